This is an optimization exercise on Yosys and OpenROAD, whose aim is small area, a short achievable clock period and few clock cycles, not a production implementation. Where RTL was checked, it was by simulation tests only, not by an equivalence proof against the original. The runs stand in the order in which they began. Some may have run side by side, so a run need not build on the results above it, and the first need not be the original design. Not every run is shown, and edits may drop behaviour that the tests do not exercise. Function not checked in run 1: the RTL went through the layout flow alone. Power and IR drop assume default switching activity.

--- design.v ---
package fpga_sys_pkg;
	localparam int LINE_W = 128;  
	localparam int MASK_W = 16;  
	localparam int ADDR_W = 32;  
	localparam int LINE_OFS = 4;  
	localparam int LINE_IDX_W = ADDR_W - LINE_OFS;  
	localparam int IO_AW = 14;  
	localparam int IO_DW = 32;
	localparam int LED_W = 3;
	localparam logic [IO_AW-1:0] LED_BASE = 14'h3f80;  
	typedef enum logic {
		CMD_READ = 1'b0,
		CMD_WRITE = 1'b1
	} cmd_e;
	typedef enum logic {
		MST_UART = 1'b0,
		MST_DC = 1'b1
	} master_e;
endpackage
`timescale 1ns/100ps
module bus_arbiter (
	input logic i_clk,
	input logic i_rst_n,
	input logic i_uart_wstart_rq,
	input logic i_uart_rstart_rq,
	input logic [fpga_sys_pkg::ADDR_W-1:0] i_uart_win_addr,
	input logic [fpga_sys_pkg::ADDR_W-1:0] i_uart_rin_addr,
	input logic [fpga_sys_pkg::LINE_W-1:0] i_uart_in_wdata,
	input logic [fpga_sys_pkg::MASK_W-1:0] i_uart_in_mask,
	output logic o_uart_finish_wresp,
	output logic o_uart_finish_mrd,
	output logic o_uart_rdat_m_valid,
	output logic [fpga_sys_pkg::LINE_W-1:0] o_uart_rdat_m_data,
	input logic i_dc_wstart_rq,
	input logic i_dc_rstart_rq,
	input logic [fpga_sys_pkg::ADDR_W-1:0] i_dc_win_addr,
	input logic [fpga_sys_pkg::ADDR_W-1:0] i_dc_rin_addr,
	input logic [fpga_sys_pkg::LINE_W-1:0] i_dc_in_wdata,
	input logic [fpga_sys_pkg::MASK_W-1:0] i_dc_in_mask,
	output logic o_dc_finish_wresp,
	output logic o_dc_finish_mrd,
	output logic o_dc_rdat_m_valid,
	output logic [fpga_sys_pkg::LINE_W-1:0] o_dc_rdat_m_data,
	output logic o_dc_rqfull,
	output logic o_cmd_valid,
	output fpga_sys_pkg::cmd_e o_cmd_type,
	output logic [fpga_sys_pkg::LINE_IDX_W-1:0] o_cmd_line,
	output logic [fpga_sys_pkg::LINE_W-1:0] o_cmd_wdata,
	output logic [fpga_sys_pkg::MASK_W-1:0] o_cmd_mask,
	input logic i_wr_done,
	input logic i_rd_valid,
	input logic [fpga_sys_pkg::LINE_W-1:0] i_rd_data
);
logic uart_pend;  
logic dc_pend;
fpga_sys_pkg::cmd_e uart_type;
fpga_sys_pkg::cmd_e dc_type;
logic busy;  
fpga_sys_pkg::master_e owner;  
fpga_sys_pkg::master_e gnt;
logic [fpga_sys_pkg::ADDR_W-1:0] gnt_addr;
logic dc_out;  
logic uart_sel;
logic dc_sel;
always_ff @(posedge i_clk or negedge i_rst_n) begin
	if (!i_rst_n) begin
		uart_pend <= 1'b0;
		uart_type <= fpga_sys_pkg::CMD_READ;
		dc_pend <= 1'b0;
		dc_type <= fpga_sys_pkg::CMD_READ;
	end else begin
		if (i_uart_wstart_rq | i_uart_rstart_rq) begin
			uart_pend <= 1'b1;
			uart_type <= i_uart_wstart_rq ? fpga_sys_pkg::CMD_WRITE : fpga_sys_pkg::CMD_READ;
		end else if (o_cmd_valid & (gnt == fpga_sys_pkg::MST_UART)) begin
			uart_pend <= 1'b0;  
		end
		if (i_dc_wstart_rq | i_dc_rstart_rq) begin
			dc_pend <= 1'b1;
			dc_type <= i_dc_wstart_rq ? fpga_sys_pkg::CMD_WRITE : fpga_sys_pkg::CMD_READ;
		end else if (o_cmd_valid & (gnt == fpga_sys_pkg::MST_DC)) begin
			dc_pend <= 1'b0;
		end
	end
end
always_comb begin
	if (uart_pend & dc_pend)
		gnt = (owner == fpga_sys_pkg::MST_UART) ? fpga_sys_pkg::MST_DC : fpga_sys_pkg::MST_UART;
	else if (dc_pend)
		gnt = fpga_sys_pkg::MST_DC;
	else
		gnt = fpga_sys_pkg::MST_UART;
end
assign o_cmd_valid = ~busy & (uart_pend | dc_pend);
always_comb begin
	if (gnt == fpga_sys_pkg::MST_DC) begin
		o_cmd_type = dc_type;
		gnt_addr = (dc_type == fpga_sys_pkg::CMD_WRITE) ? i_dc_win_addr : i_dc_rin_addr;
		o_cmd_wdata = i_dc_in_wdata;
		o_cmd_mask = i_dc_in_mask;
	end else begin
		o_cmd_type = uart_type;
		gnt_addr = (uart_type == fpga_sys_pkg::CMD_WRITE) ? i_uart_win_addr : i_uart_rin_addr;
		o_cmd_wdata = i_uart_in_wdata;
		o_cmd_mask = i_uart_in_mask;
	end
end
assign o_cmd_line = gnt_addr[fpga_sys_pkg::ADDR_W-1:fpga_sys_pkg::LINE_OFS];  
always_ff @(posedge i_clk or negedge i_rst_n) begin
	if (!i_rst_n) begin
		busy <= 1'b0;
		owner <= fpga_sys_pkg::MST_DC;  
	end else if (o_cmd_valid) begin
		busy <= 1'b1;
		owner <= gnt;
	end else if (i_wr_done | i_rd_valid) begin
		busy <= 1'b0;
	end
end
always_ff @(posedge i_clk or negedge i_rst_n) begin
	if (!i_rst_n)
		dc_out <= 1'b0;
	else if (i_dc_wstart_rq | i_dc_rstart_rq)
		dc_out <= 1'b1;
	else if (o_dc_finish_wresp | o_dc_finish_mrd)
		dc_out <= 1'b0;
end
assign o_dc_rqfull = dc_out;
assign uart_sel = busy & (owner == fpga_sys_pkg::MST_UART);
assign dc_sel = busy & (owner == fpga_sys_pkg::MST_DC);
assign o_uart_finish_wresp = i_wr_done & uart_sel;
assign o_uart_finish_mrd = i_rd_valid & uart_sel;
assign o_uart_rdat_m_valid = i_rd_valid & uart_sel;  
assign o_uart_rdat_m_data = uart_sel ? i_rd_data : '0;
assign o_dc_finish_wresp = i_wr_done & dc_sel;
assign o_dc_finish_mrd = i_rd_valid & dc_sel;
assign o_dc_rdat_m_valid = i_rd_valid & dc_sel;
assign o_dc_rdat_m_data = dc_sel ? i_rd_data : '0;
endmodule
`timescale 1ns/100ps
module line_mem_ctrl #(
	parameter int MEM_AW = 6,  
	parameter int RD_LAT = 4  
) (
	input logic i_clk,
	input logic i_rst_n,
	input logic i_cmd_valid,
	input fpga_sys_pkg::cmd_e i_cmd_type,
	input logic [fpga_sys_pkg::LINE_IDX_W-1:0] i_cmd_line,
	input logic [fpga_sys_pkg::LINE_W-1:0] i_cmd_wdata,
	input logic [fpga_sys_pkg::MASK_W-1:0] i_cmd_mask,
	output logic o_wr_done,
	output logic o_rd_valid,
	output logic [fpga_sys_pkg::LINE_W-1:0] o_rd_data
);
localparam int MEM_DEPTH = 1 << MEM_AW;
logic [fpga_sys_pkg::LINE_W-1:0] mem_array [0:MEM_DEPTH-1];
logic [MEM_AW-1:0] idx;
logic wr_cmd;
logic rd_cmd;
logic [1:0] wr_pipe;  
logic [RD_LAT-1:0] rd_pipe;  
logic [fpga_sys_pkg::LINE_W-1:0] rd_q;
assign idx = i_cmd_line[MEM_AW-1:0];
assign wr_cmd = i_cmd_valid & (i_cmd_type == fpga_sys_pkg::CMD_WRITE);
assign rd_cmd = i_cmd_valid & (i_cmd_type == fpga_sys_pkg::CMD_READ);
always_ff @(posedge i_clk) begin
	if (wr_cmd) begin
		for (int b = 0; b < fpga_sys_pkg::MASK_W; b++) begin
			if (!i_cmd_mask[b])
				mem_array[idx][b*8 +: 8] <= i_cmd_wdata[b*8 +: 8];
		end
	end
end
always_ff @(posedge i_clk) begin
	if (rd_cmd)
		rd_q <= mem_array[idx];
end
always_ff @(posedge i_clk or negedge i_rst_n) begin
	if (!i_rst_n) begin
		wr_pipe <= 2'b00;
		rd_pipe <= '0;
	end else begin
		wr_pipe <= {wr_pipe[0], wr_cmd};
		rd_pipe <= {rd_pipe[RD_LAT-2:0], rd_cmd};
	end
end
assign o_wr_done = wr_pipe[1];  
assign o_rd_valid = rd_pipe[RD_LAT-1];  
assign o_rd_data = rd_q;
endmodule
`timescale 1ns/100ps
module io_led (
	input logic i_clk,
	input logic i_rst_n,
	input logic i_dma_io_we,
	input logic [fpga_sys_pkg::IO_AW-1:0] i_dma_io_wadr,
	input logic [fpga_sys_pkg::IO_DW-1:0] i_dma_io_wdata,
	input logic [fpga_sys_pkg::IO_AW-1:0] i_dma_io_radr,
	input logic [fpga_sys_pkg::IO_DW-1:0] i_dma_io_rdata_in,
	output logic [fpga_sys_pkg::IO_DW-1:0] o_dma_io_rdata,
	output logic [fpga_sys_pkg::LED_W-1:0] o_rgb_led,
	output logic [fpga_sys_pkg::LED_W-1:0] o_rgb_led1,
	output logic [fpga_sys_pkg::LED_W-1:0] o_rgb_led2,
	output logic [fpga_sys_pkg::LED_W-1:0] o_rgb_led3
);
logic [fpga_sys_pkg::LED_W-1:0] led_q [0:3];
logic wr_hit;
logic rd_hit;
logic [fpga_sys_pkg::IO_DW-1:0] rdata_q;
assign wr_hit = i_dma_io_we &
	(i_dma_io_wadr[fpga_sys_pkg::IO_AW-1:2] == fpga_sys_pkg::LED_BASE[fpga_sys_pkg::IO_AW-1:2]);
assign rd_hit =
	(i_dma_io_radr[fpga_sys_pkg::IO_AW-1:2] == fpga_sys_pkg::LED_BASE[fpga_sys_pkg::IO_AW-1:2]);
always_ff @(posedge i_clk or negedge i_rst_n) begin
	if (!i_rst_n) begin
		for (int i = 0; i < 4; i++)
			led_q[i] <= '0;  
	end else if (wr_hit) begin
		led_q[i_dma_io_wadr[1:0]] <= i_dma_io_wdata[fpga_sys_pkg::LED_W-1:0];
	end
end
always_ff @(posedge i_clk or negedge i_rst_n) begin
	if (!i_rst_n)
		rdata_q <= '0;
	else if (rd_hit)
		rdata_q <= {{(fpga_sys_pkg::IO_DW-fpga_sys_pkg::LED_W){1'b0}},
			led_q[i_dma_io_radr[1:0]]};
	else
		rdata_q <= i_dma_io_rdata_in;
end
assign o_dma_io_rdata = rdata_q;
assign o_rgb_led = led_q[0];
assign o_rgb_led1 = led_q[1];
assign o_rgb_led2 = led_q[2];
assign o_rgb_led3 = led_q[3];
endmodule
`timescale 1ns/100ps
module fpga_sys_top #(
	parameter int MEM_AW = 5,
	parameter int RD_LAT = 4
) (
	input logic i_clk,
	input logic i_rst_n,
	input logic i_uart_wstart_rq,
	input logic i_uart_rstart_rq,
	input logic [fpga_sys_pkg::ADDR_W-1:0] i_uart_win_addr,
	input logic [fpga_sys_pkg::ADDR_W-1:0] i_uart_rin_addr,
	input logic [fpga_sys_pkg::LINE_W-1:0] i_uart_in_wdata,
	input logic [fpga_sys_pkg::MASK_W-1:0] i_uart_in_mask,
	output logic o_uart_finish_wresp,
	output logic o_uart_finish_mrd,
	output logic o_uart_rdat_m_valid,
	output logic [fpga_sys_pkg::LINE_W-1:0] o_uart_rdat_m_data,
	input logic i_dc_wstart_rq,
	input logic i_dc_rstart_rq,
	input logic [fpga_sys_pkg::ADDR_W-1:0] i_dc_win_addr,
	input logic [fpga_sys_pkg::ADDR_W-1:0] i_dc_rin_addr,
	input logic [fpga_sys_pkg::LINE_W-1:0] i_dc_in_wdata,
	input logic [fpga_sys_pkg::MASK_W-1:0] i_dc_in_mask,
	output logic o_dc_finish_wresp,
	output logic o_dc_finish_mrd,
	output logic o_dc_rdat_m_valid,
	output logic [fpga_sys_pkg::LINE_W-1:0] o_dc_rdat_m_data,
	output logic o_dc_rqfull,
	input logic i_dma_io_we,
	input logic [fpga_sys_pkg::IO_AW-1:0] i_dma_io_wadr,
	input logic [fpga_sys_pkg::IO_DW-1:0] i_dma_io_wdata,
	input logic [fpga_sys_pkg::IO_AW-1:0] i_dma_io_radr,
	input logic [fpga_sys_pkg::IO_DW-1:0] i_dma_io_rdata_in,
	output logic [fpga_sys_pkg::IO_DW-1:0] o_dma_io_rdata,
	output logic [fpga_sys_pkg::LED_W-1:0] o_rgb_led,
	output logic [fpga_sys_pkg::LED_W-1:0] o_rgb_led1,
	output logic [fpga_sys_pkg::LED_W-1:0] o_rgb_led2,
	output logic [fpga_sys_pkg::LED_W-1:0] o_rgb_led3
);
logic cmd_valid;
fpga_sys_pkg::cmd_e cmd_type;
logic [fpga_sys_pkg::LINE_IDX_W-1:0] cmd_line;
logic [fpga_sys_pkg::LINE_W-1:0] cmd_wdata;
logic [fpga_sys_pkg::MASK_W-1:0] cmd_mask;
logic wr_done;
logic rd_valid;
logic [fpga_sys_pkg::LINE_W-1:0] rd_data;
bus_arbiter u_arb (
	.i_clk(i_clk),
	.i_rst_n(i_rst_n),
	.i_uart_wstart_rq(i_uart_wstart_rq),
	.i_uart_rstart_rq(i_uart_rstart_rq),
	.i_uart_win_addr(i_uart_win_addr),
	.i_uart_rin_addr(i_uart_rin_addr),
	.i_uart_in_wdata(i_uart_in_wdata),
	.i_uart_in_mask(i_uart_in_mask),
	.o_uart_finish_wresp(o_uart_finish_wresp),
	.o_uart_finish_mrd(o_uart_finish_mrd),
	.o_uart_rdat_m_valid(o_uart_rdat_m_valid),
	.o_uart_rdat_m_data(o_uart_rdat_m_data),
	.i_dc_wstart_rq(i_dc_wstart_rq),
	.i_dc_rstart_rq(i_dc_rstart_rq),
	.i_dc_win_addr(i_dc_win_addr),
	.i_dc_rin_addr(i_dc_rin_addr),
	.i_dc_in_wdata(i_dc_in_wdata),
	.i_dc_in_mask(i_dc_in_mask),
	.o_dc_finish_wresp(o_dc_finish_wresp),
	.o_dc_finish_mrd(o_dc_finish_mrd),
	.o_dc_rdat_m_valid(o_dc_rdat_m_valid),
	.o_dc_rdat_m_data(o_dc_rdat_m_data),
	.o_dc_rqfull(o_dc_rqfull),
	.o_cmd_valid(cmd_valid),
	.o_cmd_type(cmd_type),
	.o_cmd_line(cmd_line),
	.o_cmd_wdata(cmd_wdata),
	.o_cmd_mask(cmd_mask),
	.i_wr_done(wr_done),
	.i_rd_valid(rd_valid),
	.i_rd_data(rd_data)
);
line_mem_ctrl #(.MEM_AW(MEM_AW), .RD_LAT(RD_LAT)) u_mem (
	.i_clk(i_clk),
	.i_rst_n(i_rst_n),
	.i_cmd_valid(cmd_valid),
	.i_cmd_type(cmd_type),
	.i_cmd_line(cmd_line),
	.i_cmd_wdata(cmd_wdata),
	.i_cmd_mask(cmd_mask),
	.o_wr_done(wr_done),
	.o_rd_valid(rd_valid),
	.o_rd_data(rd_data)
);
io_led u_led (
	.i_clk(i_clk),
	.i_rst_n(i_rst_n),
	.i_dma_io_we(i_dma_io_we),
	.i_dma_io_wadr(i_dma_io_wadr),
	.i_dma_io_wdata(i_dma_io_wdata),
	.i_dma_io_radr(i_dma_io_radr),
	.i_dma_io_rdata_in(i_dma_io_rdata_in),
	.o_dma_io_rdata(o_dma_io_rdata),
	.o_rgb_led(o_rgb_led),
	.o_rgb_led1(o_rgb_led1),
	.o_rgb_led2(o_rgb_led2),
	.o_rgb_led3(o_rgb_led3)
);
endmodule
--- config.mk ---
export PLATFORM = sky130hd
export DESIGN_NAME = fpga_sys_top
export DESIGN_NICKNAME = fpga_sys_top
export VERILOG_FILES = /design/flow/design.v
export SDC_FILE = /design/flow/constraint.sdc
export NUM_CORES = 4
export LEC_CHECK = 0
export CAP_MARGIN = 20
export CORE_MARGIN = 2
export CORE_UTILIZATION = 30
export PLACE_DENSITY = 0.35
export SLEW_MARGIN = 20
export SYNTH_MEMORY_MAX_BITS = 16384
--- constraint.sdc ---
create_clock -name core_clock -period 10.0 [get_ports {i_clk}]
set_input_delay 2.0000 -clock core_clock [delete_from_list [all_inputs] [get_ports {i_clk}]]
set_output_delay 2.0000 -clock core_clock [all_outputs]
set_load 0.01 [all_outputs]
--- run.sh ---
#!/bin/bash
# synth_recipe.tcl (not shown) runs the flow's synth.tcl, then flattens the netlist and writes it again
# the make line also repeats each setting of config.mk as NAME=value (left out here)
make -C /OpenROAD-flow-scripts/flow DESIGN_CONFIG=/design/flow/config.mk WORK_HOME=/design/flow/orfs CLKGATE_MAP_FILE= SYNTH_SCRIPT=/design/flow/synth_recipe.tcl finish
==> impl_metrics.env, run 1 <==
export IMPL_run_status="timing/DRC/antenna clean"
export IMPL_grt_util_met1_pct=26.1
export IMPL_count_of_final_hold_check_violations=0
export IMPL_gpl_final_weighted_congestion=0.745
export IMPL_ff_latch_area_um2=128000
export IMPL_grt_met2_usage_pct=32.2
export IMPL_critPathSlowestCell="sky130_fd_sc_hd__dfrtp_4"
export IMPL_clock_tree_buffer_depth=4
export IMPL_tightest_slew_ns=1.24
export IMPL_antenna_left=0
export IMPL_clkSlewWorstSetupHoldPaths_ns=0.06
export IMPL_worstSkewPairLatency_ns=1.02
export IMPL_crit_type="reg2out"
export IMPL_timing_final_max_slew_violations=0
export IMPL_critical_path_max_fanout=70
export IMPL_cts_hold_buf=0
export IMPL_placement_io_buffers=684
export IMPL_setup_violations_final=0
export IMPL_vias=89400
export IMPL_ys_seq_area_share_pct=76.8
export IMPL_n_fill_cell=52100
export IMPL_fp_dieH_um=750
export IMPL_post_route_drc_count=0
export IMPL_tns_ns=0
export IMPL_tritonroute_pass_1_iters=5
export IMPL_finalClockSkew_ns=0.0373
export IMPL_buffer_count_from_post_cts_setup_fixing=0
export IMPL_wire_per_inst_um=29.8
export IMPL_critPathArrivalTime_ns=4.47
export IMPL_post_synth_inst_count=9750
export IMPL_max_freq_ghz=0.154
export IMPL_drv_max_cap_violation_count=0
export IMPL_slowest_delay_ns=0.82
export IMPL_syn_avg_cell_area_um2=17.1
export IMPL_finalWirelength_um=550000
export IMPL_path_delay_family="buffers and inverters"
export IMPL_first_global_vias=91000
export IMPL_syn_nets=10300
export IMPL_die_width_um=750
export IMPL_synthesis_area_um2=167000
export IMPL_worst_hold_path_class="reg2reg"
export IMPL_final_period_minus_worst_setup_slack_ns=6.47
export IMPL_clock_sinks=4281
export IMPL_timing_critical_path_required_ns=8.00
export IMPL_initial_core_util_pct=30.1
export IMPL_use_met3_pct=2.60
export IMPL_die_area_um2=563000
export IMPL_drive_gt1_share_pct=9.50
export IMPL_crit_path_start_kind="flop"
export IMPL_detailedRoute_firstIterationViolations=7281
export IMPL_cts_tree="built"
export IMPL_grt_antenna_before_repair=76
export IMPL_syn2layout_area_growth_pct=18.9
export IMPL_cts_root_buf="sky130_fd_sc_hd__clkbuf_16"
export IMPL_final_critical_path_setup_slack_ns=3.53
export IMPL_numCtsBuffers=481
export IMPL_final_min_period_over_clock_period_pct=64.7
export IMPL_globalRouteOverflowTotal=0
export IMPL_yosys_cell_types_count=39
export IMPL_cts_repair_resize_count=0
export IMPL_boundaryPins=822
export IMPL_detailedPlace_worstSlack_ns=3.02
export IMPL_leakagePower_uw=0.0684
export IMPL_crit_chain="nor2b_4 > buf_4 > buf_4 > and2_1 > clkdlybuf4s50_1"
export IMPL_htree_num_levels=5
export IMPL_worst_ir_drop_vdd_uv=183
export IMPL_power_per_cell_area_nw_per_um2=264
export IMPL_viasPerCell=4.84
export IMPL_timing_max_slew_rel_slack_pct=16.4
export IMPL_grt_max_degree=129
export IMPL_multi_input_comb_area_um2=36000
export IMPL_grt_busiest_layer="met2"
export IMPL_rsz_0062_raised_after_global_routing="false"
export IMPL_critical_path_buffer_and_inverter_count=3
export IMPL_placeableCoreArea_um2=556000
export IMPL_timing_critical_path_mode_cell="sky130_fd_sc_hd__buf_4"
export IMPL_fp_rows=274
export IMPL_ys_warnings_count=4
export IMPL_net_count_final=11100
export IMPL_grt_first_pass_wirelength_um=745000
export IMPL_groute_usage_overall_pct=18.9
export IMPL_worst_setup_path_end_kind="primary output"
export IMPL_place_hpwl_um=340000
export IMPL_ys_seq_elements=4281
## where the power goes
part | switching [uW] | internal (uW)
clock network | 7210 | 10300
logic | 8900 | 3830
registers | 84.8 | 22100
## synth_stat cells
master                     instances  area (um2)
sky130_fd_sc_hd__nand2_1         583        2190
sky130_fd_sc_hd__o21ai_1           1        5.00
sky130_fd_sc_hd__nand4_1           2        12.5
sky130_fd_sc_hd__nand2b_1          1        6.26
sky130_fd_sc_hd__mux4_2            3        67.6
sky130_fd_sc_hd__a32oi_1           1        8.76
sky130_fd_sc_hd__a21bo_1           1        10.0
sky130_fd_sc_hd__a21boi_1          1        7.51
sky130_fd_sc_hd__nand3b_1          3        22.5
sky130_fd_sc_hd__o22ai_1        1040        6510
sky130_fd_sc_hd__buf_1            30         113
sky130_fd_sc_hd__o21ai_0           6        30.0
sky130_fd_sc_hd__nor2_2            2        12.5
sky130_fd_sc_hd__buf_4           136        1020
sky130_fd_sc_hd__buf_6            40         450
sky130_fd_sc_hd__nor2b_1           1        6.26
sky130_fd_sc_hd__mux2_2           22         248
sky130_fd_sc_hd__nor4_1          258        1610
sky130_fd_sc_hd__nor3_1            8        40.0
sky130_fd_sc_hd__and2_1          159         995
sky130_fd_sc_hd__dfrtp_1          56        1400
sky130_fd_sc_hd__dfstp_2           1        26.3
sky130_fd_sc_hd__nor3b_1           1        7.51
sky130_fd_sc_hd__nand3_1          18        90.1
sky130_fd_sc_hd__inv_1             4        15.0
sky130_fd_sc_hd__o22a_1            1        8.76
sky130_fd_sc_hd__nor3_2            3        30.0
sky130_fd_sc_hd__o21a_1            1        7.51
sky130_fd_sc_hd__nor2_1          530        1990
sky130_fd_sc_hd__buf_2           190         951
sky130_fd_sc_hd__and3_1          136         851
sky130_fd_sc_hd__o31a_1            1        8.76
sky130_fd_sc_hd__mux2i_1        2058       20600
sky130_fd_sc_hd__o31ai_1           1        7.51
sky130_fd_sc_hd__a21o_1            2        15.0
sky130_fd_sc_hd__edfxtp_1       4224      127000
sky130_fd_sc_hd__nor4b_1           1        8.76
sky130_fd_sc_hd__clkbuf_1        223         837
sky130_fd_sc_hd__a21boi_4          1        18.8
## per-stage QoR
stage	util [%]	cell area (um2)	instances	total power, uW	hold slack [ns]
6_report	35.7	199000	18500	52400	0.350
5_1_grt	35.7	199000	18400	54500	0.356
4_1_cts	35.7	198000	18400	53300	0.352
3_5_place_dp	32.9	183000	17500	35700	0.336
3_3_place_gp	32.9	183000	17500	35500	0.335
2_1_floorplan	-	167000	9750	29400	0.331
## per-layer routing
layer,vias up,wire length (um)
met5,-,34
met4,6,9450
met3,536,25900
met2,2252,268000
met1,46300,247000
li1,40200,-
## path summary, 6_finish.rpt
path,from,endpoint,slack [ns],cells after the start
max reg2reg,u_arb.owner,u_mem.rd_q[29],4.01,9
max,u_arb.busy,o_uart_rdat_m_data[77],3.53,5
min,u_mem.rd_pipe[1],u_mem.rd_pipe[2],0.35,0
min in group asynchronous,i_rst_n,u_led.rdata_q[25],0.85,1
max in group asynchronous,i_rst_n,u_arb.busy,8.14,2
min reg2reg,u_mem.rd_pipe[1],u_mem.rd_pipe[2],0.35,0
## flip-flops by register name, summed over array words and instances (netlist names)
name and flops:
u_mem.mem_array 4096, u_mem.rd_q 128, u_led.rdata_q 32, u_led.led_q 12, u_mem.rd_pipe 4, u_mem.wr_pipe 2
u_arb.busy 1, u_arb.dc_out 1, u_arb.dc_pend 1, u_arb.dc_type 1, u_arb.owner 1, u_arb.uart_pend 1
u_arb.uart_type 1
## kinds of logic after synthesis
logic type | share of synthesized area, %
buffers and inverters | 2.03
DFF | 76.8
and+or+nand+nor | 4.71
AOI/OAI and AO/OA | 3.97
muxes | 12.5
## cell type report
type	instances	share of cell area [%]
sequential	4281	64.6
inverter	4	0.00756
clock buffer	601	6.41
clock inverter	283	1.41
tap	7452	4.69
multi-input combinational	4846	18.1
timing repair buffer	964	4.73
antenna	28	0.0353
## layout by cell type, fill, tap and decap left out, drive strengths merged, types with 7 or more instances in the layout
cell type,instances
inv,14
nand2,583
o21ai,7
clkinvlp,9
buf,281
nor2,532
clkbuf,601
nand3,18
nor3,11
and3,136
dfrtp,56
clkinv,213
o22ai,1040
edfxtp,4224
bufinv,51
nor4,258
diode,28
and2,159
clkdlybuf4s50,683
mux2i,2058
mux2,22
==> run 2, diff against run 1 <==
--- a/design.v
+++ b/design.v
@@ -42,151 +42,127 @@
 	output logic o_dc_rdat_m_valid,
 	output logic [fpga_sys_pkg::LINE_W-1:0] o_dc_rdat_m_data,
 	output logic o_dc_rqfull,
-	output logic o_cmd_valid,
-	output fpga_sys_pkg::cmd_e o_cmd_type,
-	output logic [fpga_sys_pkg::LINE_IDX_W-1:0] o_cmd_line,
-	output logic [fpga_sys_pkg::LINE_W-1:0] o_cmd_wdata,
-	output logic [fpga_sys_pkg::MASK_W-1:0] o_cmd_mask,
-	input logic i_wr_done,
-	input logic i_rd_valid,
+	output logic o_we,
+	output logic [fpga_sys_pkg::LINE_IDX_W-1:0] o_wline,
+	output logic [fpga_sys_pkg::LINE_W-1:0] o_wdata,
+	output logic [fpga_sys_pkg::MASK_W-1:0] o_wmask,
+	output logic [fpga_sys_pkg::LINE_IDX_W-1:0] o_rline,
 	input logic [fpga_sys_pkg::LINE_W-1:0] i_rd_data
 );
+fpga_sys_pkg::master_e own;  
 logic uart_pend;  
 logic dc_pend;
-fpga_sys_pkg::cmd_e uart_type;
+fpga_sys_pkg::cmd_e uart_type;  
 fpga_sys_pkg::cmd_e dc_type;
-logic busy;  
-fpga_sys_pkg::master_e owner;  
-fpga_sys_pkg::master_e gnt;
-logic [fpga_sys_pkg::ADDR_W-1:0] gnt_addr;
+logic uart_fw, uart_fr;  
+logic dc_fw, dc_fr;
 logic dc_out;  
-logic uart_sel;
-logic dc_sel;
+logic uart_wr, uart_rd;  
+logic dc_wr, dc_rd;
+logic uart_srv, dc_srv;  
+logic uart_pend_n, dc_pend_n;
+fpga_sys_pkg::master_e own_n;
+assign uart_wr = i_uart_wstart_rq | (uart_pend & (uart_type == fpga_sys_pkg::CMD_WRITE));
+assign uart_rd = i_uart_rstart_rq | (uart_pend & (uart_type == fpga_sys_pkg::CMD_READ));
+assign dc_wr = i_dc_wstart_rq | (dc_pend & (dc_type == fpga_sys_pkg::CMD_WRITE));
+assign dc_rd = i_dc_rstart_rq | (dc_pend & (dc_type == fpga_sys_pkg::CMD_READ));
+assign uart_srv = (own == fpga_sys_pkg::MST_UART);
+assign dc_srv = (own == fpga_sys_pkg::MST_DC);
+assign uart_pend_n = (uart_wr | uart_rd) & ~uart_srv;
+assign dc_pend_n = (dc_wr | dc_rd) & ~dc_srv;
+always_comb begin
+	if (uart_pend_n)
+		own_n = fpga_sys_pkg::MST_UART;
+	else if (dc_pend_n)
+		own_n = fpga_sys_pkg::MST_DC;
+	else if (uart_fw | uart_fr)
+		own_n = fpga_sys_pkg::MST_UART;
+	else if (dc_fw | dc_fr)
+		own_n = fpga_sys_pkg::MST_DC;
+	else if (uart_srv & (uart_wr | uart_rd))
+		own_n = fpga_sys_pkg::MST_DC;
+	else if (dc_srv & (dc_wr | dc_rd))
+		own_n = fpga_sys_pkg::MST_UART;
+	else
+		own_n = own;
+end
 always_ff @(posedge i_clk or negedge i_rst_n) begin
 	if (!i_rst_n) begin
+		own <= fpga_sys_pkg::MST_UART;
 		uart_pend <= 1'b0;
-		uart_type <= fpga_sys_pkg::CMD_READ;
 		dc_pend <= 1'b0;
+		uart_type <= fpga_sys_pkg::CMD_READ;
 		dc_type <= fpga_sys_pkg::CMD_READ;
+		uart_fw <= 1'b0;
+		uart_fr <= 1'b0;
+		dc_fw <= 1'b0;
+		dc_fr <= 1'b0;
+		dc_out <= 1'b0;
 	end else begin
-		if (i_uart_wstart_rq | i_uart_rstart_rq) begin
-			uart_pend <= 1'b1;
+		own <= own_n;
+		uart_pend <= uart_pend_n;
+		dc_pend <= dc_pend_n;
+		if (i_uart_wstart_rq | i_uart_rstart_rq)
 			uart_type <= i_uart_wstart_rq ? fpga_sys_pkg::CMD_WRITE : fpga_sys_pkg::CMD_READ;
-		end else if (o_cmd_valid & (gnt == fpga_sys_pkg::MST_UART)) begin
-			uart_pend <= 1'b0;  
-		end
-		if (i_dc_wstart_rq | i_dc_rstart_rq) begin
-			dc_pend <= 1'b1;
+		if (i_dc_wstart_rq | i_dc_rstart_rq)
 			dc_type <= i_dc_wstart_rq ? fpga_sys_pkg::CMD_WRITE : fpga_sys_pkg::CMD_READ;
-		end else if (o_cmd_valid & (gnt == fpga_sys_pkg::MST_DC)) begin
-			dc_pend <= 1'b0;
-		end
+		uart_fw <= uart_srv & uart_wr;
+		uart_fr <= uart_srv & uart_rd;
+		dc_fw <= dc_srv & dc_wr;
+		dc_fr <= dc_srv & dc_rd;
+		if (i_dc_wstart_rq | i_dc_rstart_rq)
+			dc_out <= 1'b1;
+		else if (dc_fw | dc_fr)
+			dc_out <= 1'b0;
 	end
 end
-always_comb begin
-	if (uart_pend & dc_pend)
-		gnt = (owner == fpga_sys_pkg::MST_UART) ? fpga_sys_pkg::MST_DC : fpga_sys_pkg::MST_UART;
-	else if (dc_pend)
-		gnt = fpga_sys_pkg::MST_DC;
-	else
-		gnt = fpga_sys_pkg::MST_UART;
-end
-assign o_cmd_valid = ~busy & (uart_pend | dc_pend);
-always_comb begin
-	if (gnt == fpga_sys_pkg::MST_DC) begin
-		o_cmd_type = dc_type;
-		gnt_addr = (dc_type == fpga_sys_pkg::CMD_WRITE) ? i_dc_win_addr : i_dc_rin_addr;
-		o_cmd_wdata = i_dc_in_wdata;
-		o_cmd_mask = i_dc_in_mask;
-	end else begin
-		o_cmd_type = uart_type;
-		gnt_addr = (uart_type == fpga_sys_pkg::CMD_WRITE) ? i_uart_win_addr : i_uart_rin_addr;
-		o_cmd_wdata = i_uart_in_wdata;
-		o_cmd_mask = i_uart_in_mask;
-	end
-end
-assign o_cmd_line = gnt_addr[fpga_sys_pkg::ADDR_W-1:fpga_sys_pkg::LINE_OFS];  
-always_ff @(posedge i_clk or negedge i_rst_n) begin
-	if (!i_rst_n) begin
-		busy <= 1'b0;
-		owner <= fpga_sys_pkg::MST_DC;  
-	end else if (o_cmd_valid) begin
-		busy <= 1'b1;
-		owner <= gnt;
-	end else if (i_wr_done | i_rd_valid) begin
-		busy <= 1'b0;
-	end
-end
-always_ff @(posedge i_clk or negedge i_rst_n) begin
-	if (!i_rst_n)
-		dc_out <= 1'b0;
-	else if (i_dc_wstart_rq | i_dc_rstart_rq)
-		dc_out <= 1'b1;
-	else if (o_dc_finish_wresp | o_dc_finish_mrd)
-		dc_out <= 1'b0;
-end
+assign o_we = uart_srv ? uart_wr : dc_wr;
+assign o_wline = uart_srv ? i_uart_win_addr[fpga_sys_pkg::ADDR_W-1:fpga_sys_pkg::LINE_OFS]
+	: i_dc_win_addr[fpga_sys_pkg::ADDR_W-1:fpga_sys_pkg::LINE_OFS];
+assign o_wdata = uart_srv ? i_uart_in_wdata : i_dc_in_wdata;
+assign o_wmask = uart_srv ? i_uart_in_mask : i_dc_in_mask;
+assign o_rline = uart_srv ? i_uart_rin_addr[fpga_sys_pkg::ADDR_W-1:fpga_sys_pkg::LINE_OFS]
+	: i_dc_rin_addr[fpga_sys_pkg::ADDR_W-1:fpga_sys_pkg::LINE_OFS];
 assign o_dc_rqfull = dc_out;
-assign uart_sel = busy & (owner == fpga_sys_pkg::MST_UART);
-assign dc_sel = busy & (owner == fpga_sys_pkg::MST_DC);
-assign o_uart_finish_wresp = i_wr_done & uart_sel;
-assign o_uart_finish_mrd = i_rd_valid & uart_sel;
-assign o_uart_rdat_m_valid = i_rd_valid & uart_sel;  
-assign o_uart_rdat_m_data = uart_sel ? i_rd_data : '0;
-assign o_dc_finish_wresp = i_wr_done & dc_sel;
-assign o_dc_finish_mrd = i_rd_valid & dc_sel;
-assign o_dc_rdat_m_valid = i_rd_valid & dc_sel;
-assign o_dc_rdat_m_data = dc_sel ? i_rd_data : '0;
+assign o_uart_finish_wresp = uart_fw;
+assign o_uart_finish_mrd = uart_fr;
+assign o_uart_rdat_m_valid = uart_fr;
+assign o_uart_rdat_m_data = i_rd_data;  
+assign o_dc_finish_wresp = dc_fw;
+assign o_dc_finish_mrd = dc_fr;
+assign o_dc_rdat_m_valid = dc_fr;
+assign o_dc_rdat_m_data = i_rd_data;
 endmodule
 `timescale 1ns/100ps
 module line_mem_ctrl #(
-	parameter int MEM_AW = 6,  
-	parameter int RD_LAT = 4  
+	parameter int MEM_AW = 6  
 ) (
 	input logic i_clk,
-	input logic i_rst_n,
-	input logic i_cmd_valid,
-	input fpga_sys_pkg::cmd_e i_cmd_type,
-	input logic [fpga_sys_pkg::LINE_IDX_W-1:0] i_cmd_line,
-	input logic [fpga_sys_pkg::LINE_W-1:0] i_cmd_wdata,
-	input logic [fpga_sys_pkg::MASK_W-1:0] i_cmd_mask,
-	output logic o_wr_done,
-	output logic o_rd_valid,
+	input logic i_we,
+	input logic [fpga_sys_pkg::LINE_IDX_W-1:0] i_wline,
+	input logic [fpga_sys_pkg::LINE_W-1:0] i_wdata,
+	input logic [fpga_sys_pkg::MASK_W-1:0] i_wmask,
+	input logic [fpga_sys_pkg::LINE_IDX_W-1:0] i_rline,
 	output logic [fpga_sys_pkg::LINE_W-1:0] o_rd_data
 );
 localparam int MEM_DEPTH = 1 << MEM_AW;
 logic [fpga_sys_pkg::LINE_W-1:0] mem_array [0:MEM_DEPTH-1];
-logic [MEM_AW-1:0] idx;
-logic wr_cmd;
-logic rd_cmd;
-logic [1:0] wr_pipe;  
-logic [RD_LAT-1:0] rd_pipe;  
+logic [MEM_AW-1:0] widx;
+logic [MEM_AW-1:0] ridx;
 logic [fpga_sys_pkg::LINE_W-1:0] rd_q;
-assign idx = i_cmd_line[MEM_AW-1:0];
-assign wr_cmd = i_cmd_valid & (i_cmd_type == fpga_sys_pkg::CMD_WRITE);
-assign rd_cmd = i_cmd_valid & (i_cmd_type == fpga_sys_pkg::CMD_READ);
+assign widx = i_wline[MEM_AW-1:0];
+assign ridx = i_rline[MEM_AW-1:0];
 always_ff @(posedge i_clk) begin
-	if (wr_cmd) begin
+	if (i_we) begin
 		for (int b = 0; b < fpga_sys_pkg::MASK_W; b++) begin
-			if (!i_cmd_mask[b])
-				mem_array[idx][b*8 +: 8] <= i_cmd_wdata[b*8 +: 8];
+			if (!i_wmask[b])
+				mem_array[widx][b*8 +: 8] <= i_wdata[b*8 +: 8];
 		end
 	end
 end
 always_ff @(posedge i_clk) begin
-	if (rd_cmd)
-		rd_q <= mem_array[idx];
+	rd_q <= mem_array[ridx];
 end
-always_ff @(posedge i_clk or negedge i_rst_n) begin
-	if (!i_rst_n) begin
-		wr_pipe <= 2'b00;
-		rd_pipe <= '0;
-	end else begin
-		wr_pipe <= {wr_pipe[0], wr_cmd};
-		rd_pipe <= {rd_pipe[RD_LAT-2:0], rd_cmd};
-	end
-end
-assign o_wr_done = wr_pipe[1];  
-assign o_rd_valid = rd_pipe[RD_LAT-1];  
 assign o_rd_data = rd_q;
 endmodule
 `timescale 1ns/100ps
@@ -238,7 +214,7 @@
 `timescale 1ns/100ps
 module fpga_sys_top #(
 	parameter int MEM_AW = 5,
-	parameter int RD_LAT = 4
+	parameter int RD_LAT = 1  
 ) (
 	input logic i_clk,
 	input logic i_rst_n,
@@ -274,13 +250,11 @@
 	output logic [fpga_sys_pkg::LED_W-1:0] o_rgb_led2,
 	output logic [fpga_sys_pkg::LED_W-1:0] o_rgb_led3
 );
-logic cmd_valid;
-fpga_sys_pkg::cmd_e cmd_type;
-logic [fpga_sys_pkg::LINE_IDX_W-1:0] cmd_line;
-logic [fpga_sys_pkg::LINE_W-1:0] cmd_wdata;
-logic [fpga_sys_pkg::MASK_W-1:0] cmd_mask;
-logic wr_done;
-logic rd_valid;
+logic we;
+logic [fpga_sys_pkg::LINE_IDX_W-1:0] wline;
+logic [fpga_sys_pkg::LINE_W-1:0] wdata;
+logic [fpga_sys_pkg::MASK_W-1:0] wmask;
+logic [fpga_sys_pkg::LINE_IDX_W-1:0] rline;
 logic [fpga_sys_pkg::LINE_W-1:0] rd_data;
 bus_arbiter u_arb (
 	.i_clk(i_clk),
@@ -306,25 +280,20 @@
 	.o_dc_rdat_m_valid(o_dc_rdat_m_valid),
 	.o_dc_rdat_m_data(o_dc_rdat_m_data),
 	.o_dc_rqfull(o_dc_rqfull),
-	.o_cmd_valid(cmd_valid),
-	.o_cmd_type(cmd_type),
-	.o_cmd_line(cmd_line),
-	.o_cmd_wdata(cmd_wdata),
-	.o_cmd_mask(cmd_mask),
-	.i_wr_done(wr_done),
-	.i_rd_valid(rd_valid),
+	.o_we(we),
+	.o_wline(wline),
+	.o_wdata(wdata),
+	.o_wmask(wmask),
+	.o_rline(rline),
 	.i_rd_data(rd_data)
 );
-line_mem_ctrl #(.MEM_AW(MEM_AW), .RD_LAT(RD_LAT)) u_mem (
+line_mem_ctrl #(.MEM_AW(MEM_AW)) u_mem (
 	.i_clk(i_clk),
-	.i_rst_n(i_rst_n),
-	.i_cmd_valid(cmd_valid),
-	.i_cmd_type(cmd_type),
-	.i_cmd_line(cmd_line),
-	.i_cmd_wdata(cmd_wdata),
-	.i_cmd_mask(cmd_mask),
-	.o_wr_done(wr_done),
-	.o_rd_valid(rd_valid),
+	.i_we(we),
+	.i_wline(wline),
+	.i_wdata(wdata),
+	.i_wmask(wmask),
+	.i_rline(rline),
 	.o_rd_data(rd_data)
 );
 io_led u_led (
==> impl_metrics.env, run 2 <==
export IMPL_buffer_count_from_post_cts_setup_fixing=0
export IMPL_final_critical_path_setup_slack_ns=4.37
export IMPL_final_min_period_over_clock_period_pct=56.3
export IMPL_htree_num_levels=6
export IMPL_finalClockSkew_ns=0.0365
export IMPL_vias=122000
export IMPL_most_common_layout_cells="4096 x sky130_fd_sc_hd__edfxtp_1, 1254 x sky130_fd_sc_hd__nand2_1, 971 x sky130_fd_sc_hd__a21oi_1"
export IMPL_syn_nets=13200
export IMPL_count_of_final_hold_check_violations=0
export IMPL_biggestRegsByFlops="u_mem.mem_array: 4096 flops, u_mem.rd_q: 128 flops, u_led.rdata_q: 32 flops"
export IMPL_count_of_flip_flops_with_a_built_in_enable_after_synthesis=4096
export IMPL_net_count_final=13600
export IMPL_top_reg_by_flops="u_mem.mem_array"
export IMPL_ys_flop_type="sky130_fd_sc_hd__edfxtp_1"
export IMPL_cellInternalPower_uw=38000
export IMPL_cts_root_buf="sky130_fd_sc_hd__clkbuf_16"
export IMPL_post_synth_top_area_fraction_pct=68.6
export IMPL_ys_seq_elements=4278
export IMPL_rsz_0062_raised_after_global_routing="false"
export IMPL_gpl_final_weighted_congestion=0.789
export IMPL_final_period_minus_worst_setup_slack_ns=5.63
export IMPL_worstSkewPairLatency_ns=1.09
export IMPL_first_global_vias=120000
export IMPL_min_delay_path_depth=1
export IMPL_seq_pwr_share_pct=37.6
export IMPL_clock_tree_buffer_depth=4
export IMPL_viasPerCell=5.70
export IMPL_tightest_slew_ns=1.28
export IMPL_ys_warnings_count=4
export IMPL_timing_final_max_slew_violations=0
export IMPL_leakagePower_uw=0.0684
export IMPL_p_clk_share_pct=32.0
export IMPL_synthesis_area_um2=179000
export IMPL_worst_r2r_cell_count=9
export IMPL_synth_commonest_cells="4096 x sky130_fd_sc_hd__edfxtp_1, 1300 x sky130_fd_sc_hd__nand2_1, 971 x sky130_fd_sc_hd__a21oi_1, 897 x sky130_fd_sc_hd__nor2_1, 697 x sky130_fd_sc_hd__a211oi_1"
export IMPL_timing_max_slew_rel_slack_pct=13.6
export IMPL_postLayoutCoreUtil_pct=35.5
export IMPL_run_status="timing/DRC/antenna clean"
export IMPL_asyncSetResetFlopFracSynth_pct=1.26
export IMPL_detailedPlace_worstSlack_ns=3.30
export IMPL_cts_repair_resize_count=0
export IMPL_fp_dieH_um=777
export IMPL_post_route_drc_count=0
export IMPL_globalRouteOverflowTotal=0
export IMPL_cts_tree="built"
export IMPL_post_synth_inst_count=12700
export IMPL_combPwrFrac_pct=30.4
export IMPL_worst_setup_path_end_kind="flop"
export IMPL_critPathArrivalTime_ns=6.50
export IMPL_critical_path_max_fanout=68
export IMPL_fp_rows=283
export IMPL_netlist_top_cell_by_area="sky130_fd_sc_hd__edfxtp_1"
export IMPL_grt_antenna_before_repair=104
export IMPL_grt_max_degree=139
export IMPL_detailedRoute_firstIterationViolations=13100
export IMPL_clock_sinks=4278
export IMPL_largest_reg_flops=4096
export IMPL_swShare_pct=36.5
export IMPL_place_hpwl_um=475000
export IMPL_final_common_cell="sky130_fd_sc_hd__edfxtp_1"
export IMPL_power_per_cell_area_nw_per_um2=284
export IMPL_synth_top_area_cells="sky130_fd_sc_hd__edfxtp_1 69%, sky130_fd_sc_hd__a211oi_1 2.9%, sky130_fd_sc_hd__nand2_1 2.7%, sky130_fd_sc_hd__a21oi_1 2.7%, sky130_fd_sc_hd__mux2i_1 2.7%"
export IMPL_crit_path_start_kind="input port"
export IMPL_syn_avg_cell_area_um2=14.1
export IMPL_grt_first_pass_wirelength_um=1080000
export IMPL_clkSlewWorstSetupHoldPaths_ns=0.06
export IMPL_synth_most_common_cell="sky130_fd_sc_hd__edfxtp_1"
export IMPL_placeableCoreArea_um2=595000
export IMPL_timing_critical_path_required_ns=10.87
export IMPL_initial_core_util_pct=30.1
export IMPL_drv_max_cap_violation_count=0
export IMPL_setup_violations_final=0
export IMPL_finalWirelength_um=811000
export IMPL_die_area_um2=604000
export IMPL_fin_total_pwr_uw=59900
export IMPL_worst_ir_drop_vdd_uv=185
export IMPL_ys_seq_area_share_pct=70.8
export IMPL_wire_per_inst_um=37.9
export IMPL_yosys_cell_types_count=80
export IMPL_max_freq_ghz=0.178
export IMPL_antenna_left=0
export IMPL_placement_io_buffers=684
export IMPL_total_switching_power_uw=21900
export IMPL_cts_hold_buf=0
export IMPL_tritonroute_pass_1_iters=5
export IMPL_die_width_um=777
export IMPL_boundaryPins=822
export IMPL_tns_ns=0
export IMPL_numCtsBuffers=530
export IMPL_crit_type="in2reg"
export IMPL_groute_usage_overall_pct=25.9
export IMPL_syn2layout_area_growth_pct=17.7
export IMPL_worst_hold_path_class="reg2reg"
export IMPL_drive_gt1_share_pct=11.4
run 2: critical path: stages:
cell	delay (ns)
sky130_fd_sc_hd__buf_8	0.44
sky130_fd_sc_hd__buf_4	0.53
sky130_fd_sc_hd__mux2_8	0.84
sky130_fd_sc_hd__buf_4	0.69
sky130_fd_sc_hd__buf_4	0.57
sky130_fd_sc_hd__mux4_2	0.39
sky130_fd_sc_hd__a22oi_1	0.50
sky130_fd_sc_hd__o32ai_1	0.30
run 2: path summary, 6_finish.rpt:
kind / from / to / slack, ns
max in group asynchronous: i_rst_n / u_arb.own / 8.37
hold reg to reg: u_arb.dc_out / u_arb.dc_out / 0.49
setup / recovery: i_uart_rin_addr[5] / u_mem.rd_q[106] / 4.37
hold / removal: u_arb.dc_out / u_arb.dc_out / 0.49
min in group asynchronous: i_rst_n / u_led.rdata_q[31] / 1.09
setup reg to reg: u_arb.own / u_mem.rd_q[52] / 4.53
run 2: cells by family (layout without fill, tap and decap cells):
group,Yosys count,in the layout,synth area share (%)
AND/OR/NAND/NOR,2904,2904,6.87
buffers and inverters,1218,1977,3.26
multiplexers,805,805,5.81
other,0,59,0
flip-flops,4278,4278,70.8
AO/OA/AOI/OAI,3516,3516,13.3
run 2: layer usage:
metal | vias to the layer above | routed length (um) | GRT usage, %
met4 | 36 | 29600 | 8.97
met2 | 5453 | 380000 | 42.2
met5 | - | 247 | 0
li1 | 50500 | - | -
met1 | 64600 | 349000 | 35.2
met3 | 1139 | 51800 | 3.93
run 2: power groups by stage:
| stage | Clock (uW) | Sequential, uW | Combinational (uW) |
|---|---|---|---|
| final | 19200 | 22500 | 18200 |
| after global routing | 20100 | 22600 | 19000 |
| after CTS | 19500 | 22600 | 18300 |
| after detailed placement | 0 | 22900 | 18200 |
| after global placement | 0 | 22900 | 18100 |
| after floorplan | 0 | 22500 | 8960 |
run 2: layout make-up:
type	count	area (um2)
diodes	59	148
clock buffers	701	14600
clock inverters	255	2480
fillers	56800	384000
inverters	27	139
multi-input cells	7225	47300
flip-flops and latches	4278	127000
well taps	7837	9810
repair buffers	994	9750
run 2: stage by stage:
step                      cells  hold slack (ns)  cell area, um2
after global routing      21300            0.514          211000
after global placement    20400            0.480          194000
final                     21400            0.489          211000
after floorplan           12700            0.463          179000
after CTS                 21300            0.495          211000
after detailed placement  20400            0.481          194000
Testbench counts for the RTL of run 2, summed over its fixed seeds: cycles 2,592.
==> run 3, diff against run 2 <==
--- a/design.v
+++ b/design.v
@@ -149,6 +149,8 @@
 logic [fpga_sys_pkg::LINE_W-1:0] mem_array [0:MEM_DEPTH-1];
 logic [MEM_AW-1:0] widx;
 logic [MEM_AW-1:0] ridx;
+logic [MEM_DEPTH-1:0] rsel;
+logic [fpga_sys_pkg::LINE_W-1:0] rd_mux;
 logic [fpga_sys_pkg::LINE_W-1:0] rd_q;
 assign widx = i_wline[MEM_AW-1:0];
 assign ridx = i_rline[MEM_AW-1:0];
@@ -160,8 +162,17 @@
 		end
 	end
 end
+always_comb begin
+	for (int l = 0; l < MEM_DEPTH; l++)
+		rsel[l] = (ridx == l[MEM_AW-1:0]);
+end
+always_comb begin
+	rd_mux = '0;
+	for (int l = 0; l < MEM_DEPTH; l++)
+		rd_mux = rd_mux | (mem_array[l] & {fpga_sys_pkg::LINE_W{rsel[l]}});
+end
 always_ff @(posedge i_clk) begin
-	rd_q <= mem_array[ridx];
+	rd_q <= rd_mux;
 end
 assign o_rd_data = rd_q;
 endmodule
--- a/config.mk
+++ b/config.mk
@@ -7,7 +7,8 @@
 export LEC_CHECK = 0
 export CAP_MARGIN = 20
 export CORE_MARGIN = 2
-export CORE_UTILIZATION = 30
-export PLACE_DENSITY = 0.35
+export CORE_UTILIZATION = 40
+export PLACE_DENSITY = 0.5
+export SETUP_SLACK_MARGIN = 5
 export SLEW_MARGIN = 20
 export SYNTH_MEMORY_MAX_BITS = 16384
==> impl_metrics.env, run 3 <==
export IMPL_run_status="timing/DRC/antenna clean"
export IMPL_max_freq_ghz=0.195
export IMPL_fp_rows=231
export IMPL_syn_avg_cell_area_um2=17.2
export IMPL_globalRouteOverflowTotal=0
export IMPL_p_clk_share_pct=33.2
export IMPL_detailedRoute_firstIterationViolations=11200
export IMPL_asyncSetResetFlopFracSynth_pct=1.26
export IMPL_net_count_final=10200
export IMPL_synth_most_common_cell="sky130_fd_sc_hd__edfxtp_1"
export IMPL_syn2layout_area_growth_pct=16.4
export IMPL_critPathArrivalTime_ns=5.90
export IMPL_fp_dieH_um=636
export IMPL_crit_chain="clkdlybuf4s50_1 > mux2_8 > buf_12 > buf_4 > a21oi_1 > a211oi_1 > a211oi_1 > nand3_1"
export IMPL_grt_max_degree=185
export IMPL_synthesis_area_um2=160000
export IMPL_most_common_layout_cells="4096 x sky130_fd_sc_hd__edfxtp_1, 792 x sky130_fd_sc_hd__nor2_1, 682 x sky130_fd_sc_hd__clkdlybuf4s50_1"
export IMPL_cts_tree="built"
export IMPL_tns_ns=0
export IMPL_netlist_top_cell_by_area="sky130_fd_sc_hd__edfxtp_1"
export IMPL_startpoint="i_uart_rin_addr[8]"
export IMPL_post_synth_inst_count=9254
export IMPL_gpl_final_weighted_congestion=0.781
export IMPL_grt_antenna_before_repair=23
export IMPL_timing_final_max_slew_violations=0
export IMPL_place_hpwl_um=275000
export IMPL_post_synth_top_area_fraction_pct=77.1
export IMPL_power_per_cell_area_nw_per_um2=270
export IMPL_drv_max_cap_violation_count=0
export IMPL_rsz_0062_raised_after_global_routing="false"
export IMPL_worst_r2r_cell_count=6
export IMPL_combPwrFrac_pct=22.5
export IMPL_tritonroute_pass_1_iters=9
export IMPL_timing_max_slew_rel_slack_pct=13.5
export IMPL_tightest_slew_ns=1.30
export IMPL_critical_path_max_fanout=132
export IMPL_post_route_drc_count=0
export IMPL_wire_per_inst_um=31.2
export IMPL_crit_path_start_kind="input port"
export IMPL_min_to="u_mem.rd_q[35]"
export IMPL_die_area_um2=404000
export IMPL_worst_setup_path_end_kind="flop"
export IMPL_placement_io_buffers=684
export IMPL_critical_path_reg2reg_startpoint="u_arb.own"
export IMPL_clock_tree_buffer_depth=4
export IMPL_finalClockSkew_ns=0.0564
export IMPL_antenna_left=0
export IMPL_worst_ir_drop_vdd_uv=202
export IMPL_total_switching_power_uw=15200
export IMPL_swShare_pct=30.4
export IMPL_initial_core_util_pct=40.3
export IMPL_synth_commonest_cells="4096 x sky130_fd_sc_hd__edfxtp_1, 795 x sky130_fd_sc_hd__nor2_1, 644 x sky130_fd_sc_hd__a22oi_1, 640 x sky130_fd_sc_hd__a221oi_1, 521 x sky130_fd_sc_hd__clkbuf_1"
export IMPL_path_delay_family="buffers and inverters"
export IMPL_ys_seq_elements=4278
export IMPL_worst_hold_path_class="reg2reg"
export IMPL_crit_type="in2reg"
export IMPL_cts_root_buf="sky130_fd_sc_hd__clkbuf_16"
export IMPL_final_common_cell="sky130_fd_sc_hd__edfxtp_1"
export IMPL_worstReg2RegEnd="u_mem.mem_array[29][31]"
export IMPL_timing_critical_path_mode_cell="sky130_fd_sc_hd__a211oi_1"
export IMPL_clock_sinks=4278
export IMPL_finalWirelength_um=476000
export IMPL_ys_seq_area_share_pct=79.5
export IMPL_min_delay_path_depth=2
export IMPL_htree_num_levels=5
export IMPL_leakagePower_uw=0.0568
export IMPL_final_period_minus_worst_setup_slack_ns=5.13
export IMPL_groute_usage_overall_pct=22.7
export IMPL_count_of_flip_flops_with_a_built_in_enable_after_synthesis=4096
export IMPL_drive_gt1_share_pct=11.3
export IMPL_ys_flop_type="sky130_fd_sc_hd__edfxtp_1"
export IMPL_grt_first_pass_wirelength_um=666000
export IMPL_largest_reg_flops=4096
export IMPL_placeableCoreArea_um2=397000
export IMPL_critical_path_buffer_and_inverter_count=3
export IMPL_finalHoldWorstSlack_ns=0.470
export IMPL_critPathSlowestCell="sky130_fd_sc_hd__a211oi_1"
export IMPL_biggestRegsByFlops="u_mem.mem_array: 4096 flops, u_mem.rd_q: 128 flops, u_led.rdata_q: 32 flops"
export IMPL_fin_total_pwr_uw=50200
export IMPL_setup_violations_final=0
export IMPL_final_min_period_over_clock_period_pct=51.3
export IMPL_first_global_vias=90800
export IMPL_syn_nets=9769
export IMPL_cellInternalPower_uw=35000
export IMPL_yosys_cell_types_count=54
export IMPL_top_reg_by_flops="u_mem.mem_array"
export IMPL_ys_warnings_count=4
export IMPL_worstSkewPairLatency_ns=0.99
export IMPL_regToRegSetupSlack_ns=5.21
export IMPL_timing_critical_path_required_ns=10.77
export IMPL_numCtsBuffers=446
export IMPL_cts_hold_buf=0
export IMPL_die_width_um=636
export IMPL_boundaryPins=822
export IMPL_clkSlewWorstSetupHoldPaths_ns=0.06
export IMPL_viasPerCell=5.99
export IMPL_vias=91600
export IMPL_seq_pwr_share_pct=44.3
export IMPL_synth_top_area_cells="sky130_fd_sc_hd__edfxtp_1 77%, sky130_fd_sc_hd__a221oi_1 3.5%, sky130_fd_sc_hd__a22oi_1 3.0%, sky130_fd_sc_hd__a222oi_1 2.4%, sky130_fd_sc_hd__nor2_1 1.9%"
export IMPL_hold_path_startpoint="u_mem.mem_array[17][35]"
export IMPL_slowest_delay_ns=0.73
export IMPL_count_of_final_hold_check_violations=0
run 3: cell types whose count changed after synthesis, moves of 269 or more:
| cell | change |
|---|---|
| sky130_fd_sc_hd__nand2_1 | -1242 |
| sky130_fd_sc_hd__a22oi_1 | +602 |
| sky130_fd_sc_hd__a21oi_1 | -582 |
| sky130_fd_sc_hd__a221oi_1 | +481 |
| sky130_fd_sc_hd__mux2i_1 | -462 |
| sky130_fd_sc_hd__a211oi_1 | -444 |
| sky130_fd_sc_hd__a222oi_1 | +384 |
| sky130_fd_sc_hd__o21ai_0 | -381 |
| sky130_fd_sc_hd__buf_2 | -269 |
run 3: kinds of logic (layout without fill, tap and decap cells):
group	count (synthesis)	count (layout)	synth area share, %
other cells	0	14	0
compound gates	2720	2723	13.6
mux	168	168	1.19
buf+inv	911	1679	2.62
flops	4278	4278	79.5
simple gates	1177	1178	3.08
run 3: power groups by stage:
stage / combinational, uW / sequential, uW / clock [uW]
2_1_floorplan: 6140 / 22500 / 0
3_3_place_gp: 11100 / 22600 / 0
3_5_place_dp: 11300 / 22700 / 0
4_1_cts: 11300 / 22300 / 16900
5_1_grt: 12000 / 22300 / 17600
6_report: 11300 / 22300 / 16700
run 3: layer usage:
metal / track usage (%) / wire length (um) / vias to the layer above
met4: 6.36 / 13700 / 0
met3: 3.36 / 32800 / 607
met1: 30.8 / 197000 / 47600
met5: 0 / 0 / -
met2: 38.0 / 233000 / 3815
li1: - / - / 39500
run 3: how the worst max path moves through the flow:
stage / endpoint / slack, ns / cells after the start
2_1_floorplan: u_mem.mem_array[5][40] / 6.13 / 8
3_3_place_gp: u_mem.rd_q[125] / 3.71 / 9
3_5_place_dp: u_mem.rd_q[125] / 3.70 / 9
4_1_cts: u_mem.rd_q[23] / 4.90 / 9
5_1_grt: u_mem.rd_q[86] / 4.99 / 8
6_report: u_mem.rd_q[84] / 4.87 / 8
run 3: repair_timing:
item | in CTS | in global routing
cloned | 2 | 2
setup endpoints to repair | 45 | 74
gates resized for setup | 7 | 21
setup buffers | 0 | 7
pin swaps | 2 | 1
run 3: area by class of cell:
| cell class | count | area, um2 |
|---|---|---|
| flip-flops and latches | 4278 | 127000 |
| inverters | 10 | 37.5 |
| fillers | 33500 | 211000 |
| multi-input cells | 4069 | 29000 |
| clock inverters | 246 | 2630 |
| repair buffers | 838 | 8440 |
| clock buffers | 585 | 12200 |
| well taps | 5242 | 6560 |
| diodes | 14 | 35.0 |
run 3: stage by stage:
| stage | util [%] | cell area, um2 | setup slack [ns] | instances |
|---|---|---|---|---|
| floorplan | - | 160000 | 6.13 | 9254 |
| global placement | 43.0 | 171000 | 3.71 | 14400 |
| detailed placement | 43.0 | 171000 | 3.70 | 14400 |
| CTS | 46.8 | 186000 | 4.90 | 15300 |
| global route | 46.8 | 186000 | 4.99 | 15300 |
| finish | 46.8 | 186000 | 4.87 | 15300 |
run 3: worst reg2reg max path: cells and delay by family, from the launching register on:
family / cells / cell delay [ns]
and+or+nand+nor: 3 / 2.10
buffers and inverters: 2 / 0.95
DFF: 1 / 0.77
muxes: 1 / 0.59
Testbench counts for the RTL of run 3, summed over its fixed seeds: cycles 2,592.
==> run 4, diff against run 3 <==
--- a/design.v
+++ b/design.v
@@ -18,7 +18,9 @@
 	} master_e;
 endpackage
 `timescale 1ns/100ps
-module bus_arbiter (
+module bus_arbiter #(
+	parameter int LW = 5  
+) (
 	input logic i_clk,
 	input logic i_rst_n,
 	input logic i_uart_wstart_rq,
@@ -43,12 +45,13 @@
 	output logic [fpga_sys_pkg::LINE_W-1:0] o_dc_rdat_m_data,
 	output logic o_dc_rqfull,
 	output logic o_we,
-	output logic [fpga_sys_pkg::LINE_IDX_W-1:0] o_wline,
+	output logic [(1<<LW)-1:0] o_wsel,
 	output logic [fpga_sys_pkg::LINE_W-1:0] o_wdata,
 	output logic [fpga_sys_pkg::MASK_W-1:0] o_wmask,
-	output logic [fpga_sys_pkg::LINE_IDX_W-1:0] o_rline,
+	output logic [(1<<LW)-1:0] o_rsel,
 	input logic [fpga_sys_pkg::LINE_W-1:0] i_rd_data
 );
+localparam int NLINE = 1 << LW;
 fpga_sys_pkg::master_e own;  
 logic uart_pend;  
 logic dc_pend;
@@ -117,12 +120,16 @@
 	end
 end
 assign o_we = uart_srv ? uart_wr : dc_wr;
-assign o_wline = uart_srv ? i_uart_win_addr[fpga_sys_pkg::ADDR_W-1:fpga_sys_pkg::LINE_OFS]
-	: i_dc_win_addr[fpga_sys_pkg::ADDR_W-1:fpga_sys_pkg::LINE_OFS];
 assign o_wdata = uart_srv ? i_uart_in_wdata : i_dc_in_wdata;
 assign o_wmask = uart_srv ? i_uart_in_mask : i_dc_in_mask;
-assign o_rline = uart_srv ? i_uart_rin_addr[fpga_sys_pkg::ADDR_W-1:fpga_sys_pkg::LINE_OFS]
-	: i_dc_rin_addr[fpga_sys_pkg::ADDR_W-1:fpga_sys_pkg::LINE_OFS];
+always_comb begin
+	for (int l = 0; l < NLINE; l++) begin
+		o_wsel[l] = uart_srv ? (i_uart_win_addr[fpga_sys_pkg::LINE_OFS +: LW] == l[LW-1:0])
+			: (i_dc_win_addr[fpga_sys_pkg::LINE_OFS +: LW] == l[LW-1:0]);
+		o_rsel[l] = uart_srv ? (i_uart_rin_addr[fpga_sys_pkg::LINE_OFS +: LW] == l[LW-1:0])
+			: (i_dc_rin_addr[fpga_sys_pkg::LINE_OFS +: LW] == l[LW-1:0]);
+	end
+end
 assign o_dc_rqfull = dc_out;
 assign o_uart_finish_wresp = uart_fw;
 assign o_uart_finish_mrd = uart_fr;
@@ -139,37 +146,28 @@
 ) (
 	input logic i_clk,
 	input logic i_we,
-	input logic [fpga_sys_pkg::LINE_IDX_W-1:0] i_wline,
+	input logic [(1<<MEM_AW)-1:0] i_wsel,  
 	input logic [fpga_sys_pkg::LINE_W-1:0] i_wdata,
 	input logic [fpga_sys_pkg::MASK_W-1:0] i_wmask,
-	input logic [fpga_sys_pkg::LINE_IDX_W-1:0] i_rline,
+	input logic [(1<<MEM_AW)-1:0] i_rsel,  
 	output logic [fpga_sys_pkg::LINE_W-1:0] o_rd_data
 );
 localparam int MEM_DEPTH = 1 << MEM_AW;
 logic [fpga_sys_pkg::LINE_W-1:0] mem_array [0:MEM_DEPTH-1];
-logic [MEM_AW-1:0] widx;
-logic [MEM_AW-1:0] ridx;
-logic [MEM_DEPTH-1:0] rsel;
 logic [fpga_sys_pkg::LINE_W-1:0] rd_mux;
 logic [fpga_sys_pkg::LINE_W-1:0] rd_q;
-assign widx = i_wline[MEM_AW-1:0];
-assign ridx = i_rline[MEM_AW-1:0];
 always_ff @(posedge i_clk) begin
-	if (i_we) begin
+	for (int l = 0; l < MEM_DEPTH; l++) begin
 		for (int b = 0; b < fpga_sys_pkg::MASK_W; b++) begin
-			if (!i_wmask[b])
-				mem_array[widx][b*8 +: 8] <= i_wdata[b*8 +: 8];
+			if (i_we & i_wsel[l] & !i_wmask[b])
+				mem_array[l][b*8 +: 8] <= i_wdata[b*8 +: 8];
 		end
 	end
 end
 always_comb begin
-	for (int l = 0; l < MEM_DEPTH; l++)
-		rsel[l] = (ridx == l[MEM_AW-1:0]);
-end
-always_comb begin
 	rd_mux = '0;
 	for (int l = 0; l < MEM_DEPTH; l++)
-		rd_mux = rd_mux | (mem_array[l] & {fpga_sys_pkg::LINE_W{rsel[l]}});
+		rd_mux = rd_mux | (mem_array[l] & {fpga_sys_pkg::LINE_W{i_rsel[l]}});
 end
 always_ff @(posedge i_clk) begin
 	rd_q <= rd_mux;
@@ -262,12 +260,12 @@
 	output logic [fpga_sys_pkg::LED_W-1:0] o_rgb_led3
 );
 logic we;
-logic [fpga_sys_pkg::LINE_IDX_W-1:0] wline;
+logic [(1<<MEM_AW)-1:0] wsel;
 logic [fpga_sys_pkg::LINE_W-1:0] wdata;
 logic [fpga_sys_pkg::MASK_W-1:0] wmask;
-logic [fpga_sys_pkg::LINE_IDX_W-1:0] rline;
+logic [(1<<MEM_AW)-1:0] rsel;
 logic [fpga_sys_pkg::LINE_W-1:0] rd_data;
-bus_arbiter u_arb (
+bus_arbiter #(.LW(MEM_AW)) u_arb (
 	.i_clk(i_clk),
 	.i_rst_n(i_rst_n),
 	.i_uart_wstart_rq(i_uart_wstart_rq),
@@ -292,19 +290,19 @@
 	.o_dc_rdat_m_data(o_dc_rdat_m_data),
 	.o_dc_rqfull(o_dc_rqfull),
 	.o_we(we),
-	.o_wline(wline),
+	.o_wsel(wsel),
 	.o_wdata(wdata),
 	.o_wmask(wmask),
-	.o_rline(rline),
+	.o_rsel(rsel),
 	.i_rd_data(rd_data)
 );
 line_mem_ctrl #(.MEM_AW(MEM_AW)) u_mem (
 	.i_clk(i_clk),
 	.i_we(we),
-	.i_wline(wline),
+	.i_wsel(wsel),
 	.i_wdata(wdata),
 	.i_wmask(wmask),
-	.i_rline(rline),
+	.i_rsel(rsel),
 	.o_rd_data(rd_data)
 );
 io_led u_led (
==> flow/run.sh (new file) <==
#!/bin/bash
set -euo pipefail
bash standard.sh SETUP_SLACK_MARGIN=6.5 finish > standard_flow.log 2>&1
==> standard.sh (new file) <==
#!/bin/bash
# synth_recipe.tcl (not shown) runs the flow's synth.tcl, then flattens the netlist and writes it again
# the make line also repeats each setting of config.mk as NAME=value (left out here)
make -C /OpenROAD-flow-scripts/flow DESIGN_CONFIG=/design/flow/config.mk WORK_HOME=/design/flow/orfs CLKGATE_MAP_FILE= SYNTH_SCRIPT=/design/flow/synth_recipe.tcl "${@:-finish}"
--- a/config.mk
+++ b/config.mk
@@ -9,6 +9,5 @@
 export CORE_MARGIN = 2
 export CORE_UTILIZATION = 40
 export PLACE_DENSITY = 0.5
-export SETUP_SLACK_MARGIN = 5
 export SLEW_MARGIN = 20
 export SYNTH_MEMORY_MAX_BITS = 16384
removed: run.sh
==> impl_metrics.env, run 4 <==
export IMPL_run_status="timing/DRC/antenna clean"
export IMPL_biggestRegsByFlops="u_mem.mem_array: 4096 flops, u_mem.rd_q: 128 flops, u_led.rdata_q: 32 flops"
export IMPL_swShare_pct=31.3
export IMPL_grt_antenna_before_repair=35
export IMPL_place_hpwl_um=296000
export IMPL_seq_pwr_share_pct=43.8
export IMPL_crit_type="reg2out"
export IMPL_finalWirelength_um=573000
export IMPL_placeableCoreArea_um2=406000
export IMPL_die_area_um2=413000
export IMPL_wire_per_inst_um=33.7
export IMPL_grt_first_pass_wirelength_um=771000
export IMPL_antenna_left=0
export IMPL_yosys_cell_types_count=77
export IMPL_post_route_drc_count=0
export IMPL_cts_hold_buf=0
export IMPL_timing_critical_path_required_ns=8.00
export IMPL_final_period_minus_worst_setup_slack_ns=3.67
export IMPL_cts_tree="built"
export IMPL_setup_violations_final=0
export IMPL_min_delay_path_depth=2
export IMPL_numCtsBuffers=447
export IMPL_netlist_top_cell_by_area="sky130_fd_sc_hd__edfxtp_1"
export IMPL_detailedRoute_firstIterationViolations=12800
export IMPL_grt_max_degree=168
export IMPL_vias=100000
export IMPL_boundaryPins=822
export IMPL_critical_path_max_fanout=2
export IMPL_synth_top_area_cells="sky130_fd_sc_hd__edfxtp_1 75%, sky130_fd_sc_hd__a22oi_1 5.3%, sky130_fd_sc_hd__nand2_1 2.5%, sky130_fd_sc_hd__o22ai_1 2.0%, sky130_fd_sc_hd__mux2i_1 1.6%"
export IMPL_leakagePower_uw=0.0661
export IMPL_post_synth_inst_count=10300
export IMPL_drv_max_cap_violation_count=0
export IMPL_synthesis_area_um2=163000
export IMPL_cellInternalPower_uw=35100
export IMPL_synth_commonest_cells="4096 x sky130_fd_sc_hd__edfxtp_1, 1143 x sky130_fd_sc_hd__a22oi_1, 1065 x sky130_fd_sc_hd__nand2_1, 663 x sky130_fd_sc_hd__nor2_1, 512 x sky130_fd_sc_hd__o22ai_1"
export IMPL_fp_rows=234
export IMPL_clkSlewWorstSetupHoldPaths_ns=0.06
export IMPL_combPwrFrac_pct=24.0
export IMPL_net_count_final=11700
export IMPL_worst_r2r_cell_count=5
export IMPL_worst_hold_path_class="reg2reg"
export IMPL_clock_sinks=4278
export IMPL_drive_gt1_share_pct=23.7
export IMPL_most_common_layout_cells="4096 x sky130_fd_sc_hd__edfxtp_1, 1123 x sky130_fd_sc_hd__a22oi_1, 1028 x sky130_fd_sc_hd__nand2_1"
export IMPL_worst_ir_drop_vdd_uv=173
export IMPL_asyncSetResetFlopFracSynth_pct=1.26
export IMPL_postLayoutCoreUtil_pct=49.9
export IMPL_post_synth_top_area_fraction_pct=75.5
export IMPL_htree_num_levels=5
export IMPL_synth_most_common_cell="sky130_fd_sc_hd__edfxtp_1"
export IMPL_syn_nets=10800
export IMPL_tightest_slew_ns=1.18
export IMPL_first_global_vias=97500
export IMPL_crit_path_start_kind="flop"
export IMPL_syn_avg_cell_area_um2=15.9
export IMPL_tritonroute_pass_1_iters=6
export IMPL_rsz_0062_raised_after_global_routing="true"
export IMPL_final_min_period_over_clock_period_pct=36.7
export IMPL_syn2layout_area_growth_pct=24.2
export IMPL_timing_max_slew_rel_slack_pct=21.4
export IMPL_p_clk_share_pct=32.2
export IMPL_die_width_um=642
export IMPL_power_per_cell_area_nw_per_um2=253
export IMPL_critPathArrivalTime_ns=1.67
export IMPL_worstSkewPairLatency_ns=1.01
export IMPL_viasPerCell=5.90
export IMPL_timing_final_max_slew_violations=0
export IMPL_count_of_final_hold_check_violations=0
export IMPL_groute_usage_overall_pct=26.5
export IMPL_placement_io_buffers=684
export IMPL_fp_dieH_um=642
export IMPL_globalRouteOverflowTotal=0
export IMPL_largest_reg_flops=4096
export IMPL_worst_setup_path_end_kind="primary output"
export IMPL_initial_core_util_pct=40.1
export IMPL_ys_warnings_count=5
export IMPL_ys_flop_type="sky130_fd_sc_hd__edfxtp_1"
export IMPL_cts_root_buf="sky130_fd_sc_hd__clkbuf_16"
export IMPL_finalClockSkew_ns=0.0756
export IMPL_count_of_flip_flops_with_a_built_in_enable_after_synthesis=4096
export IMPL_final_common_cell="sky130_fd_sc_hd__edfxtp_1"
export IMPL_max_freq_ghz=0.273
export IMPL_ys_seq_area_share_pct=77.9
export IMPL_gpl_final_weighted_congestion=0.798
export IMPL_tns_ns=0
export IMPL_clock_tree_buffer_depth=4
export IMPL_total_switching_power_uw=16000
export IMPL_ys_seq_elements=4278
export IMPL_top_reg_by_flops="u_mem.mem_array"
==> run 4: cell count changes in the layout (fill, tap and decap cells not counted), sizes merged, moves of 128 or more <==
cell	change
mux2i	+240
nor2	-133
buf	+713
o22ai	+254
clkdlybuf4s50	-327
a222oi	-382
a22oi	+499
nand2	+1012
a211oi	-252
a221oi	-637
nor3	-128
nand3	+130
==> run 4: per-layer routing <==
metal / part of all wire [%] / global-route usage, %
met1: 41 / 36.6
met2: 47 / 42.4
met3: 8.2 / 4.39
met4: 3.9 / 9.77
met5: 0.0098 / 0
==> run 4: kinds of logic (layout without fill, tap and decap cells) <==
| kind of cell | after synthesis | after routing | synth area share, % |
|---|---|---|---|
| compound gates | 2470 | 2475 | 11.1 |
| buf+inv | 877 | 2136 | 2.57 |
| flops | 4278 | 4278 | 77.9 |
| mux | 425 | 427 | 2.76 |
| other cells | 0 | 13 | 0 |
| simple gates | 2204 | 2218 | 5.65 |
==> run 4: worst max-delay path, stage by stage (launching register included) <==
cell and delay, ns:
sky130_fd_sc_hd__dfxtp_4 0.45, sky130_fd_sc_hd__buf_6 0.13, sky130_fd_sc_hd__buf_6 0.09
==> run 4: repair_timing <==
action / in CTS / in global routing
endpoints found under the setup margin: 4573 / 2151
cloned: 74 / 13
resized for setup: 2575 / 154
pin swaps: 181 / 40
setup buffers: 373 / 36
==> run 4: path summary, 6_finish.rpt <==
check | start | to | slack [ns]
setup / recovery | u_mem.rd_q[126] | o_uart_rdat_m_data[126] | 6.33
hold / removal | u_mem.mem_array[30][53] | u_mem.rd_q[53] | 0.51
max in group asynchronous | i_rst_n | u_arb.own | 8.29
setup reg to reg | u_arb.own | u_mem.mem_array[18][22] | 6.67
min in group asynchronous | i_rst_n | u_led.rdata_q[29] | 1.17
hold reg to reg | u_mem.mem_array[30][53] | u_mem.rd_q[53] | 0.51
==> run 4: metrics by stage <==
stage / power, uW / hold slack, ns / instances / area (um2) / worst slack, ns
finish: 51200 / 0.509 / 17000 / 202000 / 6.33
global route: 52600 / 0.532 / 17000 / 202000 / 6.32
CTS: 51000 / 0.512 / 16900 / 201000 / 6.28
detailed placement: 32900 / 0.493 / 15600 / 176000 / 3.26
global placement: 32700 / 0.482 / 15600 / 176000 / 3.33
floorplan: 28100 / 0.452 / 10300 / 166000 / 6.24
==> run 4: power groups by stage <==
stage          logic (uW)  registers (uW)  clock network [uW]
2_1_floorplan        5610           22500                   0
3_3_place_gp        10000           22600                   0
3_5_place_dp        10200           22700                   0
4_1_cts             11900           22400               16700
5_1_grt             12700           22500               17300
6_report            12300           22400               16500
==> run 4: area by class of cell <==
| cell class | instances | area (um2) |
|---|---|---|
| diodes | 13 | 32.5 |
| clock buffers | 589 | 12200 |
| clock inverters | 245 | 2340 |
| fillers | 33500 | 204000 |
| inverters | 9 | 33.8 |
| multi-input cells | 5120 | 38000 |
| flip-flops and latches | 4278 | 127000 |
| well taps | 5428 | 6790 |
| repair buffers | 1293 | 15900 |
Testbench counts for the RTL of run 4, summed over its fixed seeds: cycles 2,592.
==> run 5, diff against run 4 <==
==> flow/run.sh (replaced) <==
#!/bin/bash
set -euo pipefail
export BUFFER_PORTS_ARGS="-buffer_cell sky130_fd_sc_hd__buf_2"
bash standard.sh SETUP_SLACK_MARGIN=6.3 "BUFFER_PORTS_ARGS=$BUFFER_PORTS_ARGS" finish > standard_flow.log 2>&1
==> impl_metrics.env, run 5 <==
export IMPL_run_status="timing/DRC/antenna clean"
export IMPL_post_synth_top_area_fraction_pct=75.5
export IMPL_placement_io_buffers=684
export IMPL_worst_setup_path_end_kind="flop"
export IMPL_yosys_cell_types_count=77
export IMPL_worstSkewPairLatency_ns=1.01
export IMPL_leakagePower_uw=0.0625
export IMPL_viasPerCell=5.80
export IMPL_clock_sinks=4278
export IMPL_syn_nets=10800
export IMPL_netlist_top_cell_by_area="sky130_fd_sc_hd__edfxtp_1"
export IMPL_boundaryPins=822
export IMPL_synth_top_area_cells="sky130_fd_sc_hd__edfxtp_1 75%, sky130_fd_sc_hd__a22oi_1 5.3%, sky130_fd_sc_hd__nand2_1 2.5%, sky130_fd_sc_hd__o22ai_1 2.0%, sky130_fd_sc_hd__mux2i_1 1.6%"
export IMPL_final_common_cell="sky130_fd_sc_hd__edfxtp_1"
export IMPL_htree_num_levels=5
export IMPL_cts_tree="built"
export IMPL_slowest_delay_ns=0.62
export IMPL_post_synth_inst_count=10300
export IMPL_crit_type="in2reg"
export IMPL_worst_ir_drop_vdd_uv=205
export IMPL_wire_per_inst_um=31.9
export IMPL_syn2layout_area_growth_pct=17.4
export IMPL_crit_chain="buf_2 > nand3b_1 > buf_6 > a22oi_2 > clkbuf_16 > a22oi_1 > nand2_1 > a2111oi_1 > nand4_1"
export IMPL_drv_max_cap_violation_count=0
export IMPL_power_per_cell_area_nw_per_um2=257
export IMPL_net_count_final=11300
export IMPL_die_width_um=642
export IMPL_max_freq_ghz=0.257
export IMPL_finish_instance_area_um2=191000
export IMPL_n_fill_cell=34500
export IMPL_count_of_final_hold_check_violations=0
export IMPL_die_area_um2=413000
export IMPL_top_reg_by_flops="u_mem.mem_array"
export IMPL_regToRegSetupSlack_ns=6.25
export IMPL_cts_root_buf="sky130_fd_sc_hd__clkbuf_16"
export IMPL_finalWirelength_um=529000
export IMPL_ys_seq_area_share_pct=77.9
export IMPL_critical_path_max_fanout=82
export IMPL_place_hpwl_um=293000
export IMPL_antenna_left=0
export IMPL_grt_first_pass_wirelength_um=708000
export IMPL_grt_antenna_before_repair=24
export IMPL_synthesis_area_um2=163000
export IMPL_worst_hold_path_class="reg2reg"
export IMPL_gpl_final_weighted_congestion=0.802
export IMPL_timing_max_slew_rel_slack_pct=15.8
export IMPL_biggestRegsByFlops="u_mem.mem_array: 4096 flops, u_mem.rd_q: 128 flops, u_led.rdata_q: 32 flops"
export IMPL_largest_reg_flops=4096
export IMPL_most_common_layout_cells="4096 x sky130_fd_sc_hd__edfxtp_1, 1135 x sky130_fd_sc_hd__a22oi_1, 1030 x sky130_fd_sc_hd__nand2_1"
export IMPL_tns_ns=0
export IMPL_count_of_flip_flops_with_a_built_in_enable_after_synthesis=4096
export IMPL_synth_most_common_cell="sky130_fd_sc_hd__edfxtp_1"
export IMPL_post_route_drc_count=0
export IMPL_timing_final_max_slew_violations=0
export IMPL_drive_gt1_share_pct=22.8
export IMPL_tritonroute_pass_1_iters=5
export IMPL_clock_tree_buffer_depth=4
export IMPL_tightest_slew_ns=1.26
export IMPL_ys_seq_elements=4278
export IMPL_numCtsBuffers=449
export IMPL_crit_path_start_kind="input port"
export IMPL_detailedRoute_firstIterationViolations=10700
export IMPL_critPathArrivalTime_ns=4.66
export IMPL_globalRouteOverflowTotal=0
export IMPL_first_global_vias=93700
export IMPL_ff_latch_area_um2=127000
export IMPL_final_min_period_over_clock_period_pct=38.9
export IMPL_finalClockSkew_ns=0.0366
export IMPL_ys_flop_type="sky130_fd_sc_hd__edfxtp_1"
export IMPL_groute_usage_overall_pct=24.1
export IMPL_syn_avg_cell_area_um2=15.9
export IMPL_setup_violations_final=0
export IMPL_ys_warnings_count=5
export IMPL_placeableCoreArea_um2=406000
export IMPL_synth_commonest_cells="4096 x sky130_fd_sc_hd__edfxtp_1, 1143 x sky130_fd_sc_hd__a22oi_1, 1065 x sky130_fd_sc_hd__nand2_1, 663 x sky130_fd_sc_hd__nor2_1, 512 x sky130_fd_sc_hd__o22ai_1"
export IMPL_asyncSetResetFlopFracSynth_pct=1.26
export IMPL_timing_critical_path_required_ns=10.77
export IMPL_fp_rows=234
export IMPL_initial_core_util_pct=40.1
export IMPL_post_dp_cell_area_um2=171000
export IMPL_clkSlewWorstSetupHoldPaths_ns=0.06
export IMPL_vias=96200
export IMPL_critPathSlowestCell="sky130_fd_sc_hd__a2111oi_1"
export IMPL_layoutNonFillerInstCount=16600
export IMPL_multi_input_comb_area_um2=36200
export IMPL_place_inst=15600
export IMPL_grt_max_degree=129
export IMPL_final_period_minus_worst_setup_slack_ns=3.89
export IMPL_fp_dieH_um=642
export IMPL_rsz_0062_raised_after_global_routing="true"
run 5: changes by cell type in the layout (fill, tap and decap cells not counted), moves of 59 or more:
| cell | before | now |
|---|---|---|
| sky130_fd_sc_hd__buf_12 | 168 | 38 |
| sky130_fd_sc_hd__buf_2 | 92 | 679 |
| sky130_fd_sc_hd__buf_4 | 300 | 104 |
| sky130_fd_sc_hd__buf_6 | 241 | 37 |
| sky130_fd_sc_hd__clkdlybuf4s50_1 | 355 | 0 |
| sky130_fd_sc_hd__dfxtp_1 | 9 | 110 |
| sky130_fd_sc_hd__dfxtp_2 | 73 | 14 |
| sky130_fd_sc_hd__nor2_2 | 102 | 289 |
| sky130_fd_sc_hd__nor2_4 | 424 | 186 |
run 5: metrics by stage:
| stage | power (uW) | setup slack [ns] | util [%] | hold WS [ns] |
|---|---|---|---|---|
| after global placement | 31800 | 3.94 | 42.0 | 0.471 |
| after CTS | 49000 | 5.68 | 46.4 | 0.493 |
| after global routing | 50800 | 6.12 | 47.1 | 0.510 |
| after floorplan | 27800 | 6.21 | - | 0.447 |
| after detailed placement | 32000 | 3.88 | 42.0 | 0.479 |
| final | 49300 | 6.11 | 47.1 | 0.490 |
run 5: worst max-delay path: cells and delay by family:
kind                   cells  cell delay (ns)
buffers and inverters      3             0.71
AO/OA/AOI/OAI              3             1.12
AND/OR/NAND/NOR            3             0.56
run 5: kinds of logic (layout without fill, tap and decap cells):
family,after synthesis,count (layout),synth area share [%]
buffers and inverters,877,1771,2.57
DFF,4278,4278,77.9
AOI/OAI and AO/OA,2470,2472,11.1
other,0,8,0
muxes,425,427,2.76
and+or+nand+nor,2204,2216,5.65
run 5: report_power, final:
group	switching, uW	internal [uW]
Clock	6980	9360
Combinational	7930	2770
Sequential	373	21900
run 5: final timing paths:
check	startpoint	to	cells past startpoint
worst max-delay path	i_dc_rin_addr[7]	u_mem.rd_q[74]	9
max in group asynchronous	i_rst_n	u_arb.own	2
min in group asynchronous	i_rst_n	u_led.rdata_q[11]	2
worst max register to register	u_arb.own	u_mem.rd_q[27]	8
worst min-delay path	u_arb.dc_out	u_arb.dc_out	1
worst min register to register	u_arb.dc_out	u_arb.dc_out	1
run 5: repair_timing:
action	CTS	global route
pin swaps	15	38
setup endpoints to repair	4219	2456
hold buffers	0	0
setup buffers	45	35
gates resized for setup	729	467
gates cloned	24	25
run 5: cell type report:
type | count | area share, %
diodes | 8 | 0.0105
clock buffers | 576 | 6.30
clock inverters | 256 | 1.22
inverters | 9 | 0.0176
multi-input cells | 5115 | 18.9
flip-flops and latches | 4278 | 66.3
well taps | 5428 | 3.55
repair buffers | 930 | 3.68
run 5: metal layers:
layer / up-vias / track usage (%) / share of wire, %
met4: 8 / 8.65 / 4.1
li1: 41700 / - / -
met2: 4090 / 40.6 / 49
met5: - / 0 / 0.010
met3: 775 / 3.51 / 7.1
met1: 49600 / 31.8 / 40
==> run 6, diff against run 5 <==
--- a/config.mk
+++ b/config.mk
@@ -8,6 +8,8 @@
 export CAP_MARGIN = 20
 export CORE_MARGIN = 2
 export CORE_UTILIZATION = 40
+export CTS_CLUSTER_DIAMETER = 100
+export CTS_CLUSTER_SIZE = 30
 export PLACE_DENSITY = 0.5
 export SLEW_MARGIN = 20
 export SYNTH_MEMORY_MAX_BITS = 16384
==> impl_metrics.env, run 6 <==
export IMPL_synth_commonest_cells="4096 x sky130_fd_sc_hd__edfxtp_1, 1143 x sky130_fd_sc_hd__a22oi_1, 1065 x sky130_fd_sc_hd__nand2_1, 663 x sky130_fd_sc_hd__nor2_1, 512 x sky130_fd_sc_hd__o22ai_1"
export IMPL_critPathArrivalTime_ns=4.69
export IMPL_tightest_slew_ns=1.22
export IMPL_detailedRoute_firstIterationViolations=10700
export IMPL_layoutNonFillerInstCount=16100
export IMPL_worst_setup_path_end_kind="flop"
export IMPL_first_global_vias=90900
export IMPL_combPwrFrac_pct=25.4
export IMPL_count_of_flip_flops_with_a_built_in_enable_after_synthesis=4096
export IMPL_final_min_period_over_clock_period_pct=38.4
export IMPL_regToRegSetupSlack_ns=6.29
export IMPL_swShare_pct=32.8
export IMPL_tns_ns=0
export IMPL_place_inst=15600
export IMPL_clkSlewWorstSetupHoldPaths_ns=0.12
export IMPL_worstSkewPairLatency_ns=0.97
export IMPL_post_synth_inst_count=10300
export IMPL_max_freq_ghz=0.260
export IMPL_worst_ir_drop_vdd_uv=186
export IMPL_crit_path_start_kind="input port"
export IMPL_gpl_final_weighted_congestion=0.802
export IMPL_numCtsBuffers=170
export IMPL_final_critical_path_setup_slack_ns=6.16
export IMPL_place_hpwl_um=293000
export IMPL_n_fill_cell=35200
export IMPL_timing_final_max_slew_violations=0
export IMPL_count_of_final_hold_check_violations=0
export IMPL_die_width_um=642
export IMPL_startpoint="i_uart_rin_addr[7]"
export IMPL_placement_io_buffers=684
export IMPL_ys_warnings_count=5
export IMPL_final_period_minus_worst_setup_slack_ns=3.84
export IMPL_timing_critical_path_required_ns=10.84
export IMPL_worstReg2RegEnd="u_mem.rd_q[83]"
export IMPL_syn_avg_cell_area_um2=15.9
export IMPL_multi_input_comb_area_um2=36200
export IMPL_yosys_cell_types_count=77
export IMPL_power_per_cell_area_nw_per_um2=230
export IMPL_crit_type="in2reg"
export IMPL_grt_busiest_layer="met2"
export IMPL_synth_top_area_cells="sky130_fd_sc_hd__edfxtp_1 75%, sky130_fd_sc_hd__a22oi_1 5.3%, sky130_fd_sc_hd__nand2_1 2.5%, sky130_fd_sc_hd__o22ai_1 2.0%, sky130_fd_sc_hd__mux2i_1 1.6%"
export IMPL_synth_most_common_cell="sky130_fd_sc_hd__edfxtp_1"
export IMPL_tritonroute_pass_1_iters=8
export IMPL_biggestRegsByFlops="u_mem.mem_array: 4096 flops, u_mem.rd_q: 128 flops, u_led.rdata_q: 32 flops"
export IMPL_final_common_cell="sky130_fd_sc_hd__edfxtp_1"
export IMPL_ff_latch_area_um2=127000
export IMPL_worst_hold_path_class="reg2reg"
export IMPL_vias=94100
export IMPL_htree_num_levels=4
export IMPL_grt_max_degree=129
export IMPL_finalClockSkew_ns=0.0628
export IMPL_initial_core_util_pct=40.1
export IMPL_cellInternalPower_uw=28200
export IMPL_grt_antenna_before_repair=29
export IMPL_hold_path_startpoint="u_arb.dc_out"
export IMPL_run_status="timing/DRC/antenna clean"
export IMPL_drv_max_cap_violation_count=0
export IMPL_p_clk_share_pct=21.6
export IMPL_timing_max_slew_rel_slack_pct=18.5
export IMPL_fp_rows=234
export IMPL_leakagePower_uw=0.0581
export IMPL_grt_first_pass_wirelength_um=702000
export IMPL_seq_pwr_share_pct=53.0
export IMPL_critical_path_max_fanout=114
export IMPL_grt_met2_usage_pct=40.5
export IMPL_detailedPlace_worstSlack_ns=3.88
export IMPL_ys_seq_area_share_pct=77.9
export IMPL_netlist_top_cell_by_area="sky130_fd_sc_hd__edfxtp_1"
export IMPL_net_count_final=11000
export IMPL_cts_root_buf="sky130_fd_sc_hd__clkbuf_16"
export IMPL_groute_usage_overall_pct=23.9
export IMPL_placeableCoreArea_um2=406000
export IMPL_post_synth_top_area_fraction_pct=75.5
export IMPL_wire_per_inst_um=32.5
export IMPL_clock_tree_buffer_depth=4
export IMPL_most_common_layout_cells="4096 x sky130_fd_sc_hd__edfxtp_1, 1136 x sky130_fd_sc_hd__a22oi_1, 1030 x sky130_fd_sc_hd__nand2_1"
export IMPL_syn_nets=10800
export IMPL_ys_seq_elements=4278
export IMPL_setup_violations_final=0
export IMPL_fin_total_pwr_uw=41900
export IMPL_clock_sinks=4278
export IMPL_cp_capture_point="u_mem.rd_q[27]"
export IMPL_synthesis_area_um2=163000
export IMPL_asyncSetResetFlopFracSynth_pct=1.26
export IMPL_rsz_0062_raised_after_global_routing="true"
export IMPL_die_area_um2=413000
export IMPL_finalWirelength_um=523000
export IMPL_antenna_left=0
export IMPL_worst_r2r_cell_count=11
export IMPL_top_reg_by_flops="u_mem.mem_array"
export IMPL_cts_tree="built"
export IMPL_grt_util_met1_pct=32.1
export IMPL_fp_dieH_um=642
export IMPL_ys_flop_type="sky130_fd_sc_hd__edfxtp_1"
export IMPL_drive_gt1_share_pct=19.7
export IMPL_use_met3_pct=2.65
export IMPL_post_route_drc_count=0
export IMPL_critical_path_reg2reg_startpoint="u_arb.own"
export IMPL_globalRouteOverflowTotal=0
export IMPL_viasPerCell=5.85
export IMPL_boundaryPins=822
export IMPL_syn2layout_area_growth_pct=11.9
export IMPL_largest_reg_flops=4096
export IMPL_total_switching_power_uw=13700
-- run 6: changes by cell type in the layout (fill, tap and decap cells not counted), moves of 6 or more --
cell                         previous run  this run
sky130_fd_sc_hd__clkbuf_16            477       194
sky130_fd_sc_hd__clkinv_2             100         4
sky130_fd_sc_hd__clkinv_1              82         1
sky130_fd_sc_hd__bufinv_16             33         5
sky130_fd_sc_hd__clkbuf_8              25         3
sky130_fd_sc_hd__clkinvlp_4            18         1
sky130_fd_sc_hd__buf_12                38        47
sky130_fd_sc_hd__nor2_2               289       295
-- run 6: kinds of logic (layout without fill, tap and decap cells) --
logic type / Yosys count / count (layout) / synth area share (%)
DFF: 4278 / 4278 / 77.9
muxes: 425 / 427 / 2.76
and+or+nand+nor: 2204 / 2215 / 5.65
AOI/OAI and AO/OA: 2470 / 2472 / 11.1
buffers and inverters: 877 / 1244 / 2.57
other: 0 / 10 / 0
-- run 6: through the flow --
step	utilization (%)	area (um2)	hold slack [ns]
global route	44.9	182000	0.524
detailed placement	42.0	171000	0.479
floorplan	-	163000	0.447
finish	44.9	182000	0.499
CTS	44.4	180000	0.506
global placement	42.0	171000	0.471
-- run 6: area by class of cell --
cell class	count	area share, %
clock inverters	28	0.229
inverters	9	0.0185
repair buffers	929	3.86
flip-flops and latches	4278	69.6
multi-input cells	5114	19.9
well taps	5428	3.72
diodes	10	0.0137
clock buffers	278	2.67
-- run 6: power groups by stage --
stage	Sequential [uW]	Clock, uW	Combinational (uW)
floorplan	22500	0	5330
global placement	22600	0	9200
detailed placement	22600	0	9340
CTS	22200	9220	10400
global route	22300	9800	11200
finish	22200	9060	10600
-- run 6: what timing repair did --
action | CTS | global route
hold buffers | 0 | 0
gates resized for setup | 962 | 229
pin swaps | 29 | 25
gates cloned | 29 | 15
setup buffers | 52 | 31
endpoints found under the setup margin | 4216 | 1653
-- run 6: critical path, stage by stage --
cell                      delay, ns
sky130_fd_sc_hd__buf_2         0.26
sky130_fd_sc_hd__nor3_4        0.08
sky130_fd_sc_hd__or2_4         0.36
sky130_fd_sc_hd__buf_12        0.23
sky130_fd_sc_hd__nand3_2       0.26
sky130_fd_sc_hd__nand2_1       0.12
sky130_fd_sc_hd__a221o_1       0.42
sky130_fd_sc_hd__or4_4         0.57
-- run 6: metal layers --
metal	vias up	share of wire [%]
li1	40800	-
met1	49000	41
met2	3600	49
met3	618	6.3
met4	10	4.2
met5	-	0.012
-- run 6: worst min-delay path by stage --
stage | endpoint | slack (ns) | depth (start not counted)
after floorplan | u_mem.rd_q[124] | 0.45 | 2
after global placement | u_arb.dc_out | 0.47 | 1
after detailed placement | u_arb.dc_type | 0.48 | 1
after CTS | u_arb.dc_type | 0.51 | 1
after global routing | u_arb.dc_type | 0.52 | 1
final | u_arb.dc_out | 0.50 | 1
==> run 7, diff against run 6 <==
--- a/config.mk
+++ b/config.mk
@@ -7,9 +7,7 @@
 export LEC_CHECK = 0
 export CAP_MARGIN = 20
 export CORE_MARGIN = 2
-export CORE_UTILIZATION = 40
-export CTS_CLUSTER_DIAMETER = 100
-export CTS_CLUSTER_SIZE = 30
-export PLACE_DENSITY = 0.5
+export CORE_UTILIZATION = 55
+export PLACE_DENSITY = 0.65
 export SLEW_MARGIN = 20
 export SYNTH_MEMORY_MAX_BITS = 16384
==> impl_metrics.env, run 7 <==
export IMPL_groute_usage_overall_pct=31.0
export IMPL_power_per_cell_area_nw_per_um2=258
export IMPL_detailedPlace_worstSlack_ns=4.15
export IMPL_drv_max_cap_violation_count=0
export IMPL_yosys_cell_types_count=77
export IMPL_timing_final_max_slew_violations=0
export IMPL_boundaryPins=822
export IMPL_wire_per_inst_um=32.2
export IMPL_first_global_vias=94000
export IMPL_ys_seq_area_share_pct=77.9
export IMPL_grt_max_degree=166
export IMPL_ys_seq_elements=4278
export IMPL_placeableCoreArea_um2=294000
export IMPL_setup_violations_final=0
export IMPL_post_synth_inst_count=10300
export IMPL_post_synth_top_area_fraction_pct=75.5
export IMPL_worst_hold_path_class="reg2reg"
export IMPL_globalRouteOverflowTotal=0
export IMPL_worst_setup_path_end_kind="flop"
export IMPL_critPathArrivalTime_ns=4.75
export IMPL_ys_flop_type="sky130_fd_sc_hd__edfxtp_1"
export IMPL_n_fill_cell=20500
export IMPL_netlist_top_cell_by_area="sky130_fd_sc_hd__edfxtp_1"
export IMPL_post_route_drc_count=0
export IMPL_count_of_final_hold_check_violations=0
export IMPL_drive_gt1_share_pct=21.0
export IMPL_synthesis_area_um2=163000
export IMPL_seq_pwr_share_pct=46.2
export IMPL_most_common_layout_cells="4096 x sky130_fd_sc_hd__edfxtp_1, 1137 x sky130_fd_sc_hd__a22oi_1, 1030 x sky130_fd_sc_hd__nand2_1"
export IMPL_swShare_pct=30.4
export IMPL_die_area_um2=301000
export IMPL_top_reg_by_flops="u_mem.mem_array"
export IMPL_placement_io_buffers=684
export IMPL_timing_max_slew_rel_slack_pct=2.95
export IMPL_count_of_flip_flops_with_a_built_in_enable_after_synthesis=4096
export IMPL_worstSkewPairLatency_ns=0.99
export IMPL_cts_tree="built"
export IMPL_timing_critical_path_required_ns=10.75
export IMPL_tritonroute_pass_1_iters=8
export IMPL_numCtsBuffers=421
export IMPL_synth_most_common_cell="sky130_fd_sc_hd__edfxtp_1"
export IMPL_fin_total_pwr_uw=48200
export IMPL_antenna_left=0
export IMPL_detailedRoute_firstIterationViolations=13900
export IMPL_clock_tree_buffer_depth=4
export IMPL_largest_reg_flops=4096
export IMPL_synth_commonest_cells="4096 x sky130_fd_sc_hd__edfxtp_1, 1143 x sky130_fd_sc_hd__a22oi_1, 1065 x sky130_fd_sc_hd__nand2_1, 663 x sky130_fd_sc_hd__nor2_1, 512 x sky130_fd_sc_hd__o22ai_1"
export IMPL_max_freq_ghz=0.250
export IMPL_final_period_minus_worst_setup_slack_ns=4.00
export IMPL_biggestRegsByFlops="u_mem.mem_array: 4096 flops, u_mem.rd_q: 128 flops, u_led.rdata_q: 32 flops"
export IMPL_place_hpwl_um=267000
export IMPL_vias=98200
export IMPL_cts_hold_buf=0
export IMPL_crit_type="in2reg"
export IMPL_synth_top_area_cells="sky130_fd_sc_hd__edfxtp_1 75%, sky130_fd_sc_hd__a22oi_1 5.3%, sky130_fd_sc_hd__nand2_1 2.5%, sky130_fd_sc_hd__o22ai_1 2.0%, sky130_fd_sc_hd__mux2i_1 1.6%"
export IMPL_tns_ns=0
export IMPL_cts_root_buf="sky130_fd_sc_hd__clkbuf_16"
export IMPL_grt_antenna_before_repair=29
export IMPL_final_min_period_over_clock_period_pct=40.0
export IMPL_syn2layout_area_growth_pct=14.6
export IMPL_fp_rows=199
export IMPL_syn_avg_cell_area_um2=15.9
export IMPL_clkSlewWorstSetupHoldPaths_ns=0.06
export IMPL_crit_path_start_kind="input port"
export IMPL_combPwrFrac_pct=20.8
export IMPL_gpl_final_weighted_congestion=0.841
export IMPL_fp_dieH_um=548
export IMPL_finalWirelength_um=484000
export IMPL_finalClockSkew_ns=0.0597
export IMPL_worst_ir_drop_vdd_uv=223
export IMPL_rsz_0062_raised_after_global_routing="true"
export IMPL_initial_core_util_pct=55.4
export IMPL_ys_warnings_count=5
export IMPL_p_clk_share_pct=33.0
export IMPL_ff_latch_area_um2=127000
export IMPL_die_width_um=548
export IMPL_tightest_slew_ns=1.46
export IMPL_final_common_cell="sky130_fd_sc_hd__edfxtp_1"
export IMPL_syn_nets=10800
export IMPL_total_switching_power_uw=14600
export IMPL_net_count_final=11200
export IMPL_htree_num_levels=5
export IMPL_grt_first_pass_wirelength_um=666000
export IMPL_leakagePower_uw=0.0618
export IMPL_multi_input_comb_area_um2=34500
export IMPL_viasPerCell=6.53
export IMPL_asyncSetResetFlopFracSynth_pct=1.26
export IMPL_cellInternalPower_uw=33600
export IMPL_final_critical_path_setup_slack_ns=6.00
export IMPL_run_status="timing/DRC/antenna clean"
export IMPL_critical_path_max_fanout=165
export IMPL_clock_sinks=4278
-- run 7: cell counts after synthesis --
No cell type changed its count.
-- run 7: layer usage --
| layer | share of wire [%] | up-vias | track usage [%] |
|---|---|---|---|
| li1 | - | 41500 | - |
| met1 | 37 | 49700 | 41.6 |
| met2 | 48 | 5954 | 49.6 |
| met3 | 10 | 977 | 5.24 |
| met4 | 5.2 | 10 | 14.8 |
| met5 | 0.013 | - | 0 |
-- run 7: area by class of cell --
| class | count | area share (%) |
|---|---|---|
| Antenna cell | 20 | 0.0268 |
| Clock buffer | 557 | 6.16 |
| Clock inverter | 231 | 1.33 |
| Inverter | 9 | 0.0181 |
| Multi-Input combinational cell | 5117 | 18.5 |
| Sequential cell | 4278 | 67.9 |
| Tap cell | 3919 | 2.62 |
| Timing Repair Buffer | 902 | 3.43 |
-- run 7: worst paths after layout --
check | start | end | slack [ns] | cells past startpoint
max | i_dc_rin_addr[8] | u_mem.rd_q[57] | 6.00 | 8
min | u_mem.mem_array[0][124] | u_mem.rd_q[124] | 0.49 | 2
max reg2reg | u_arb.own | u_mem.mem_array[1][75] | 6.33 | 4
min reg2reg | u_mem.mem_array[0][124] | u_mem.rd_q[124] | 0.49 | 2
max in group asynchronous | i_rst_n | u_arb.own | 8.42 | 1
min in group asynchronous | i_rst_n | u_arb.dc_out | 1.07 | 1
-- run 7: cells by family (layout without fill, tap and decap cells) --
| logic type | Yosys count | after routing | share of synthesized area (%) |
|---|---|---|---|
| flops | 4278 | 4278 | 77.9 |
| compound gates | 2470 | 2472 | 11.1 |
| simple gates | 2204 | 2217 | 5.65 |
| buf+inv | 877 | 1699 | 2.57 |
| mux | 425 | 428 | 2.76 |
| other cells | 0 | 20 | 0 |
-- run 7: power by group through the flow --
stage	clock, uW	combinational [uW]	sequential, uW
floorplan	0	5330	22500
global placement	0	8710	22600
detailed placement	0	8910	22700
CTS	16000	9630	22300
global route	16700	10500	22300
finish	15900	10000	22300
-- run 7: what timing repair did --
item	in CTS	in global routing
hold endpoints to repair	0	0
gates resized for setup	553	285
pin swaps	23	15
setup buffers	52	10
endpoints found under the setup margin	3112	2723
cloned	23	13
-- run 7: critical path: stages --
cell and delay, ns:
sky130_fd_sc_hd__buf_4 0.31, sky130_fd_sc_hd__mux2i_4 0.15, sky130_fd_sc_hd__buf_12 0.23, sky130_fd_sc_hd__buf_12 0.24
sky130_fd_sc_hd__nand2_1 0.30, sky130_fd_sc_hd__a21oi_1 0.13, sky130_fd_sc_hd__a2111oi_1 0.46, sky130_fd_sc_hd__nand4_1 0.32
-- run 7: through the flow --
| stage | instances | hold slack (ns) | utilization [%] | area, um2 |
|---|---|---|---|---|
| after floorplan | 10300 | 0.447 | - | 163000 |
| after global placement | 14100 | 0.473 | 57.3 | 169000 |
| after detailed placement | 14100 | 0.480 | 57.3 | 169000 |
| after CTS | 15000 | 0.491 | 63.0 | 185000 |
| after global routing | 15000 | 0.516 | 63.5 | 187000 |
| final | 15000 | 0.494 | 63.5 | 187000 |
==> run 8, diff against run 7 <==
--- a/design.v
+++ b/design.v
@@ -44,7 +44,6 @@
 	output logic o_dc_rdat_m_valid,
 	output logic [fpga_sys_pkg::LINE_W-1:0] o_dc_rdat_m_data,
 	output logic o_dc_rqfull,
-	output logic o_we,
 	output logic [(1<<LW)-1:0] o_wsel,
 	output logic [fpga_sys_pkg::LINE_W-1:0] o_wdata,
 	output logic [fpga_sys_pkg::MASK_W-1:0] o_wmask,
@@ -65,6 +64,7 @@
 logic uart_srv, dc_srv;  
 logic uart_pend_n, dc_pend_n;
 fpga_sys_pkg::master_e own_n;
+logic [LW-1:0] rline;
 assign uart_wr = i_uart_wstart_rq | (uart_pend & (uart_type == fpga_sys_pkg::CMD_WRITE));
 assign uart_rd = i_uart_rstart_rq | (uart_pend & (uart_type == fpga_sys_pkg::CMD_READ));
 assign dc_wr = i_dc_wstart_rq | (dc_pend & (dc_type == fpga_sys_pkg::CMD_WRITE));
@@ -119,15 +119,15 @@
 			dc_out <= 1'b0;
 	end
 end
-assign o_we = uart_srv ? uart_wr : dc_wr;
 assign o_wdata = uart_srv ? i_uart_in_wdata : i_dc_in_wdata;
 assign o_wmask = uart_srv ? i_uart_in_mask : i_dc_in_mask;
+assign rline = uart_srv ? i_uart_rin_addr[fpga_sys_pkg::LINE_OFS +: LW]
+	: i_dc_rin_addr[fpga_sys_pkg::LINE_OFS +: LW];
 always_comb begin
 	for (int l = 0; l < NLINE; l++) begin
-		o_wsel[l] = uart_srv ? (i_uart_win_addr[fpga_sys_pkg::LINE_OFS +: LW] == l[LW-1:0])
-			: (i_dc_win_addr[fpga_sys_pkg::LINE_OFS +: LW] == l[LW-1:0]);
-		o_rsel[l] = uart_srv ? (i_uart_rin_addr[fpga_sys_pkg::LINE_OFS +: LW] == l[LW-1:0])
-			: (i_dc_rin_addr[fpga_sys_pkg::LINE_OFS +: LW] == l[LW-1:0]);
+		o_wsel[l] = uart_srv ? (uart_wr & (i_uart_win_addr[fpga_sys_pkg::LINE_OFS +: LW] == l[LW-1:0]))
+			: (dc_wr & (i_dc_win_addr[fpga_sys_pkg::LINE_OFS +: LW] == l[LW-1:0]));
+		o_rsel[l] = (rline == l[LW-1:0]);
 	end
 end
 assign o_dc_rqfull = dc_out;
@@ -145,7 +145,6 @@
 	parameter int MEM_AW = 6  
 ) (
 	input logic i_clk,
-	input logic i_we,
 	input logic [(1<<MEM_AW)-1:0] i_wsel,  
 	input logic [fpga_sys_pkg::LINE_W-1:0] i_wdata,
 	input logic [fpga_sys_pkg::MASK_W-1:0] i_wmask,
@@ -159,7 +158,7 @@
 always_ff @(posedge i_clk) begin
 	for (int l = 0; l < MEM_DEPTH; l++) begin
 		for (int b = 0; b < fpga_sys_pkg::MASK_W; b++) begin
-			if (i_we & i_wsel[l] & !i_wmask[b])
+			if (i_wsel[l] & !i_wmask[b])
 				mem_array[l][b*8 +: 8] <= i_wdata[b*8 +: 8];
 		end
 	end
@@ -259,7 +258,6 @@
 	output logic [fpga_sys_pkg::LED_W-1:0] o_rgb_led2,
 	output logic [fpga_sys_pkg::LED_W-1:0] o_rgb_led3
 );
-logic we;
 logic [(1<<MEM_AW)-1:0] wsel;
 logic [fpga_sys_pkg::LINE_W-1:0] wdata;
 logic [fpga_sys_pkg::MASK_W-1:0] wmask;
@@ -289,7 +287,6 @@
 	.o_dc_rdat_m_valid(o_dc_rdat_m_valid),
 	.o_dc_rdat_m_data(o_dc_rdat_m_data),
 	.o_dc_rqfull(o_dc_rqfull),
-	.o_we(we),
 	.o_wsel(wsel),
 	.o_wdata(wdata),
 	.o_wmask(wmask),
@@ -298,7 +295,6 @@
 );
 line_mem_ctrl #(.MEM_AW(MEM_AW)) u_mem (
 	.i_clk(i_clk),
-	.i_we(we),
 	.i_wsel(wsel),
 	.i_wdata(wdata),
 	.i_wmask(wmask),
==> flow/run.sh (replaced) <==
#!/bin/bash
set -euo pipefail
export BUFFER_PORTS_ARGS="-buffer_cell sky130_fd_sc_hd__buf_2"
bash standard.sh SETUP_SLACK_MARGIN=6.5 "BUFFER_PORTS_ARGS=$BUFFER_PORTS_ARGS" finish > standard_flow.log 2>&1
--- a/config.mk
+++ b/config.mk
@@ -7,7 +7,7 @@
 export LEC_CHECK = 0
 export CAP_MARGIN = 20
 export CORE_MARGIN = 2
-export CORE_UTILIZATION = 55
-export PLACE_DENSITY = 0.65
+export CORE_UTILIZATION = 40
+export PLACE_DENSITY = 0.5
 export SLEW_MARGIN = 20
 export SYNTH_MEMORY_MAX_BITS = 16384
==> impl_metrics.env, run 8 <==
export IMPL_count_of_flip_flops_with_a_built_in_enable_after_synthesis=4096
export IMPL_timing_final_max_slew_violations=0
export IMPL_critical_path_buffer_and_inverter_count=5
export IMPL_crit_chain="buf_8 > clkinvlp_4 > a32o_4 > buf_12 > buf_6 > buf_16 > a222oi_1 > nand2_1 > a211oi_4 > nand4_1"
export IMPL_yosys_area_share_adder_pct=0
export IMPL_final_min_period_over_clock_period_pct=36.3
export IMPL_ys_seq_area_share_pct=79.4
export IMPL_power_per_cell_area_nw_per_um2=268
export IMPL_asyncSetResetFlopFracSynth_pct=1.26
export IMPL_finish_instance_area_um2=191000
export IMPL_detailedRoute_firstIterationViolations=10400
export IMPL_grt_max_degree=113
export IMPL_synthesis_area_um2=160000
export IMPL_cts_hold_buf=0
export IMPL_post_dp_cell_area_um2=170000
export IMPL_vias=94300
export IMPL_syn_nets=10100
export IMPL_finalClockSkew_ns=0.0526
export IMPL_wire_per_inst_um=32.4
export IMPL_worstSkewPairLatency_ns=1.00
export IMPL_synth_commonest_cells="4096 x sky130_fd_sc_hd__edfxtp_1, 929 x sky130_fd_sc_hd__a22oi_1, 655 x sky130_fd_sc_hd__nor2_1, 537 x sky130_fd_sc_hd__clkbuf_1, 518 x sky130_fd_sc_hd__a21oi_1"
export IMPL_ys_flop_type="sky130_fd_sc_hd__edfxtp_1"
export IMPL_ys_warnings_count=5
export IMPL_synth_most_common_cell="sky130_fd_sc_hd__edfxtp_1"
export IMPL_synth_xor_area_share_pct=0
export IMPL_grt_first_pass_wirelength_um=698000
export IMPL_antenna_left=0
export IMPL_most_common_layout_cells="4096 x sky130_fd_sc_hd__edfxtp_1, 894 x sky130_fd_sc_hd__a22oi_1, 496 x sky130_fd_sc_hd__a221oi_1"
export IMPL_worst_r2r_cell_count=5
export IMPL_cts_root_buf="sky130_fd_sc_hd__clkbuf_16"
export IMPL_n_fill_cell=33200
export IMPL_netlist_top_cell_by_area="sky130_fd_sc_hd__edfxtp_1"
export IMPL_syn_avg_cell_area_um2=16.7
export IMPL_drive_gt1_share_pct=25.3
export IMPL_groute_usage_overall_pct=24.0
export IMPL_clkSlewWorstSetupHoldPaths_ns=0.06
export IMPL_finalHoldWorstSlack_ns=0.522
export IMPL_die_area_um2=405000
export IMPL_placeableCoreArea_um2=399000
export IMPL_synth_comb_area_leader="compound AO/OA/AOI/OAI gates"
export IMPL_ff_latch_area_um2=127000
export IMPL_worst_hold_path_class="reg2reg"
export IMPL_synth_simple_area_share_pct=4.22
export IMPL_synth_top_area_cells="sky130_fd_sc_hd__edfxtp_1 77%, sky130_fd_sc_hd__a22oi_1 4.4%, sky130_fd_sc_hd__a221oi_1 2.8%, sky130_fd_sc_hd__a21oi_1 1.6%, sky130_fd_sc_hd__a222oi_1 1.6%"
export IMPL_fp_rows=232
export IMPL_yosys_cell_types_count=53
export IMPL_viasPerCell=5.97
export IMPL_final_period_minus_worst_setup_slack_ns=3.63
export IMPL_gpl_final_weighted_congestion=0.784
export IMPL_setup_violations_final=0
export IMPL_first_global_vias=93000
export IMPL_net_count_final=10700
export IMPL_place_hpwl_um=276000
export IMPL_clock_tree_buffer_depth=4
export IMPL_cts_tree="built"
export IMPL_syn2layout_area_growth_pct=19.6
export IMPL_synth_compound_area_share_pct=12.7
export IMPL_min_delay_path_depth=1
export IMPL_final_common_cell="sky130_fd_sc_hd__edfxtp_1"
export IMPL_worst_setup_path_end_kind="flop"
export IMPL_tns_ns=0
export IMPL_tritonroute_pass_1_iters=9
export IMPL_biggestRegsByFlops="u_mem.mem_array: 4096 flops, u_mem.rd_q: 128 flops, u_led.rdata_q: 32 flops"
export IMPL_drv_max_cap_violation_count=0
export IMPL_worst_ir_drop_vdd_uv=211
export IMPL_post_synth_inst_count=9594
export IMPL_grt_antenna_before_repair=19
export IMPL_largest_reg_flops=4096
export IMPL_slowest_delay_ns=0.40
export IMPL_path_delay_family="compound AO/OA/AOI/OAI gates"
export IMPL_run_status="timing/DRC/antenna clean"
export IMPL_fp_dieH_um=636
export IMPL_multi_input_comb_area_um2=33500
export IMPL_post_synth_top_area_fraction_pct=76.9
export IMPL_fin_total_pwr_uw=51200
export IMPL_critPathArrivalTime_ns=4.41
export IMPL_rsz_0062_raised_after_global_routing="true"
export IMPL_tightest_slew_ns=1.07
export IMPL_finalWirelength_um=511000
export IMPL_globalRouteOverflowTotal=0
export IMPL_numCtsBuffers=447
export IMPL_leakagePower_uw=0.0597
export IMPL_htree_num_levels=5
export IMPL_timing_critical_path_required_ns=10.78
export IMPL_die_width_um=636
export IMPL_post_route_drc_count=0
export IMPL_path_depth=10
export IMPL_crit_type="in2reg"
export IMPL_crit_path_start_kind="input port"
export IMPL_timing_max_slew_rel_slack_pct=28.7
export IMPL_yosys_mux_area_fraction_pct=1.16
export IMPL_placement_io_buffers=684
export IMPL_boundaryPins=822
export IMPL_count_of_final_hold_check_violations=0
export IMPL_ys_seq_elements=4278
export IMPL_postLayoutCoreUtil_pct=48.0
export IMPL_clock_sinks=4278
export IMPL_critical_path_max_fanout=34
export IMPL_max_freq_ghz=0.275
export IMPL_top_reg_by_flops="u_mem.mem_array"
export IMPL_initial_core_util_pct=40.1
export IMPL_critPathSlowestCell="sky130_fd_sc_hd__a32o_4"
==> run 8: power by group <==
group          internal (uW)  switching [uW]
registers              21900             475
clock network           9530            6980
logic                   3800            8570
total                  35200           16000
==> run 8: cell type report <==
cell class / instances / share of cell area (%)
clock buffers: 583 / 6.34
diodes: 5 / 0.00654
flip-flops and latches: 4278 / 66.5
multi-input cells: 4435 / 17.5
well taps: 5265 / 3.44
clock inverters: 252 / 1.30
repair buffers: 985 / 4.88
inverters: 6 / 0.0157
==> run 8: kinds of logic (layout without fill, tap and decap cells) <==
group,Yosys count,count (layout)
buffers and inverters,893,1826
other,0,5
and+or+nand+nor,1516,1523
DFF,4278,4278
muxes,162,162
AOI/OAI and AO/OA,2745,2750
==> run 8: what timing repair did <==
action / 4_1_cts / 5_1_grt
resized for setup: 814 / 175
setup buffers: 78 / 23
pin swaps: 53 / 61
cloned: 45 / 22
endpoints found under the setup margin: 4218 / 848
==> run 8: path summary, 6_finish.rpt <==
path                             startpoint                      end  slack (ns)
max in group asynchronous           i_rst_n                u_arb.own        8.41
min in group asynchronous           i_rst_n        u_led.rdata_q[17]        1.06
hold / removal                 u_arb.dc_out             u_arb.dc_out        0.52
hold reg to reg                u_arb.dc_out             u_arb.dc_out        0.52
setup / recovery           i_dc_rin_addr[5]           u_mem.rd_q[69]        6.37
setup reg to reg                  u_arb.own  u_mem.mem_array[17][94]        6.68
==> run 8: metal layers <==
layer / vias to the layer above / track usage [%] / wire length [um]
met2: 3801 / 40.9 / 254000
met4: 8 / 6.49 / 15600
li1: 40500 / - / -
met5: - / 0 / 48
met1: 49300 / 32.0 / 206000
met3: 705 / 3.75 / 35800
==> run 8: stage by stage <==
step	cells	setup slack, ns
global route	15800	6.38
detailed placement	14800	3.78
global placement	14800	3.83
finish	15800	6.37
CTS	15800	6.23
floorplan	9594	6.30
Testbench counts for the RTL of run 8, summed over its fixed seeds: cycles 2,592.
==> run 9, diff against run 8 <==
--- a/config.mk
+++ b/config.mk
@@ -8,6 +8,8 @@
 export CAP_MARGIN = 20
 export CORE_MARGIN = 2
 export CORE_UTILIZATION = 40
+export CTS_CLUSTER_DIAMETER = 80
+export CTS_CLUSTER_SIZE = 24
 export PLACE_DENSITY = 0.5
 export SLEW_MARGIN = 20
 export SYNTH_MEMORY_MAX_BITS = 16384
==> impl_metrics.env, run 9 <==
export IMPL_run_status="timing/DRC/antenna clean"
export IMPL_rsz_0062_raised_after_global_routing="true"
export IMPL_timing_max_slew_rel_slack_pct=14.9
export IMPL_cts_tree="built"
export IMPL_initial_core_util_pct=40.1
export IMPL_n_fill_cell=33900
export IMPL_grt_first_pass_wirelength_um=691000
export IMPL_clock_tree_buffer_depth=4
export IMPL_synthesis_area_um2=160000
export IMPL_asyncSetResetFlopFracSynth_pct=1.26
export IMPL_synth_most_common_cell="sky130_fd_sc_hd__edfxtp_1"
export IMPL_globalRouteOverflowTotal=0
export IMPL_timing_critical_path_required_ns=10.81
export IMPL_drv_max_cap_violation_count=0
export IMPL_worst_setup_path_end_kind="flop"
export IMPL_count_of_final_hold_check_violations=0
export IMPL_final_critical_path_setup_slack_ns=6.25
export IMPL_tns_ns=0
export IMPL_first_global_vias=90500
export IMPL_worstSkewPairLatency_ns=0.98
export IMPL_post_route_drc_count=0
export IMPL_boundaryPins=822
export IMPL_largest_reg_flops=4096
export IMPL_critPathSlowestCell="sky130_fd_sc_hd__a221oi_1"
export IMPL_yosys_cell_types_count=53
export IMPL_cts_root_buf="sky130_fd_sc_hd__clkbuf_16"
export IMPL_groute_usage_overall_pct=23.8
export IMPL_net_count_final=10400
export IMPL_max_freq_ghz=0.267
export IMPL_timing_final_max_slew_violations=0
export IMPL_die_area_um2=405000
export IMPL_gpl_final_weighted_congestion=0.784
export IMPL_finalWirelength_um=509000
export IMPL_setup_violations_final=0
export IMPL_power_per_cell_area_nw_per_um2=244
export IMPL_ys_warnings_count=5
export IMPL_syn2layout_area_growth_pct=14.5
export IMPL_tightest_slew_ns=1.28
export IMPL_slowest_delay_ns=0.53
export IMPL_antenna_left=0
export IMPL_final_period_minus_worst_setup_slack_ns=3.75
export IMPL_crit_type="in2reg"
export IMPL_grt_max_degree=113
export IMPL_post_synth_inst_count=9594
export IMPL_placement_io_buffers=684
export IMPL_finalClockSkew_ns=0.0478
export IMPL_path_delay_family="compound AO/OA/AOI/OAI gates"
export IMPL_critical_path_buffer_and_inverter_count=3
export IMPL_top_reg_by_flops="u_mem.mem_array"
export IMPL_critical_path_reg2reg_startpoint="u_arb.own"
export IMPL_placeableCoreArea_um2=399000
export IMPL_clkSlewWorstSetupHoldPaths_ns=0.09
export IMPL_hold_path_startpoint="u_arb.dc_out"
export IMPL_detailedPlace_worstSlack_ns=3.78
export IMPL_grt_antenna_before_repair=15
export IMPL_syn_nets=10100
export IMPL_worst_ir_drop_vdd_uv=206
export IMPL_htree_num_levels=4
export IMPL_crit_path_start_kind="input port"
export IMPL_critical_path_max_fanout=112
export IMPL_synth_top_area_cells="sky130_fd_sc_hd__edfxtp_1 77%, sky130_fd_sc_hd__a22oi_1 4.4%, sky130_fd_sc_hd__a221oi_1 2.8%, sky130_fd_sc_hd__a21oi_1 1.6%, sky130_fd_sc_hd__a222oi_1 1.6%"
export IMPL_synth_commonest_cells="4096 x sky130_fd_sc_hd__edfxtp_1, 929 x sky130_fd_sc_hd__a22oi_1, 655 x sky130_fd_sc_hd__nor2_1, 537 x sky130_fd_sc_hd__clkbuf_1, 518 x sky130_fd_sc_hd__a21oi_1"
export IMPL_biggestRegsByFlops="u_mem.mem_array: 4096 flops, u_mem.rd_q: 128 flops, u_led.rdata_q: 32 flops"
export IMPL_crit_chain="buf_2 > nor2b_4 > a21oi_4 > clkbuf_8 > buf_16 > a221oi_1 > nor2_1 > a21oi_2 > nand4_1"
export IMPL_viasPerCell=6.02
export IMPL_final_common_cell="sky130_fd_sc_hd__edfxtp_1"
export IMPL_worst_hold_path_class="reg2reg"
export IMPL_leakagePower_uw=0.0556
export IMPL_detailedRoute_firstIterationViolations=10800
export IMPL_wire_per_inst_um=33.1
export IMPL_die_width_um=636
export IMPL_vias=92500
export IMPL_ys_seq_area_share_pct=79.4
export IMPL_clock_sinks=4278
export IMPL_place_hpwl_um=276000
export IMPL_tritonroute_pass_1_iters=9
export IMPL_netlist_top_cell_by_area="sky130_fd_sc_hd__edfxtp_1"
export IMPL_count_of_flip_flops_with_a_built_in_enable_after_synthesis=4096
export IMPL_fp_rows=232
export IMPL_numCtsBuffers=211
export IMPL_syn_avg_cell_area_um2=16.7
export IMPL_critPathArrivalTime_ns=4.56
export IMPL_post_synth_top_area_fraction_pct=76.9
export IMPL_drive_gt1_share_pct=22.7
export IMPL_most_common_layout_cells="4096 x sky130_fd_sc_hd__edfxtp_1, 893 x sky130_fd_sc_hd__a22oi_1, 493 x sky130_fd_sc_hd__a21oi_1"
export IMPL_final_min_period_over_clock_period_pct=37.5
export IMPL_ys_seq_elements=4278
export IMPL_ys_flop_type="sky130_fd_sc_hd__edfxtp_1"
export IMPL_fp_dieH_um=636
export IMPL_fin_total_pwr_uw=44600
export IMPL_startpoint="i_uart_rin_addr[8]"
run 9: cell counts after synthesis:
Identical to the previous run, type by type.
run 9: worst register-to-register path: cells and delay by family (launching register included):
| kind | cells | cell delay [ns] |
|---|---|---|
| buffers and inverters | 3 | 1.05 |
| and+or+nand+nor | 1 | 0.71 |
| DFF | 1 | 0.66 |
| muxes | 1 | 0.59 |
run 9: timing repair:
| item | 4_1_cts | 5_1_grt |
|---|---|---|
| hold buffers | 0 | 0 |
| endpoints found under the setup margin | 4241 | 890 |
| resized for setup | 820 | 194 |
| pin swaps | 48 | 70 |
| setup buffers | 75 | 20 |
| cloned | 45 | 18 |
run 9: metal layers:
layer  vias up  share of wire, %  global-route usage (%)
met5         -             0.013                       0
met4        10               3.0                    5.63
met3       533               6.7                    3.32
met2      3353                50                    41.0
met1     48800                40                    32.1
li1      39800                 -                       -
run 9: worst paths after layout:
check / to / slack, ns / cells after the start
max: u_mem.rd_q[73] / 6.25 / 9
min: u_arb.dc_out / 0.53 / 1
max reg2reg: u_mem.mem_array[12][61] / 6.64 / 5
min reg2reg: u_arb.dc_out / 0.53 / 1
max in group asynchronous: u_arb.own / 8.41 / 1
min in group asynchronous: u_led.rdata_q[15] / 1.06 / 1
run 9: stage by stage:
step                      cell area [um2]  util, %  hold slack (ns)  std cells
after floorplan                    163000        -            0.483       9594
after global placement             170000     42.6            0.472      14800
after detailed placement           170000     42.6            0.483      14800
after CTS                          182000     45.6            0.532      15300
after global routing               183000     45.9            0.543      15300
final                              183000     46.0            0.530      15400
run 9: kinds of logic after synthesis:
group,share of synthesized area [%]
flip-flops,79.4
AO/OA/AOI/OAI,12.7
AND/OR/NAND/NOR,4.22
buffers and inverters,2.57
multiplexers,1.16
run 9: final cells by class:
cell class                      instances  area (um2)  share of cell area, %
Clock buffer                          341        5990                   3.27
Inverter                                6        30.0                 0.0164
Tap cell                             5265        6590                   3.60
Multi-Input combinational cell       4436       33500                   18.3
Antenna cell                           10        25.0                 0.0137
Sequential cell                      4278      127000                   69.5
Clock inverter                         45         465                  0.254
Timing Repair Buffer                  974        9280                   5.07
run 9: power breakdown:
part,switching (uW),internal (uW),total (uW)
sequential,478,21800,22300
clock,5680,4240,9930
combinational,8580,3790,12400
==> run 10, diff against run 9 <==
--- a/design.v
+++ b/design.v
@@ -48,7 +48,8 @@
 	output logic [fpga_sys_pkg::LINE_W-1:0] o_wdata,
 	output logic [fpga_sys_pkg::MASK_W-1:0] o_wmask,
 	output logic [(1<<LW)-1:0] o_rsel,
-	input logic [fpga_sys_pkg::LINE_W-1:0] i_rd_data
+	input logic [fpga_sys_pkg::LINE_W-1:0] i_uart_rd_data,
+	input logic [fpga_sys_pkg::LINE_W-1:0] i_dc_rd_data
 );
 localparam int NLINE = 1 << LW;
 fpga_sys_pkg::master_e own;  
@@ -58,6 +59,7 @@
 fpga_sys_pkg::cmd_e dc_type;
 logic uart_fw, uart_fr;  
 logic dc_fw, dc_fr;
+logic uart_fin, dc_fin;  
 logic dc_out;  
 logic uart_wr, uart_rd;  
 logic dc_wr, dc_rd;
@@ -78,9 +80,9 @@
 		own_n = fpga_sys_pkg::MST_UART;
 	else if (dc_pend_n)
 		own_n = fpga_sys_pkg::MST_DC;
-	else if (uart_fw | uart_fr)
+	else if (uart_fin)
 		own_n = fpga_sys_pkg::MST_UART;
-	else if (dc_fw | dc_fr)
+	else if (dc_fin)
 		own_n = fpga_sys_pkg::MST_DC;
 	else if (uart_srv & (uart_wr | uart_rd))
 		own_n = fpga_sys_pkg::MST_DC;
@@ -100,6 +102,8 @@
 		uart_fr <= 1'b0;
 		dc_fw <= 1'b0;
 		dc_fr <= 1'b0;
+		uart_fin <= 1'b0;
+		dc_fin <= 1'b0;
 		dc_out <= 1'b0;
 	end else begin
 		own <= own_n;
@@ -113,9 +117,11 @@
 		uart_fr <= uart_srv & uart_rd;
 		dc_fw <= dc_srv & dc_wr;
 		dc_fr <= dc_srv & dc_rd;
+		uart_fin <= uart_srv & (uart_wr | uart_rd);
+		dc_fin <= dc_srv & (dc_wr | dc_rd);
 		if (i_dc_wstart_rq | i_dc_rstart_rq)
 			dc_out <= 1'b1;
-		else if (dc_fw | dc_fr)
+		else if (dc_fin)
 			dc_out <= 1'b0;
 	end
 end
@@ -134,11 +140,11 @@
 assign o_uart_finish_wresp = uart_fw;
 assign o_uart_finish_mrd = uart_fr;
 assign o_uart_rdat_m_valid = uart_fr;
-assign o_uart_rdat_m_data = i_rd_data;  
+assign o_uart_rdat_m_data = i_uart_rd_data;  
 assign o_dc_finish_wresp = dc_fw;
 assign o_dc_finish_mrd = dc_fr;
 assign o_dc_rdat_m_valid = dc_fr;
-assign o_dc_rdat_m_data = i_rd_data;
+assign o_dc_rdat_m_data = i_dc_rd_data;
 endmodule
 `timescale 1ns/100ps
 module line_mem_ctrl #(
@@ -149,12 +155,14 @@
 	input logic [fpga_sys_pkg::LINE_W-1:0] i_wdata,
 	input logic [fpga_sys_pkg::MASK_W-1:0] i_wmask,
 	input logic [(1<<MEM_AW)-1:0] i_rsel,  
-	output logic [fpga_sys_pkg::LINE_W-1:0] o_rd_data
+	output logic [fpga_sys_pkg::LINE_W-1:0] o_uart_rd_data,
+	output logic [fpga_sys_pkg::LINE_W-1:0] o_dc_rd_data
 );
 localparam int MEM_DEPTH = 1 << MEM_AW;
 logic [fpga_sys_pkg::LINE_W-1:0] mem_array [0:MEM_DEPTH-1];
 logic [fpga_sys_pkg::LINE_W-1:0] rd_mux;
-logic [fpga_sys_pkg::LINE_W-1:0] rd_q;
+logic [fpga_sys_pkg::LINE_W-1:0] uart_rd_q;
+logic [fpga_sys_pkg::LINE_W-1:0] dc_rd_qn;
 always_ff @(posedge i_clk) begin
 	for (int l = 0; l < MEM_DEPTH; l++) begin
 		for (int b = 0; b < fpga_sys_pkg::MASK_W; b++) begin
@@ -169,9 +177,11 @@
 		rd_mux = rd_mux | (mem_array[l] & {fpga_sys_pkg::LINE_W{i_rsel[l]}});
 end
 always_ff @(posedge i_clk) begin
-	rd_q <= rd_mux;
+	uart_rd_q <= rd_mux;
+	dc_rd_qn <= ~rd_mux;
 end
-assign o_rd_data = rd_q;
+assign o_uart_rd_data = uart_rd_q;
+assign o_dc_rd_data = ~dc_rd_qn;
 endmodule
 `timescale 1ns/100ps
 module io_led (
@@ -262,7 +272,8 @@
 logic [fpga_sys_pkg::LINE_W-1:0] wdata;
 logic [fpga_sys_pkg::MASK_W-1:0] wmask;
 logic [(1<<MEM_AW)-1:0] rsel;
-logic [fpga_sys_pkg::LINE_W-1:0] rd_data;
+logic [fpga_sys_pkg::LINE_W-1:0] uart_rd_data;
+logic [fpga_sys_pkg::LINE_W-1:0] dc_rd_data;
 bus_arbiter #(.LW(MEM_AW)) u_arb (
 	.i_clk(i_clk),
 	.i_rst_n(i_rst_n),
@@ -291,7 +302,8 @@
 	.o_wdata(wdata),
 	.o_wmask(wmask),
 	.o_rsel(rsel),
-	.i_rd_data(rd_data)
+	.i_uart_rd_data(uart_rd_data),
+	.i_dc_rd_data(dc_rd_data)
 );
 line_mem_ctrl #(.MEM_AW(MEM_AW)) u_mem (
 	.i_clk(i_clk),
@@ -299,7 +311,8 @@
 	.i_wdata(wdata),
 	.i_wmask(wmask),
 	.i_rsel(rsel),
-	.o_rd_data(rd_data)
+	.o_uart_rd_data(uart_rd_data),
+	.o_dc_rd_data(dc_rd_data)
 );
 io_led u_led (
 	.i_clk(i_clk),
==> flow/run.sh (replaced) <==
#!/bin/bash
set -euo pipefail
export BUFFER_PORTS_ARGS="-buffer_cell sky130_fd_sc_hd__buf_2"
bash standard.sh SETUP_SLACK_MARGIN=6.8 "BUFFER_PORTS_ARGS=$BUFFER_PORTS_ARGS" finish > standard_flow.log 2>&1
==> impl_metrics.env, run 10 <==
export IMPL_run_status="timing/DRC/antenna clean"
export IMPL_worst_setup_path_end_kind="flop"
export IMPL_finish_instance_area_um2=215000
export IMPL_final_common_cell="sky130_fd_sc_hd__edfxtp_1"
export IMPL_worst_hold_path_class="reg2reg"
export IMPL_count_of_flip_flops_with_a_built_in_enable_after_synthesis=4096
export IMPL_path_depth=14
export IMPL_synth_top_area_cells="sky130_fd_sc_hd__edfxtp_1 75%, sky130_fd_sc_hd__a22oi_1 6.0%, sky130_fd_sc_hd__dfxtp_1 3.1%, sky130_fd_sc_hd__nand3_1 2.0%, sky130_fd_sc_hd__nor2_1 1.5%"
export IMPL_hold_path_startpoint="u_arb.dc_fin"
export IMPL_crit_path_start_kind="input port"
export IMPL_gpl_final_weighted_congestion=0.804
export IMPL_timing_critical_path_required_ns=10.89
export IMPL_synth_simple_area_share_pct=6.05
export IMPL_critical_path_reg2reg_startpoint="u_arb.own"
export IMPL_asyncSetResetFlopFracSynth_pct=1.27
export IMPL_boundaryPins=822
export IMPL_fp_dieH_um=644
export IMPL_synth_commonest_cells="4096 x sky130_fd_sc_hd__edfxtp_1, 1306 x sky130_fd_sc_hd__a22oi_1, 659 x sky130_fd_sc_hd__nor2_1, 642 x sky130_fd_sc_hd__nand3_1, 553 x sky130_fd_sc_hd__clkbuf_1"
export IMPL_grt_antenna_before_repair=32
export IMPL_critPathSlowestCell="sky130_fd_sc_hd__a2111oi_4"
export IMPL_viasPerCell=6.23
export IMPL_final_period_minus_worst_setup_slack_ns=3.65
export IMPL_critical_path_buffer_and_inverter_count=8
export IMPL_leakagePower_uw=0.0683
export IMPL_die_width_um=644
export IMPL_yosys_area_share_adder_pct=0
export IMPL_cts_root_buf="sky130_fd_sc_hd__clkbuf_16"
export IMPL_tightest_slew_ns=1.14
export IMPL_critPathArrivalTime_ns=4.54
export IMPL_power_per_cell_area_nw_per_um2=233
export IMPL_final_critical_path_setup_slack_ns=6.35
export IMPL_drv_max_cap_violation_count=0
export IMPL_detailedPlace_worstSlack_ns=4.06
export IMPL_post_synth_top_area_fraction_pct=75.0
export IMPL_crit_type="in2reg"
export IMPL_tns_ns=0
export IMPL_fp_rows=235
export IMPL_post_synth_inst_count=10200
export IMPL_tritonroute_pass_1_iters=12
export IMPL_final_min_period_over_clock_period_pct=36.5
export IMPL_biggestRegsByFlops="u_mem.mem_array: 4096 flops, u_mem.dc_rd_qn: 128 flops, u_mem.uart_rd_q: 128 flops"
export IMPL_largest_reg_flops=4096
export IMPL_seq_pwr_share_pct=46.0
export IMPL_yosys_mux_area_fraction_pct=1.16
export IMPL_clock_tree_buffer_depth=4
export IMPL_ys_flop_type="sky130_fd_sc_hd__edfxtp_1"
export IMPL_yosys_cell_types_count=66
export IMPL_most_common_layout_cells="4096 x sky130_fd_sc_hd__edfxtp_1, 815 x sky130_fd_sc_hd__a22oi_1, 527 x sky130_fd_sc_hd__nand3_1"
export IMPL_setup_violations_final=0
export IMPL_top_reg_by_flops="u_mem.mem_array"
export IMPL_synthesis_area_um2=164000
export IMPL_first_global_vias=103000
export IMPL_timing_final_max_slew_violations=0
export IMPL_vias=108000
export IMPL_wire_per_inst_um=39.3
export IMPL_crit_chain="buf_16 > buf_8 > buf_6 > nor4b_4 > o22a_4 > buf_6 > buf_12 > buf_16 > a22oi_2 > nand4_1 > a2111oi_4 > buf_4 > buf_6 > nand3_4"
export IMPL_place_hpwl_um=307000
export IMPL_worstSkewPairLatency_ns=1.02
export IMPL_antenna_left=0
export IMPL_post_route_drc_count=0
export IMPL_swShare_pct=33.8
export IMPL_critical_path_max_fanout=6
export IMPL_syn_avg_cell_area_um2=16.1
export IMPL_worst_ir_drop_vdd_uv=197
export IMPL_cellInternalPower_uw=33100
export IMPL_drive_gt1_share_pct=40.2
export IMPL_rsz_0062_raised_after_global_routing="true"
export IMPL_clkSlewWorstSetupHoldPaths_ns=0.09
export IMPL_synth_compound_area_share_pct=11.6
export IMPL_timing_max_slew_rel_slack_pct=24.2
export IMPL_path_delay_family="buffers and inverters"
export IMPL_htree_num_levels=4
export IMPL_numCtsBuffers=220
export IMPL_initial_core_util_pct=40.1
export IMPL_finalWirelength_um=679000
export IMPL_clock_sinks=4408
export IMPL_max_freq_ghz=0.274
export IMPL_total_switching_power_uw=16900
export IMPL_timing_critical_path_mode_cell="sky130_fd_sc_hd__buf_6"
export IMPL_synth_most_common_cell="sky130_fd_sc_hd__edfxtp_1"
export IMPL_ys_seq_area_share_pct=79.0
export IMPL_ys_warnings_count=5
export IMPL_synth_xor_area_share_pct=0
export IMPL_combPwrFrac_pct=32.8
export IMPL_grt_max_degree=113
export IMPL_p_clk_share_pct=21.2
export IMPL_synth_comb_area_leader="compound AO/OA/AOI/OAI gates"
export IMPL_globalRouteOverflowTotal=0
export IMPL_grt_first_pass_wirelength_um=872000
export IMPL_placeableCoreArea_um2=409000
export IMPL_net_count_final=12100
export IMPL_count_of_final_hold_check_violations=0
export IMPL_cts_tree="built"
export IMPL_slowest_delay_ns=0.50
export IMPL_syn_nets=10700
export IMPL_die_area_um2=415000
export IMPL_post_dp_cell_area_um2=178000
export IMPL_finalClockSkew_ns=0.0557
export IMPL_min_delay_path_depth=1
export IMPL_worst_r2r_cell_count=13
export IMPL_groute_usage_overall_pct=30.6
export IMPL_startpoint="i_uart_rin_addr[8]"
export IMPL_syn2layout_area_growth_pct=30.9
export IMPL_netlist_top_cell_by_area="sky130_fd_sc_hd__edfxtp_1"
export IMPL_detailedRoute_firstIterationViolations=13700
export IMPL_ys_seq_elements=4408
export IMPL_placement_io_buffers=684
export IMPL_regToRegSetupSlack_ns=6.50
==> run 10: metal layers <==
| layer | global-route usage, % | vias to the layer above | wire [um] |
|---|---|---|---|
| met1 | 37.0 | 56200 | 241000 |
| li1 | - | 44000 | - |
| met5 | 0 | - | 97 |
| met4 | 17.6 | 16 | 53800 |
| met3 | 4.90 | 1484 | 55200 |
| met2 | 52.1 | 5838 | 329000 |
==> run 10: cells by family (layout without fill, tap and decap cells) <==
kind of cell	Yosys count	count (layout)
flip-flops	4408	4408
AO/OA/AOI/OAI	2624	2630
AND/OR/NAND/NOR	2062	2094
buffers and inverters	901	2481
multiplexers	167	170
other	0	18
==> run 10: layout make-up <==
cell class / instances / area (um2)
inverters: 131 / 512
repair buffers: 1960 / 25400
diodes: 18 / 45.0
well taps: 5451 / 6820
multi-input cells: 4894 / 45100
clock buffers: 344 / 6290
clock inverters: 46 / 505
fillers: 32600 / 194000
flip-flops and latches: 4408 / 130000
==> run 10: power by group through the flow <==
stage / combinational, uW / clock (uW) / sequential (uW)
floorplan: 5480 / 0 / 23100
global placement: 9700 / 0 / 23200
detailed placement: 9850 / 0 / 23200
CTS: 14900 / 10600 / 22900
global route: 16800 / 11200 / 23100
finish: 16400 / 10600 / 23000
==> run 10: final timing paths <==
path / end
setup / recovery: u_mem.uart_rd_q[114]
hold / removal: u_arb.dc_out
setup reg to reg: u_mem.uart_rd_q[114]
hold reg to reg: u_arb.dc_out
max in group asynchronous: u_arb.own
min in group asynchronous: u_led.rdata_q[4]
==> run 10: worst reg2reg max path, stage by stage, from the launching register on <==
cell and delay [ns]:
sky130_fd_sc_hd__dfrtp_4 0.58, sky130_fd_sc_hd__buf_4 0.27, sky130_fd_sc_hd__buf_4 0.20, sky130_fd_sc_hd__nor4bb_4 0.19, sky130_fd_sc_hd__o22a_4 0.34, sky130_fd_sc_hd__buf_6 0.18
sky130_fd_sc_hd__buf_12 0.11, sky130_fd_sc_hd__buf_16 0.15, sky130_fd_sc_hd__a22oi_2 0.16, sky130_fd_sc_hd__nand4_1 0.34, sky130_fd_sc_hd__a2111oi_4 0.50, sky130_fd_sc_hd__buf_4 0.21
sky130_fd_sc_hd__buf_6 0.10, sky130_fd_sc_hd__nand3_4 0.07
==> run 10: metrics by stage <==
| step | util (%) | total power [uW] | instances | hold WS [ns] |
|---|---|---|---|---|
| CTS | 50.6 | 48400 | 17000 | 0.509 |
| global placement | 43.5 | 32900 | 15700 | 0.466 |
| detailed placement | 43.5 | 33100 | 15700 | 0.494 |
| finish | 52.5 | 50000 | 17300 | 0.502 |
| floorplan | - | 28600 | 10200 | 0.436 |
| global route | 52.5 | 51100 | 17200 | 0.568 |
==> run 10: repair_timing <==
action | CTS | global route
endpoints found under the setup margin | 5540 | 1390
hold buffers | 0 | 0
setup buffers | 552 | 216
pin swaps | 706 | 454
endpoints found under the hold margin | 0 | 0
gates resized for setup | 2004 | 877
cloned | 276 | 53
Testbench counts for the RTL of run 10, summed over its fixed seeds: cycles 2,592.
==> run 11, diff against run 10 <==
==> design.v: back to that of run 8 <==
==> flow/run.sh (replaced) <==
#!/bin/bash
set -euo pipefail
export BUFFER_PORTS_ARGS="-buffer_cell sky130_fd_sc_hd__buf_2"
bash standard.sh SETUP_SLACK_MARGIN=6.4 "BUFFER_PORTS_ARGS=$BUFFER_PORTS_ARGS" finish > standard_flow.log 2>&1
==> impl_metrics.env, run 11 <==
export IMPL_antenna_left=0
export IMPL_post_synth_top_area_fraction_pct=76.9
export IMPL_max_freq_ghz=0.266
export IMPL_clock_tree_buffer_depth=4
export IMPL_numCtsBuffers=211
export IMPL_n_fill_cell=34000
export IMPL_initial_core_util_pct=40.1
export IMPL_worst_setup_path_end_kind="flop"
export IMPL_fin_total_pwr_uw=44200
export IMPL_multi_input_comb_area_um2=33700
export IMPL_boundaryPins=822
export IMPL_place_hpwl_um=277000
export IMPL_run_status="timing/DRC/antenna clean"
export IMPL_fp_rows=232
export IMPL_ys_flop_type="sky130_fd_sc_hd__edfxtp_1"
export IMPL_biggestRegsByFlops="u_mem.mem_array: 4096 flops, u_mem.rd_q: 128 flops, u_led.rdata_q: 32 flops"
export IMPL_finalHoldWorstSlack_ns=0.509
export IMPL_timing_final_max_slew_violations=0
export IMPL_top_reg_by_flops="u_mem.mem_array"
export IMPL_power_per_cell_area_nw_per_um2=243
export IMPL_die_width_um=636
export IMPL_synthesis_area_um2=160000
export IMPL_critical_path_buffer_and_inverter_count=3
export IMPL_ys_warnings_count=5
export IMPL_final_period_minus_worst_setup_slack_ns=3.76
export IMPL_grt_max_degree=155
export IMPL_worst_hold_path_class="reg2reg"
export IMPL_crit_path_start_kind="input port"
export IMPL_ys_seq_area_share_pct=79.4
export IMPL_groute_usage_overall_pct=24.1
export IMPL_grt_first_pass_wirelength_um=698000
export IMPL_cts_root_buf="sky130_fd_sc_hd__clkbuf_16"
export IMPL_tns_ns=0
export IMPL_finish_instance_area_um2=182000
export IMPL_ff_latch_area_um2=127000
export IMPL_htree_num_levels=4
export IMPL_count_of_flip_flops_with_a_built_in_enable_after_synthesis=4096
export IMPL_grt_antenna_before_repair=15
export IMPL_critPathArrivalTime_ns=4.55
export IMPL_placement_io_buffers=684
export IMPL_leakagePower_uw=0.0553
export IMPL_syn_avg_cell_area_um2=16.7
export IMPL_globalRouteOverflowTotal=0
export IMPL_setup_violations_final=0
export IMPL_clkSlewWorstSetupHoldPaths_ns=0.09
export IMPL_tightest_slew_ns=1.28
export IMPL_most_common_layout_cells="4096 x sky130_fd_sc_hd__edfxtp_1, 895 x sky130_fd_sc_hd__a22oi_1, 658 x sky130_fd_sc_hd__buf_2"
export IMPL_postLayoutCoreUtil_pct=45.7
export IMPL_die_area_um2=405000
export IMPL_post_route_drc_count=0
export IMPL_slowest_delay_ns=0.57
export IMPL_clock_sinks=4278
export IMPL_timing_max_slew_rel_slack_pct=14.7
export IMPL_worst_ir_drop_vdd_uv=204
export IMPL_finalWirelength_um=510000
export IMPL_final_common_cell="sky130_fd_sc_hd__edfxtp_1"
export IMPL_finalClockSkew_ns=0.0552
export IMPL_post_synth_inst_count=9594
export IMPL_final_min_period_over_clock_period_pct=37.6
export IMPL_drv_max_cap_violation_count=0
export IMPL_detailedRoute_firstIterationViolations=11300
export IMPL_syn2layout_area_growth_pct=13.8
export IMPL_netlist_top_cell_by_area="sky130_fd_sc_hd__edfxtp_1"
export IMPL_critical_path_max_fanout=113
export IMPL_rsz_0062_raised_after_global_routing="true"
export IMPL_path_delay_family="compound AO/OA/AOI/OAI gates"
export IMPL_asyncSetResetFlopFracSynth_pct=1.26
export IMPL_synth_most_common_cell="sky130_fd_sc_hd__edfxtp_1"
export IMPL_gpl_final_weighted_congestion=0.788
export IMPL_tritonroute_pass_1_iters=10
export IMPL_worstSkewPairLatency_ns=1.00
export IMPL_wire_per_inst_um=33.2
export IMPL_vias=92600
export IMPL_viasPerCell=6.03
export IMPL_drive_gt1_share_pct=21.6
export IMPL_fp_dieH_um=636
export IMPL_crit_type="in2reg"
export IMPL_ys_seq_elements=4278
export IMPL_cts_tree="built"
export IMPL_largest_reg_flops=4096
export IMPL_placeableCoreArea_um2=399000
export IMPL_critPathSlowestCell="sky130_fd_sc_hd__a221oi_1"
export IMPL_count_of_final_hold_check_violations=0
export IMPL_syn_nets=10100
export IMPL_synth_commonest_cells="4096 x sky130_fd_sc_hd__edfxtp_1, 929 x sky130_fd_sc_hd__a22oi_1, 655 x sky130_fd_sc_hd__nor2_1, 537 x sky130_fd_sc_hd__clkbuf_1, 518 x sky130_fd_sc_hd__a21oi_1"
export IMPL_first_global_vias=89400
export IMPL_synth_top_area_cells="sky130_fd_sc_hd__edfxtp_1 77%, sky130_fd_sc_hd__a22oi_1 4.4%, sky130_fd_sc_hd__a221oi_1 2.8%, sky130_fd_sc_hd__a21oi_1 1.6%, sky130_fd_sc_hd__a222oi_1 1.6%"
export IMPL_timing_critical_path_required_ns=10.79
export IMPL_crit_chain="buf_2 > nor2b_4 > a21o_4 > buf_4 > buf_12 > a221oi_1 > nor2_1 > a21oi_1 > nand4_1"
export IMPL_yosys_cell_types_count=53
export IMPL_net_count_final=10400
export IMPL_post_dp_cell_area_um2=170000
run 11: final cells by class:
class	instances	share of cell area, %
Sequential cell	4278	69.8
Tap cell	5265	3.62
Timing Repair Buffer	980	4.52
Antenna cell	7	0.00962
Clock buffer	315	3.20
Clock inverter	53	0.351
Multi-Input combinational cell	4440	18.5
Inverter	6	0.0144
run 11: path summary, 6_finish.rpt:
path	cells past startpoint	slack, ns	to	start
min in group asynchronous	2	1.17	u_led.rdata_q[13]	i_rst_n
max reg2reg	7	6.43	u_mem.mem_array[6][114]	u_arb.own
max	9	6.24	u_mem.rd_q[45]	i_uart_rin_addr[8]
min	1	0.51	u_arb.dc_type	u_arb.dc_type
max in group asynchronous	2	8.32	u_arb.own	i_rst_n
min reg2reg	1	0.51	u_arb.dc_type	u_arb.dc_type
run 11: worst register-to-register path, cell delays in order (launching register included):
cell	delay, ns
sky130_fd_sc_hd__dfrtp_4	0.66
sky130_fd_sc_hd__buf_8	0.27
sky130_fd_sc_hd__buf_8	0.36
sky130_fd_sc_hd__or3_4	0.61
sky130_fd_sc_hd__nor3b_2	0.42
sky130_fd_sc_hd__a22oi_2	0.15
sky130_fd_sc_hd__buf_4	0.38
sky130_fd_sc_hd__nor2_4	0.40
run 11: kinds of logic (layout without fill, tap and decap cells):
group                  after synthesis  after routing  synth area share (%)
AO/OA/AOI/OAI                     2745           2751                  12.7
buffers and inverters              893           1354                  2.57
flip-flops                        4278           4278                  79.4
multiplexers                       162            162                  1.16
other                                0              7                     0
AND/OR/NAND/NOR                   1516           1527                  4.22
run 11: per-stage QoR:
| stage | setup WS (ns) | std cells |
|---|---|---|
| 5_1_grt | 6.34 | 15300 |
| 3_5_place_dp | 3.60 | 14800 |
| 3_3_place_gp | 3.70 | 14800 |
| 6_report | 6.24 | 15300 |
| 2_1_floorplan | 6.23 | 9594 |
| 4_1_cts | 6.30 | 15300 |
run 11: timing repair:
action | in CTS | in global routing
setup endpoints to repair | 4941 | 1447
endpoints found under the hold margin | 0 | 0
pin swaps | 88 | 55
setup buffers | 74 | 35
cloned | 50 | 9
resized for setup | 540 | 138
hold buffers | 0 | 0
run 11: per-layer routing:
layer,global-route usage (%),part of all wire [%],vias up
li1,-,-,39700
met1,33.4,42,48600
met2,39.7,48,3676
met3,3.34,7.1,512
met4,7.26,3.4,0
met5,0,0,-
run 11: power breakdown:
group | switching [uW] | total, uW | internal, uW
Clock | 5690 | 9990 | 4290
Combinational | 8740 | 12100 | 3370
Sequential | 353 | 22100 | 21700
Testbench counts for the RTL of run 11, summed over its fixed seeds: cycles 2,592.
==> run 12, diff against run 11 <==
==> flow/run.sh (replaced) <==
#!/bin/bash
set -euo pipefail
export BUFFER_PORTS_ARGS="-buffer_cell sky130_fd_sc_hd__buf_2"
bash standard.sh SETUP_SLACK_MARGIN=6.5 "BUFFER_PORTS_ARGS=$BUFFER_PORTS_ARGS" finish > standard_flow.log 2>&1
--- a/config.mk
+++ b/config.mk
@@ -5,7 +5,7 @@
 export SDC_FILE = /design/flow/constraint.sdc
 export NUM_CORES = 4
 export LEC_CHECK = 0
-export CAP_MARGIN = 20
+export CAP_MARGIN = 50
 export CORE_MARGIN = 2
 export CORE_UTILIZATION = 40
 export CTS_CLUSTER_DIAMETER = 80
==> impl_metrics.env, run 12 <==
export IMPL_htree_num_levels=4
export IMPL_ys_flop_type="sky130_fd_sc_hd__edfxtp_1"
export IMPL_initial_core_util_pct=40.1
export IMPL_post_synth_top_area_fraction_pct=76.9
export IMPL_clock_sinks=4278
export IMPL_slowest_delay_ns=0.36
export IMPL_fp_dieH_um=636
export IMPL_timing_critical_path_mode_cell="sky130_fd_sc_hd__buf_6"
export IMPL_syn_nets=10100
export IMPL_place_hpwl_um=292000
export IMPL_crit_path_start_kind="input port"
export IMPL_groute_usage_overall_pct=23.7
export IMPL_worst_setup_path_end_kind="flop"
export IMPL_viasPerCell=6.00
export IMPL_worst_ir_drop_vdd_uv=299
export IMPL_finalHoldWorstSlack_ns=0.533
export IMPL_finish_instance_area_um2=186000
export IMPL_leakagePower_uw=0.0572
export IMPL_count_of_final_hold_check_violations=0
export IMPL_drv_max_cap_violation_count=0
export IMPL_finalClockSkew_ns=0.0476
export IMPL_run_status="timing/DRC/antenna clean"
export IMPL_placeableCoreArea_um2=399000
export IMPL_vias=93300
export IMPL_ys_seq_area_share_pct=79.4
export IMPL_clock_tree_buffer_depth=4
export IMPL_place_inst=15000
export IMPL_grt_antenna_before_repair=22
export IMPL_synth_top_area_cells="sky130_fd_sc_hd__edfxtp_1 77%, sky130_fd_sc_hd__a22oi_1 4.4%, sky130_fd_sc_hd__a221oi_1 2.8%, sky130_fd_sc_hd__a21oi_1 1.6%, sky130_fd_sc_hd__a222oi_1 1.6%"
export IMPL_ys_seq_elements=4278
export IMPL_globalRouteOverflowTotal=0
export IMPL_max_freq_ghz=0.271
export IMPL_path_delay_family="buffers and inverters"
export IMPL_timing_final_max_slew_violations=0
export IMPL_detailedRoute_firstIterationViolations=11200
export IMPL_worstSkewPairLatency_ns=1.00
export IMPL_final_common_cell="sky130_fd_sc_hd__edfxtp_1"
export IMPL_tightest_slew_ns=0.926
export IMPL_synth_most_common_cell="sky130_fd_sc_hd__edfxtp_1"
export IMPL_final_min_period_over_clock_period_pct=36.9
export IMPL_boundaryPins=822
export IMPL_syn2layout_area_growth_pct=16.0
export IMPL_die_area_um2=405000
export IMPL_netlist_top_cell_by_area="sky130_fd_sc_hd__edfxtp_1"
export IMPL_cts_hold_buf=0
export IMPL_critPathSlowestCell="sky130_fd_sc_hd__or2_4"
export IMPL_crit_type="in2reg"
export IMPL_grt_max_degree=137
export IMPL_cts_tree="built"
export IMPL_finalWirelength_um=510000
export IMPL_most_common_layout_cells="4096 x sky130_fd_sc_hd__edfxtp_1, 893 x sky130_fd_sc_hd__a22oi_1, 499 x sky130_fd_sc_hd__a21oi_1"
export IMPL_synthesis_area_um2=160000
export IMPL_first_global_vias=91000
export IMPL_post_synth_inst_count=9594
export IMPL_fp_rows=232
export IMPL_antenna_left=0
export IMPL_ys_warnings_count=5
export IMPL_drive_gt1_share_pct=23.4
export IMPL_die_width_um=636
export IMPL_net_count_final=10600
export IMPL_rsz_0062_raised_after_global_routing="true"
export IMPL_crit_chain="buf_6 > nor3_4 > or2_4 > buf_16 > buf_6 > buf_12 > a221oi_1 > nor2_1 > a21oi_1 > nand4_1"
export IMPL_cts_root_buf="sky130_fd_sc_hd__clkbuf_16"
export IMPL_grt_first_pass_wirelength_um=689000
export IMPL_wire_per_inst_um=32.8
export IMPL_largest_reg_flops=4096
export IMPL_gpl_final_weighted_congestion=0.784
export IMPL_final_period_minus_worst_setup_slack_ns=3.69
export IMPL_post_route_drc_count=0
export IMPL_tritonroute_pass_1_iters=10
export IMPL_biggestRegsByFlops="u_mem.mem_array: 4096 flops, u_mem.rd_q: 128 flops, u_led.rdata_q: 32 flops"
export IMPL_numCtsBuffers=209
export IMPL_tns_ns=0
export IMPL_layoutNonFillerInstCount=15500
export IMPL_n_fill_cell=33800
export IMPL_postLayoutCoreUtil_pct=46.5
export IMPL_clkSlewWorstSetupHoldPaths_ns=0.09
export IMPL_setup_violations_final=0
export IMPL_synth_commonest_cells="4096 x sky130_fd_sc_hd__edfxtp_1, 929 x sky130_fd_sc_hd__a22oi_1, 655 x sky130_fd_sc_hd__nor2_1, 537 x sky130_fd_sc_hd__clkbuf_1, 518 x sky130_fd_sc_hd__a21oi_1"
export IMPL_worst_hold_path_class="reg2reg"
export IMPL_asyncSetResetFlopFracSynth_pct=1.26
export IMPL_timing_max_slew_rel_slack_pct=38.2
export IMPL_top_reg_by_flops="u_mem.mem_array"
export IMPL_yosys_cell_types_count=53
export IMPL_count_of_flip_flops_with_a_built_in_enable_after_synthesis=4096
export IMPL_critical_path_buffer_and_inverter_count=4
export IMPL_power_per_cell_area_nw_per_um2=243
export IMPL_placement_io_buffers=684
export IMPL_post_dp_cell_area_um2=173000
export IMPL_syn_avg_cell_area_um2=16.7
export IMPL_critical_path_max_fanout=47
export IMPL_timing_critical_path_required_ns=10.79
export IMPL_critPathArrivalTime_ns=4.48
## run 12: cell counts after synthesis
Identical to the previous run, type by type.
## run 12: cells by family after synthesis
kind of cell    Yosys count  synth area share, %
buf+inv                 893                 2.57
simple gates           1516                 4.22
mux                     162                 1.16
compound gates         2745                 12.7
flops                  4278                 79.4
## run 12: repair_timing
| item | 4_1_cts | 5_1_grt |
|---|---|---|
| endpoints found under the hold margin | 0 | 0 |
| setup buffers | 90 | 33 |
| pin swaps | 72 | 104 |
| gates cloned | 42 | 23 |
| setup endpoints to repair | 3920 | 695 |
| gates resized for setup | 640 | 142 |
## run 12: area by class of cell
| type | instances | area [um2] | area share, % |
|---|---|---|---|
| timing repair buffer | 1195 | 12200 | 6.56 |
| antenna | 12 | 30.0 | 0.0162 |
| multi-input combinational | 4430 | 33000 | 17.8 |
| inverter | 6 | 31.3 | 0.0169 |
| clock buffer | 319 | 5810 | 3.13 |
| clock inverter | 44 | 703 | 0.379 |
| sequential | 4278 | 127000 | 68.6 |
| tap | 5265 | 6590 | 3.55 |
## run 12: path summary, 6_finish.rpt
kind / from / to / slack (ns) / cells after the start
worst min register to register: u_arb.dc_out / u_arb.dc_out / 0.53 / 1
min in group asynchronous: i_rst_n / u_led.rdata_q[19] / 1.05 / 1
worst max-delay path: i_uart_rin_addr[4] / u_mem.rd_q[69] / 6.31 / 10
worst min-delay path: u_arb.dc_out / u_arb.dc_out / 0.53 / 1
worst max register to register: u_arb.own / u_mem.rd_q[95] / 6.57 / 9
max in group asynchronous: i_rst_n / u_arb.own / 8.44 / 1
## run 12: report_power, final
part           internal [uW]  total [uW]  switching, uW
sequential             21800       22300            466
clock                   4420       10100           5660
combinational           4130       12800           8620
## run 12: per-stage QoR
| stage | power [uW] | setup slack, ns |
|---|---|---|
| 6_report | 45100 | 6.31 |
| 5_1_grt | 46600 | 6.38 |
| 4_1_cts | 44900 | 6.27 |
| 3_5_place_dp | 33500 | 4.32 |
| 3_3_place_gp | 32800 | 3.83 |
| 2_1_floorplan | 28800 | 6.30 |
## run 12: routing by layer
metal / track usage [%] / share of wire [%] / vias up / wire length (um)
met1: 32.2 / 40 / 49000 / 206000
met2: 40.8 / 50 / 3530 / 254000
met4: 5.43 / 2.9 / 4 / 15000
met3: 2.67 / 6.7 / 533 / 34400
li1: - / - / 40200 / -
met5: 0 / 0.0053 / - / 27
## run 12: worst reg2reg max path, cell delays in order, from the launching register on
cell,delay [ns]
sky130_fd_sc_hd__dfrtp_4,0.64
sky130_fd_sc_hd__buf_12,0.23
sky130_fd_sc_hd__and3b_1,0.24
sky130_fd_sc_hd__or2_4,0.30
sky130_fd_sc_hd__buf_16,0.21
sky130_fd_sc_hd__buf_16,0.67
sky130_fd_sc_hd__a22oi_1,0.31
sky130_fd_sc_hd__o22ai_1,0.14
sky130_fd_sc_hd__a211oi_2,0.41
sky130_fd_sc_hd__nand4_1,0.16

[static timing again, ports no longer ideal]
Ports are ideal in the flow. The routed layouts listed here were re-timed in OpenROAD. Step 1 (the two cells are an assumption about what drives the block):
set clk [get_ports {i_clk}]
set_driving_cell -lib_cell sky130_fd_sc_hd__clkbuf_16 $clk
set_driving_cell -lib_cell sky130_fd_sc_hd__buf_2 [delete_from_list [all_inputs] $clk]
Step 2 adds t to the input delays and takes it off the output delays; t is the mean of the earliest and latest rising clock arrival at the registers after step 1. Input paths then give back, and output paths get back, about the clock's delay inside the block. a / b / c = no drivers / after step 1 / after step 2; a / b = the first two.
| run | t (ns) | setup WS [ns] | worst data-port slew with drivers (ns) | pins driven straight from the clock port |
|---|---|---|---|---|
| run 1 | 1.124 | 3.526 / 3.401 / 2.836 | 0.11 | 1 |
| run 2 | 1.199 | 4.370 / 4.386 / 3.187 | 0.20 | 1 |
| run 3 | 1.072 | 4.870 / 4.944 / 3.872 | 0.12 | 1 |
| run 4 | 1.088 | 6.332 / 6.216 / 5.128 | 0.34 | 1 |
| run 5 | 1.093 | 6.115 / 6.148 / 5.055 | 0.30 | 1 |
| run 6 | 1.047 | 6.157 / 6.183 / 5.136 | 0.29 | 1 |
| run 7 | 1.067 | 6.000 / 5.956 / 4.889 | 0.18 | 1 |
| run 8 | 1.089 | 6.369 / 6.353 / 5.313 | 0.22 | 1 |
| run 9 | 1.081 | 6.249 / 6.331 / 5.250 | 0.26 | 1 |
| run 10 | 1.107 | 6.347 / 5.979 / 4.872 | 0.57 | 1 |
| run 11 | 1.070 | 6.238 / 6.293 / 5.223 | 0.20 | 1 |
| run 12 | 1.080 | 6.308 / 6.336 / 5.257 | 0.27 | 1 |
After both steps every run listed still meets setup and hold. The setup slack of run 10, which loses most, moves by -0.368 ns with the drivers and by -1.475 ns with both steps.
